Context: an optimization exercise on an open-source flow, tuned for small area, a short achievable clock period and few clock cycles per item. The choices shown serve that exercise and are no tape-out recipe.
The RTL was checked by simulation tests, not by an equivalence proof against the original design.
Order is by start time. A run may have started before the one above it ended, and the first run may already hold edits.
Not every run is shown, and edits may drop behaviour that the tests do not exercise.

### flow/design.v
`default_nettype none
package ntt_pkg;
    typedef logic [16-1:0] coef_t;     
    typedef logic [4-1:0]  addr_t;     
    typedef logic [4-2:0]  tw_addr_t;  
    typedef enum logic [1:0] {
        st_idle,
        st_transform,
        st_drain
    } ntt_state_e;
endpackage
`default_nettype wire
`timescale 1ns/1ps
`default_nettype none
module ntt_coef_ram #(
    parameter int DEPTH_W = 4
) (
    input  logic               clk,
    input  logic               we0,
    input  logic               we1,
    input  logic [DEPTH_W-1:0] waddr0,
    input  logic [DEPTH_W-1:0] waddr1,
    input  ntt_pkg::coef_t              wdata0,
    input  ntt_pkg::coef_t              wdata1,
    input  logic [DEPTH_W-1:0] raddr0,
    input  logic [DEPTH_W-1:0] raddr1,
    output ntt_pkg::coef_t              rdata0,
    output ntt_pkg::coef_t              rdata1
);
    ntt_pkg::coef_t mem [0:(1 << DEPTH_W) - 1];
    always_ff @(posedge clk) begin
        if (we0) begin
            mem[waddr0] <= wdata0;
        end
        if (we1) begin
            mem[waddr1] <= wdata1;  
        end
    end
    always_ff @(posedge clk) begin
        rdata0 <= mem[raddr0];
        rdata1 <= mem[raddr1];
    end
endmodule
`default_nettype wire
`timescale 1ns/1ps
`default_nettype none
module ntt_loader (
    input  logic     clk,
    input  logic     reset,
    input  logic     load_w,
    input  logic     load_data,
    input  logic     transform_busy,
    input  ntt_pkg::coef_t    din,
    output logic     loader_busy,
    output logic     tw_we,
    output ntt_pkg::tw_addr_t tw_waddr,
    output ntt_pkg::coef_t    tw_wdata,
    output ntt_pkg::coef_t    q,
    output logic     ld_we,
    output ntt_pkg::addr_t    ld_waddr,
    output ntt_pkg::coef_t    ld_wdata
);
    logic  mode_w;    
    logic  mode_d;    
    ntt_pkg::addr_t cnt;
    ntt_pkg::addr_t cnt_rev;
    logic  q_word;
    assign q_word      = mode_w && (cnt == ntt_pkg::addr_t'(16 / 2));
    assign loader_busy = mode_w | mode_d;
    always_ff @(posedge clk or posedge reset) begin
        if (reset) begin
            mode_w <= 1'b0;
            mode_d <= 1'b0;
            cnt    <= '0;
        end else if (mode_w) begin
            mode_w <= !q_word;
            cnt    <= q_word ? ntt_pkg::addr_t'(0) : cnt + 1'b1;
        end else if (mode_d) begin
            if (cnt == ntt_pkg::addr_t'(16 - 1)) begin
                mode_d <= 1'b0;
            end
            cnt <= cnt + 1'b1;  
        end else if (!transform_busy) begin
            mode_w <= load_w;
            mode_d <= load_data & ~load_w;  
        end
    end
    always_ff @(posedge clk) begin
        if (q_word) begin
            q <= din;
        end
    end
    always_comb begin
        for (int i = 0; i < 4; i++) begin
            cnt_rev[i] = cnt[4 - 1 - i];
        end
    end
    assign tw_we    = mode_w && (cnt < ntt_pkg::addr_t'(16 / 2));
    assign tw_waddr = cnt[4-2:0];
    assign tw_wdata = din;
    assign ld_we    = mode_d;
    assign ld_waddr = cnt_rev;
    assign ld_wdata = din;
endmodule
`default_nettype wire
`timescale 1ns/1ps
`default_nettype none
module ntt_butterfly (
    input  logic  clk,
    input  logic  reset,
    input  ntt_pkg::coef_t q,
    input  ntt_pkg::coef_t u,
    input  ntt_pkg::coef_t v,
    input  ntt_pkg::coef_t tw,
    output ntt_pkg::coef_t sum,
    output ntt_pkg::coef_t diff
);
    logic [2*16-1:0] prod;
    logic [16:0]     add_full;  
    ntt_pkg::coef_t u_d1;
    ntt_pkg::coef_t u_d2;
    ntt_pkg::coef_t t;
    ntt_pkg::coef_t sum_n;
    ntt_pkg::coef_t diff_n;
    always_comb begin
        add_full = {1'b0, u_d2} + {1'b0, t};
        sum_n    = (add_full >= {1'b0, q}) ? ntt_pkg::coef_t'(add_full - {1'b0, q}) : ntt_pkg::coef_t'(add_full);
        diff_n   = (u_d2 >= t) ? u_d2 - t : u_d2 + q - t;  
    end
    always_ff @(posedge clk or posedge reset) begin
        if (reset) begin
            prod <= '0;
            u_d1 <= '0;
            t    <= '0;
            u_d2 <= '0;
            sum  <= '0;
            diff <= '0;
        end else begin
            prod <= v * tw;
            u_d1 <= u;
            t    <= ntt_pkg::coef_t'(prod % q);
            u_d2 <= u_d1;
            sum  <= sum_n;
            diff <= diff_n;
        end
    end
endmodule
`default_nettype wire
`timescale 1ns/1ps
`default_nettype none
module ntt_controller (
    input  logic     clk,
    input  logic     reset,
    input  logic     start,
    input  logic     loader_busy,
    input  logic     unload_busy,
    input  logic     ld_we,
    input  ntt_pkg::addr_t    ld_waddr,
    input  ntt_pkg::coef_t    ld_wdata,
    input  ntt_pkg::addr_t    out_raddr,
    input  ntt_pkg::coef_t    sum,
    input  ntt_pkg::coef_t    diff,
    output logic     transform_busy,
    output logic     transform_done,
    output logic     we0,
    output logic     we1,
    output ntt_pkg::addr_t    waddr0,
    output ntt_pkg::addr_t    waddr1,
    output ntt_pkg::addr_t    raddr0,
    output ntt_pkg::addr_t    raddr1,
    output ntt_pkg::coef_t    wdata0,
    output ntt_pkg::coef_t    wdata1,
    output ntt_pkg::tw_addr_t tw_raddr
);
    localparam int DLY     = 3 + 1;    
    localparam int STAGE_W = $clog2(4);
    localparam int DRAIN_W = $clog2(3 + 2);
    ntt_pkg::ntt_state_e         state;
    logic [STAGE_W-1:0] stage;
    logic [DRAIN_W-1:0] drain_cnt;
    ntt_pkg::tw_addr_t           blk;             
    ntt_pkg::tw_addr_t           j;               
    ntt_pkg::addr_t              half;            
    ntt_pkg::addr_t              a_lo;
    ntt_pkg::addr_t              a_hi;
    logic               j_last;
    logic               blk_last;
    logic [DLY-1:0]     wb_vld;
    ntt_pkg::addr_t              wb_a0 [DLY];
    ntt_pkg::addr_t              wb_a1 [DLY];
    assign half     = ntt_pkg::addr_t'(1) << stage;
    assign a_lo     = (ntt_pkg::addr_t'(blk) << (stage + 1)) | ntt_pkg::addr_t'(j);
    assign a_hi     = a_lo | half;
    assign tw_raddr = j << (4 - 1 - stage);  
    assign j_last   = (ntt_pkg::addr_t'(j) == half - 1'b1);
    assign blk_last = (blk == ntt_pkg::tw_addr_t'(((16 / 2) >> stage) - 1));
    assign transform_busy = (state != ntt_pkg::st_idle) | transform_done | unload_busy;
    always_ff @(posedge clk or posedge reset) begin
        if (reset) begin
            state          <= ntt_pkg::st_idle;
            stage          <= '0;
            blk            <= '0;
            j              <= '0;
            drain_cnt      <= '0;
            transform_done <= 1'b0;
        end else begin
            transform_done <= 1'b0;
            case (state)
                ntt_pkg::st_idle: begin
                    if (start && !loader_busy && !transform_busy) begin
                        state <= ntt_pkg::st_transform;
                    end
                end
                ntt_pkg::st_transform: begin
                    j <= j_last ? ntt_pkg::tw_addr_t'(0) : j + 1'b1;
                    if (j_last) begin
                        blk <= blk_last ? ntt_pkg::tw_addr_t'(0) : blk + 1'b1;
                        if (blk_last) begin
                            state <= ntt_pkg::st_drain;  
                        end
                    end
                end
                ntt_pkg::st_drain: begin
                    drain_cnt <= drain_cnt + 1'b1;
                    if (drain_cnt == DRAIN_W'(3 + 1)) begin
                        drain_cnt <= '0;
                        if (stage == STAGE_W'(4 - 1)) begin
                            stage          <= '0;
                            state          <= ntt_pkg::st_idle;
                            transform_done <= 1'b1;
                        end else begin
                            stage <= stage + 1'b1;
                            state <= ntt_pkg::st_transform;
                        end
                    end
                end
                default: state <= ntt_pkg::st_idle;
            endcase
        end
    end
    always_ff @(posedge clk or posedge reset) begin
        if (reset) begin
            wb_vld <= '0;
        end else begin
            wb_vld <= {wb_vld[DLY-2:0], state == ntt_pkg::st_transform};
        end
    end
    always_ff @(posedge clk) begin
        wb_a0[0] <= a_lo;
        wb_a1[0] <= a_hi;
        for (int i = 1; i < DLY; i++) begin
            wb_a0[i] <= wb_a0[i - 1];
            wb_a1[i] <= wb_a1[i - 1];
        end
    end
    always_comb begin
        if (state == ntt_pkg::st_idle) begin
            we0    = ld_we;
            we1    = 1'b0;
            waddr0 = ld_waddr;
            waddr1 = ld_waddr;
            wdata0 = ld_wdata;
            wdata1 = ld_wdata;
            raddr0 = out_raddr;
            raddr1 = out_raddr;
        end else begin
            we0    = wb_vld[DLY-1];
            we1    = wb_vld[DLY-1];
            waddr0 = wb_a0[DLY-1];
            waddr1 = wb_a1[DLY-1];
            wdata0 = sum;    
            wdata1 = diff;   
            raddr0 = a_lo;
            raddr1 = a_hi;
        end
    end
endmodule
`default_nettype wire
`timescale 1ns/1ps
`default_nettype none
module ntt_unloader (
    input  logic  clk,
    input  logic  reset,
    input  logic  transform_done,
    input  ntt_pkg::coef_t rdata0,
    output ntt_pkg::addr_t out_raddr,
    output logic  unload_busy,
    output logic  done,
    output ntt_pkg::coef_t dout,
    output logic  dout_valid
);
    logic  rd_active;    
    ntt_pkg::addr_t rd_cnt;
    assign out_raddr   = rd_cnt;
    assign dout        = rdata0;       
    assign unload_busy = rd_active | dout_valid;
    always_ff @(posedge clk or posedge reset) begin
        if (reset) begin
            rd_active  <= 1'b0;
            rd_cnt     <= '0;
            done       <= 1'b0;
            dout_valid <= 1'b0;
        end else begin
            done       <= transform_done;
            dout_valid <= rd_active;  
            if (transform_done) begin
                rd_active <= 1'b1;
                rd_cnt    <= '0;
            end else if (rd_active) begin
                if (rd_cnt == ntt_pkg::addr_t'(16 - 1)) begin
                    rd_active <= 1'b0;
                end
                rd_cnt <= rd_cnt + 1'b1;
            end
        end
    end
endmodule
`default_nettype wire
`timescale 1ns/1ps
`default_nettype none
module ntt_core (
    input  logic  clk,
    input  logic  reset,
    input  logic  load_w,
    input  logic  load_data,
    input  logic  start,
    input  ntt_pkg::coef_t din,
    output logic  done,
    output logic  dout_valid,
    output ntt_pkg::coef_t dout
);
    logic     loader_busy;
    logic     transform_busy;
    logic     transform_done;
    logic     unload_busy;
    logic     tw_we;
    ntt_pkg::tw_addr_t tw_waddr;
    ntt_pkg::coef_t    tw_wdata;
    ntt_pkg::tw_addr_t tw_raddr;
    ntt_pkg::coef_t    tw_rdata;
    ntt_pkg::coef_t    q;
    logic     ld_we;
    ntt_pkg::addr_t    ld_waddr;
    ntt_pkg::coef_t    ld_wdata;
    ntt_pkg::addr_t    out_raddr;
    logic     we0;
    logic     we1;
    ntt_pkg::addr_t    waddr0;
    ntt_pkg::addr_t    waddr1;
    ntt_pkg::addr_t    raddr0;
    ntt_pkg::addr_t    raddr1;
    ntt_pkg::coef_t    wdata0;
    ntt_pkg::coef_t    wdata1;
    ntt_pkg::coef_t    rdata0;
    ntt_pkg::coef_t    rdata1;
    ntt_pkg::coef_t    sum;
    ntt_pkg::coef_t    diff;
    ntt_loader loader_i (
        .clk(clk), .reset(reset), .load_w(load_w), .load_data(load_data),
        .transform_busy(transform_busy), .din(din), .loader_busy(loader_busy),
        .tw_we(tw_we), .tw_waddr(tw_waddr), .tw_wdata(tw_wdata), .q(q),
        .ld_we(ld_we), .ld_waddr(ld_waddr), .ld_wdata(ld_wdata)
    );
    ntt_controller ctrl_i (
        .clk(clk), .reset(reset), .start(start), .loader_busy(loader_busy),
        .unload_busy(unload_busy), .ld_we(ld_we), .ld_waddr(ld_waddr),
        .ld_wdata(ld_wdata), .out_raddr(out_raddr), .sum(sum), .diff(diff),
        .transform_busy(transform_busy), .transform_done(transform_done),
        .we0(we0), .we1(we1), .waddr0(waddr0), .waddr1(waddr1),
        .raddr0(raddr0), .raddr1(raddr1), .wdata0(wdata0), .wdata1(wdata1),
        .tw_raddr(tw_raddr)
    );
    ntt_coef_ram #(.DEPTH_W(4)) coef_ram_i (
        .clk(clk), .we0(we0), .we1(we1), .waddr0(waddr0), .waddr1(waddr1),
        .wdata0(wdata0), .wdata1(wdata1), .raddr0(raddr0), .raddr1(raddr1),
        .rdata0(rdata0), .rdata1(rdata1)
    );
    ntt_coef_ram #(.DEPTH_W(4 - 1)) tw_ram_i (
        .clk(clk), .we0(tw_we), .we1(1'b0), .waddr0(tw_waddr), .waddr1(tw_waddr),
        .wdata0(tw_wdata), .wdata1(tw_wdata), .raddr0(tw_raddr), .raddr1(tw_raddr),
        .rdata0(tw_rdata), .rdata1()
    );
    ntt_butterfly bfly_i (
        .clk(clk), .reset(reset), .q(q), .u(rdata0), .v(rdata1), .tw(tw_rdata),
        .sum(sum), .diff(diff)
    );
    ntt_unloader unloader_i (
        .clk(clk), .reset(reset), .transform_done(transform_done), .rdata0(rdata0),
        .out_raddr(out_raddr), .unload_busy(unload_busy), .done(done),
        .dout(dout), .dout_valid(dout_valid)
    );
endmodule
`default_nettype wire
### flow/run.sh
#!/bin/bash
# synth_recipe.tcl (not shown) runs the flow's synth.tcl, then flattens the netlist and writes it again
# the make line also repeats each setting of config.mk as NAME=value (left out here)
make -C /OpenROAD-flow-scripts/flow DESIGN_CONFIG=/design/flow/config.mk WORK_HOME=/design/flow/orfs CLKGATE_MAP_FILE= SYNTH_SCRIPT=/design/flow/synth_recipe.tcl finish
### flow/config.mk
export PLATFORM = sky130hd
export DESIGN_NAME = ntt_core
export DESIGN_NICKNAME = ntt_core
export VERILOG_FILES = /design/flow/design.v
export SDC_FILE = /design/flow/constraint.sdc
export NUM_CORES = 4
export LEC_CHECK = 0
export CAP_MARGIN = 20
export CORE_MARGIN = 2
export CORE_UTILIZATION = 40
export SLEW_MARGIN = 20
### flow/constraint.sdc
create_clock -name core_clock -period 95.0 [get_ports {clk}]
set_input_delay 19.0000 -clock core_clock [delete_from_list [all_inputs] [get_ports {clk}]]
set_output_delay 19.0000 -clock core_clock [all_outputs]
set_load 0.01 [all_outputs]
==> results of run 1 <==
cell type report:
cell class / instances / area share, %
Multi-Input combinational cell: 5472 / 62.04
Sequential cell: 623 / 25.45
Tap cell: 2030 / 3.761
Clock buffer: 105 / 3.188
Timing Repair Buffer: 201 / 2.458
Inverter: 429 / 2.392
Clock inverter: 34 / 0.6928
Antenna cell: 3 / 0.01112
logic make-up after synthesis:
logic type	after synthesis	synth area share (%)
xor gates and xnor gates	271	3.887
buffers and inverters	757	4.730
and+or+nand+nor	2259	17.59
muxes	346	6.732
DFF	623	28.16
AOI/OAI and AO/OA	1805	20.15
adders and majority gates	788	18.76
placed cells by master (no fill, tap or decap), drive strengths merged, types with 190 or more instances in the layout:
cell type	n
nor2	540
edfxtp	400
inv	436
o21ai	208
and2	275
nand2	796
o21a	190
ha	573
nor3	230
a211oi	206
a21oi	490
fa	213
registers in the layout, indices dropped and copies added, names as in the netlist, 3 cells and up:
name / count
bfly_i.sum: 16
tw_ram_i.rdata0: 16
bfly_i.u_d2: 16
coef_ram_i.rdata1: 16
ctrl_i.wb_vld: 4
ctrl_i.j: 3
ctrl_i.wb_a0: 16
ctrl_i.drain_cnt: 3
unloader_i.rd_cnt: 4
coef_ram_i.rdata0: 16
ctrl_i.blk: 3
loader_i.cnt: 4
bfly_i.t: 16
bfly_i.prod: 32
ctrl_i.wb_a1: 16
bfly_i.u_d1: 16
coef_ram_i.mem: 256
loader_i.q: 16
bfly_i.diff: 16
tw_ram_i.mem: 128
metrics by stage:
stage                     instances  hold WS [ps]  TNS, ps  worst slack [ps]
after floorplan                6849         309.6        0              5066
after global placement         8686         309.9        0              1050
after detailed placement       8687         312.1   -20980             -1351
after CTS                      8826         326.0        0             30.69
after global routing           8895         330.7    -3966            -280.0
final                          8897         322.4        0              5865
metal layers:
metal	GRT usage (%)	up-vias	routed length [µm]
met5	0	-	87
met4	9.985	14	8794
met3	3.737	414	13220
met2	39.24	1818	88110
met1	32.49	25380	84810
li1	-	24730	-
final timing paths:
path	cells after the start	endpoint	slack (ps)
worst max-delay path	410	bfly_i.t[8]	5860
worst min-delay path	0	ctrl_i.wb_a0[2][0]	320
worst max register to register	410	bfly_i.t[8]	5860
worst min register to register	0	ctrl_i.wb_a0[2][0]	320
max in group asynchronous	3	bfly_i.u_d1[12]	74690
min in group asynchronous	2	bfly_i.diff[0]	18920
repair_timing:
action | in CTS | in global routing
endpoints found under the setup margin | 16 | 16
pin swaps | 0 | 19
cloned | 0 | 3
setup buffers | 0 | 64
gates resized for setup | 14 | 108
==> qor.txt, run 1 <==
CTS tree - built
Worst path most repeated cell - o21a_1
crit-path leading delay family - compound AO/OA/AOI/OAI gates
Via density - 5.884
worst stage delay on the critical path - 550 ps
Critical Path AT - 89670 ps
Crit path buffers/inverters - 13
Hold Fails Final Rpt - 0
Min-Delay Path Class - reg2reg
CP max stage cell - or4_1
routability congestion estimate - 0.9132
number of port buffers - 38
max_cap viols - 0
Placed Area - 63820 µm²
Clock Sinks - 623
# rows - 143
clock skew - 36.95 ps
YS warnings - 8
GRT overflow - 0
Filler cells - 14740
CTS root buffer - clkbuf_16
start of the worst register-to-register path - loader_i.q[13]
number of synthesized flops with an enable pin - 400
die area - 155800 µm²
area of the multi-input gates - 41910 µm²
initial antenna violation count - 14
clock-pin slew on the worst setup and hold paths - 60 ps
hold_buf cts - 0
crit path from - loader_i.q[13]
Seq/Total Area, Yosys - 28.16%
critical path type - reg2reg
Netlist Area Pre-Place - 61060 µm²
routed length per instance - 21.92 µm
period utilisation layout - 93.83%
htree depth - 3
max-slew violations - 0
drt drc - 0
Max-slew headroom - 24.53%
CP Capture Type - flip-flop
fin nets - 7609
design area - 67540 µm²
cells after synthesis - 6849
CP Launch Type - flip-flop
Routed WL - 195.0 mm
all-layer global routing usage - 24.32%
Skew-Pair Late Insertion Delay - 670 ps
Starting Density - 40.24%
Commonest cells post-synth - nand2_1 (795), ha_1 (573), nor2_1 (539)
DR pass1 iterations - 6
Die H - 394.7 µm
measured slew at the worst slew-check pin - 1122 ps
post-route ant nets - 0
die outline width - 394.7 µm
Core Util, Final - 44.52%
CTS Buffer Depth - 3
Synth Register Bits - 623
share of cells above drive strength 1 - 10.49%
vias in the first global route - 50390
average cell area after synthesis - 8.915 µm²
WP data required - 95530 ps
syn nets - 7656
CP Max Fanout - 28
CTS buffer count - 75
initial DRC count - 4467
minimum clock period - 89140 ps
Hold Startpoint - ctrl_i.wb_a0[1][0]
status - complete, no violations
Storage cell area - 17190 µm²
FFs w/ async S/R, synth - 22.95%
ranking of synthesized cells by area - edfxtp_1 (20%), ha_1 (12%), fa_1 (7.0%)
final setup vio count - 0
core area - 151700 µm²
Final HPWL DP - 136.1 mm
Via Count - 52350
distinct cell type count after synthesis - 128
most frequent cell after synthesis - nand2_1
first-pass GRT wire length - 296.8 mm
largest net degree at the start of global routing - 129
Synth area leader - edfxtp_1
top_reg_cell synth - edfxtp_1
fmax - 11.22 MHz
area grow syn2layout - 10.62%
Top Ports - 39
post-synth top area share - 19.67%
Testbench counts, summed over its fixed seeds: cycles 11,336, items 128.
Power of run 1 is not shown: the default activity estimate is doubtful for this run.
==> inputs of run 2 (changes only) <==
==> flow/design.v (replaced) <==
`default_nettype none
package ntt_pkg;
    typedef logic [16-1:0] coef_t;     
    typedef logic [4-1:0]  addr_t;     
    typedef logic [4-2:0]  tw_addr_t;  
    typedef enum logic [1:0] {
        st_idle,
        st_transform,
        st_drain
    } ntt_state_e;
endpackage
`default_nettype wire
`timescale 1ns/1ps
`default_nettype none
module ntt_core (
    input  logic  clk,
    input  logic  reset,
    input  logic  load_w,
    input  logic  load_data,
    input  logic  start,
    input  ntt_pkg::coef_t din,
    output logic  done,
    output logic  dout_valid,
    output ntt_pkg::coef_t dout
);
    logic        lw_act;             
    logic [3:0]  lw_cnt;             
    logic        cv_act;             
    logic [3:0]  cv_cnt;
    logic        tw_ready;           
    logic [5:0]  ph;                 
    logic        started;            
    logic        spec_ok;            
    logic        rc_act;             
    logic [3:0]  rc;
    logic        rc_ok;              
    logic [15:0] q_r;
    logic [15:0] tw [1:7];
    logic signed [16:0] sl [0:7];    
    logic signed [17:0] sm [8:11];   
    logic        [17:0] sh [12:15];  
    logic        [16:0] bl [0:3];    
    logic signed [16:0] bh [4:7];    
    logic [31:0] mm_t;               
    logic        mm_v;
    logic [1:0]  mm_kind;
    logic [2:0]  mm_idx;
    logic [15:0] p_r;                
    localparam logic [1:0] K_NONE = 2'd0, K_BP = 2'd1, K_H = 2'd2, K_TW = 2'd3;
    logic loading;
    logic idle;
    logic acc_w, acc_d, acc_s;
    assign loading = (ph >= 6'd1) && (ph <= 6'd16);
    assign idle    = !lw_act && !loading && !started;
    assign acc_w   = idle && load_w;
    assign acc_d   = idle && !load_w && load_data;
    assign acc_s   = idle && !load_w && !load_data && start && ((ph == 6'd17) || (ph == 6'd18));
    logic proceed;      
    logic tx;           
    assign proceed = (ph == 6'd18) && started && spec_ok && !rc_act;
    assign tx      = ((ph >= 6'd19) && (ph <= 6'd38)) || proceed;
    logic side;         
    always_comb begin
        if (ph <= 6'd19) side = 1'b0;
        else if (ph <= 6'd21) side = 1'b1;
        else side = ph[0];
    end
    logic signed [19:0] v [0:7];
    always_comb begin
        v[0] = side ? signed'({3'b000, bl[0]}) : signed'({2'b00, sh[15]});
        v[1] = side ? signed'({3'b000, bl[1]}) : signed'({2'b00, sh[14]});
        v[2] = side ? signed'({3'b000, bl[2]}) : signed'({2'b00, sh[13]});
        v[3] = side ? signed'({3'b000, bl[3]}) : signed'({2'b00, sh[12]});
        v[4] = side ? 20'(bh[4]) : 20'(sm[11]);
        v[5] = side ? 20'(bh[5]) : 20'(sm[10]);
        v[6] = side ? 20'(bh[6]) : 20'(sm[9]);
        v[7] = side ? 20'(bh[7]) : 20'(sm[8]);
    end
    logic [15:0] qq;
    assign qq = q_r;
    function automatic logic [15:0] red3(input logic signed [19:0] x, input logic [15:0] qv);
        logic [19:0] u;
        u = 20'(x) + {qv, 2'b00};
        if (u >= {2'b00, qv, 2'b00}) u = u - {2'b00, qv, 2'b00};
        if (u >= {3'b000, qv, 1'b0}) u = u - {3'b000, qv, 1'b0};
        if (u >= {4'b0000, qv})      u = u - {4'b0000, qv};
        red3 = u[15:0];
    endfunction
    function automatic logic [15:0] red5(input logic [21:0] x, input logic [15:0] qv);
        logic [21:0] u;
        u = x;
        if (u >= {2'b00, qv, 4'b0000}) u = u - {2'b00, qv, 4'b0000};
        if (u >= {3'b000, qv, 3'b000}) u = u - {3'b000, qv, 3'b000};
        if (u >= {4'b0000, qv, 2'b00}) u = u - {4'b0000, qv, 2'b00};
        if (u >= {5'b00000, qv, 1'b0}) u = u - {5'b00000, qv, 1'b0};
        if (u >= {6'b000000, qv})      u = u - {6'b000000, qv};
        red5 = u[15:0];
    endfunction
    logic signed [17:0] st1_a;       
    logic signed [17:0] st1_d;       
    logic        [18:0] st2_s0;
    logic signed [18:0] st2_s1;
    assign st1_a  = 18'(sm[8]) + 18'(sl[0]);
    assign st1_d  = 18'(sm[8]) - 18'(sl[0]);
    assign st2_s0 = 19'(sh[12]) + 19'(st1_a);
    assign st2_s1 = signed'({1'b0, sh[12]}) - 19'(st1_a);
    logic        iss;
    logic [1:0]  iss_kind;
    logic [2:0]  iss_idx;       
    logic [2:0]  tw_sel;        
    logic        use_c;         
    logic signed [19:0] op_u, op_v;
    logic        op_sub;
    logic signed [19:0] op_x;
    logic [15:0] op_red;
    logic [15:0] op_a;
    logic [2:0] km;             
    assign km = 3'(ph - 6'd20);
    always_comb begin
        iss = 1'b0; iss_kind = K_NONE; iss_idx = 3'd0; tw_sel = 3'd1; use_c = 1'b0;
        op_u = 20'(sm[8]); op_v = 20'(sl[0]); op_sub = 1'b1;
        if (cv_act && (cv_cnt >= 4'd8) && (cv_cnt <= 4'd14)) begin
            iss = 1'b1; iss_kind = K_TW; iss_idx = 3'(cv_cnt - 4'd7); tw_sel = 3'(cv_cnt - 4'd7);
            use_c = 1'b1;
        end else if (rc_act) begin
            op_u = 20'(sl[7]); op_v = '0; op_sub = 1'b0;
            if (rc != 4'd0 && rc <= 4'd7 && tw_ready) begin
                iss = 1'b1; iss_kind = K_BP; iss_idx = rc[2:0]; tw_sel = rc[2:0];
            end
        end else if (ph >= 6'd10 && ph <= 6'd17) begin
            if (ph != 6'd10 && tw_ready) begin
                iss = 1'b1; iss_kind = K_BP; iss_idx = 3'(ph - 6'd10); tw_sel = 3'(ph - 6'd10);
            end
        end else if (tx && ph <= 6'd21) begin
            op_u = (ph[0]) ? v[6] : v[7]; op_v = '0; op_sub = 1'b0;
            iss = 1'b1; iss_kind = K_H; iss_idx = 3'(ph - 6'd18); tw_sel = 3'd4;
        end else if (tx && ((ph >= 6'd22 && ph <= 6'd27) || (ph >= 6'd30 && ph <= 6'd35))) begin
            case (km[2:1])
                2'd1:    begin op_u = v[5]; op_v = v[7]; op_sub = 1'b0; tw_sel = 3'd2; end
                2'd2:    begin op_u = v[1]; op_v = v[3]; op_sub = 1'b1; tw_sel = 3'd4; end
                default: begin op_u = v[5]; op_v = v[7]; op_sub = 1'b1; tw_sel = 3'd6; end
            endcase
            iss = 1'b1; iss_kind = K_NONE;
        end
    end
    assign op_x   = op_sub ? (op_u - op_v) : (op_u + op_v);
    assign op_red = red3(op_x, qq);
    logic [15:0] c_r;           
    assign c_r  = dout;
    assign op_a = use_c ? c_r : op_red;
    logic [15:0] mm_r;
    logic [32:0] mt;
    logic [3:0]  mq;
    always_comb begin : mont
        mt = {1'b0, mm_t};
        for (int i = 0; i < 4; i++) begin
            mq = 4'(-mt[3:0]);
            mt = (mt + 33'(mq) * 33'(qq)) >> 4;
        end
        mm_r = (mt[16:0] >= {1'b0, qq}) ? 16'(mt[16:0] - {1'b0, qq}) : mt[15:0];
    end
    logic [2:0]  ok;            
    logic        oneg;
    logic signed [20:0] o_e, o_f, o_x;
    assign ok   = 3'(ph - 6'd22);
    assign oneg = ph >= 6'd30;
    always_comb begin
        case (ok[2:1])
            2'd0:    o_e = 21'(v[0]) + 21'(v[2]);
            2'd1:    o_e = 21'(v[4]) + 21'(v[6]);
            2'd2:    o_e = 21'(v[0]) - 21'(v[2]);
            default: o_e = 21'(v[4]) - 21'(v[6]);
        endcase
        o_f = (ok[2:1] == 2'd0) ? (21'(v[1]) + 21'(v[3])) : signed'({5'b0, p_r});
        o_x = oneg ? (o_e - o_f) : (o_e + o_f);
    end
    logic [21:0] red_in;
    logic [15:0] red_out;
    assign red_in  = cv_act ? {2'b00, c_r, 4'b0000}
                            : 22'(signed'(22'(o_x)) + signed'({4'b0, qq, 2'b00}) + signed'({3'b0, qq, 3'b000}));
    assign red_out = red5(red_in, qq);
    always_ff @(posedge clk or posedge reset) begin
        if (reset) begin
            lw_act <= 1'b0; lw_cnt <= '0;
            cv_act <= 1'b0; cv_cnt <= '0; tw_ready <= 1'b0;
            ph <= '0; started <= 1'b0; spec_ok <= 1'b0;
            rc_act <= 1'b0; rc <= '0; rc_ok <= 1'b0;
            mm_v <= 1'b0; mm_kind <= K_NONE; mm_idx <= '0;
            done <= 1'b0; dout_valid <= 1'b0;
        end else begin
            done       <= tx && (ph == 6'd21);
            dout_valid <= tx && (ph >= 6'd22) && (ph <= 6'd37);
            if (acc_w) begin
                lw_act <= 1'b1; lw_cnt <= 4'd1;
                cv_act <= 1'b0; tw_ready <= 1'b0;
            end else if (lw_act) begin
                lw_cnt <= lw_cnt + 4'd1;
                if (lw_cnt == 4'd9) begin
                    lw_act <= 1'b0;
                    cv_act <= 1'b1; cv_cnt <= '0;
                end
            end else if (cv_act) begin
                cv_cnt <= cv_cnt + 4'd1;
                if (cv_cnt == 4'd15) begin
                    cv_act <= 1'b0; tw_ready <= 1'b1;
                end
            end
            mm_v    <= iss && !acc_w && !acc_d;
            mm_kind <= iss_kind;
            mm_idx  <= iss_idx;
            if (acc_d) begin
                ph <= 6'd1; spec_ok <= 1'b1; rc_act <= 1'b0;
            end else begin
                if (ph != 6'd0 && ph < 6'd18) ph <= ph + 6'd1;
                else if (ph == 6'd18) begin
                    if (proceed) ph <= 6'd19;
                end else if (ph != 6'd0) begin
                    if (ph == 6'd38) ph <= 6'd0;
                    else ph <= ph + 6'd1;
                end
                if (acc_w) spec_ok <= 1'b0;
                else if (ph >= 6'd10 && ph <= 6'd17 && !tw_ready) spec_ok <= 1'b0;
                else if (rc_act && rc == 4'd8) spec_ok <= rc_ok && tw_ready;
                if (acc_w) rc_ok <= 1'b0;
                if (rc_act) begin
                    rc <= rc + 4'd1;
                    if (rc == 4'd8) rc_act <= 1'b0;
                end else if (ph == 6'd18 && !spec_ok && tw_ready) begin
                    rc_act <= 1'b1; rc <= '0; rc_ok <= 1'b1;
                end
            end
            if (acc_s) started <= 1'b1;
            else if (tx && ph == 6'd38) started <= 1'b0;
        end
    end
    always_ff @(posedge clk) begin
        if (lw_act && lw_cnt >= 4'd2 && lw_cnt <= 4'd8) tw[3'(lw_cnt - 4'd1)] <= din;
        if (lw_act && lw_cnt == 4'd9) q_r <= din;
        mm_t <= op_a * tw[tw_sel];
        p_r  <= mm_r;
        if (lw_act && lw_cnt == 4'd9) dout <= 16'd1;
        else if ((cv_act && cv_cnt <= 4'd7) || (tx && ph >= 6'd22 && ph <= 6'd37)) dout <= red_out;
        if (mm_v) begin
            case (mm_kind)
                K_TW: tw[mm_idx] <= mm_r;
                K_BP: begin
                    if (mm_idx <= 3'd3) bl[mm_idx[1:0]] <= {1'b0, mm_r};
                    else begin
                        bl[mm_idx[1:0]] <= bl[mm_idx[1:0]] + {1'b0, mm_r};
                        bh[mm_idx]      <= signed'(bl[mm_idx[1:0]]) - signed'({1'b0, mm_r});
                    end
                end
                default: ;
            endcase
        end
        if (loading) begin
            sl[0] <= signed'({1'b0, din});
            for (int k = 1; k < 8; k++) sl[k] <= sl[k - 1];
            sm[8] <= 18'(sl[7]);
            for (int k = 9; k < 12; k++) sm[k] <= sm[k - 1];
            sh[12] <= 18'(sm[11]);
            for (int k = 13; k < 16; k++) sh[k] <= sh[k - 1];
            if (ph >= 6'd10) begin
                sl[1] <= 17'(st1_d);
                sm[9] <= st1_a;
            end
            if (ph >= 6'd14) begin
                sh[13] <= 18'(st2_s0);
                sm[9]  <= 18'(st2_s1);
            end
        end else if (ph == 6'd17) begin
            sl[0]  <= 17'(st1_d);
            sm[8]  <= 18'(st2_s1);
            sh[12] <= 18'(st2_s0);
        end else if (rc_act && rc <= 4'd7) begin
            sl[0] <= sl[7];
            for (int k = 1; k < 8; k++) sl[k] <= sl[k - 1];
        end
        if ((ph == 6'd10) || (rc_act && rc == 4'd0)) bl[0] <= {1'b0, op_red};
        if (mm_v && mm_kind == K_H) begin
            case (mm_idx[1:0])
                2'd0: sm[8]  <= 18'(mm_r);
                2'd1: sm[9]  <= 18'(mm_r);
                2'd2: bh[7]  <= 17'(mm_r);
                default: bh[6] <= 17'(mm_r);
            endcase
        end
    end
endmodule
`default_nettype wire
==> run 2 against run 1 <==
Non-clock buffer count rose by 25. Fmax rose to 3.2 times the previous value. Via count rose by 13%. Cell count rose by 12%. Wire length rose by 27%. Clock skew rose by 8.5 ps. Critical path depth fell by 295. Design area rose by 9.2%. Setup slack improved by 61000 ps. Critical path type unchanged. Largest cell class unchanged. Highest routed layer unchanged.
==> qor.txt, run 2 <==
post-route ant nets - 0 (unchanged)
CTS buffer count - 77 (was 75)
period utilisation layout - 29.09% (was 93.83%)
post-CTS sizing - 0 (was 14)
area grow syn2layout - 9.103% (was 10.62%)
die area - 172300 µm² (was 155800 µm²)
FFs w/ async S/R, synth - 5.148% (was 22.95%)
critical path type - reg2reg (unchanged)
ranking of synthesized cells by area - edfxtp_1 (22%), fa_1 (12%), ha_1 (12%) (was edfxtp_1 (20%), ha_1 (12%), fa_1 (7.0%))
Largest regs - sl: 136 flops, tw: 112 flops (was coef_ram_i.mem: 256 flops, tw_ram_i.mem: 128 flops, bfly_i.prod: 32 flops)
routed length per instance - 24.73 µm (was 21.92 µm)
fin nets - 8800 (was 7609)
GRT overflow - 0 (unchanged)
core area - 167600 µm² (was 151700 µm²)
Max-slew headroom - 20.41% (was 24.53%)
Finished Layout Cells - 10010 (was 8897)
# rows - 150 (was 143)
worst reg2reg path depth - 115 (was 410)
distinct cell type count after synthesis - 113 (was 128)
Worst path most repeated cell - o21ai_0 (was o21a_1)
Synth Register Bits - 641 (was 623)
worst stage delay on the critical path - 850 ps (was 550 ps)
vias in the first global route - 57090 (was 50390)
Routed WL - 247.5 mm (was 195.0 mm)
measured slew at the worst slew-check pin - 1181 ps (was 1122 ps)
syn nets - 8841 (was 7656)
RSZ-0062 raised after global routing - no
clock skew - 45.43 ps (was 36.95 ps)
CTS tree - built (unchanged)
minimum clock period - 27640 ps (was 89140 ps)
fmax - 36.18 MHz (was 11.22 MHz)
Skew-Pair Late Insertion Delay - 700 ps (was 670 ps)
max FFs per register - 136 (was 256)
top_reg_cell synth - edfxtp_1 (unchanged)
Die H - 415.1 µm (was 394.7 µm)
routability congestion estimate - 0.9807 (was 0.9132)
cells after synthesis - 7783 (was 6849)
Via Count - 58940 (was 52350)
Top Ports - 39 (unchanged)
Filler cells - 16330 (was 14740)
commonest non-fill, non-tap cells in the layout - nand2_1 (955), inv_1 (818), ha_1 (628) (was nand2_1 (784), ha_1 (573), nor2_1 (525))
initial DRC count - 6477 (was 4467)
Placed Instances - 9867 (was 8687)
number of port buffers - 38 (unchanged)
CP Launch Type - flip-flop (unchanged)
Post-CTS Setup Bufs - 0 (unchanged)
YS warnings - 5 (was 8)
clock-pin slew on the worst setup and hold paths - 60 ps (about the same)
Clock Sinks - 641 (was 623)
all-layer global routing usage - 28.25% (was 24.32%)
htree depth - 3 (unchanged)
most common cell after layout, fill and taps aside - nand2_1 (unchanged)
status - complete, no violations (unchanged)
Min-Delay Path Class - reg2reg (unchanged)
Top reg by flops - sl (was coef_ram_i.mem)
Hold Fails Final Rpt - 0 (unchanged)
largest net degree at the start of global routing - 110 (was 129)
hold_buf cts - 0 (unchanged)
post-synth top area share - 22.39% (was 19.67%)
first-pass GRT wire length - 367.7 mm (was 296.8 mm)
Hold Crit Depth - 0 (unchanged)
final setup vio count - 0 (unchanged)
die outline width - 415.1 µm (was 394.7 µm)
Seq/Total Area, Yosys - 26.69% (was 28.16%)
Critical Path AT - 28200 ps (was 89670 ps)
Storage cell area - 18040 µm² (was 17190 µm²)
Final HPWL DP - 187.5 mm (was 136.1 mm)
CTS Buffer Depth - 3 (unchanged)
initial antenna violation count - 11 (was 14)
CP max stage cell - nor4bb_1 (was or4_1)
Via density - 5.889 (was 5.884)
share of cells above drive strength 1 - 6.523% (was 10.49%)
drt drc - 0 (unchanged)
Starting Density - 40.34% (was 40.24%)
number of synthesized flops with an enable pin - 504 (was 400)
Synth area leader - edfxtp_1 (unchanged)
CTS root buffer - clkbuf_16 (unchanged)
WP data required - 95560 ps (was 95530 ps)
most frequent cell after synthesis - nand2_1 (unchanged)
setup TNS - 0 ps (unchanged)
area of the multi-input gates - 45350 µm² (was 41910 µm²)
DR pass1 iterations - 6 (unchanged)
max_cap viols - 0 (unchanged)
Commonest cells post-synth - nand2_1 (960), inv_1 (819), ha_1 (629) (was nand2_1 (795), ha_1 (573), nor2_1 (539))
CP Max Fanout - 43 (was 28)
max-slew violations - 0 (unchanged)
CP Capture Type - flip-flop (unchanged)
average cell area after synthesis - 8.686 µm² (was 8.915 µm²)
Core Util, Final - 44.01% (was 44.52%)
Netlist Area Pre-Place - 67600 µm² (was 61060 µm²)
-- run 2: worst max-delay path, delay by kind of cell, from the launching register on --
kind / cells / cell delay (ps)
simple gates: 24 / 5350
compound gates: 66 / 13880
xor+xnor: 1 / 190
buf+inv: 6 / 1770
flops: 1 / 320
fa+ha+maj: 12 / 3980
mux: 6 / 1970
-- run 2: kinds of logic after synthesis --
group           synth area share (%)
flops                          26.69
xor+xnor                       5.653
compound gates                 18.65
simple gates                   15.16
buf+inv                        6.563
mux                            3.526
fa+ha+maj                      23.76
-- run 2: path summary, 6_finish.rpt --
kind	startpoint	end	slack, ps
max in group asynchronous	reset	cv_cnt[2]	75890
max	ph[0]	dout[9]	67360
max reg2reg	ph[0]	dout[9]	67360
min reg2reg	sl[1][8]	sl[2][8]	410
min in group asynchronous	reset	ph[5]	18770
min	sl[1][8]	sl[2][8]	410
-- run 2: layout make-up --
type | count | area share (%)
Clock inverter | 49 | 0.9449
Inverter | 821 | 4.185
Sequential cell | 641 | 24.46
Timing Repair Buffer | 226 | 2.429
Clock buffer | 91 | 2.740
Tap cell | 2204 | 3.739
Multi-Input combinational cell | 5975 | 61.49
Antenna cell | 2 | 0.006786
-- run 2: through the flow --
| stage | hold WS (ps) | instance area [µm²] | setup slack [ps] |
|---|---|---|---|
| 5_1_grt | 423.0 | 73750 | 64660 |
| 3_5_place_dp | 404.5 | 71020 | 67760 |
| 3_3_place_gp | 400.6 | 71010 | 68190 |
| 4_1_cts | 417.2 | 73740 | 67620 |
| 6_report | 413.6 | 73750 | 67360 |
| 2_1_floorplan | 400.3 | 67600 | 71260 |
-- run 2: layer usage --
metal	wire length (µm)	track usage, %
met5	100	0
met4	16010	15.70
met3	21810	4.935
met2	105500	42.82
met1	104100	38.14
Testbench counts for the RTL of run 2, summed over its fixed seeds: cycles 5,144, items 128.
Power of run 2 is not shown: default switching activity piles up to over one toggle a cycle in this logic, so the estimate is an artifact.
==> inputs of run 3 (changes only) <==
==> flow/design.v (replaced) <==
`default_nettype none
package ntt_pkg;
    typedef logic [16-1:0] coef_t;     
    typedef logic [4-1:0]  addr_t;     
    typedef logic [4-2:0]  tw_addr_t;  
    typedef enum logic [1:0] {
        st_idle,
        st_transform,
        st_drain
    } ntt_state_e;
endpackage
`default_nettype wire
`timescale 1ns/1ps
`default_nettype none
module ntt_core (
    input  logic  clk,
    input  logic  reset,
    input  logic  load_w,
    input  logic  load_data,
    input  logic  start,
    input  ntt_pkg::coef_t din,
    output logic  done,
    output logic  dout_valid,
    output ntt_pkg::coef_t dout
);
    localparam logic [1:0] K_NONE = 2'd0, K_BP = 2'd1, K_H = 2'd2, K_TW = 2'd3;
    logic        cw_r, cd_r, cs_r;   
    logic        idle_r;             
    logic        lw_act;             
    logic [3:0]  lw_cnt;             
    logic        cv_act;             
    logic [4:0]  cv_cnt;
    logic        tw_ready;           
    logic [5:0]  ph;                 
    logic        started;            
    logic        spec_ok;            
    logic        rc_act;             
    logic [3:0]  rc;
    logic        rc_ok;              
    logic [15:0] q_r;
    logic [15:0] tw [1:7];
    logic signed [16:0] sl [0:7];    
    logic signed [17:0] sm [8:11];   
    logic        [17:0] sh [12:15];  
    logic        [17:0] bl [0:3];    
    logic signed [17:0] bh [4:7];    
    logic acc_w, acc_d, acc_s, acc_any;
    assign acc_w   = idle_r && cw_r;
    assign acc_d   = idle_r && !cw_r && cd_r;
    assign acc_s   = idle_r && !cw_r && !cd_r && cs_r && ((ph == 6'd17) || (ph == 6'd18));
    assign acc_any = acc_w || acc_d || acc_s;
    logic loading;      
    logic idle;
    assign loading = acc_d || ((ph >= 6'd2) && (ph <= 6'd16));
    assign idle    = !acc_any && !lw_act && !loading && !started;
    logic proceed;      
    logic tx;
    assign proceed = (ph == 6'd18) && (started || acc_s) && spec_ok && !rc_act;
    assign tx      = ((ph >= 6'd19) && (ph <= 6'd40)) || proceed;
    logic        n_lw_act, n_cv_act, n_tw_ready, n_started, n_spec_ok, n_rc_act, n_rc_ok;
    logic [3:0]  n_lw_cnt, n_rc;
    logic [4:0]  n_cv_cnt;
    logic [5:0]  n_ph;
    always_comb begin
        n_lw_act = lw_act; n_lw_cnt = lw_cnt; n_cv_act = cv_act; n_cv_cnt = cv_cnt;
        n_tw_ready = tw_ready; n_ph = ph; n_started = started; n_spec_ok = spec_ok;
        n_rc_act = rc_act; n_rc = rc; n_rc_ok = rc_ok;
        if (acc_w) begin
            n_lw_act = 1'b1; n_lw_cnt = 4'd2; n_cv_act = 1'b0; n_tw_ready = 1'b0;
        end else if (lw_act) begin
            n_lw_cnt = lw_cnt + 4'd1;
            if (lw_cnt == 4'd9) begin
                n_lw_act = 1'b0; n_cv_act = 1'b1; n_cv_cnt = '0;
            end
        end else if (cv_act) begin
            n_cv_cnt = cv_cnt + 5'd1;
            if (cv_cnt == 5'd19) begin
                n_cv_act = 1'b0; n_tw_ready = 1'b1;
            end
        end
        if (acc_d) begin
            n_ph = 6'd2; n_spec_ok = 1'b1; n_rc_act = 1'b0;
        end else begin
            if (ph != 6'd0 && ph < 6'd18) n_ph = ph + 6'd1;
            else if (ph == 6'd18) begin
                if (proceed) n_ph = 6'd19;
            end else if (ph != 6'd0) begin
                n_ph = (ph == 6'd40) ? 6'd0 : ph + 6'd1;
            end
            if (acc_w) n_spec_ok = 1'b0;
            else if (ph >= 6'd10 && ph <= 6'd17 && !tw_ready) n_spec_ok = 1'b0;
            else if (rc_act && rc == 4'd9) n_spec_ok = rc_ok && tw_ready;
            if (acc_w) n_rc_ok = 1'b0;
            if (rc_act) begin
                n_rc = rc + 4'd1;
                if (rc == 4'd9) n_rc_act = 1'b0;
            end else if (ph == 6'd18 && !spec_ok && tw_ready) begin
                n_rc_act = 1'b1; n_rc = '0; n_rc_ok = 1'b1;
            end
        end
        if (acc_s) n_started = 1'b1;
        else if (tx && ph == 6'd40) n_started = 1'b0;
    end
    logic d_load, d_st1, d_st2, d_ph17, d_rot, d_bl0, d_conv, d_xo, d_out, d_oneg, d_oside, d_mside;
    logic d_at18, d_iss, d_usec, d_sub, d_f0;
    logic [1:0] d_om, d_kind, d_osrc, d_uv, d_vv;
    logic [2:0] d_idx, d_tw;
    logic c_load, c_st1, c_st2, c_ph17, c_rot, c_bl0, c_conv, c_xo, c_out, c_oneg, c_oside, c_mside;
    logic c_at18, c_iss, c_usec, c_sub, c_f0;
    logic [1:0] c_om, c_kind, c_osrc, c_uv, c_vv;
    logic [2:0] c_idx, c_tw;
    always_comb begin : decode
        logic n_run;    
        logic [5:0] f, o;
        n_run  = (n_ph >= 6'd19) && (n_ph <= 6'd40);
        d_load = (n_ph >= 6'd2) && (n_ph <= 6'd16);
        d_st1  = (n_ph >= 6'd10) && (n_ph <= 6'd16);
        d_st2  = (n_ph >= 6'd14) && (n_ph <= 6'd16);
        d_ph17 = (n_ph == 6'd17);
        d_rot  = n_rc_act && (n_rc <= 4'd7);
        d_bl0  = (n_ph == 6'd10) || (n_rc_act && n_rc == 4'd0);
        d_conv = n_cv_act && (n_cv_cnt <= 5'd9);
        o      = n_ph - 6'd23;
        d_xo   = n_run && (n_ph >= 6'd23) && (n_ph <= 6'd38);
        d_out  = n_run && (n_ph >= 6'd24) && (n_ph <= 6'd39);
        d_oneg = o[3];
        d_om   = o[2:1];
        d_f0   = (o[2:1] == 2'd0);
        d_oside = o[0];
        f = n_ph - 6'd20;
        d_at18 = 1'b0;
        d_iss = 1'b0; d_kind = K_NONE; d_idx = 3'd0; d_tw = 3'd1; d_usec = 1'b0;
        d_osrc = 2'd0; d_uv = 2'd0; d_vv = 2'd0; d_sub = 1'b1; d_mside = 1'b0;
        if (n_cv_act && (n_cv_cnt >= 5'd10) && (n_cv_cnt <= 5'd16)) begin
            d_iss = 1'b1; d_kind = K_TW; d_idx = 3'(n_cv_cnt - 5'd9); d_tw = 3'(n_cv_cnt - 5'd9);
            d_usec = 1'b1;
        end else if (n_rc_act) begin
            d_osrc = 2'd1; d_sub = 1'b0;
            if (n_rc != 4'd0 && n_rc <= 4'd7 && n_tw_ready) begin
                d_iss = 1'b1; d_kind = K_BP; d_idx = n_rc[2:0]; d_tw = n_rc[2:0];
            end
        end else if (n_ph >= 6'd10 && n_ph <= 6'd17) begin
            if (n_ph != 6'd10 && n_tw_ready) begin
                d_iss = 1'b1; d_kind = K_BP; d_idx = 3'(n_ph - 6'd10); d_tw = 3'(n_ph - 6'd10);
            end
        end else if ((n_ph == 6'd18 || n_run) && n_ph <= 6'd21) begin
            d_osrc = 2'd2; d_uv = n_ph[0] ? 2'd1 : 2'd0; d_vv = 2'd0; d_sub = 1'b0;
            d_mside = !n_ph[1]; d_at18 = (n_ph == 6'd18);
            d_iss = 1'b1; d_kind = K_H; d_idx = 3'(n_ph - 6'd18); d_tw = 3'd4;
        end else if (n_run && ((n_ph >= 6'd22 && n_ph <= 6'd27) || (n_ph >= 6'd30 && n_ph <= 6'd35))) begin
            d_osrc = 2'd2; d_iss = 1'b1; d_mside = f[0];
            case (f[2:1])
                2'd1:    begin d_uv = 2'd2; d_vv = 2'd1; d_sub = 1'b0; d_tw = 3'd2; end
                2'd2:    begin d_uv = 2'd3; d_vv = 2'd2; d_sub = 1'b1; d_tw = 3'd4; end
                default: begin d_uv = 2'd2; d_vv = 2'd1; d_sub = 1'b1; d_tw = 3'd6; end
            endcase
        end
    end
    always_ff @(posedge clk) begin
        c_load <= d_load; c_st1 <= d_st1; c_st2 <= d_st2; c_ph17 <= d_ph17; c_rot <= d_rot;
        c_bl0 <= d_bl0; c_conv <= d_conv; c_xo <= d_xo; c_out <= d_out; c_oneg <= d_oneg;
        c_oside <= d_oside; c_mside <= d_mside; c_at18 <= d_at18; c_iss <= d_iss; c_usec <= d_usec;
        c_sub <= d_sub; c_f0 <= d_f0; c_om <= d_om; c_kind <= d_kind; c_osrc <= d_osrc;
        c_uv <= d_uv; c_vv <= d_vv; c_idx <= d_idx; c_tw <= d_tw;
    end
    function automatic logic signed [19:0] vsel(input logic s, input int i);
        vsel = '0;
        case (i)
            0: vsel = s ? 20'(signed'({1'b0, bl[0]})) : 20'(signed'({1'b0, sh[15]}));
            1: vsel = s ? 20'(signed'({1'b0, bl[1]})) : 20'(signed'({1'b0, sh[14]}));
            2: vsel = s ? 20'(signed'({1'b0, bl[2]})) : 20'(signed'({1'b0, sh[13]}));
            3: vsel = s ? 20'(signed'({1'b0, bl[3]})) : 20'(signed'({1'b0, sh[12]}));
            4: vsel = s ? 20'(bh[4]) : 20'(sm[11]);
            5: vsel = s ? 20'(bh[5]) : 20'(sm[10]);
            6: vsel = s ? 20'(bh[6]) : 20'(sm[9]);
            default: vsel = s ? 20'(bh[7]) : 20'(sm[8]);
        endcase
    endfunction
    logic [15:0] qq;
    assign qq = q_r;
    logic signed [17:0] st1_a;       
    logic signed [17:0] st1_d;       
    logic        [18:0] st2_s0;
    logic signed [18:0] st2_s1;
    assign st1_a  = 18'(sm[8]) + 18'(sl[0]);
    assign st1_d  = 18'(sm[8]) - 18'(sl[0]);
    assign st2_s0 = 19'(sh[12]) + 19'(st1_a);
    assign st2_s1 = signed'({1'b0, sh[12]}) - 19'(st1_a);
    logic signed [19:0] op_u, op_v;
    logic [18:0] op_a;
    always_comb begin
        case (c_osrc)
            2'd0:    begin op_u = 20'(sm[8]); op_v = 20'(sl[0]); end
            2'd1:    begin op_u = 20'(sl[7]); op_v = '0; end
            default: begin
                case (c_uv)
                    2'd0:    op_u = vsel(c_mside, 7);
                    2'd1:    op_u = vsel(c_mside, 6);
                    2'd2:    op_u = vsel(c_mside, 5);
                    default: op_u = vsel(c_mside, 1);
                endcase
                case (c_vv)
                    2'd1:    op_v = vsel(c_mside, 7);
                    2'd2:    op_v = vsel(c_mside, 3);
                    default: op_v = '0;
                endcase
            end
        endcase
    end
    assign op_a = 19'((c_sub ? (op_u - op_v) : (op_u + op_v)) + (c_bl0 ? 20'(qq) : 20'({qq, 2'b00})));
    logic [34:0] mm_t;               
    logic [23:0] mm_u;               
    logic        mm_va, mm_vb;
    logic [1:0]  mm_ka, mm_kb;
    logic [2:0]  mm_ia, mm_ib;
    logic [15:0] mm_r;               
    logic [15:0] p_r;                
    logic [35:0] mb;
    logic [3:0]  mbq;
    always_comb begin : mont_b
        mb = {1'b0, mm_t};
        for (int i = 0; i < 3; i++) begin
            mbq = 4'(-mb[3:0]);
            mb = (mb + 36'(mbq) * 36'(qq)) >> 4;
        end
    end
    logic [24:0] mc;
    logic [3:0]  mcq;
    always_comb begin : mont_c
        mc = {1'b0, mm_u};
        for (int i = 0; i < 2; i++) begin
            mcq = 4'(-mc[3:0]);
            mc = (mc + 25'(mcq) * 25'(qq)) >> 4;
        end
        mm_r = (mc[16:0] >= {1'b0, qq}) ? 16'(mc[16:0] - {1'b0, qq}) : mc[15:0];
    end
    logic signed [20:0] o_e, o_f;
    logic [21:0] x_n, x_r;
    always_comb begin
        case (c_om)
            2'd0:    o_e = 21'(vsel(c_oside, 0)) + 21'(vsel(c_oside, 2));
            2'd1:    o_e = 21'(vsel(c_oside, 4)) + 21'(vsel(c_oside, 6));
            2'd2:    o_e = 21'(vsel(c_oside, 0)) - 21'(vsel(c_oside, 2));
            default: o_e = 21'(vsel(c_oside, 4)) - 21'(vsel(c_oside, 6));
        endcase
        o_f = c_f0 ? (21'(vsel(c_oside, 1)) + 21'(vsel(c_oside, 3))) : 21'(signed'({1'b0, p_r}));
        x_n = 22'((c_oneg ? (22'(o_e) - 22'(o_f)) : (22'(o_e) + 22'(o_f)))
                  + 22'({qq, 3'b000}) + 22'({qq, 2'b00}));
    end
    function automatic logic [15:0] red5(input logic [21:0] x, input logic [15:0] qv);
        logic [21:0] u;
        u = x;
        if (u >= {2'b00, qv, 4'b0000}) u = u - {2'b00, qv, 4'b0000};
        if (u >= {3'b000, qv, 3'b000}) u = u - {3'b000, qv, 3'b000};
        if (u >= {4'b0000, qv, 2'b00}) u = u - {4'b0000, qv, 2'b00};
        if (u >= {5'b00000, qv, 1'b0}) u = u - {5'b00000, qv, 1'b0};
        if (u >= {6'b000000, qv})      u = u - {6'b000000, qv};
        red5 = u[15:0];
    endfunction
    logic [15:0] red_out;
    assign red_out = red5(c_conv ? {2'b00, dout, 4'b0000} : x_r, qq);
    always_ff @(posedge clk or posedge reset) begin
        if (reset) begin
            cw_r <= 1'b0; cd_r <= 1'b0; cs_r <= 1'b0; idle_r <= 1'b0;
            lw_act <= 1'b0; lw_cnt <= '0;
            cv_act <= 1'b0; cv_cnt <= '0; tw_ready <= 1'b0;
            ph <= '0; started <= 1'b0; spec_ok <= 1'b0;
            rc_act <= 1'b0; rc <= '0; rc_ok <= 1'b0;
            mm_va <= 1'b0; mm_vb <= 1'b0;
            done <= 1'b0; dout_valid <= 1'b0;
        end else begin
            cw_r <= load_w; cd_r <= load_data; cs_r <= start; idle_r <= idle;
            done       <= tx && (ph == 6'd23);
            dout_valid <= tx && (ph >= 6'd24) && (ph <= 6'd39);
            lw_act <= n_lw_act; lw_cnt <= n_lw_cnt; cv_act <= n_cv_act; cv_cnt <= n_cv_cnt;
            tw_ready <= n_tw_ready; ph <= n_ph; started <= n_started; spec_ok <= n_spec_ok;
            rc_act <= n_rc_act; rc <= n_rc; rc_ok <= n_rc_ok;
            mm_va <= c_iss && (!c_at18 || proceed) && !acc_w && !acc_d;
            mm_vb <= mm_va && !acc_w && !acc_d;
        end
    end
    always_ff @(posedge clk) begin
        mm_t  <= (c_usec ? 19'(dout) : op_a) * tw[c_tw];
        mm_ka <= c_kind; mm_ia <= c_idx;
        mm_u  <= mb[23:0];
        mm_kb <= mm_ka; mm_ib <= mm_ia;
        p_r   <= mm_r;
        x_r   <= x_n;
        if (mm_vb) begin
            case (mm_kb)
                K_TW: tw[mm_ib] <= mm_r;
                K_BP: begin
                    if (mm_ib <= 3'd3) bl[mm_ib[1:0]] <= {2'b0, mm_r};
                    else begin
                        bl[mm_ib[1:0]] <= bl[mm_ib[1:0]] + {2'b0, mm_r};
                        bh[mm_ib]      <= signed'(bl[mm_ib[1:0]]) - signed'({2'b0, mm_r});
                    end
                end
                default: ;
            endcase
        end
        if (lw_act && lw_cnt <= 4'd8) tw[3'(lw_cnt - 4'd1)] <= din;
        if (lw_act && lw_cnt == 4'd9) q_r <= din;
        if (lw_act && lw_cnt == 4'd9) dout <= 16'd1;
        else if (c_conv || c_out) dout <= red_out;
        if (c_load || acc_d) begin
            sl[0] <= signed'({1'b0, din});
            for (int k = 1; k < 8; k++) sl[k] <= sl[k - 1];
            sm[8] <= 18'(sl[7]);
            for (int k = 9; k < 12; k++) sm[k] <= sm[k - 1];
            sh[12] <= 18'(sm[11]);
            for (int k = 13; k < 16; k++) sh[k] <= sh[k - 1];
            if (c_st1) begin
                sl[1] <= 17'(st1_d);
                sm[9] <= st1_a;
            end
            if (c_st2) begin
                sh[13] <= 18'(st2_s0);
                sm[9]  <= 18'(st2_s1);
            end
        end else if (c_ph17) begin
            sl[0]  <= 17'(st1_d);
            sm[8]  <= 18'(st2_s1);
            sh[12] <= 18'(st2_s0);
        end else if (c_rot) begin
            sl[0] <= sl[7];
            for (int k = 1; k < 8; k++) sl[k] <= sl[k - 1];
        end
        if (c_bl0) bl[0] <= 18'(op_a);
        if (mm_vb && mm_kb == K_H) begin
            case (mm_ib[1:0])
                2'd0: sm[8]  <= 18'(mm_r);
                2'd1: sm[9]  <= 18'(mm_r);
                2'd2: bh[7]  <= 18'(mm_r);
                default: bh[6] <= 18'(mm_r);
            endcase
        end
    end
endmodule
`default_nettype wire
==> run 3 against run 2 <==
Largest cell class unchanged. Critical endpoint is now dout[2]. Fmax rose by 33%. Still clean on timing, DRC and antenna. Non-clock buffer count is 31 lower. Design area up 3.9%. Critical path depth down 114. Synthesized cell count down 3.1%. Sequential share of layout area rose by 1.8 points. Via count is 5.3% lower.
==> qor.txt, run 3 <==
cells after synthesis - 7542 (was 7783)
Max-slew headroom - 27.35% (was 20.41%)
worst stage delay on the critical path - 720 ps (was 850 ps)
DR pass1 iterations - 6 (unchanged)
YS warnings - 4 (was 5)
Post-CTS Setup Bufs - 0 (unchanged)
clock skew - 39.28 ps (was 45.43 ps)
number of synthesized flops with an enable pin - 511 (was 504)
number of port buffers - 38 (unchanged)
CTS root buffer - clkbuf_16 (unchanged)
final setup vio count - 0 (unchanged)
Crit path buffers/inverters - 1 (was 6)
most frequent cell after synthesis - inv_1 (was nand2_1)
FFs w/ async S/R, synth - 4.588% (was 5.148%)
drt drc - 0 (unchanged)
Starting Density - 40.26% (was 40.34%)
hold_buf cts - 0 (unchanged)
most common cell after layout, fill and taps aside - inv_1 (was nand2_1)
max_cap viols - 0 (unchanged)
Synth area leader - edfxtp_1 (unchanged)
Seq/Total Area, Yosys - 28.75% (was 26.69%)
status - complete, no violations (unchanged)
Skew-Pair Late Insertion Delay - 720 ps (was 700 ps)
area of the multi-input gates - 45720 µm² (was 45350 µm²)
Via Count - 55810 (was 58940)
CTS buffer count - 89 (was 77)
average cell area after synthesis - 9.280 µm² (was 8.686 µm²)
largest net degree at the start of global routing - 102 (was 110)
post-CTS sizing - 0 (unchanged)
initial antenna violation count - 13 (was 11)
crit-path leading delay family - buffers and inverters (was compound AO/OA/AOI/OAI gates)
Min-Delay Path Class - reg2reg (unchanged)
WP data required - 76000 ps (was 95560 ps)
Filler cells - 16890 (was 16330)
Largest regs - sl: 136 flops, tw: 112 flops (unchanged)
Top reg by flops - sl (unchanged)
core area - 173800 µm² (was 167600 µm²)
Commonest cells post-synth - inv_1 (852), nor2_1 (716), nand2_1 (697) (was nand2_1 (960), inv_1 (819), ha_1 (629))
Hold Fails Final Rpt - 0 (unchanged)
share of cells above drive strength 1 - 7.881% (was 6.523%)
Clock Sinks - 741 (was 641)
routability congestion estimate - 0.9503 (was 0.9807)
fmax - 47.98 MHz (was 36.18 MHz)
final hold slack - 318.6 ps (was 413.6 ps)
area grow syn2layout - 9.504% (was 9.103%)
Setup WS pre-CTS - 74830 ps (was 67760 ps)
CP Launch Type - flip-flop (unchanged)
# rows - 153 (was 150)
syn nets - 8681 (was 8841)
CTS tree - built (unchanged)
CP Capture Type - output pin (was flip-flop)
commonest non-fill, non-tap cells in the layout - inv_1 (850), nor2_1 (709), nand2_1 (697) (was nand2_1 (955), inv_1 (818), ha_1 (628))
Top Ports - 39 (unchanged)
Die H - 422.3 µm (was 415.1 µm)
top_reg_cell synth - edfxtp_1 (unchanged)
setup TNS - 0 ps (unchanged)
ranking of synthesized cells by area - edfxtp_1 (22%), fa_1 (14%), ha_1 (11%) (was edfxtp_1 (22%), fa_1 (12%), ha_1 (12%))
max-slew violations - 0 (unchanged)
Netlist Area Pre-Place - 69990 µm² (was 67600 µm²)
RSZ-0062 raised after global routing - no (unchanged)
Routed WL - 229.9 mm (was 247.5 mm)
critical path type - reg2out (was reg2reg)
Via density - 5.621 (was 5.889)
Synth Register Bits - 741 (was 641)
Setup WS post-layout - 74160 ps (was 67360 ps)
vias in the first global route - 55030 (was 57090)
die area - 178300 µm² (was 172300 µm²)
all-layer global routing usage - 25.50% (was 28.25%)
CP Max Fanout - 4 (was 43)
post-synth top area share - 21.92% (was 22.39%)
fin nets - 8665 (was 8800)
period utilisation layout - 21.94% (was 29.09%)
routed length per instance - 23.16 µm (was 24.73 µm)
Critical Path AT - 1840 ps (was 28200 ps)
die outline width - 422.3 µm (was 415.1 µm)
post-route ant nets - 0 (unchanged)
distinct cell type count after synthesis - 99 (was 113)
CP max stage cell - clkdlybuf4s50_1 (was nor4bb_1)
initial DRC count - 4816 (was 6477)
first-pass GRT wire length - 344.3 mm (was 367.7 mm)
max FFs per register - 136 (unchanged)
CTS Buffer Depth - 3 (unchanged)
clock-pin slew on the worst setup and hold paths - 60 ps (about the same)
htree depth - 3 (unchanged)
measured slew at the worst slew-check pin - 1087 ps (was 1181 ps)
minimum clock period - 20840 ps (was 27640 ps)
crit-path cells - clkdlybuf4s50_1
Final HPWL DP - 177.7 mm (was 187.5 mm)
GRT overflow - 0 (unchanged)
Storage cell area - 20130 µm² (was 18040 µm²)
run 3: cell types whose count changed after synthesis, sizes merged, moves of 37 or more:
| cell | change |
|---|---|
| nor2 | +117 |
| clkbuf | -54 |
| dfxtp | +92 |
| o211ai | -75 |
| and2 | +54 |
| o21ai | -298 |
| a211oi | -52 |
| mux2 | +99 |
| mux2i | +62 |
| a21oi | +37 |
| nand2 | -265 |
| o21bai | -42 |
| fa | +83 |
run 3: metrics by stage:
step	util, %	std cells	area [µm²]
finish	44.09	9929	76640
floorplan	-	7542	69990
global placement	42.26	9759	73460
global route	44.09	9926	76630
detailed placement	42.29	9760	73520
CTS	44.08	9926	76630
run 3: worst paths after layout:
kind,startpoint,end,slack [ps],depth (start not counted)
worst max-delay path,dout[2],dout[2],74160,1
worst min-delay path,mm_ia[1],mm_ib[1],320,0
worst max register to register,c_conv,dout[11],77760,59
worst min register to register,mm_ia[1],mm_ib[1],320,0
max in group asynchronous,reset,cv_cnt[2],75930,3
min in group asynchronous,reset,lw_cnt[3],18700,3
run 3: area by class of cell:
cell class / instances / share of cell area (%)
Clock buffer: 115 / 3.249
Multi-Input combinational cell: 5646 / 59.65
Sequential cell: 741 / 26.27
Timing Repair Buffer: 195 / 2.031
Inverter: 853 / 4.184
Antenna cell: 3 / 0.009795
Clock inverter: 51 / 0.8098
Tap cell: 2325 / 3.796
run 3: per-layer routing:
metal | routed length, µm | track usage [%]
met1 | 96070 | 33.45
met2 | 104700 | 40.99
met3 | 16090 | 3.834
met4 | 12950 | 12.70
met5 | 52 | 0
run 3: kinds of logic (layout without fill, tap and decap cells):
group / count (synthesis) / after routing / share of synthesized area [%]
AND/OR/NAND/NOR: 2170 / 2170 / 14.11
AO/OA/AOI/OAI: 1548 / 1548 / 13.86
buffers and inverters: 1155 / 1214 / 6.248
adder cells (fa/ha/maj): 1120 / 1120 / 25.28
flip-flops: 741 / 741 / 28.75
XOR/XNOR: 425 / 425 / 5.358
multiplexers: 383 / 383 / 6.389
other: 0 / 3 / 0
Testbench counts for the RTL of run 3, summed over its fixed seeds: cycles 5,424, items 128.
Power of run 3 is left out for the same reason.
==> inputs of run 4 (changes only) <==
--- a/flow/design.v
+++ b/flow/design.v
@@ -75,5 +75,5 @@
         end else if (cv_act) begin
             n_cv_cnt = cv_cnt + 5'd1;
-            if (cv_cnt == 5'd19) begin
+            if (cv_cnt == 5'd23) begin
                 n_cv_act = 1'b0; n_tw_ready = 1'b1;
             end
@@ -103,9 +103,9 @@
     end
     logic d_load, d_st1, d_st2, d_ph17, d_rot, d_bl0, d_conv, d_xo, d_out, d_oneg, d_oside, d_mside;
-    logic d_at18, d_iss, d_usec, d_sub, d_f0;
+    logic d_at18, d_iss, d_usec, d_sub, d_f0, d_cx2;
     logic [1:0] d_om, d_kind, d_osrc, d_uv, d_vv;
     logic [2:0] d_idx, d_tw;
     logic c_load, c_st1, c_st2, c_ph17, c_rot, c_bl0, c_conv, c_xo, c_out, c_oneg, c_oside, c_mside;
-    logic c_at18, c_iss, c_usec, c_sub, c_f0;
+    logic c_at18, c_iss, c_usec, c_sub, c_f0, c_cx2;
     logic [1:0] c_om, c_kind, c_osrc, c_uv, c_vv;
     logic [2:0] c_idx, c_tw;
@@ -120,5 +120,6 @@
         d_rot  = n_rc_act && (n_rc <= 4'd7);
         d_bl0  = (n_ph == 6'd10) || (n_rc_act && n_rc == 4'd0);
-        d_conv = n_cv_act && (n_cv_cnt <= 5'd9);
+        d_conv = n_cv_act && (n_cv_cnt <= 5'd13);
+        d_cx2  = (n_cv_cnt == 5'd13);
         o      = n_ph - 6'd23;
         d_xo   = n_run && (n_ph >= 6'd23) && (n_ph <= 6'd38);
@@ -132,6 +133,6 @@
         d_iss = 1'b0; d_kind = K_NONE; d_idx = 3'd0; d_tw = 3'd1; d_usec = 1'b0;
         d_osrc = 2'd0; d_uv = 2'd0; d_vv = 2'd0; d_sub = 1'b1; d_mside = 1'b0;
-        if (n_cv_act && (n_cv_cnt >= 5'd10) && (n_cv_cnt <= 5'd16)) begin
-            d_iss = 1'b1; d_kind = K_TW; d_idx = 3'(n_cv_cnt - 5'd9); d_tw = 3'(n_cv_cnt - 5'd9);
+        if (n_cv_act && (n_cv_cnt >= 5'd14) && (n_cv_cnt <= 5'd20)) begin
+            d_iss = 1'b1; d_kind = K_TW; d_idx = 3'(n_cv_cnt - 5'd13); d_tw = 3'(n_cv_cnt - 5'd13);
             d_usec = 1'b1;
         end else if (n_rc_act) begin
@@ -161,5 +162,5 @@
         c_bl0 <= d_bl0; c_conv <= d_conv; c_xo <= d_xo; c_out <= d_out; c_oneg <= d_oneg;
         c_oside <= d_oside; c_mside <= d_mside; c_at18 <= d_at18; c_iss <= d_iss; c_usec <= d_usec;
-        c_sub <= d_sub; c_f0 <= d_f0; c_om <= d_om; c_kind <= d_kind; c_osrc <= d_osrc;
+        c_sub <= d_sub; c_f0 <= d_f0; c_cx2 <= d_cx2; c_om <= d_om; c_kind <= d_kind; c_osrc <= d_osrc;
         c_uv <= d_uv; c_vv <= d_vv; c_idx <= d_idx; c_tw <= d_tw;
     end
@@ -208,5 +209,5 @@
         endcase
     end
-    assign op_a = 19'((c_sub ? (op_u - op_v) : (op_u + op_v)) + (c_bl0 ? 20'(qq) : 20'({qq, 2'b00})));
+    assign op_a = 19'(op_u + (op_v ^ {20{c_sub}}) + 20'(c_sub) + (c_bl0 ? 20'(qq) : 20'({qq, 2'b00})));
     logic [34:0] mm_t;               
     logic [23:0] mm_u;               
@@ -216,48 +217,61 @@
     logic [15:0] mm_r;               
     logic [15:0] p_r;                
-    logic [35:0] mb;
+    logic [11:0] qh;
+    assign qh = qq[15:4];
+    logic [20:0] ub;
     logic [3:0]  mbq;
+    logic [23:0] vb;
     always_comb begin : mont_b
-        mb = {1'b0, mm_t};
+        ub = {1'b0, mm_t[19:0]};
         for (int i = 0; i < 3; i++) begin
-            mbq = 4'(-mb[3:0]);
-            mb = (mb + 36'(mbq) * 36'(qq)) >> 4;
+            mbq = 4'(-ub[3:0]);
+            ub = 21'(ub[20:4]) + 21'(ub[3:0] != 4'd0) + 21'(mbq * qh);
         end
+        vb = 24'(ub[16:0]) + {1'b0, mm_t[34:20], 8'b0};
     end
-    logic [24:0] mc;
+    logic [23:0] uc;
     logic [3:0]  mcq;
+    logic [17:0] rd;
     always_comb begin : mont_c
-        mc = {1'b0, mm_u};
+        uc = mm_u;
         for (int i = 0; i < 2; i++) begin
-            mcq = 4'(-mc[3:0]);
-            mc = (mc + 25'(mcq) * 25'(qq)) >> 4;
+            mcq = 4'(-uc[3:0]);
+            uc = 24'(uc[23:4]) + 24'(uc[3:0] != 4'd0) + 24'(mcq * qh);
         end
-        mm_r = (mc[16:0] >= {1'b0, qq}) ? 16'(mc[16:0] - {1'b0, qq}) : mc[15:0];
+        rd = {1'b0, uc[16:0]} - {2'b0, qq};
+        mm_r = rd[17] ? uc[15:0] : rd[15:0];
     end
-    logic signed [20:0] o_e, o_f;
-    logic [21:0] x_n, x_r;
+    logic signed [20:0] o_e1, o_e2, o_e, o_f;
+    logic [21:0] x_n;
+    logic [18:0] x_r;
     always_comb begin
-        case (c_om)
-            2'd0:    o_e = 21'(vsel(c_oside, 0)) + 21'(vsel(c_oside, 2));
-            2'd1:    o_e = 21'(vsel(c_oside, 4)) + 21'(vsel(c_oside, 6));
-            2'd2:    o_e = 21'(vsel(c_oside, 0)) - 21'(vsel(c_oside, 2));
-            default: o_e = 21'(vsel(c_oside, 4)) - 21'(vsel(c_oside, 6));
-        endcase
-        o_f = c_f0 ? (21'(vsel(c_oside, 1)) + 21'(vsel(c_oside, 3))) : 21'(signed'({1'b0, p_r}));
-        x_n = 22'((c_oneg ? (22'(o_e) - 22'(o_f)) : (22'(o_e) + 22'(o_f)))
-                  + 22'({qq, 3'b000}) + 22'({qq, 2'b00}));
-    end
-    function automatic logic [15:0] red5(input logic [21:0] x, input logic [15:0] qv);
-        logic [21:0] u;
-        u = x;
-        if (u >= {2'b00, qv, 4'b0000}) u = u - {2'b00, qv, 4'b0000};
-        if (u >= {3'b000, qv, 3'b000}) u = u - {3'b000, qv, 3'b000};
-        if (u >= {4'b0000, qv, 2'b00}) u = u - {4'b0000, qv, 2'b00};
-        if (u >= {5'b00000, qv, 1'b0}) u = u - {5'b00000, qv, 1'b0};
-        if (u >= {6'b000000, qv})      u = u - {6'b000000, qv};
-        red5 = u[15:0];
+        o_e1 = c_om[0] ? 21'(vsel(c_oside, 4)) : 21'(vsel(c_oside, 0));
+        o_e2 = c_om[0] ? 21'(vsel(c_oside, 6)) : 21'(vsel(c_oside, 2));
+        o_e  = o_e1 + (o_e2 ^ {21{c_om[1]}}) + 21'(c_om[1]);
+        o_f  = c_f0 ? (21'(vsel(c_oside, 1)) + 21'(vsel(c_oside, 3))) : 21'(signed'({1'b0, p_r}));
+        x_n  = 22'(22'(o_e) + (22'(o_f) ^ {22{c_oneg}}) + 22'(c_oneg) + 22'({qq, 3'b000}) + 22'({qq, 2'b00}));
+    end
+    function automatic logic [21:0] csub(input logic [21:0] u, input logic [21:0] k);
+        logic [22:0] d;
+        d = {1'b0, u} - {1'b0, k};
+        csub = d[22] ? u : d[21:0];
     endfunction
+    logic [18:0] x_h;
+    always_comb begin : red_hi
+        logic [21:0] u;
+        u = csub(x_n, {2'b0, qq, 4'b0});
+        u = csub({1'b0, u[20:0]}, {3'b0, qq, 3'b0});
+        x_h = u[18:0];
+    end
+    logic [18:0] red_in;
     logic [15:0] red_out;
-    assign red_out = red5(c_conv ? {2'b00, dout, 4'b0000} : x_r, qq);
+    assign red_in = !c_conv ? x_r : (c_cx2 ? {2'b0, dout, 1'b0} : {dout, 3'b0});
+    always_comb begin : red_lo
+        logic [21:0] u;
+        u = csub(22'(red_in), {4'b0, qq, 2'b0});
+        u = csub({4'b0, u[17:0]}, {5'b0, qq, 1'b0});
+        u = csub({5'b0, u[16:0]}, {6'b0, qq});
+        red_out = u[15:0];
+    end
     always_ff @(posedge clk or posedge reset) begin
         if (reset) begin
@@ -283,8 +297,8 @@
         mm_t  <= (c_usec ? 19'(dout) : op_a) * tw[c_tw];
         mm_ka <= c_kind; mm_ia <= c_idx;
-        mm_u  <= mb[23:0];
+        mm_u  <= vb;
         mm_kb <= mm_ka; mm_ib <= mm_ia;
         p_r   <= mm_r;
-        x_r   <= x_n;
+        x_r   <= x_h;
         if (mm_vb) begin
             case (mm_kb)
==> run 4 against run 3 <==
Sequential share of layout area up 1.8 points. Global-route usage down 0.66 points. Non-clock buffer count down 25. Still clean. Count of clock-buffer cells in the layout down 7. Critical path depth unchanged. Die area down 6.2%. Critical endpoint is now dout[5]. Utilization down 0.17 points.
==> qor.txt, run 4 <==
crit-path cells - clkdlybuf4s50_1 (unchanged)
Top reg by flops - sl (unchanged)
Min-Delay Path Class - reg2reg (unchanged)
number of synthesized flops with an enable pin - 511 (unchanged)
fin nets - 7830 (was 8665)
ranking of synthesized cells by area - edfxtp_1 (23%), fa_1 (15%), ha_1 (10%) (was edfxtp_1 (22%), fa_1 (14%), ha_1 (11%))
Clock Sinks - 739 (was 741)
routability congestion estimate - 0.9816 (was 0.9503)
share of cells above drive strength 1 - 7.877% (was 7.881%)
critical path type - reg2out (unchanged)
drt drc - 0 (unchanged)
Largest regs - sl: 136 flops, tw: 112 flops (unchanged)
Post-CTS Setup Bufs - 0 (unchanged)
max FFs per register - 136 (unchanged)
hold_buf cts - 0 (unchanged)
clock skew - 56.36 ps (was 39.28 ps)
routed length per instance - 23.14 µm (was 23.16 µm)
DR pass1 iterations - 6 (unchanged)
max-slew violations - 0 (unchanged)
CP Max Fanout - 6 (was 4)
average cell area after synthesis - 9.605 µm² (was 9.280 µm²)
Hold Crit Depth - 0 (unchanged)
CTS buffer count - 82 (was 89)
start of the worst register-to-register path - mm_u[0] (was c_conv)
FFs w/ async S/R, synth - 4.601% (was 4.588%)
YS warnings - 4 (unchanged)
final setup vio count - 0 (unchanged)
Critical Path AT - 1720 ps (was 1840 ps)
htree depth - 3 (unchanged)
Commonest cells post-synth - inv_1 (835), nand2_1 (615), nor2_1 (570) (was inv_1 (852), nor2_1 (716), nand2_1 (697))
Routed WL - 209.2 mm (was 229.9 mm)
core area - 162800 µm² (was 173800 µm²)
Max-slew headroom - 20.42% (was 27.35%)
top_reg_cell synth - edfxtp_1 (unchanged)
vias in the first global route - 50030 (was 55030)
R2R Setup Slk - 80250 ps (was 77760 ps)
distinct cell type count after synthesis - 84 (was 99)
Hold Path Sink - mm_kb[0] (was mm_ib[1])
largest net degree at the start of global routing - 84 (was 102)
initial antenna violation count - 17 (was 13)
crit-path leading delay family - buffers and inverters (unchanged)
most common cell after layout, fill and taps aside - inv_1 (unchanged)
measured slew at the worst slew-check pin - 1190 ps (was 1087 ps)
Seq/Total Area, Yosys - 30.62% (was 28.75%)
CTS Buffer Depth - 3 (unchanged)
clock-pin slew on the worst setup and hold paths - 60 ps (about the same)
CTS root buffer - clkbuf_16 (unchanged)
initial DRC count - 5090 (was 4816)
Synth area leader - edfxtp_1 (unchanged)
commonest non-fill, non-tap cells in the layout - inv_1 (834), nand2_1 (611), nor2_1 (568) (was inv_1 (850), nor2_1 (709), nand2_1 (697))
post-route ant nets - 0 (unchanged)
setup TNS - 0 ps (unchanged)
most frequent cell after synthesis - inv_1 (unchanged)
Final HPWL DP - 159.9 mm (was 177.7 mm)
post-synth top area share - 23.40% (was 21.92%)
number of port buffers - 38 (unchanged)
Setup WS pre-CTS - 74780 ps (was 74830 ps)
Via density - 5.650 (was 5.621)
area grow syn2layout - 9.012% (was 9.504%)
minimum clock period - 20720 ps (was 20840 ps)
Netlist Area Pre-Place - 65580 µm² (was 69990 µm²)
Synth Register Bits - 739 (was 741)
RR Endpoint - bh[5][16] (was dout[11])
cells after synthesis - 6827 (was 7542)
# rows - 148 (was 153)
Skew-Pair Late Insertion Delay - 730 ps (was 720 ps)
Hold Startpoint - mm_ka[0] (was mm_ia[1])
die area - 167200 µm² (was 178300 µm²)
first-pass GRT wire length - 314.0 mm (was 344.3 mm)
Via Count - 51080 (was 55810)
Hold Fails Final Rpt - 0 (unchanged)
period utilisation layout - 21.81% (was 21.94%)
Top Ports - 39 (unchanged)
CP max stage cell - clkdlybuf4s50_1 (unchanged)
Starting Density - 40.29% (was 40.26%)
status - complete, no violations (unchanged)
CP Launch Type - flip-flop (unchanged)
Setup WS post-layout - 74280 ps (was 74160 ps)
all-layer global routing usage - 24.84% (was 25.50%)
CTS tree - built (unchanged)
Crit path buffers/inverters - 1 (unchanged)
Die H - 408.9 µm (was 422.3 µm)
syn nets - 7872 (was 8681)
die outline width - 408.9 µm (was 422.3 µm)
RSZ-0062 raised after global routing - no (unchanged)
worst stage delay on the critical path - 590 ps (was 720 ps)
GRT overflow - 0 (unchanged)
WP data required - 76000 ps (about the same)
fmax - 48.25 MHz (was 47.98 MHz)
worst reg2reg path depth - 48 (was 59)
max_cap viols - 0 (unchanged)
post-CTS sizing - 0 (unchanged)
CP Capture Type - output pin (unchanged)
==> run 4: stage by stage <==
step	utilization, %	hold WS [ps]	instance area (µm²)	cells
2_1_floorplan	-	309.6	65580	6827
3_3_place_gp	42.19	312.8	68670	8876
3_5_place_dp	42.20	314.6	68690	8876
4_1_cts	43.90	324.8	71450	9030
5_1_grt	43.90	330.5	71460	9031
6_report	43.92	322.7	71480	9041
==> run 4: kinds of logic after synthesis <==
family	share of synthesized area, %
simple gates	12.55
flops	30.62
buf+inv	6.537
mux	7.205
xor+xnor	5.222
compound gates	12.85
fa+ha+maj	25.02
==> run 4: layout make-up <==
class / instances / area (µm²)
clock inverter: 46 / 530.5
tap: 2175 / 2721
fill: 15560 / 91290
inverter: 836 / 3143
multi-input combinational: 4956 / 41370
clock buffer: 108 / 2230
timing repair buffer: 170 / 1371
sequential: 739 / 20090
antenna: 11 / 27.53
==> run 4: worst max-delay path by stage <==
stage,start,end,slack [ps],cells past startpoint
after detailed placement,din[15],sl[0][15],74780,3
after CTS,dout[4],dout[4],74240,1
after floorplan,reset,cd_r,75250,1
final,dout[5],dout[5],74280,1
after global routing,dout[4],dout[4],74210,1
after global placement,din[15],sl[0][15],74830,3
==> run 4: routing by layer <==
metal	routed length, µm	vias to the layer above	track usage (%)
met5	54	-	0
met1	85800	25220	32.96
li1	-	23260	-
met4	8288	10	8.894
met3	21670	386	6.566
met2	93380	2200	38.97
Testbench counts for the RTL of run 4, summed over its fixed seeds: cycles 5,456, items 128.
Power of run 4 is left out for the same reason.
==> inputs of run 5 (changes only) <==
--- a/flow/design.v
+++ b/flow/design.v
@@ -242,5 +242,5 @@
         mm_r = rd[17] ? uc[15:0] : rd[15:0];
     end
-    logic signed [20:0] o_e1, o_e2, o_e, o_f;
+    logic signed [20:0] o_e1, o_e2, o_f1, o_f2;
     logic [21:0] x_n;
     logic [18:0] x_r;
@@ -248,7 +248,9 @@
         o_e1 = c_om[0] ? 21'(vsel(c_oside, 4)) : 21'(vsel(c_oside, 0));
         o_e2 = c_om[0] ? 21'(vsel(c_oside, 6)) : 21'(vsel(c_oside, 2));
-        o_e  = o_e1 + (o_e2 ^ {21{c_om[1]}}) + 21'(c_om[1]);
-        o_f  = c_f0 ? (21'(vsel(c_oside, 1)) + 21'(vsel(c_oside, 3))) : 21'(signed'({1'b0, p_r}));
-        x_n  = 22'(22'(o_e) + (22'(o_f) ^ {22{c_oneg}}) + 22'(c_oneg) + 22'({qq, 3'b000}) + 22'({qq, 2'b00}));
+        o_f1 = c_f0 ? 21'(vsel(c_oside, 1)) : 21'(signed'({1'b0, p_r}));
+        o_f2 = c_f0 ? 21'(vsel(c_oside, 3)) : 21'(0);
+        x_n  = 22'(22'(o_e1) + (22'(o_e2) ^ {22{c_om[1]}}) + (22'(o_f1) ^ {22{c_oneg}})
+                   + (22'(o_f2) ^ {22{c_oneg}}) + 22'({qq, 4'b0000})
+                   + 22'(c_om[1]) + 22'({c_oneg, 1'b0}));
     end
     function automatic logic [21:0] csub(input logic [21:0] u, input logic [21:0] k);
==> flow/flow/run.sh (new file) <==
#!/bin/bash
set -euo pipefail
cd "$(dirname "$0")/.."
bash standard.sh "BUFFER_PORTS_ARGS=-buffer_cell sky130_fd_sc_hd__buf_2" finish > make_finish.log 2>&1
==> flow/standard.sh (new file) <==
#!/bin/bash
# synth_recipe.tcl (not shown) runs the flow's synth.tcl, then flattens the netlist and writes it again
# the make line also repeats each setting of config.mk as NAME=value (left out here)
make -C /OpenROAD-flow-scripts/flow DESIGN_CONFIG=/design/flow/config.mk WORK_HOME=/design/flow/orfs CLKGATE_MAP_FILE= SYNTH_SCRIPT=/design/flow/synth_recipe.tcl "${@:-finish}"
removed: flow/run.sh
==> run 5 against run 4 <==
Worst hold slack got worse by 1.5 ps. Sequential share of layout area up 0.19 points. Critical endpoint is now dout[1]. Wire length increased by 1.3%. Clock skew is 35 ps higher. Register-to-register slack improved by 500 ps. Utilization fell by 0.19 points. Sequential cell count stayed put. Via count decreased by 1.4%. Synthesized cell count down 1.9%. Critical path type unchanged. Highest routed layer unchanged. Design area down 0.65%.
==> qor.txt, run 5 <==
status - complete, no violations (unchanged)
WP data required - 76000 ps (about the same)
fin nets - 7674 (was 7830)
most frequent cell after synthesis - inv_1 (unchanged)
Netlist Area Pre-Place - 65240 µm² (was 65580 µm²)
CP Launch Type - flip-flop (unchanged)
drt drc - 0 (unchanged)
initial DRC count - 5030 (was 5090)
average cell area after synthesis - 9.744 µm² (was 9.605 µm²)
final setup vio count - 0 (unchanged)
number of synthesized flops with an enable pin - 511 (unchanged)
CTS Buffer Depth - 3 (unchanged)
top_reg_cell synth - edfxtp_1 (unchanged)
FFs w/ async S/R, synth - 4.601% (unchanged)
routability congestion estimate - 0.9410 (was 0.9816)
area grow syn2layout - 8.857% (was 9.012%)
most common cell after layout, fill and taps aside - inv_1 (unchanged)
Hold Fails Final Rpt - 0 (unchanged)
CTS tree - built (unchanged)
setup TNS - 0 ps (unchanged)
max FFs per register - 136 (unchanged)
Crit path buffers/inverters - 1 (unchanged)
Largest regs - sl: 136 flops, tw: 112 flops (unchanged)
post-synth top area share - 23.52% (was 23.40%)
Starting Density - 40.17% (was 40.29%)
share of cells above drive strength 1 - 8.895% (was 7.877%)
die outline width - 407.9 µm (was 408.9 µm)
largest net degree at the start of global routing - 174 (was 84)
clock-pin slew on the worst setup and hold paths - 60 ps (about the same)
die area - 166300 µm² (was 167200 µm²)
measured slew at the worst slew-check pin - 1187 ps (was 1190 ps)
Synth Register Bits - 739 (unchanged)
max_cap viols - 0 (unchanged)
Commonest cells post-synth - inv_1 (817), nand2_1 (608), nor2_1 (565) (was inv_1 (835), nand2_1 (615), nor2_1 (570))
YS warnings - 4 (unchanged)
Routed WL - 212.0 mm (was 209.2 mm)
Seq/Total Area, Yosys - 30.78% (was 30.62%)
Final HPWL DP - 160.8 mm (was 159.9 mm)
Top reg by flops - sl (unchanged)
CP Max Fanout - 6 (unchanged)
hold_buf cts - 0 (unchanged)
DR pass1 iterations - 6 (unchanged)
GRT overflow - 0 (unchanged)
Max-slew headroom - 18.61% (was 20.42%)
critical path type - reg2out (unchanged)
# rows - 148 (unchanged)
distinct cell type count after synthesis - 100 (was 84)
CTS root buffer - clkbuf_16 (unchanged)
CTS buffer count - 86 (was 82)
post-CTS sizing - 0 (unchanged)
vias in the first global route - 49790 (was 50030)
worst stage delay on the critical path - 470 ps (was 590 ps)
syn nets - 7727 (was 7872)
CP Capture Type - output pin (unchanged)
htree depth - 3 (unchanged)
Critical Path AT - 1340 ps (was 1720 ps)
crit-path cells - buf_2 (was clkdlybuf4s50_1)
period utilisation layout - 21.41% (was 21.81%)
commonest non-fill, non-tap cells in the layout - inv_1 (816), nand2_1 (608), nor2_1 (562) (was inv_1 (834), nand2_1 (611), nor2_1 (568))
fmax - 49.16 MHz (was 48.25 MHz)
Top Ports - 39 (unchanged)
Synth area leader - edfxtp_1 (unchanged)
clock skew - 91.02 ps (was 56.36 ps)
core area - 162400 µm² (was 162800 µm²)
crit-path leading delay family - flip-flops (was buffers and inverters)
Min-Delay Path Class - reg2reg (unchanged)
Skew-Pair Late Insertion Delay - 730 ps (about the same)
minimum clock period - 20340 ps (was 20720 ps)
number of port buffers - 38 (unchanged)
Post-CTS Setup Bufs - 0 (unchanged)
ranking of synthesized cells by area - edfxtp_1 (24%), fa_1 (15%), ha_1 (9.8%) (was edfxtp_1 (23%), fa_1 (15%), ha_1 (10%))
CP max stage cell - dfxtp_1 (was clkdlybuf4s50_1)
Clock Sinks - 739 (unchanged)
all-layer global routing usage - 25.09% (was 24.84%)
Die H - 407.9 µm (was 408.9 µm)
RSZ-0062 raised after global routing - no (unchanged)
initial antenna violation count - 11 (was 17)
Via density - 5.664 (was 5.650)
post-route ant nets - 0 (unchanged)
first-pass GRT wire length - 316.2 mm (was 314.0 mm)
Filler cells - 15560 (about the same)
cells after synthesis - 6695 (was 6827)
routed length per instance - 23.84 µm (was 23.14 µm)
Via Count - 50360 (was 51080)
max-slew violations - 0 (unchanged)
## run 5: cell count changes after synthesis, sizes merged, moves of 13 or more
cell	previous run	this run
ha	545	513
xor2	148	112
inv	835	818
mux2i	169	182
xnor2	243	284
o21bai	53	35
fa	479	498
a211oi	86	68
nor2b	92	73
o22ai	87	72
buf	56	75
## run 5: routing by layer
| layer | part of all wire [%] | track usage (%) |
|---|---|---|
| met1 | 42 | 34.54 |
| met2 | 45 | 39.80 |
| met3 | 8.3 | 3.822 |
| met4 | 4.6 | 9.617 |
| met5 | 0.015 | 0 |
## run 5: final cells by class
class,count,area [µm²],share of cell area [%]
inverter,818,3075,4.331
multi-input combinational,4835,41050,57.80
clock buffer,118,2446,3.444
antenna,5,12.51,0.01762
timing repair buffer,162,1149,1.617
sequential,739,20100,28.30
tap,2175,2721,3.832
clock inverter,40,467.9,0.6589
## run 5: metrics by stage
stage | instance area, µm² | instances | utilization [%] | hold slack [ps] | setup slack [ps]
2_1_floorplan | 65240 | 6695 | - | 309.6 | 75250
3_3_place_gp | 68000 | 8725 | 41.87 | 312.6 | 75350
3_5_place_dp | 68040 | 8727 | 41.89 | 313.5 | 75340
4_1_cts | 70950 | 8885 | 43.69 | 322.1 | 74650
5_1_grt | 71000 | 8887 | 43.72 | 322.9 | 74640
6_report | 71020 | 8892 | 43.73 | 321.2 | 74660
## run 5: path summary, 6_finish.rpt
check | start | endpoint | slack [ps] | cells after the start
setup / recovery | dout[1] | dout[1] | 74660 | 1
hold / removal | c_idx[1] | mm_ia[1] | 320 | 0
setup reg to reg | mm_u[0] | bl[2][17] | 80750 | 44
hold reg to reg | c_idx[1] | mm_ia[1] | 320 | 0
max in group asynchronous | reset | lw_cnt[2] | 76270 | 3
min in group asynchronous | reset | dout_valid | 18370 | 3
## run 5: logic make-up (layout without fill, tap and decap cells)
group | Yosys count | in the layout | share of synthesized area (%)
adders and majority gates | 1011 | 1011 | 25.12
AOI/OAI and AO/OA | 1307 | 1307 | 12.44
xor gates and xnor gates | 397 | 397 | 5.351
other | 0 | 5 | 0
buffers and inverters | 1121 | 1138 | 6.573
DFF | 739 | 739 | 30.78
muxes | 385 | 385 | 7.742
and+or+nand+nor | 1735 | 1735 | 12.00
Testbench counts for the RTL of run 5, summed over its fixed seeds: cycles 5,456, items 128.
Power of run 5 is left out for the same reason.
==> inputs of run 6 (changes only) <==
--- a/flow/design.v
+++ b/flow/design.v
@@ -57,5 +57,5 @@
     logic tx;
     assign proceed = (ph == 6'd18) && (started || acc_s) && spec_ok && !rc_act;
-    assign tx      = ((ph >= 6'd19) && (ph <= 6'd40)) || proceed;
+    assign tx      = ((ph >= 6'd19) && (ph <= 6'd39)) || proceed;
     logic        n_lw_act, n_cv_act, n_tw_ready, n_started, n_spec_ok, n_rc_act, n_rc_ok;
     logic [3:0]  n_lw_cnt, n_rc;
@@ -75,5 +75,5 @@
         end else if (cv_act) begin
             n_cv_cnt = cv_cnt + 5'd1;
-            if (cv_cnt == 5'd23) begin
+            if (cv_cnt == 5'd19) begin
                 n_cv_act = 1'b0; n_tw_ready = 1'b1;
             end
@@ -86,5 +86,5 @@
                 if (proceed) n_ph = 6'd19;
             end else if (ph != 6'd0) begin
-                n_ph = (ph == 6'd40) ? 6'd0 : ph + 6'd1;
+                n_ph = (ph == 6'd39) ? 6'd0 : ph + 6'd1;
             end
             if (acc_w) n_spec_ok = 1'b0;
@@ -100,12 +100,12 @@
         end
         if (acc_s) n_started = 1'b1;
-        else if (tx && ph == 6'd40) n_started = 1'b0;
+        else if (tx && ph == 6'd39) n_started = 1'b0;
     end
     logic d_load, d_st1, d_st2, d_ph17, d_rot, d_bl0, d_conv, d_xo, d_out, d_oneg, d_oside, d_mside;
-    logic d_at18, d_iss, d_usec, d_sub, d_f0, d_cx2;
+    logic d_at18, d_iss, d_usec, d_sub, d_f0;
     logic [1:0] d_om, d_kind, d_osrc, d_uv, d_vv;
     logic [2:0] d_idx, d_tw;
     logic c_load, c_st1, c_st2, c_ph17, c_rot, c_bl0, c_conv, c_xo, c_out, c_oneg, c_oside, c_mside;
-    logic c_at18, c_iss, c_usec, c_sub, c_f0, c_cx2;
+    logic c_at18, c_iss, c_usec, c_sub, c_f0;
     logic [1:0] c_om, c_kind, c_osrc, c_uv, c_vv;
     logic [2:0] c_idx, c_tw;
@@ -113,5 +113,5 @@
         logic n_run;    
         logic [5:0] f, o;
-        n_run  = (n_ph >= 6'd19) && (n_ph <= 6'd40);
+        n_run  = (n_ph >= 6'd19) && (n_ph <= 6'd39);
         d_load = (n_ph >= 6'd2) && (n_ph <= 6'd16);
         d_st1  = (n_ph >= 6'd10) && (n_ph <= 6'd16);
@@ -120,9 +120,8 @@
         d_rot  = n_rc_act && (n_rc <= 4'd7);
         d_bl0  = (n_ph == 6'd10) || (n_rc_act && n_rc == 4'd0);
-        d_conv = n_cv_act && (n_cv_cnt <= 5'd13);
-        d_cx2  = (n_cv_cnt == 5'd13);
-        o      = n_ph - 6'd23;
-        d_xo   = n_run && (n_ph >= 6'd23) && (n_ph <= 6'd38);
-        d_out  = n_run && (n_ph >= 6'd24) && (n_ph <= 6'd39);
+        d_conv = n_cv_act && (n_cv_cnt <= 5'd9);
+        o      = n_ph - 6'd22;
+        d_xo   = n_run && (n_ph >= 6'd22) && (n_ph <= 6'd37);
+        d_out  = n_run && (n_ph >= 6'd23) && (n_ph <= 6'd38);
         d_oneg = o[3];
         d_om   = o[2:1];
@@ -133,6 +132,6 @@
         d_iss = 1'b0; d_kind = K_NONE; d_idx = 3'd0; d_tw = 3'd1; d_usec = 1'b0;
         d_osrc = 2'd0; d_uv = 2'd0; d_vv = 2'd0; d_sub = 1'b1; d_mside = 1'b0;
-        if (n_cv_act && (n_cv_cnt >= 5'd14) && (n_cv_cnt <= 5'd20)) begin
-            d_iss = 1'b1; d_kind = K_TW; d_idx = 3'(n_cv_cnt - 5'd13); d_tw = 3'(n_cv_cnt - 5'd13);
+        if (n_cv_act && (n_cv_cnt >= 5'd10) && (n_cv_cnt <= 5'd16)) begin
+            d_iss = 1'b1; d_kind = K_TW; d_idx = 3'(n_cv_cnt - 5'd9); d_tw = 3'(n_cv_cnt - 5'd9);
             d_usec = 1'b1;
         end else if (n_rc_act) begin
@@ -162,5 +161,5 @@
         c_bl0 <= d_bl0; c_conv <= d_conv; c_xo <= d_xo; c_out <= d_out; c_oneg <= d_oneg;
         c_oside <= d_oside; c_mside <= d_mside; c_at18 <= d_at18; c_iss <= d_iss; c_usec <= d_usec;
-        c_sub <= d_sub; c_f0 <= d_f0; c_cx2 <= d_cx2; c_om <= d_om; c_kind <= d_kind; c_osrc <= d_osrc;
+        c_sub <= d_sub; c_f0 <= d_f0; c_om <= d_om; c_kind <= d_kind; c_osrc <= d_osrc;
         c_uv <= d_uv; c_vv <= d_vv; c_idx <= d_idx; c_tw <= d_tw;
     end
@@ -216,5 +215,5 @@
     logic [2:0]  mm_ia, mm_ib;
     logic [15:0] mm_r;               
-    logic [15:0] p_r;                
+    logic [16:0] mm_f;               
     logic [11:0] qh;
     assign qh = qq[15:4];
@@ -239,4 +238,5 @@
             uc = 24'(uc[23:4]) + 24'(uc[3:0] != 4'd0) + 24'(mcq * qh);
         end
+        mm_f = uc[16:0];
         rd = {1'b0, uc[16:0]} - {2'b0, qq};
         mm_r = rd[17] ? uc[15:0] : rd[15:0];
@@ -244,9 +244,9 @@
     logic signed [20:0] o_e1, o_e2, o_f1, o_f2;
     logic [21:0] x_n;
-    logic [18:0] x_r;
+    logic [21:0] x_r;
     always_comb begin
         o_e1 = c_om[0] ? 21'(vsel(c_oside, 4)) : 21'(vsel(c_oside, 0));
         o_e2 = c_om[0] ? 21'(vsel(c_oside, 6)) : 21'(vsel(c_oside, 2));
-        o_f1 = c_f0 ? 21'(vsel(c_oside, 1)) : 21'(signed'({1'b0, p_r}));
+        o_f1 = c_f0 ? 21'(vsel(c_oside, 1)) : 21'(mm_f);
         o_f2 = c_f0 ? 21'(vsel(c_oside, 3)) : 21'(0);
         x_n  = 22'(22'(o_e1) + (22'(o_e2) ^ {22{c_om[1]}}) + (22'(o_f1) ^ {22{c_oneg}})
@@ -259,19 +259,14 @@
         csub = d[22] ? u : d[21:0];
     endfunction
-    logic [18:0] x_h;
-    always_comb begin : red_hi
-        logic [21:0] u;
-        u = csub(x_n, {2'b0, qq, 4'b0});
-        u = csub({1'b0, u[20:0]}, {3'b0, qq, 3'b0});
-        x_h = u[18:0];
-    end
-    logic [18:0] red_in;
+    logic [21:0] red_in;
     logic [15:0] red_out;
-    assign red_in = !c_conv ? x_r : (c_cx2 ? {2'b0, dout, 1'b0} : {dout, 3'b0});
-    always_comb begin : red_lo
+    assign red_in = c_conv ? {2'b0, dout, 4'b0} : x_r;
+    always_comb begin : red5
         logic [21:0] u;
-        u = csub(22'(red_in), {4'b0, qq, 2'b0});
-        u = csub({4'b0, u[17:0]}, {5'b0, qq, 1'b0});
-        u = csub({5'b0, u[16:0]}, {6'b0, qq});
+        u = csub(red_in, {2'b0, qq, 4'b0});
+        u = csub({1'b0, u[20:0]}, {3'b0, qq, 3'b0});
+        u = csub({2'b0, u[19:0]}, {4'b0, qq, 2'b0});
+        u = csub({3'b0, u[18:0]}, {5'b0, qq, 1'b0});
+        u = csub({4'b0, u[17:0]}, {6'b0, qq});
         red_out = u[15:0];
     end
@@ -287,6 +282,6 @@
         end else begin
             cw_r <= load_w; cd_r <= load_data; cs_r <= start; idle_r <= idle;
-            done       <= tx && (ph == 6'd23);
-            dout_valid <= tx && (ph >= 6'd24) && (ph <= 6'd39);
+            done       <= tx && (ph == 6'd22);
+            dout_valid <= tx && (ph >= 6'd23) && (ph <= 6'd38);
             lw_act <= n_lw_act; lw_cnt <= n_lw_cnt; cv_act <= n_cv_act; cv_cnt <= n_cv_cnt;
             tw_ready <= n_tw_ready; ph <= n_ph; started <= n_started; spec_ok <= n_spec_ok;
@@ -301,6 +296,5 @@
         mm_u  <= vb;
         mm_kb <= mm_ka; mm_ib <= mm_ia;
-        p_r   <= mm_r;
-        x_r   <= x_h;
+        x_r   <= x_n;
         if (mm_vb) begin
             case (mm_kb)
==> run 6 against run 5 <==
Still clean on timing, DRC and antenna. Synthesized cell count shrank 1.1%. Fmax up 0.19%. Design area decreased by 1.1%. Wire length decreased by 0.26%. Count of clock-buffer cells in the layout decreased by 11. Sequential share of layout area down 0.094 points. Sequential cell count down 14. Critical path depth did not move. Die area fell by 1.5%. Largest cell class unchanged. Highest routed layer unchanged.
==> qor.txt, run 6 <==
status - complete, no violations (unchanged)
average cell area after synthesis - 9.709 µm² (was 9.744 µm²)
syn nets - 7648 (was 7727)
Compound-Gate Fraction of Synth Area - 12.63% (was 12.44%)
Synth area leader - edfxtp_1 (unchanged)
WP data required - 76000 ps (about the same)
Commonest cells post-synth - inv_1 (861), nand2_1 (653), nor2_1 (529) (was inv_1 (817), nand2_1 (608), nor2_1 (565))
share of cells above drive strength 1 - 9.435% (was 8.895%)
FFs w/ async S/R, synth - 4.690% (was 4.601%)
Clock Sinks - 725 (was 739)
adder-cell share of the synthesized area - 25.44% (was 25.12%)
Crit path buffers/inverters - 1 (unchanged)
core area - 160000 µm² (was 162400 µm²)
Min-Delay Path Class - reg2reg (unchanged)
CTS root buffer - clkbuf_16 (unchanged)
area grow syn2layout - 9.333% (was 8.857%)
Netlist Area Pre-Place - 64270 µm² (was 65240 µm²)
die outline width - 404.8 µm (was 407.9 µm)
vias in the first global route - 48160 (was 49790)
crit path from - dout[2] (was dout[1])
post-synthesis mux area share - 7.283% (was 7.742%)
first-pass GRT wire length - 310.7 mm (was 316.2 mm)
routability congestion estimate - 0.9996 (was 0.9410)
Top reg by flops - sl (unchanged)
Max-slew headroom - 20.71% (was 18.61%)
max_cap viols - 0 (unchanged)
minimum clock period - 20300 ps (was 20340 ps)
clock skew - 55.51 ps (was 91.02 ps)
Post-CTS Setup Bufs - 0 (unchanged)
CTS tree - built (unchanged)
Hold Fails Final Rpt - 0 (unchanged)
Final HPWL DP - 162.3 mm (was 160.8 mm)
Setup WS pre-CTS - 75260 ps (was 75340 ps)
fin nets - 7612 (was 7674)
Critical Path AT - 1300 ps (was 1340 ps)
setup TNS - 0 ps (unchanged)
number of synthesized flops with an enable pin - 511 (unchanged)
CP Launch Type - flip-flop (unchanged)
crit-path cells - buf_2 (unchanged)
RSZ-0062 raised after global routing - no (unchanged)
Routed WL - 211.4 mm (was 212.0 mm)
commonest non-fill, non-tap cells in the layout - inv_1 (861), nand2_1 (653), nor2_1 (527) (was inv_1 (816), nand2_1 (608), nor2_1 (562))
worst stage delay on the critical path - 410 ps (was 470 ps)
YS warnings - 4 (unchanged)
most common cell after layout, fill and taps aside - inv_1 (unchanged)
cells after synthesis - 6619 (was 6695)
post-CTS sizing - 0 (unchanged)
die area - 163900 µm² (was 166300 µm²)
crit-path leading delay family - flip-flops (unchanged)
max FFs per register - 136 (unchanged)
htree depth - 3 (unchanged)
Hold Startpoint - mm_ia[0] (was c_idx[1])
largest net degree at the start of global routing - 94 (was 174)
CTS buffer count - 85 (was 86)
Via Count - 49650 (was 50360)
initial antenna violation count - 13 (was 11)
CTS Buffer Depth - 3 (unchanged)
Die H - 404.8 µm (was 407.9 µm)
ranking of synthesized cells by area - edfxtp_1 (24%), fa_1 (16%), ha_1 (9.9%) (was edfxtp_1 (24%), fa_1 (15%), ha_1 (9.8%))
GRT overflow - 0 (unchanged)
Skew-Pair Late Insertion Delay - 720 ps (was 730 ps)
Simple-Gate Fraction of Synth Area - 11.81% (was 12.00%)
Top Ports - 39 (unchanged)
max-slew violations - 0 (unchanged)
Largest regs - sl: 136 flops, tw: 112 flops (unchanged)
CP Capture Type - output pin (unchanged)
critical path type - reg2out (unchanged)
final setup vio count - 0 (unchanged)
measured slew at the worst slew-check pin - 1189 ps (was 1187 ps)
start of the worst register-to-register path - c_conv (was mm_u[0])
post-synth top area share - 23.88% (was 23.52%)
fmax - 49.25 MHz (was 49.16 MHz)
Via density - 5.678 (was 5.664)
DR pass1 iterations - 6 (unchanged)
xor-xnor portion of the synthesized cell area - 5.220% (was 5.351%)
number of port buffers - 38 (unchanged)
most frequent cell after synthesis - inv_1 (unchanged)
routed length per instance - 24.18 µm (was 23.84 µm)
# rows - 147 (was 148)
final hold slack - 327.2 ps (was 321.2 ps)
clock-pin slew on the worst setup and hold paths - 60 ps (about the same)
largest family of logic cells by synthesized area - adder cells (unchanged)
period utilisation layout - 21.37% (was 21.41%)
drt drc - 0 (unchanged)
distinct cell type count after synthesis - 94 (was 100)
CP max stage cell - dfxtp_1 (unchanged)
Starting Density - 40.16% (was 40.17%)
Seq/Total Area, Yosys - 30.81% (was 30.78%)
post-route ant nets - 0 (unchanged)
CP Max Fanout - 5 (was 6)
Synth Register Bits - 725 (was 739)
hold_buf cts - 0 (unchanged)
top_reg_cell synth - edfxtp_1 (unchanged)
initial DRC count - 4968 (was 5030)
Setup WS post-layout - 74700 ps (was 74660 ps)
all-layer global routing usage - 25.56% (was 25.09%)
[run 6: changes by cell type in the layout (fill, tap and decap cells not counted), moves of 25 or more]
cell,previous run,this run
nor2_1,562,527
a21oi_1,449,400
nor2b_1,72,47
inv_1,816,861
o21bai_1,35,67
nand2_1,608,653
o22ai_1,71,39
mux2i_1,168,138
[run 6: stage by stage]
step,area [µm²],std cells,util [%]
floorplan,64270,6619,-
global route,70260,8743,43.91
finish,70260,8744,43.91
global placement,67100,8578,41.93
CTS,70220,8740,43.88
detailed placement,67120,8580,41.95
[run 6: kinds of logic after synthesis]
| group | Yosys count |
|---|---|
| xor gates and xnor gates | 383 |
| muxes | 359 |
| and+or+nand+nor | 1701 |
| AOI/OAI and AO/OA | 1279 |
| DFF | 725 |
| buffers and inverters | 1164 |
| adders and majority gates | 1008 |
[run 6: worst paths after layout]
| check | endpoint | slack, ps | depth (start not counted) |
|---|---|---|---|
| worst max-delay path | dout[2] | 74700 | 1 |
| worst min-delay path | mm_ib[0] | 330 | 0 |
| worst max register to register | dout[10] | 77980 | 56 |
| worst min register to register | mm_ib[0] | 330 | 0 |
| max in group asynchronous | lw_cnt[3] | 76260 | 3 |
| min in group asynchronous | ph[0] | 18390 | 3 |
[run 6: per-layer routing]
layer / wire length, µm / GRT usage (%) / vias to the layer above
li1: - / - / 22430
met1: 89990 / 35.49 / 24630
met2: 92330 / 39.15 / 2200
met3: 20870 / 5.708 / 374
met4: 8119 / 9.001 / 16
met5: 105 / 0 / -
[run 6: area by class of cell]
class                   instances  area, µm²
fillers                     15310      89750
multi-input cells            4730      40230
flip-flops and latches        725      19820
inverters                     864       3248
well taps                    2086       2610
clock buffers                 107       2308
repair buffers                177       1257
clock inverters                53      788.3
diodes                          2      5.005
Testbench counts for the RTL of run 6, summed over its fixed seeds: cycles 5,296, items 128.
Power of run 6 is left out for the same reason.
==> inputs of run 7 (changes only) <==
--- a/flow/design.v
+++ b/flow/design.v
@@ -243,6 +243,5 @@
     end
     logic signed [20:0] o_e1, o_e2, o_f1, o_f2;
-    logic [21:0] x_n;
-    logic [21:0] x_r;
+    logic signed [20:0] x_n, x_r;
     always_comb begin
         o_e1 = c_om[0] ? 21'(vsel(c_oside, 4)) : 21'(vsel(c_oside, 0));
@@ -250,7 +249,6 @@
         o_f1 = c_f0 ? 21'(vsel(c_oside, 1)) : 21'(mm_f);
         o_f2 = c_f0 ? 21'(vsel(c_oside, 3)) : 21'(0);
-        x_n  = 22'(22'(o_e1) + (22'(o_e2) ^ {22{c_om[1]}}) + (22'(o_f1) ^ {22{c_oneg}})
-                   + (22'(o_f2) ^ {22{c_oneg}}) + 22'({qq, 4'b0000})
-                   + 22'(c_om[1]) + 22'({c_oneg, 1'b0}));
+        x_n  = o_e1 + (o_e2 ^ {21{c_om[1]}}) + (o_f1 ^ {21{c_oneg}}) + (o_f2 ^ {21{c_oneg}})
+               + 21'(c_om[1]) + 21'({c_oneg, 1'b0});
     end
     function automatic logic [21:0] csub(input logic [21:0] u, input logic [21:0] k);
@@ -259,11 +257,11 @@
         csub = d[22] ? u : d[21:0];
     endfunction
-    logic [21:0] red_in;
+    logic signed [20:0] red_in;
     logic [15:0] red_out;
-    assign red_in = c_conv ? {2'b0, dout, 4'b0} : x_r;
+    assign red_in = c_conv ? signed'({1'b0, dout, 4'b0}) : x_r;
     always_comb begin : red5
         logic [21:0] u;
-        u = csub(red_in, {2'b0, qq, 4'b0});
-        u = csub({1'b0, u[20:0]}, {3'b0, qq, 3'b0});
+        u = 22'(red_in[20] ? 20'(red_in) + {qq, 4'b0} : 20'(red_in));
+        u = csub({2'b0, u[19:0]}, {3'b0, qq, 3'b0});
         u = csub({2'b0, u[19:0]}, {4'b0, qq, 2'b0});
         u = csub({3'b0, u[18:0]}, {5'b0, qq, 1'b0});
--- a/flow/config.mk
+++ b/flow/config.mk
@@ -9,3 +9,5 @@
 export CORE_MARGIN = 2
 export CORE_UTILIZATION = 40
+export CTS_CLUSTER_DIAMETER = 150
+export CTS_CLUSTER_SIZE = 25
 export SLEW_MARGIN = 20
==> run 7 against run 6 <==
Count of clock-buffer cells in the layout is 51 lower. Synthesized area is 1.3% lower. First-iteration DRC count is 6.4% lower. Worst hold slack better by 1.1 ps. Setup slack better by 45 ps. Utilization is 1.2 points lower. Wire length is 2.4% lower. Design area is 4.1% lower. Critical endpoint is now dout[6]. Highest routed layer unchanged.
==> qor.txt, run 7 <==
CP Launch Type - flip-flop (unchanged)
hold_buf cts - 0 (unchanged)
Final HPWL DP - 155.3 mm (was 162.3 mm)
routability congestion estimate - 0.9502 (was 0.9996)
average cell area after synthesis - 9.658 µm² (was 9.709 µm²)
worst reg2reg path depth - 55 (was 56)
max_cap viols - 0 (unchanged)
post-synth top area share - 24.20% (was 23.88%)
Top reg by flops - sl (unchanged)
clock skew - 44.23 ps (was 55.51 ps)
CTS tree - built (unchanged)
Synth area leader - edfxtp_1 (unchanged)
crit-path cells - buf_2 (unchanged)
Routed WL - 206.4 mm (was 211.4 mm)
Synth Register Bits - 724 (was 725)
all-layer global routing usage - 25.26% (was 25.56%)
die outline width - 402.2 µm (was 404.8 µm)
YS warnings - 4 (unchanged)
largest net degree at the start of global routing - 90 (was 94)
syn nets - 7570 (was 7648)
GRT overflow - 0 (unchanged)
measured slew at the worst slew-check pin - 1171 ps (was 1189 ps)
die area - 161800 µm² (was 163900 µm²)
routed length per instance - 24.05 µm (was 24.18 µm)
FFs w/ async S/R, synth - 4.696% (was 4.690%)
critical path type - reg2out (unchanged)
CTS buffer count - 36 (was 85)
fin nets - 7485 (was 7612)
Commonest cells post-synth - inv_1 (840), nand2_1 (624), nor2_1 (526) (was inv_1 (861), nand2_1 (653), nor2_1 (529))
post-route ant nets - 0 (unchanged)
cells after synthesis - 6567 (was 6619)
period utilisation layout - 21.32% (was 21.37%)
post-CTS sizing - 0 (unchanged)
Clock Sinks - 724 (was 725)
commonest non-fill, non-tap cells in the layout - inv_1 (840), nand2_1 (624), nor2_1 (520) (was inv_1 (861), nand2_1 (653), nor2_1 (527))
Largest regs - sl: 136 flops, tw: 112 flops (unchanged)
core area - 157800 µm² (was 160000 µm²)
CP Capture Type - output pin (unchanged)
most common cell after layout, fill and taps aside - inv_1 (unchanged)
number of synthesized flops with an enable pin - 511 (unchanged)
area grow syn2layout - 6.290% (was 9.333%)
Via Count - 48990 (was 49650)
Top Ports - 39 (unchanged)
Skew-Pair Late Insertion Delay - 660 ps (was 720 ps)
first-pass GRT wire length - 307.0 mm (was 310.7 mm)
Filler cells - 15490 (was 15310)
CTS root buffer - clkbuf_16 (unchanged)
Netlist Area Pre-Place - 63420 µm² (was 64270 µm²)
Starting Density - 40.18% (was 40.16%)
most frequent cell after synthesis - inv_1 (unchanged)
Critical Path AT - 1260 ps (was 1300 ps)
max FFs per register - 136 (unchanged)
final setup vio count - 0 (unchanged)
Max-slew headroom - 21.90% (was 20.71%)
Crit path buffers/inverters - 1 (unchanged)
Seq/Total Area, Yosys - 31.19% (was 30.81%)
htree depth - 2 (was 3)
DR pass1 iterations - 6 (unchanged)
number of port buffers - 38 (unchanged)
top_reg_cell synth - edfxtp_1 (unchanged)
worst stage delay on the critical path - 430 ps (was 410 ps)
WP data required - 76000 ps (about the same)
minimum clock period - 20260 ps (was 20300 ps)
Min-Delay Path Class - reg2reg (unchanged)
distinct cell type count after synthesis - 84 (was 94)
crit-path leading delay family - flip-flops (unchanged)
clock-pin slew on the worst setup and hold paths - 110 ps (was 60 ps)
Post-CTS Setup Bufs - 0 (unchanged)
vias in the first global route - 48080 (was 48160)
max-slew violations - 0 (unchanged)
Via density - 5.707 (was 5.678)
# rows - 146 (was 147)
Hold Fails Final Rpt - 0 (unchanged)
share of cells above drive strength 1 - 7.469% (was 9.435%)
CP max stage cell - dfxtp_1 (unchanged)
Die H - 402.2 µm (was 404.8 µm)
fmax - 49.36 MHz (was 49.25 MHz)
initial DRC count - 4652 (was 4968)
setup TNS - 0 ps (unchanged)
drt drc - 0 (unchanged)
initial antenna violation count - 15 (was 13)
Hold Crit Depth - 0 (unchanged)
WP depth - 1 (unchanged)
CP Max Fanout - 5 (unchanged)
CTS Buffer Depth - 3 (unchanged)
ranking of synthesized cells by area - edfxtp_1 (24%), fa_1 (15%), ha_1 (9.9%) (was edfxtp_1 (24%), fa_1 (16%), ha_1 (9.9%))
RSZ-0062 raised after global routing - no (unchanged)
status - complete, no violations (unchanged)
==> run 7: cell count changes in the layout (fill, tap and decap cells not counted), moves of 19 or more <==
cell,previous run,this run
a21oi_1,400,456
and2_1,139,116
clkbuf_16,86,37
inv_1,861,840
mux2_2,138,109
mux2i_1,138,160
nand2_1,653,624
nor2b_1,47,66
o21ai_0,286,252
o22ai_1,39,77
xnor2_1,295,260
xor2_1,87,142
==> run 7: worst paths after layout <==
kind,end,startpoint,slack (ps)
setup / recovery,dout[6],dout[6],74740
hold / removal,mm_ib[0],mm_ia[0],330
setup reg to reg,dout[15],c_conv,79960
hold reg to reg,mm_ib[0],mm_ia[0],330
max in group asynchronous,tw_ready,reset,76250
min in group asynchronous,ph[3],reset,18430
==> run 7: logic make-up after synthesis <==
family          after synthesis  share of synthesized area [%]
xor+xnor                    404                          5.579
simple gates               1671                          11.83
fa+ha+maj                   982                          25.07
buf+inv                    1143                          6.783
compound gates             1295                          12.48
flops                       724                          31.19
mux                         348                          7.077
==> run 7: worst register-to-register path: cells and delay by family (launching register included) <==
kind | cells | cell delay [ps]
AOI/OAI and AO/OA | 30 | 7520
and+or+nand+nor | 10 | 1680
muxes | 5 | 2020
adders and majority gates | 6 | 2290
buffers and inverters | 3 | 880
DFF | 1 | 330
xor gates and xnor gates | 1 | 170
==> run 7: metal layers <==
| metal | vias up | part of all wire [%] | track usage [%] |
|---|---|---|---|
| li1 | 22030 | - | - |
| met1 | 24350 | 42 | 34.57 |
| met2 | 2211 | 45 | 40.13 |
| met3 | 395 | 8.7 | 3.497 |
| met4 | 6 | 4.8 | 10.66 |
| met5 | - | 0.016 | 0.02974 |
==> run 7: final cells by class <==
type	instances	area, µm²	share of cell area (%)
Antenna cell	5	12.51	0.01856
Timing Repair Buffer	177	1237	1.836
Clock buffer	56	997.2	1.479
Clock inverter	7	107.6	0.1596
Multi-Input combinational cell	4700	39500	58.59
Sequential cell	724	19800	29.37
Inverter	843	3169	4.702
Tap cell	2072	2592	3.846
==> run 7: metrics by stage <==
stage / utilization (%) / instances / worst slack [ps] / hold WS, ps / area (µm²)
2_1_floorplan: - / 6567 / 75250 / 309.6 / 63420
3_3_place_gp: 41.98 / 8516 / 75350 / 311.6 / 66260
3_5_place_dp: 41.99 / 8516 / 75330 / 312.1 / 66270
4_1_cts: 42.69 / 8579 / 74730 / 327.5 / 67380
5_1_grt: 42.70 / 8580 / 74680 / 341.9 / 67400
6_report: 42.71 / 8584 / 74740 / 328.3 / 67410
Testbench counts for the RTL of run 7, summed over its fixed seeds: cycles 5,296, items 128.
Power of run 7 is left out for the same reason.
==> inputs of run 8 (changes only) <==
--- a/flow/config.mk
+++ b/flow/config.mk
@@ -10,4 +10,4 @@
 export CORE_UTILIZATION = 40
 export CTS_CLUSTER_DIAMETER = 150
-export CTS_CLUSTER_SIZE = 25
+export CTS_CLUSTER_SIZE = 20
 export SLEW_MARGIN = 20
==> run 8 against run 7 <==
Still clean. Sequential cell count did not move. Synthesized area did not move. Setup slack worse by 3.7 ps. Wire length up 0.12%. Count of clock-buffer cells in the layout grew 16. Worst hold slack lost 7.4 ps. Highest routed layer unchanged.
==> qor.txt, run 8 <==
status - complete, no violations (unchanged)
fmax - 49.35 MHz (was 49.36 MHz)
post-route ant nets - 0 (unchanged)
R2R Setup Slk - 80000 ps (was 79960 ps)
die area - 161800 µm² (unchanged)
top_reg_cell synth - edfxtp_1 (unchanged)
cells after synthesis - 6567 (unchanged)
CTS Buffer Depth - 3 (unchanged)
Commonest cells post-synth - inv_1 (840), nand2_1 (624), nor2_1 (526) (unchanged)
Via Count - 49060 (was 48990)
post-synth top area share - 24.20% (unchanged)
routability congestion estimate - 0.9502 (unchanged)
Die H - 402.2 µm (unchanged)
critical path type - reg2out (unchanged)
Top Ports - 39 (unchanged)
die outline width - 402.2 µm (unchanged)
Top reg by flops - sl (unchanged)
syn nets - 7570 (unchanged)
share of cells above drive strength 1 - 7.543% (was 7.469%)
Hold Path Sink - mm_ib[0] (unchanged)
initial DRC count - 5013 (was 4652)
Largest regs - sl: 136 flops, tw: 112 flops (unchanged)
final hold slack - 320.9 ps (was 328.3 ps)
drt drc - 0 (unchanged)
core area - 157800 µm² (unchanged)
adder-cell share of the synthesized area - 25.07% (unchanged)
CP max stage cell - dfxtp_1 (unchanged)
Hold Fails Final Rpt - 0 (unchanged)
post-synthesis mux area share - 7.077% (unchanged)
htree depth - 2 (unchanged)
Synth Register Bits - 724 (unchanged)
Hold Startpoint - mm_ia[0] (unchanged)
clock-pin slew on the worst setup and hold paths - 100 ps (was 110 ps)
minimum clock period - 20260 ps (about the same)
Critical Path AT - 1260 ps (about the same)
largest family of logic cells by synthesized area - adder cells (unchanged)
CP Launch Type - flip-flop (unchanged)
hold_buf cts - 0 (unchanged)
Via density - 5.707 (about the same)
RSZ-0062 raised after global routing - no (unchanged)
all-layer global routing usage - 25.31% (was 25.26%)
crit-path leading delay family - flip-flops (unchanged)
GRT overflow - 0 (unchanged)
number of synthesized flops with an enable pin - 511 (unchanged)
fin nets - 7492 (was 7485)
CTS buffer count - 43 (was 36)
worst stage delay on the critical path - 420 ps (was 430 ps)
first-pass GRT wire length - 307.3 mm (was 307.0 mm)
Synth area leader - edfxtp_1 (unchanged)
post-CTS sizing - 0 (unchanged)
CP Max Fanout - 5 (unchanged)
commonest non-fill, non-tap cells in the layout - inv_1 (840), nand2_1 (624), nor2_1 (520) (unchanged)
clock skew - 36.18 ps (was 44.23 ps)
Setup WS post-layout - 74740 ps (about the same)
period utilisation layout - 21.33% (was 21.32%)
average cell area after synthesis - 9.658 µm² (unchanged)
routed length per instance - 24.04 µm (was 24.05 µm)
Crit path buffers/inverters - 1 (unchanged)
largest net degree at the start of global routing - 90 (unchanged)
distinct cell type count after synthesis - 84 (unchanged)
Skew-Pair Late Insertion Delay - 680 ps (was 660 ps)
CP Capture Type - output pin (unchanged)
max FFs per register - 136 (unchanged)
# rows - 146 (unchanged)
final setup vio count - 0 (unchanged)
DR pass1 iterations - 8 (was 6)
Clock Sinks - 724 (unchanged)
Starting Density - 40.18% (unchanged)
measured slew at the worst slew-check pin - 1210 ps (was 1171 ps)
ranking of synthesized cells by area - edfxtp_1 (24%), fa_1 (15%), ha_1 (9.9%) (unchanged)
most common cell after layout, fill and taps aside - inv_1 (unchanged)
Hold Crit Depth - 0 (unchanged)
initial antenna violation count - 16 (was 15)
CTS tree - built (unchanged)
Min-Delay Path Class - reg2reg (unchanged)
xor-xnor portion of the synthesized cell area - 5.579% (unchanged)
Netlist Area Pre-Place - 63420 µm² (unchanged)
WP data required - 76000 ps (about the same)
most frequent cell after synthesis - inv_1 (unchanged)
Max-slew headroom - 19.34% (was 21.90%)
RR Endpoint - dout[15] (unchanged)
Routed WL - 206.7 mm (was 206.4 mm)
Compound-Gate Fraction of Synth Area - 12.48% (unchanged)
Final HPWL DP - 155.3 mm (unchanged)
YS warnings - 4 (unchanged)
Seq/Total Area, Yosys - 31.19% (unchanged)
FFs w/ async S/R, synth - 4.696% (unchanged)
area grow syn2layout - 6.556% (was 6.290%)
vias in the first global route - 48220 (was 48080)
start of the worst register-to-register path - c_conv (unchanged)
Post-CTS Setup Bufs - 0 (unchanged)
setup TNS - 0 ps (unchanged)
crit-path cells - buf_2 (unchanged)
number of port buffers - 38 (unchanged)
Core Util, Final - 42.82% (was 42.71%)
Setup WS pre-CTS - 75330 ps (unchanged)
CTS root buffer - clkbuf_16 (unchanged)
worst reg2reg path depth - 55 (unchanged)
max_cap viols - 0 (unchanged)
max-slew violations - 0 (unchanged)
Simple-Gate Fraction of Synth Area - 11.83% (unchanged)
[run 8: cell count changes in the layout (fill, tap and decap cells not counted), sizes merged]
| cell | delta |
|---|---|
| clkbuf | +16 |
| clkinvlp | +1 |
| diode | -4 |
| clkinv | -1 |
[run 8: logic make-up after synthesis]
kind of cell / Yosys count
AO/OA/AOI/OAI: 1295
flip-flops: 724
adder cells (fa/ha/maj): 982
AND/OR/NAND/NOR: 1671
multiplexers: 348
XOR/XNOR: 404
buffers and inverters: 1143
[run 8: stage by stage]
step           cell area [µm²]  cells
6_report                 67580   8596
5_1_grt                  67580   8596
4_1_cts                  67550   8595
3_5_place_dp             66270   8516
3_3_place_gp             66260   8516
2_1_floorplan            63420   6567
[run 8: layout make-up]
type	instances	area [µm²]
repair buffers	177	1237
clock inverters	7	98.84
diodes	1	2.502
well taps	2072	2592
clock buffers	72	1185
inverters	843	3169
flip-flops and latches	724	19800
fillers	15470	90250
multi-input cells	4700	39500
[run 8: how the worst max path moves through the flow]
stage | from | to | slack [ps] | depth (start not counted)
3_5_place_dp | din[15] | sl[0][15] | 75330 | 3
6_report | dout[6] | dout[6] | 74740 | 1
2_1_floorplan | reset | cd_r | 75250 | 1
5_1_grt | dout[8] | dout[8] | 74660 | 1
3_3_place_gp | din[15] | sl[0][15] | 75350 | 3
4_1_cts | dout[4] | dout[4] | 74720 | 1
[run 8: routing by layer]
layer / part of all wire [%] / up-vias / track usage [%]
met5: 0.020 / - / 0
met4: 5.1 / 6 / 11.29
met3: 8.7 / 451 / 3.493
met2: 45 / 2222 / 39.90
met1: 42 / 24340 / 34.69
li1: - / 22040 / -
Power of run 8 is left out for the same reason.
==> inputs of run 9 (changes only) <==
--- a/flow/design.v
+++ b/flow/design.v
@@ -216,4 +216,8 @@
     logic [15:0] mm_r;               
     logic [16:0] mm_f;               
+    logic        [17:0] t_sum;       
+    logic signed [17:0] t_dif;       
+    assign t_sum = bl[mm_ib[1:0]] + {2'b0, mm_r};
+    assign t_dif = signed'(bl[mm_ib[1:0]]) - signed'({2'b0, mm_r});
     logic [11:0] qh;
     assign qh = qq[15:4];
@@ -297,10 +301,13 @@
         if (mm_vb) begin
             case (mm_kb)
-                K_TW: tw[mm_ib] <= mm_r;
                 K_BP: begin
-                    if (mm_ib <= 3'd3) bl[mm_ib[1:0]] <= {2'b0, mm_r};
-                    else begin
-                        bl[mm_ib[1:0]] <= bl[mm_ib[1:0]] + {2'b0, mm_r};
-                        bh[mm_ib]      <= signed'(bl[mm_ib[1:0]]) - signed'({2'b0, mm_r});
+                    for (int j = 0; j < 4; j++) begin
+                        if (mm_ib[1:0] == 2'(j)) begin
+                            if (!mm_ib[2]) bl[j] <= {2'b0, mm_r};
+                            else begin
+                                bl[j]     <= (j == 0) ? t_sum : {1'b0, t_sum[16:0]};
+                                bh[j + 4] <= (j == 0) ? t_dif : {t_dif[16], t_dif[16:0]};
+                            end
+                        end
                     end
                 end
@@ -309,4 +316,5 @@
         end
         if (lw_act && lw_cnt <= 4'd8) tw[3'(lw_cnt - 4'd1)] <= din;
+        else if (mm_vb && mm_kb == K_TW) tw[mm_ib] <= mm_r;
         if (lw_act && lw_cnt == 4'd9) q_r <= din;
         if (lw_act && lw_cnt == 4'd9) dout <= 16'd1;
==> run 9 against run 8 <==
Worst hold slack better by 11 ps. Global-route usage is 0.60 points lower. Cell count down 1.3%. Non-clock buffer count decreased by 11. Die area fell by 1.6%. Clock skew shrank 11 ps. Largest cell class unchanged. Sequential cell count down 4. First-iteration DRC count increased by 3.2%. Highest routed layer unchanged. Via count fell by 2.1%. Register-to-register slack got worse by 560 ps. Count of clock-buffer cells in the layout fell by 2. Still clean.
==> qor.txt, run 9 <==
die area - 159200 µm² (was 161800 µm²)
Routed WL - 196.4 mm (was 206.7 mm)
Clock Sinks - 720 (was 724)
Top Ports - 39 (unchanged)
core area - 154400 µm² (was 157800 µm²)
hold_buf cts - 0 (unchanged)
worst stage delay on the critical path - 500 ps (was 420 ps)
share of cells above drive strength 1 - 7.357% (was 7.543%)
die outline width - 399.0 µm (was 402.2 µm)
Post-CTS Setup Bufs - 0 (unchanged)
cells after synthesis - 6448 (was 6567)
CTS buffer count - 44 (was 43)
Commonest cells post-synth - inv_1 (875), nand2_1 (677), ha_1 (501) (was inv_1 (840), nand2_1 (624), nor2_1 (526))
WP data required - 76000 ps (about the same)
Seq/Total Area, Yosys - 30.99% (was 31.19%)
post-CTS sizing - 0 (unchanged)
Netlist Area Pre-Place - 62400 µm² (was 63420 µm²)
minimum clock period - 20350 ps (was 20260 ps)
measured slew at the worst slew-check pin - 1248 ps (was 1210 ps)
CP Capture Type - output pin (unchanged)
CP Launch Type - flip-flop (unchanged)
most frequent cell after synthesis - inv_1 (unchanged)
Min-Delay Path Class - reg2reg (unchanged)
distinct cell type count after synthesis - 88 (was 84)
area grow syn2layout - 6.801% (was 6.556%)
status - complete, no violations (unchanged)
routed length per instance - 23.14 µm (was 24.04 µm)
YS warnings - 6 (was 4)
initial antenna violation count - 11 (was 16)
CTS root buffer - clkbuf_16 (unchanged)
Filler cells - 14660 (was 15470)
Skew-Pair Late Insertion Delay - 670 ps (was 680 ps)
ranking of synthesized cells by area - edfxtp_1 (23%), fa_1 (15%), ha_1 (10%) (was edfxtp_1 (24%), fa_1 (15%), ha_1 (9.9%))
max_cap viols - 0 (unchanged)
number of port buffers - 38 (unchanged)
max FFs per register - 136 (unchanged)
DR pass1 iterations - 7 (was 8)
average cell area after synthesis - 9.678 µm² (was 9.658 µm²)
# rows - 144 (was 146)
clock-pin slew on the worst setup and hold paths - 90 ps (was 100 ps)
RSZ-0062 raised after global routing - no (unchanged)
Critical Path AT - 1350 ps (was 1260 ps)
CP max stage cell - dfxtp_1 (unchanged)
design area - 66650 µm² (was 67580 µm²)
crit-path leading delay family - flip-flops (unchanged)
R2R Setup Slk - 79440 ps (was 80000 ps)
syn nets - 7451 (was 7570)
drt drc - 0 (unchanged)
Via Count - 48020 (was 49060)
Via density - 5.657 (was 5.707)
CP Max Fanout - 5 (unchanged)
all-layer global routing usage - 24.71% (was 25.31%)
critical path type - reg2out (unchanged)
vias in the first global route - 46980 (was 48220)
Synth area leader - edfxtp_1 (unchanged)
Hold Fails Final Rpt - 0 (unchanged)
fmax - 49.14 MHz (was 49.35 MHz)
initial DRC count - 5174 (was 5013)
CTS tree - built (unchanged)
Starting Density - 40.41% (was 40.18%)
Max-slew headroom - 16.17% (was 19.34%)
post-route ant nets - 0 (unchanged)
fin nets - 7411 (was 7492)
Largest regs - sl: 136 flops, tw: 112 flops (unchanged)
FFs w/ async S/R, synth - 4.722% (was 4.696%)
GRT overflow - 0 (unchanged)
Synth Register Bits - 720 (was 724)
Die H - 399.0 µm (was 402.2 µm)
period utilisation layout - 21.42% (was 21.33%)
setup TNS - 0 ps (unchanged)
Crit path buffers/inverters - 1 (unchanged)
Final HPWL DP - 151.1 mm (was 155.3 mm)
commonest non-fill, non-tap cells in the layout - inv_1 (874), nand2_1 (675), ha_1 (501) (was inv_1 (840), nand2_1 (624), nor2_1 (520))
CTS Buffer Depth - 3 (unchanged)
max-slew violations - 0 (unchanged)
htree depth - 2 (unchanged)
first-pass GRT wire length - 295.8 mm (was 307.3 mm)
post-synth top area share - 22.86% (was 24.20%)
number of synthesized flops with an enable pin - 475 (was 511)
Top reg by flops - sl (unchanged)
crit-path cells - buf_2 (unchanged)
routability congestion estimate - 0.9566 (was 0.9502)
Placed Area - 65310 µm² (was 66270 µm²)
most common cell after layout, fill and taps aside - inv_1 (unchanged)
largest net degree at the start of global routing - 72 (was 90)
top_reg_cell synth - edfxtp_1 (unchanged)
final setup vio count - 0 (unchanged)
clock skew - 25.09 ps (was 36.18 ps)
## run 9: cell type report
type / instances / area [µm²] / area share [%]
sequential: 720 / 19360 / 29.05
timing repair buffer: 166 / 1155 / 1.733
clock inverter: 11 / 121.4 / 0.1821
antenna: 1 / 2.502 / 0.003755
tap: 2044 / 2557 / 3.837
clock buffer: 70 / 1199 / 1.799
multi-input combinational: 4599 / 38960 / 58.45
inverter: 877 / 3297 / 4.947
## run 9: cell families after synthesis
logic type	Yosys count	synth area share, %
flip-flops	720	30.99
multiplexers	331	6.913
AO/OA/AOI/OAI	1238	12.50
adder cells (fa/ha/maj)	982	25.48
buffers and inverters	1129	6.815
XOR/XNOR	375	5.285
AND/OR/NAND/NOR	1673	12.02
## run 9: path summary, 6_finish.rpt
| check | endpoint | from | cells after the start |
|---|---|---|---|
| worst max-delay path | dout[2] | dout[2] | 1 |
| worst min-delay path | mm_ib[2] | mm_ia[2] | 0 |
| worst max register to register | dout[14] | c_conv | 62 |
| worst min register to register | mm_ib[2] | mm_ia[2] | 0 |
| max in group asynchronous | lw_cnt[3] | reset | 3 |
| min in group asynchronous | cd_r | reset | 2 |
## run 9: per-layer routing
metal  vias to the layer above  share of wire (%)  track usage (%)
met5                         -              0.027                0
met4                         8                3.1            7.203
met3                       264                9.5            4.382
met2                      2060                 44            38.30
met1                     23920                 44            35.31
li1                      21760                  -                -
## run 9: stage by stage
stage	utilization (%)	hold slack, ps	cells	worst slack [ps]
after global placement	42.28	311.2	8405	75130
final	43.16	331.9	8488	74650
after floorplan	-	309.6	6448	75250
after CTS	43.15	331.3	8487	74630
after detailed placement	42.29	312.8	8406	75090
after global routing	43.16	337.0	8487	74620
Testbench counts for the RTL of run 9, summed over its fixed seeds: cycles 5,296, items 128.
Power of run 9 is left out for the same reason.
==> inputs of run 10 (changes only) <==
==> flow/flow/run.sh (replaced) <==
#!/bin/bash
set -euo pipefail
cd "$(dirname "$0")/.."
BUF="BUFFER_PORTS_ARGS=-buffer_cell sky130_fd_sc_hd__buf_4"
bash standard.sh "$BUF" place > make_place.log 2>&1
RES=$(ls -d orfs/results/*/ntt_core/base)
ODB="$RES/3_place.odb" openroad -no_init -exit flow/upsize.tcl > upsize.log 2>&1
bash standard.sh "$BUF" finish > make_finish.log 2>&1
==> flow/flow/upsize.tcl (new file) <==
# Stronger drive for the output-port registers (same cell type), then legalize the placement.
read_db $::env(ODB)
set db [ord::get_db]
set block [ord::get_db_block]
set swaps {sky130_fd_sc_hd__dfxtp_1 sky130_fd_sc_hd__dfxtp_4 sky130_fd_sc_hd__dfrtp_1 sky130_fd_sc_hd__dfrtp_4}
set n 0
foreach inst [$block getInsts] {
  set name [$inst getName]
  if {[regexp {^(dout\\?\[[0-9]+\\?\]|dout_valid|done)\$} $name] || [regexp {^(dout\[[0-9]+\]|dout_valid|done)\$} $name]} {
    set m [[$inst getMaster] getName]
    foreach {from to} $swaps {
      if {$m eq $from} {
        $inst swapMaster [$db findMaster $to]
        incr n
        puts "upsized $name $from -> $to"
      }
    }
  }
}
puts "upsized $n registers"
detailed_placement
check_placement -verbose
write_db $::env(ODB)
==> run 10 against run 9 <==
Still clean on timing, DRC and antenna. Wire length increased by 0.33%. Count of clock-buffer cells in the layout is 1 higher. Synthesized cell count unchanged. Sequential share of layout area hardly changed. Highest routed layer unchanged. Cell count about the same. Global-route usage about the same.
==> qor.txt, run 10 <==
status - complete, no violations (unchanged)
fin nets - 7409 (was 7411)
Min-Delay Path Class - reg2reg (unchanged)
Clock Sinks - 720 (unchanged)
largest net degree at the start of global routing - 90 (was 72)
syn nets - 7451 (unchanged)
CTS Buffer Depth - 3 (unchanged)
distinct cell type count after synthesis - 88 (unchanged)
Seq/Total Area, Yosys - 30.99% (unchanged)
worst stage delay on the critical path - 470 ps (was 500 ps)
area grow syn2layout - 7.074% (was 6.801%)
Skew-Pair Late Insertion Delay - 700 ps (was 670 ps)
setup TNS - 0 ps (unchanged)
die outline width - 399.0 µm (unchanged)
initial DRC count - 4527 (was 5174)
CTS root buffer - clkbuf_16 (unchanged)
share of cells above drive strength 1 - 7.576% (was 7.357%)
Synth area leader - edfxtp_1 (unchanged)
Critical Path AT - 1310 ps (was 1350 ps)
Crit path buffers/inverters - 1 (unchanged)
core area - 154400 µm² (unchanged)
final setup vio count - 0 (unchanged)
minimum clock period - 20310 ps (was 20350 ps)
CTS tree - built (unchanged)
most frequent cell after synthesis - inv_1 (unchanged)
Post-CTS Setup Bufs - 0 (unchanged)
ranking of synthesized cells by area - edfxtp_1 (23%), fa_1 (15%), ha_1 (10%) (unchanged)
final hold slack - 326.5 ps (was 331.9 ps)
post-CTS sizing - 0 (unchanged)
Hold Fails Final Rpt - 0 (unchanged)
CP max stage cell - dfrtp_4 (was dfxtp_1)
CP Max Fanout - 1 (was 5)
crit-path leading delay family - flip-flops (unchanged)
CP Launch Type - flip-flop (unchanged)
Hold Crit Depth - 0 (unchanged)
Routed WL - 197.0 mm (was 196.4 mm)
worst reg2reg path depth - 62 (unchanged)
CP Capture Type - output pin (unchanged)
Top reg by flops - sl (unchanged)
max-slew violations - 0 (unchanged)
Netlist Area Pre-Place - 62400 µm² (unchanged)
Placed Area - 65360 µm² (was 65310 µm²)
clock-pin slew on the worst setup and hold paths - 80 ps (was 90 ps)
max FFs per register - 136 (unchanged)
DR pass1 iterations - 8 (was 7)
critical path type - reg2out (unchanged)
WP depth - 1 (unchanged)
FFs w/ async S/R, synth - 4.722% (unchanged)
hold_buf cts - 0 (unchanged)
routed length per instance - 23.22 µm (was 23.14 µm)
period utilisation layout - 21.38% (was 21.42%)
commonest non-fill, non-tap cells in the layout - inv_1 (874), nand2_1 (675), ha_1 (501) (unchanged)
Max-slew headroom - 17.23% (was 16.17%)
Top Ports - 39 (unchanged)
RSZ-0062 raised after global routing - no (unchanged)
average cell area after synthesis - 9.678 µm² (unchanged)
Filler cells - 14700 (was 14660)
Via Count - 47840 (was 48020)
post-synth top area share - 22.86% (unchanged)
Via density - 5.637 (was 5.657)
routability congestion estimate - 0.9472 (was 0.9566)
crit-path cells - buf_4 (was buf_2)
# rows - 144 (unchanged)
Die H - 399.0 µm (unchanged)
CTS buffer count - 44 (unchanged)
initial antenna violation count - 12 (was 11)
number of synthesized flops with an enable pin - 475 (unchanged)
max_cap viols - 0 (unchanged)
measured slew at the worst slew-check pin - 1233 ps (was 1248 ps)
clock skew - 60.85 ps (was 25.09 ps)
WP data required - 76000 ps (about the same)
drt drc - 0 (unchanged)
all-layer global routing usage - 24.70% (was 24.71%)
Commonest cells post-synth - inv_1 (875), nand2_1 (677), ha_1 (501) (unchanged)
top_reg_cell synth - edfxtp_1 (unchanged)
fmax - 49.24 MHz (was 49.14 MHz)
Synth Register Bits - 720 (unchanged)
cells after synthesis - 6448 (unchanged)
YS warnings - 6 (unchanged)
Final HPWL DP - 151.8 mm (was 151.1 mm)
vias in the first global route - 46800 (was 46980)
first-pass GRT wire length - 295.2 mm (was 295.8 mm)
htree depth - 2 (unchanged)
number of port buffers - 38 (unchanged)
die area - 159200 µm² (unchanged)
Largest regs - sl: 136 flops, tw: 112 flops (unchanged)
design area - 66820 µm² (was 66650 µm²)
GRT overflow - 0 (unchanged)
Starting Density - 40.41% (unchanged)
post-route ant nets - 0 (unchanged)
most common cell after layout, fill and taps aside - inv_1 (unchanged)
run 10: cell types whose count changed in the layout (fill, tap and decap cells not counted), sizes merged:
cell | before | now
clkbuf | 70 | 72
inv | 882 | 883
buf | 166 | 163
clkinv | 5 | 3
run 10: layout make-up:
type,count,area (µm²),share of cell area [%]
inverters,877,3297,4.934
repair buffers,164,1235,1.848
multi-input cells,4599,38960,58.31
clock inverters,10,137.6,0.2060
diodes,1,2.502,0.003745
flip-flops and latches,720,19430,29.07
well taps,2044,2557,3.828
clock buffers,71,1202,1.800
run 10: worst paths after layout:
path                       slack [ps]       start          to
max                             74690  dout_valid  dout_valid
min                               330    c_idx[1]    mm_ia[1]
max reg2reg                     79300      c_conv     dout[4]
min reg2reg                       330    c_idx[1]    mm_ia[1]
max in group asynchronous       76270       reset  dout_valid
min in group asynchronous       18390       reset     started
run 10: logic make-up (layout without fill, tap and decap cells):
logic type | after synthesis | count (layout) | share of synthesized area (%)
other | 0 | 1 | 0
AO/OA/AOI/OAI | 1238 | 1238 | 12.50
XOR/XNOR | 375 | 375 | 5.285
multiplexers | 331 | 331 | 6.913
adder cells (fa/ha/maj) | 982 | 982 | 25.48
flip-flops | 720 | 720 | 30.99
AND/OR/NAND/NOR | 1673 | 1673 | 12.02
buffers and inverters | 1129 | 1122 | 6.815
run 10: routing by layer:
layer	vias to the layer above	GRT usage, %	routed length, µm
li1	21760	-	-
met1	23830	34.88	85670
met2	1975	38.22	86390
met3	270	4.919	18640
met4	6	7.479	6291
met5	-	0	41
run 10: metrics by stage:
step,instances,setup WS (ps),util [%]
after floorplan,6448,75250,-
after global placement,8402,75210,42.33
after detailed placement,8402,75180,42.33
after CTS,8483,74660,43.24
after global routing,8485,74660,43.27
final,8486,74690,43.27
Power of run 10 is left out for the same reason.
==> inputs of run 11 (changes only) <==
--- a/flow/design.v
+++ b/flow/design.v
@@ -210,4 +210,24 @@
     assign op_a = 19'(op_u + (op_v ^ {20{c_sub}}) + 20'(c_sub) + (c_bl0 ? 20'(qq) : 20'({qq, 2'b00})));
     logic [34:0] mm_t;               
+    logic [18:0] mm_x;
+    logic [15:0] mm_w;
+    logic [34:0] mm_p;
+    assign mm_x = c_usec ? 19'(dout) : op_a;
+    assign mm_w = tw[c_tw];
+    logic [20:0] mm_x3;
+    assign mm_x3 = {2'b0, mm_x} + {1'b0, mm_x, 1'b0};
+    always_comb begin : mult
+        logic [20:0] row;
+        mm_p = '0;
+        for (int j = 0; j < 8; j++) begin
+            case (mm_w[2*j +: 2])
+                2'd0:    row = '0;
+                2'd1:    row = {2'b0, mm_x};
+                2'd2:    row = {1'b0, mm_x, 1'b0};
+                default: row = mm_x3;
+            endcase
+            mm_p = mm_p + (35'(row) << (2*j));
+        end
+    end
     logic [23:0] mm_u;               
     logic        mm_va, mm_vb;
@@ -222,27 +242,36 @@
     logic [11:0] qh;
     assign qh = qq[15:4];
-    logic [20:0] ub;
-    logic [3:0]  mbq;
+    logic [13:0] qh3;
+    assign qh3 = {2'b0, qh} + {1'b0, qh, 1'b0};
+    function automatic logic [13:0] qsel(input logic [1:0] d);
+        case (d)
+            2'd0:    qsel = '0;
+            2'd1:    qsel = {2'b0, qh};
+            2'd2:    qsel = {1'b0, qh, 1'b0};
+            default: qsel = qh3;
+        endcase
+    endfunction
+    function automatic logic [20:0] mstep(input logic [24:0] u);
+        logic [3:0] m;
+        m = 4'(-u[3:0]);
+        mstep = 21'(u[24:4]) + 21'(u[3:0] != 4'd0) + 21'(qsel(m[1:0])) + 21'({qsel(m[3:2]), 2'b0});
+    endfunction
+    logic [16:0] ub1, ub2, ub3;
     logic [23:0] vb;
     always_comb begin : mont_b
-        ub = {1'b0, mm_t[19:0]};
-        for (int i = 0; i < 3; i++) begin
-            mbq = 4'(-ub[3:0]);
-            ub = 21'(ub[20:4]) + 21'(ub[3:0] != 4'd0) + 21'(mbq * qh);
-        end
-        vb = 24'(ub[16:0]) + {1'b0, mm_t[34:20], 8'b0};
+        ub1 = 17'(mstep(25'(mm_t[19:0])));
+        ub2 = 17'(mstep(25'(ub1)));
+        ub3 = 17'(mstep(25'(ub2)));
+        vb  = 24'(ub3) + {1'b0, mm_t[34:20], 8'b0};
     end
-    logic [23:0] uc;
-    logic [3:0]  mcq;
+    logic [19:0] uc4;
+    logic [16:0] uc5;
     logic [17:0] rd;
     always_comb begin : mont_c
-        uc = mm_u;
-        for (int i = 0; i < 2; i++) begin
-            mcq = 4'(-uc[3:0]);
-            uc = 24'(uc[23:4]) + 24'(uc[3:0] != 4'd0) + 24'(mcq * qh);
-        end
-        mm_f = uc[16:0];
-        rd = {1'b0, uc[16:0]} - {2'b0, qq};
-        mm_r = rd[17] ? uc[15:0] : rd[15:0];
+        uc4 = 20'(mstep(25'(mm_u)));
+        uc5 = 17'(mstep(25'(uc4)));
+        mm_f = uc5;
+        rd = {1'b0, uc5} - {2'b0, qq};
+        mm_r = rd[17] ? uc5[15:0] : rd[15:0];
     end
     logic signed [20:0] o_e1, o_e2, o_f1, o_f2;
@@ -294,5 +323,5 @@
     end
     always_ff @(posedge clk) begin
-        mm_t  <= (c_usec ? 19'(dout) : op_a) * tw[c_tw];
+        mm_t  <= mm_p;
         mm_ka <= c_kind; mm_ia <= c_idx;
         mm_u  <= vb;
==> flow/flow/run.sh (replaced) <==
#!/bin/bash
set -euo pipefail
cd "$(dirname "$0")/.."
bash standard.sh "BUFFER_PORTS_ARGS=-buffer_cell sky130_fd_sc_hd__buf_2" finish > make_finish.log 2>&1
removed: flow/flow/upsize.tcl
==> run 11 against run 10 <==
Setup slack better by 52 ps. Die area decreased by 5.5%. Sequential share of layout area up 1.7 points. Worst hold slack improved by 6.0 ps. Non-clock buffer count up 28. Cell count shrank 4.0%. Design area shrank 5.8%. Synthesized cell count fell by 2.8%. Global-route usage grew 1.4 points. Utilization down 0.16 points. Count of clock-buffer cells in the layout rose by 2. First-iteration DRC count up 28%.
==> qor.txt, run 11 <==
drt drc - 0 (unchanged)
CP Capture Type - output pin (unchanged)
final setup vio count - 0 (unchanged)
core area - 145900 µm² (was 154400 µm²)
YS warnings - 6 (unchanged)
Top reg by flops - sl (unchanged)
critical path type - reg2out (unchanged)
hold_buf cts - 0 (unchanged)
Top Ports - 39 (unchanged)
Netlist Area Pre-Place - 58950 µm² (was 62400 µm²)
CTS Buffer Depth - 3 (unchanged)
DR pass1 iterations - 7 (was 8)
routed length per instance - 24.81 µm (was 23.22 µm)
Hold Path Sink - mm_ib[1] (was mm_ia[1])
die area - 150500 µm² (was 159200 µm²)
Hold Startpoint - mm_ia[1] (was c_idx[1])
distinct cell type count after synthesis - 93 (was 88)
Placed Area - 61590 µm² (was 65360 µm²)
Die H - 387.9 µm (was 399.0 µm)
vias in the first global route - 44850 (was 46800)
Crit path buffers/inverters - 1 (unchanged)
Routed WL - 202.1 mm (was 197.0 mm)
most frequent cell after synthesis - nand2_1 (was inv_1)
CTS tree - built (unchanged)
Skew-Pair Late Insertion Delay - 670 ps (was 700 ps)
WP data required - 76000 ps (about the same)
average cell area after synthesis - 9.410 µm² (was 9.678 µm²)
period utilisation layout - 21.32% (was 21.38%)
Hold Fails Final Rpt - 0 (unchanged)
ranking of synthesized cells by area - edfxtp_1 (24%), ha_1 (9.9%), fa_1 (8.4%) (was edfxtp_1 (23%), fa_1 (15%), ha_1 (10%))
syn nets - 7001 (was 7451)
RSZ-0062 raised after global routing - no (unchanged)
post-CTS sizing - 0 (unchanged)
Seq/Total Area, Yosys - 32.80% (was 30.99%)
FFs w/ async S/R, synth - 4.722% (unchanged)
Setup WS post-layout - 74750 ps (was 74690 ps)
crit-path cells - buf_2 (was buf_4)
minimum clock period - 20250 ps (was 20310 ps)
post-synth top area share - 24.19% (was 22.86%)
Critical Path AT - 1250 ps (was 1310 ps)
clock-pin slew on the worst setup and hold paths - 90 ps (was 80 ps)
Post-CTS Setup Bufs - 0 (unchanged)
RR Endpoint - dout[14] (was dout[4])
cells after synthesis - 6265 (was 6448)
measured slew at the worst slew-check pin - 1338 ps (was 1233 ps)
area grow syn2layout - 6.711% (was 7.074%)
start of the worst register-to-register path - c_conv (unchanged)
all-layer global routing usage - 26.13% (was 24.70%)
Largest regs - sl: 136 flops, tw: 112 flops (unchanged)
worst reg2reg path depth - 63 (was 62)
Min-Delay Path Class - reg2reg (unchanged)
Starting Density - 40.40% (was 40.41%)
share of cells above drive strength 1 - 8.463% (was 7.576%)
largest net degree at the start of global routing - 82 (was 90)
CP max stage cell - dfxtp_1 (was dfrtp_4)
Core Util, Final - 43.11% (was 43.27%)
GRT overflow - 0 (unchanged)
top_reg_cell synth - edfxtp_1 (unchanged)
Via Count - 47940 (was 47840)
Via density - 5.884 (was 5.637)
Synth area leader - edfxtp_1 (unchanged)
CTS buffer count - 43 (was 44)
htree depth - 2 (unchanged)
Hold Crit Depth - 0 (unchanged)
first-pass GRT wire length - 296.6 mm (was 295.2 mm)
Filler cells - 14080 (was 14700)
max-slew violations - 0 (unchanged)
status - complete, no violations (unchanged)
Final HPWL DP - 154.2 mm (was 151.8 mm)
Commonest cells post-synth - nand2_1 (570), inv_1 (521), a21oi_1 (519) (was inv_1 (875), nand2_1 (677), ha_1 (501))
Setup WS pre-CTS - 75210 ps (was 75180 ps)
commonest non-fill, non-tap cells in the layout - nand2_1 (570), inv_1 (521), a21oi_1 (513) (was inv_1 (874), nand2_1 (675), ha_1 (501))
CTS root buffer - clkbuf_16 (unchanged)
setup TNS - 0 ps (unchanged)
crit-path leading delay family - flip-flops (unchanged)
CP Max Fanout - 4 (was 1)
max_cap viols - 0 (unchanged)
# rows - 140 (was 144)
max FFs per register - 136 (unchanged)
Max-slew headroom - 10.03% (was 17.23%)
CP Launch Type - flip-flop (unchanged)
R2R Setup Slk - 80140 ps (was 79300 ps)
number of port buffers - 38 (unchanged)
fmax - 49.37 MHz (was 49.24 MHz)
Clock Sinks - 720 (unchanged)
design area - 62910 µm² (was 66820 µm²)
initial DRC count - 5784 (was 4527)
post-route ant nets - 0 (unchanged)
routability congestion estimate - 0.9619 (was 0.9472)
fin nets - 6918 (was 7409)
Synth Register Bits - 720 (unchanged)
clock skew - 64.07 ps (was 60.85 ps)
worst stage delay on the critical path - 400 ps (was 470 ps)
initial antenna violation count - 18 (was 12)
die outline width - 387.9 µm (was 399.0 µm)
most common cell after layout, fill and taps aside - nand2_1 (was inv_1)
number of synthesized flops with an enable pin - 475 (unchanged)
[run 11: layer usage]
layer | global-route usage (%) | part of all wire [%] | vias to the layer above
met5 | 0.03190 | 0.025 | -
met3 | 3.940 | 9.0 | 341
met2 | 40.13 | 43 | 2290
met4 | 10.68 | 4.9 | 8
li1 | - | - | 22060
met1 | 36.73 | 43 | 23240
[run 11: worst max-delay path by stage]
| stage | from | end | slack (ps) | cells after the start |
|---|---|---|---|---|
| 6_report | dout[1] | dout[1] | 74750 | 1 |
| 5_1_grt | dout[0] | dout[0] | 74690 | 1 |
| 4_1_cts | dout[1] | dout[1] | 74730 | 1 |
| 3_5_place_dp | din[3] | tw[1][3] | 75210 | 3 |
| 3_3_place_gp | din[2] | tw[1][2] | 75230 | 3 |
| 2_1_floorplan | reset | cd_r | 75250 | 1 |
[run 11: cell families (layout without fill, tap and decap cells)]
kind of cell    Yosys count  after routing  share of synthesized area, %
simple gates           1476           1476                         10.96
compound gates         1711           1711                         17.95
mux                     382            382                         8.294
flops                   720            720                         32.80
other cells               0             15                             0
buf+inv                 845            795                         5.433
xor+xnor                416            416                         6.227
fa+ha+maj               715            715                         18.33
[run 11: layout make-up]
type	instances	area, µm²	share of cell area, %
antenna	15	37.54	0.05967
clock buffer	73	1210	1.923
clock inverter	5	70.07	0.1114
sequential	720	19350	30.77
timing repair buffer	192	1346	2.140
multi-input combinational	4700	36520	58.05
inverter	525	1976	3.140
tap	1917	2399	3.813
[run 11: stage by stage]
step / hold slack (ps) / cells
global placement: 312.8 / 8054
floorplan: 309.6 / 6265
CTS: 333.6 / 8132
detailed placement: 314.6 / 8054
global route: 331.4 / 8143
finish: 332.5 / 8147
Testbench counts for the RTL of run 11, summed over its fixed seeds: cycles 5,296, items 128.
Power of run 11 is left out for the same reason.
==> inputs of run 12 (changes only) <==
--- a/flow/config.mk
+++ b/flow/config.mk
@@ -8,5 +8,5 @@
 export CAP_MARGIN = 20
 export CORE_MARGIN = 2
-export CORE_UTILIZATION = 40
+export CORE_UTILIZATION = 55
 export CTS_CLUSTER_DIAMETER = 150
 export CTS_CLUSTER_SIZE = 20
==> run 12 against run 11 <==
Via count up 1.4%. Clock skew down 31 ps. Design area down 0.96%. Worst hold slack worse by 1.3 ps. Non-clock buffer count down 3. Cell count down 6.4%. Critical path depth unchanged. Register-to-register slack worse by 490 ps. Sequential cell count unchanged. Critical path type unchanged. Critical endpoint is now dout[14]. Largest cell class unchanged.
==> qor.txt, run 12 <==
RR Endpoint - dout[9] (was dout[14])
setup TNS - 0 ps (unchanged)
top_reg_cell synth - edfxtp_1 (unchanged)
distinct cell type count after synthesis - 93 (unchanged)
initial DRC count - 5542 (was 5784)
drt drc - 0 (unchanged)
Filler cells - 9511 (was 14080)
max FFs per register - 136 (unchanged)
initial antenna violation count - 28 (was 18)
worst reg2reg path depth - 62 (was 63)
DR pass1 iterations - 6 (was 7)
GRT overflow - 0 (unchanged)
clock-pin slew on the worst setup and hold paths - 100 ps (was 90 ps)
crit-path cells - buf_2 (unchanged)
commonest non-fill, non-tap cells in the layout - nand2_1 (570), inv_1 (521), a21oi_1 (512) (was nand2_1 (570), inv_1 (521), a21oi_1 (513))
first-pass GRT wire length - 303.5 mm (was 296.6 mm)
final setup vio count - 0 (unchanged)
most frequent cell after synthesis - nand2_1 (unchanged)
CTS buffer count - 42 (was 43)
CTS Buffer Depth - 3 (unchanged)
minimum clock period - 20280 ps (was 20250 ps)
Top reg by flops - sl (unchanged)
Top Ports - 39 (unchanged)
number of synthesized flops with an enable pin - 475 (unchanged)
crit-path leading delay family - flip-flops (unchanged)
Synth Register Bits - 720 (unchanged)
number of port buffers - 38 (unchanged)
Clock Sinks - 720 (unchanged)
Die H - 331.4 µm (was 387.9 µm)
die area - 109800 µm² (was 150500 µm²)
top sig layer - met5 (unchanged)
Via Count - 48590 (was 47940)
max-slew violations - 0 (unchanged)
post-route ant nets - 0 (unchanged)
htree depth - 2 (unchanged)
post-synth top area share - 24.19% (unchanged)
fmax - 49.32 MHz (was 49.37 MHz)
FFs w/ async S/R, synth - 4.722% (unchanged)
syn nets - 7001 (unchanged)
YS warnings - 6 (unchanged)
Skew-Pair Late Insertion Delay - 670 ps (about the same)
status - complete, no violations (unchanged)
average cell area after synthesis - 9.410 µm² (unchanged)
Hold Fails Final Rpt - 0 (unchanged)
CP Launch Type - flip-flop (unchanged)
Final HPWL DP - 158.4 mm (was 154.2 mm)
Netlist Area Pre-Place - 58950 µm² (unchanged)
worst stage delay on the critical path - 400 ps (about the same)
Starting Density - 55.23% (was 40.40%)
R2R Setup Slk - 79650 ps (was 80140 ps)
Synth area leader - edfxtp_1 (unchanged)
post-CTS sizing - 0 (unchanged)
fin nets - 6914 (was 6918)
routability congestion estimate - 0.9971 (was 0.9619)
CP Max Fanout - 4 (unchanged)
wl on met1 - 86.53 mm (was 86.30 mm)
CTS root buffer - clkbuf_16 (unchanged)
CP max stage cell - dfxtp_1 (unchanged)
area grow syn2layout - 5.686% (was 6.711%)
die outline width - 331.4 µm (was 387.9 µm)
routed length per instance - 27.32 µm (was 24.81 µm)
Routed WL - 208.4 mm (was 202.1 mm)
Crit path buffers/inverters - 1 (unchanged)
Critical Path AT - 1280 ps (was 1250 ps)
Max-slew headroom - 13.10% (was 10.03%)
cells after synthesis - 6265 (unchanged)
share of cells above drive strength 1 - 8.502% (was 8.463%)
CTS tree - built (unchanged)
CP Capture Type - output pin (unchanged)
period utilisation layout - 21.34% (was 21.32%)
RSZ-0062 raised after global routing - no (unchanged)
max_cap viols - 0 (unchanged)
vias in the first global route - 44990 (was 44850)
Hold Startpoint - mm_ia[1] (unchanged)
measured slew at the worst slew-check pin - 1292 ps (was 1338 ps)
all-layer global routing usage - 37.23% (was 26.13%)
met3 routed WL - 23.05 mm (was 18.11 mm)
Hold Path Sink - mm_ib[1] (unchanged)
Commonest cells post-synth - nand2_1 (570), inv_1 (521), a21oi_1 (519) (unchanged)
Via density - 6.370 (was 5.884)
clock skew - 33.04 ps (was 64.07 ps)
most common cell after layout, fill and taps aside - nand2_1 (unchanged)
WP data required - 76000 ps (about the same)
Met2 Wirelength - 89.15 mm (was 87.82 mm)
ranking of synthesized cells by area - edfxtp_1 (24%), ha_1 (9.9%), fa_1 (8.4%) (unchanged)
Post-CTS Setup Bufs - 0 (unchanged)
critical path type - reg2out (unchanged)
Largest regs - sl: 136 flops, tw: 112 flops (unchanged)
Seq/Total Area, Yosys - 32.80% (unchanged)
largest net degree at the start of global routing - 120 (was 82)
# rows - 120 (was 140)
core area - 106800 µm² (was 145900 µm²)
Hold Crit Depth - 0 (unchanged)
Min-Delay Path Class - reg2reg (unchanged)
start of the worst register-to-register path - c_conv (unchanged)
hold_buf cts - 0 (unchanged)
run 12: cell types whose count changed in the layout (fill, tap and decap cells not counted), sizes merged:
cell	change
clkinv	+1
buf	-3
inv	-1
diode	+1
clkbuf	-2
run 12: stage by stage:
step	cell area [µm²]	hold WS, ps	utilization [%]	instances	worst slack (ps)
after floorplan	58950	309.6	-	6265	75250
after global placement	60980	310.9	57.12	7535	75210
after detailed placement	60990	313.2	57.14	7535	75190
after CTS	62230	331.8	58.30	7611	74710
after global routing	62270	339.8	58.33	7616	74720
final	62310	331.2	58.37	7629	74720
run 12: worst max-delay path by stage:
stage / start / to / slack [ps] / cells after the start
CTS: dout[14] / dout[14] / 74710 / 1
floorplan: reset / cd_r / 75250 / 1
finish: dout[14] / dout[14] / 74720 / 1
global route: dout[14] / dout[14] / 74720 / 1
detailed placement: din[9] / tw[1][9] / 75190 / 3
global placement: din[9] / tw[1][9] / 75210 / 3
run 12: cells by family (layout without fill, tap and decap cells):
family	Yosys count	in the layout	share of synthesized area, %
AOI/OAI and AO/OA	1711	1711	17.95
other	0	16	0
buffers and inverters	845	790	5.433
muxes	382	382	8.294
xor gates and xnor gates	416	416	6.227
adders and majority gates	715	715	18.33
and+or+nand+nor	1476	1476	10.96
DFF	720	720	32.80
run 12: per-layer routing:
metal,track usage [%],vias to the layer above
li1,-,22040
met1,52.00,23660
met2,55.54,2476
met3,9.073,377
met4,15.18,38
met5,0,-
run 12: layout make-up:
| type | instances | area [µm²] | share of cell area, % |
|---|---|---|---|
| inverter | 525 | 1976 | 3.171 |
| clock inverter | 5 | 80.08 | 0.1285 |
| tap | 1403 | 1755 | 2.817 |
| sequential | 720 | 19360 | 31.07 |
| timing repair buffer | 189 | 1341 | 2.153 |
| antenna | 16 | 40.04 | 0.06426 |
| multi-input combinational | 4700 | 36600 | 58.74 |
| clock buffer | 71 | 1160 | 1.862 |
Power of run 12 is left out for the same reason.
==> inputs of run 13 (changes only) <==
--- a/flow/design.v
+++ b/flow/design.v
@@ -56,5 +56,6 @@
     logic proceed;      
     logic tx;
-    assign proceed = (ph == 6'd18) && (started || acc_s) && spec_ok && !rc_act;
+    assign proceed = (ph == 6'd18) && (started || acc_s)
+                     && ((spec_ok && !rc_act) || (rc_act && rc == 4'd8 && rc_ok && tw_ready));
     assign tx      = ((ph >= 6'd19) && (ph <= 6'd39)) || proceed;
     logic        n_lw_act, n_cv_act, n_tw_ready, n_started, n_spec_ok, n_rc_act, n_rc_ok;
@@ -135,7 +136,7 @@
             d_iss = 1'b1; d_kind = K_TW; d_idx = 3'(n_cv_cnt - 5'd9); d_tw = 3'(n_cv_cnt - 5'd9);
             d_usec = 1'b1;
-        end else if (n_rc_act) begin
+        end else if (n_rc_act && n_rc <= 4'd7) begin
             d_osrc = 2'd1; d_sub = 1'b0;
-            if (n_rc != 4'd0 && n_rc <= 4'd7 && n_tw_ready) begin
+            if (n_rc != 4'd0 && n_tw_ready) begin
                 d_iss = 1'b1; d_kind = K_BP; d_idx = n_rc[2:0]; d_tw = n_rc[2:0];
             end
--- a/flow/config.mk
+++ b/flow/config.mk
@@ -8,5 +8,5 @@
 export CAP_MARGIN = 20
 export CORE_MARGIN = 2
-export CORE_UTILIZATION = 55
+export CORE_UTILIZATION = 40
 export CTS_CLUSTER_DIAMETER = 150
 export CTS_CLUSTER_SIZE = 20
==> run 13 against run 12 <==
Cell count up 6.3%. Global-route usage shrank 12 points. Utilization fell by 15 points. Highest routed layer unchanged.
==> qor.txt, run 13 <==
fmax - 49.26 MHz (was 49.32 MHz)
Clock Sinks - 720 (unchanged)
initial DRC count - 4997 (was 5542)
crit-path leading delay family - flip-flops (unchanged)
R2R Setup Slk - 80140 ps (was 79650 ps)
Crit path buffers/inverters - 1 (unchanged)
Synth Register Bits - 720 (unchanged)
share of cells above drive strength 1 - 8.273% (was 8.502%)
Largest regs - sl: 136 flops, tw: 112 flops (unchanged)
most common cell after layout, fill and taps aside - nand2_1 (unchanged)
Synth area leader - edfxtp_1 (unchanged)
Via density - 5.898 (was 6.370)
CP Max Fanout - 4 (unchanged)
critical path type - reg2out (unchanged)
period utilisation layout - 21.37% (was 21.34%)
max FFs per register - 136 (unchanged)
die area - 150700 µm² (was 109800 µm²)
Routed WL - 193.6 mm (was 208.4 mm)
Setup WS pre-CTS - 75220 ps (was 75190 ps)
worst reg2reg path depth - 56 (was 62)
Starting Density - 40.41% (was 55.23%)
number of synthesized flops with an enable pin - 475 (unchanged)
cells after synthesis - 6243 (was 6265)
clock-pin slew on the worst setup and hold paths - 90 ps (was 100 ps)
CP max stage cell - dfxtp_1 (unchanged)
Skew-Pair Late Insertion Delay - 680 ps (was 670 ps)
routability congestion estimate - 0.9315 (was 0.9971)
clock skew - 46.43 ps (was 33.04 ps)
Final HPWL DP - 148.9 mm (was 158.4 mm)
Min-Delay Path Class - reg2reg (unchanged)
Commonest cells post-synth - nand2_1 (546), a21oi_1 (508), inv_1 (498) (was nand2_1 (570), inv_1 (521), a21oi_1 (519))
Die H - 388.2 µm (was 331.4 µm)
drt drc - 0 (unchanged)
minimum clock period - 20300 ps (was 20280 ps)
crit-path cells - buf_2 (unchanged)
number of port buffers - 38 (unchanged)
Critical Path AT - 1300 ps (was 1280 ps)
max_cap viols - 0 (unchanged)
GRT overflow - 0 (unchanged)
Hold Fails Final Rpt - 0 (unchanged)
Post-CTS Setup Bufs - 0 (unchanged)
Top Ports - 39 (unchanged)
worst stage delay on the critical path - 460 ps (was 400 ps)
post-route ant nets - 0 (unchanged)
htree depth - 2 (unchanged)
die outline width - 388.2 µm (was 331.4 µm)
post-synth top area share - 24.16% (was 24.19%)
status - complete, no violations (unchanged)
area grow syn2layout - 6.786% (was 5.686%)
CTS tree - built (unchanged)
CP Launch Type - flip-flop (unchanged)
Filler cells - 14180 (was 9511)
top_reg_cell synth - edfxtp_1 (unchanged)
Setup WS post-layout - 74700 ps (was 74720 ps)
fin nets - 6893 (was 6914)
FFs w/ async S/R, synth - 4.722% (unchanged)
RSZ-0062 raised after global routing - no (unchanged)
max-slew violations - 0 (unchanged)
CTS root buffer - clkbuf_16 (unchanged)
DR pass1 iterations - 6 (unchanged)
average cell area after synthesis - 9.457 µm² (was 9.410 µm²)
vias in the first global route - 44940 (was 44990)
WP data required - 76000 ps (about the same)
Top reg by flops - sl (unchanged)
all-layer global routing usage - 25.03% (was 37.23%)
Hold Crit Depth - 0 (unchanged)
final setup vio count - 0 (unchanged)
CTS buffer count - 43 (was 42)
Hold Startpoint - mm_ia[1] (unchanged)
ranking of synthesized cells by area - edfxtp_1 (24%), ha_1 (9.9%), fa_1 (8.4%) (unchanged)
routed length per instance - 23.87 µm (was 27.32 µm)
post-CTS sizing - 0 (unchanged)
RR Endpoint - dout[6] (was dout[9])
most frequent cell after synthesis - nand2_1 (unchanged)
largest net degree at the start of global routing - 78 (was 120)
Max-slew headroom - 14.57% (was 13.10%)
first-pass GRT wire length - 289.5 mm (was 303.5 mm)
CTS Buffer Depth - 3 (unchanged)
Via Count - 47820 (was 48590)
Hold Path Sink - mm_ib[1] (unchanged)
distinct cell type count after synthesis - 91 (was 93)
start of the worst register-to-register path - c_conv (unchanged)
# rows - 140 (was 120)
Seq/Total Area, Yosys - 32.75% (was 32.80%)
hold_buf cts - 0 (unchanged)
measured slew at the worst slew-check pin - 1272 ps (was 1292 ps)
core area - 146100 µm² (was 106800 µm²)
commonest non-fill, non-tap cells in the layout - nand2_1 (546), a21oi_1 (502), inv_1 (497) (was nand2_1 (570), inv_1 (521), a21oi_1 (512))
initial antenna violation count - 15 (was 28)
setup TNS - 0 ps (unchanged)
syn nets - 6981 (was 7001)
YS warnings - 6 (unchanged)
CP Capture Type - output pin (unchanged)
Netlist Area Pre-Place - 59040 µm² (was 58950 µm²)
[run 13: cell types whose count changed after synthesis, moves of 16 or more]
cell,previous run,this run
a211oi_1,96,80
a22oi_1,104,87
inv_1,521,498
mux2_2,127,109
mux2i_1,181,201
nand2_1,570,546
nor2_1,500,454
o22ai_1,84,134
[run 13: per-stage QoR]
stage	hold WS (ps)	area, µm²	utilization [%]	std cells
2_1_floorplan	309.6	59040	-	6243
3_3_place_gp	310.6	61690	42.23	8027
3_5_place_dp	313.6	61700	42.24	8027
4_1_cts	333.7	63030	43.14	8106
5_1_grt	335.6	63040	43.15	8106
6_report	331.0	63050	43.16	8109
[run 13: logic make-up (layout without fill, tap and decap cells)]
logic type      after synthesis  after routing  share of synthesized area [%]
buf+inv                     832            778                          5.343
simple gates               1443           1443                          10.87
other cells                   0              3                              0
fa+ha+maj                   717            717                          18.35
xor+xnor                    411            411                          6.120
mux                         382            382                          8.220
compound gates             1738           1738                          18.35
flops                       720            720                          32.75
[run 13: area by class of cell]
cell class              instances  area, µm²  area share (%)
inverters                     503       1893           3.003
diodes                          3      7.507         0.01191
multi-input cells            4691      36690           58.20
flip-flops and latches        720      19350           30.70
clock buffers                  72       1195           1.895
well taps                    1917       2399           3.804
repair buffers                196       1376           2.183
clock inverters                 7      130.1          0.2064
[run 13: worst max path at each step]
stage	start	slack, ps	cells after the start	endpoint
final	dout[0]	74700	1	dout[0]
after global routing	dout[0]	74700	1	dout[0]
after CTS	dout[0]	74710	1	dout[0]
after detailed placement	din[8]	75220	3	tw[1][8]
after global placement	din[8]	75270	3	tw[1][8]
after floorplan	reset	75250	1	cd_r
[run 13: layer usage]
layer | up-vias | share of wire, % | global-route usage, %
met5 | - | 0.050 | 0
met4 | 14 | 2.6 | 6.530
met3 | 249 | 9.7 | 4.716
met2 | 2131 | 43 | 38.03
met1 | 23300 | 45 | 36.40
li1 | 22130 | - | -
Testbench counts for the RTL of run 13, summed over its fixed seeds: cycles 5,280, items 128.
Power of run 13 is left out for the same reason.

-- separate check: timing with driven ports --
No port has a modelled driver above. Below, the same layouts with a new extraction and two added sets of constraints. Step 1 (the two cells are an assumption about what drives the block):
set clk [get_ports {clk}]
set_driving_cell -lib_cell sky130_fd_sc_hd__clkbuf_16 $clk
set_driving_cell -lib_cell sky130_fd_sc_hd__buf_2 [delete_from_list [all_inputs] $clk]
Step 2, shift: input delay + t, output delay - t, t = (earliest + latest rising clock arrival at the registers) / 2. This alone moves slack from input paths to output paths. Slacks: ideal ports / drivers / drivers and shift; pairs: ideal ports / drivers.
run	t (ns)	slack for setup (ns)	hold slack, ns	worst slew at a driven data input, ns	cell pins on the clock port's net
run 1	0.724	5.865 / 5.865 / 5.865	0.322 / 0.322 / 0.322	0.17	1
run 2	0.758	67.364 / 67.364 / 67.364	0.414 / 0.414 / 0.414	0.04	1
run 3	0.779	74.156 / 74.081 / 74.772	0.319 / 0.319 / 0.319	0.09	1
run 4	0.774	74.276 / 74.199 / 74.688	0.323 / 0.323 / 0.323	0.16	1
run 5	0.761	74.659 / 74.583 / 75.330	0.321 / 0.321 / 0.321	0.08	1
run 6	0.770	74.697 / 74.617 / 75.241	0.327 / 0.327 / 0.327	0.15	1
run 7	0.716	74.742 / 74.669 / 75.323	0.328 / 0.328 / 0.328	0.07	1
run 8	0.735	74.739 / 74.661 / 75.301	0.321 / 0.321 / 0.321	0.08	1
run 9	0.732	74.648 / 74.571 / 75.053	0.332 / 0.332 / 0.332	0.06	1
run 10	0.758	74.693 / 74.608 / 75.131	0.326 / 0.326 / 0.326	0.07	1
run 11	0.711	74.745 / 74.670 / 75.140	0.332 / 0.332 / 0.332	0.07	1
run 12	0.730	74.723 / 74.642 / 75.184	0.331 / 0.331 / 0.331	0.07	1
run 13	0.732	74.698 / 74.624 / 75.152	0.331 / 0.331 / 0.331	0.08	1
After both steps setup and hold are still met in every run listed.
